From an optimization exercise on the open Yosys and OpenROAD flow, aimed at small area; shortcuts taken in it are not production practice.
Where RTL was checked, it was by simulation tests only, not by an equivalence proof against the original.
Order is by start time. A run may have started before the one above it ended, and the first run may already hold edits.
Not every run is shown, and edits may drop behaviour that the tests do not exercise.
No functional check of the RTL was part of run 7.

<file path="flow/config.mk">
export PLATFORM = sky130hd
export DESIGN_NAME = matrix_ctrl
export DESIGN_NICKNAME = matrix_ctrl
export VERILOG_FILES = /design/flow/design.v
export SDC_FILE = /design/flow/constraint.sdc
export NUM_CORES = 4
export LEC_CHECK = 0
export CAP_MARGIN = 20
export CORE_MARGIN = 2
export CORE_UTILIZATION = 40
export PLACE_DENSITY = 0.6
export SETUP_SLACK_MARGIN = 0.15
export SLEW_MARGIN = 20
</file>
<file path="flow/constraint.sdc">
create_clock -name core_clock -period 3.5 [get_ports {clk}]
set_input_delay 0.7000 -clock core_clock [delete_from_list [all_inputs] [get_ports {clk}]]
set_output_delay 0.7000 -clock core_clock [all_outputs]
set_load 0.01 [all_outputs]
</file>
<file path="flow/design.v">
package mcu_pkg;
    typedef logic [28-1:0]       inst_t;
    typedef logic [12-1:0]       addr_t;
    typedef logic [(12 + 2)-1:0]        ptr_t;
    typedef logic [64-1:0]       data_t;
    typedef logic [6-1:0] upc_t;
    typedef logic [14-1:0]      uinst_t;
    typedef logic [11-1:0]       loop_t;
    typedef enum logic [1:0] {
        ST_IDLE,
        ST_FETCH,
        ST_DECODE,
        ST_EXEC
    } ctrl_state_t;
endpackage
module inst_decoder (
    input  logic                clk,
    input  logic                rstn,
    input  mcu_pkg::inst_t      inst,
    input  logic                inst_valid,
    input  mcu_pkg::data_t      table_data,
    input  logic                done,
    output mcu_pkg::addr_t      table_addr,
    output logic                table_en,
    output mcu_pkg::ptr_t       a_start,
    output mcu_pkg::ptr_t       b_start,
    output mcu_pkg::ptr_t       c_start,
    output mcu_pkg::ptr_t       d_start,
    output logic                ptr_load,
    output logic [3:0]          wen_sel,
    output logic [2:0]          opcode,
    output mcu_pkg::loop_t      loop_0,
    output mcu_pkg::loop_t      loop_1,
    output logic                exec,
    output logic                macs_signal
);
    mcu_pkg::ctrl_state_t state, next_state;
    mcu_pkg::inst_t       inst_reg;
    logic [2:0]           dec_cnt;
    logic                 dec_last;
    assign opcode   = inst_reg[27:25];
    assign dec_last = (state == mcu_pkg::ST_DECODE) && (dec_cnt == 3'(6 - 1));
    assign ptr_load = dec_last;    
    assign exec     = (state == mcu_pkg::ST_EXEC);
    always_ff @(posedge clk or negedge rstn) begin
        if (!rstn) begin
            state <= mcu_pkg::ST_IDLE;
        end else begin
            state <= next_state;
        end
    end
    always_comb begin
        next_state = state;
        case (state)
            mcu_pkg::ST_IDLE:   next_state = mcu_pkg::ST_FETCH;
            mcu_pkg::ST_FETCH:  if (inst_valid) next_state = mcu_pkg::ST_DECODE;
            mcu_pkg::ST_DECODE: if (dec_last) next_state = mcu_pkg::ST_EXEC;
            mcu_pkg::ST_EXEC:   if (done) next_state = mcu_pkg::ST_IDLE;
            default:            next_state = mcu_pkg::ST_IDLE;
        endcase
    end
    always_ff @(posedge clk or negedge rstn) begin
        if (!rstn) begin
            inst_reg <= '0;
            dec_cnt  <= '0;
        end else begin
            if (state == mcu_pkg::ST_IDLE) begin
                inst_reg <= '0;
            end else if (state == mcu_pkg::ST_FETCH && inst_valid) begin
                inst_reg <= inst;
            end
            dec_cnt <= (state == mcu_pkg::ST_DECODE) ? dec_cnt + 3'd1 : 3'd0;
        end
    end
    always_ff @(posedge clk or negedge rstn) begin
        if (!rstn) begin
            table_addr <= '0;
            table_en   <= 1'b0;
            a_start    <= '0;
            b_start    <= '0;
            c_start    <= '0;
            d_start    <= '0;
            wen_sel    <= '0;
        end else if (state == mcu_pkg::ST_IDLE) begin
            table_addr <= '0;
            table_en   <= 1'b0;
            a_start    <= '0;
            b_start    <= '0;
            c_start    <= '0;
            d_start    <= '0;
            wen_sel    <= '0;
        end else if (state == mcu_pkg::ST_DECODE) begin
            case (dec_cnt)
                3'd0: begin
                    table_addr <= mcu_pkg::addr_t'(inst_reg[24:21]);
                    table_en   <= 1'b1;
                end
                3'd1: table_addr <= mcu_pkg::addr_t'(inst_reg[20:17]);
                3'd2: begin
                    table_addr <= mcu_pkg::addr_t'(inst_reg[16:13]);
                    a_start    <= table_data[(12 + 2)-1:0];
                end
                3'd3: begin
                    b_start  <= table_data[(12 + 2)-1:0];
                    table_en <= 1'b0;
                end
                3'd4: begin
                    c_start <= table_data[(12 + 2)-1:0];
                    d_start <= {table_data[(12 + 2)-1], ~table_data[12],
                                table_data[12-1:0]};   
                end
                3'd5: wen_sel <= 4'b0001 << d_start[(12 + 2)-1:12];
                default: ;
            endcase
        end
    end
    always_ff @(posedge clk or negedge rstn) begin
        if (!rstn) begin
            loop_0      <= '0;
            loop_1      <= '0;
            macs_signal <= 1'b0;
        end else if (state == mcu_pkg::ST_IDLE) begin
            loop_0      <= '0;
            loop_1      <= '0;
            macs_signal <= 1'b0;
        end else if (state == mcu_pkg::ST_DECODE && dec_cnt == 3'd0 && opcode == 3'b100) begin
            loop_0      <= mcu_pkg::loop_t'(inst_reg[11:6]);    
            loop_1      <= mcu_pkg::loop_t'(2);
            macs_signal <= inst_reg[12];
        end
    end
endmodule
module uinst_rom (
    input  logic              clk,
    input  mcu_pkg::upc_t     upc,
    output mcu_pkg::uinst_t   uinst
);
    mcu_pkg::uinst_t word;
    always_comb begin
        word = '0;
        case (upc)
            0: word[0] = 1'b1;    
            4: word[1] = 1'b1;
            4 + 1: word[2] = 1'b1;
            4 + 2: begin
                word[5]    = 1'b1;
                word[7]  = 1'b1;
                word[8]  = 1'b1;
                word[4] = 1'b1;
            end
            4 + 3: begin
                word[6]    = 1'b1;    
                word[9]  = 1'b1;
                word[10]  = 1'b1;
                word[3] = 1'b1;
            end
            4 + 4: word[0] = 1'b1;
            default: word = '0;
        endcase
    end
    always_ff @(posedge clk) begin
        uinst <= word;
    end
endmodule
module useq (
    input  logic              clk,
    input  logic              rstn,
    input  logic              exec,
    input  logic [2:0]        opcode,
    input  mcu_pkg::loop_t    loop_0,
    input  mcu_pkg::loop_t    loop_1,
    input  mcu_pkg::uinst_t   uinst,
    output mcu_pkg::upc_t     upc,
    output logic              inc_a,
    output logic              inc_b,
    output logic              inc_c,
    output logic              inc_d,
    output logic              mac_en,
    output logic              mem_wen,
    output logic              done
);
    logic            exec_q;
    logic            start;
    logic            run;        
    mcu_pkg::upc_t   cur_pc;     
    mcu_pkg::upc_t   loop_start [2];
    mcu_pkg::loop_t  loop_rem [2];
    mcu_pkg::loop_t  loop_cnt [2];
    logic [1:0]      mark;
    logic [1:0]      take;
    assign start       = exec & ~exec_q;
    assign loop_cnt[0] = loop_0;
    assign loop_cnt[1] = loop_1;
    assign mark        = {uinst[2], uinst[1]} & {2{run}};
    assign take[1]     = run & uinst[4] & (loop_rem[1] != '0);
    assign take[0]     = run & uinst[3] & (loop_rem[0] != '0) & ~take[1];
    always_comb begin
        if (start) begin
            upc = (opcode == 3'b100) ? mcu_pkg::upc_t'(4) : '0;
        end else if (!run) begin
            upc = cur_pc;
        end else if (take[1]) begin
            upc = loop_start[1];
        end else if (take[0]) begin
            upc = loop_start[0];
        end else begin
            upc = cur_pc + 1'b1;
        end
    end
    always_ff @(posedge clk or negedge rstn) begin
        if (!rstn) begin
            exec_q <= 1'b0;
            run    <= 1'b0;
            cur_pc <= '0;
            for (int k = 0; k < 2; k++) begin
                loop_start[k] <= '0;
                loop_rem[k]   <= '0;
            end
        end else begin
            exec_q <= exec;
            run    <= start | (run & ~done);
            cur_pc <= upc;
            for (int k = 0; k < 2; k++) begin
                if (mark[k]) begin
                    loop_start[k] <= cur_pc + 1'b1;    
                    loop_rem[k]   <= loop_cnt[k] - 1'b1;
                end else if (take[k]) begin
                    loop_rem[k] <= loop_rem[k] - 1'b1;
                end
            end
        end
    end
    assign inc_a   = run & uinst[7];
    assign inc_b   = run & uinst[8];
    assign inc_c   = run & uinst[9];
    assign inc_d   = run & uinst[10];
    assign mac_en  = run & uinst[5];
    assign mem_wen = run & uinst[6];
    assign done    = run & uinst[0];
endmodule
module agu (
    input  logic            clk,
    input  logic            rstn,
    input  logic            ptr_load,
    input  mcu_pkg::ptr_t   a_start,
    input  mcu_pkg::ptr_t   b_start,
    input  mcu_pkg::ptr_t   c_start,
    input  mcu_pkg::ptr_t   d_start,
    input  logic            inc_a,
    input  logic            inc_b,
    input  logic            inc_c,
    input  logic            inc_d,
    output mcu_pkg::ptr_t   a_ptr,
    output mcu_pkg::ptr_t   b_ptr,
    output mcu_pkg::ptr_t   c_ptr,
    output mcu_pkg::ptr_t   d_ptr
);
    mcu_pkg::ptr_t start_v [4];
    mcu_pkg::ptr_t ptr_q [4];
    logic [3:0]    inc;
    assign start_v[0] = a_start;
    assign start_v[1] = b_start;
    assign start_v[2] = c_start;
    assign start_v[3] = d_start;
    assign inc        = {inc_d, inc_c, inc_b, inc_a};
    always_ff @(posedge clk or negedge rstn) begin
        if (!rstn) begin
            for (int k = 0; k < 4; k++) ptr_q[k] <= '0;
        end else begin
            for (int k = 0; k < 4; k++) begin
                if (ptr_load) begin
                    ptr_q[k] <= start_v[k];
                end else if (inc[k]) begin
                    ptr_q[k][12-1:0] <= ptr_q[k][12-1:0] + 1'b1;   
                end
            end
        end
    end
    assign a_ptr = ptr_q[0];
    assign b_ptr = ptr_q[1];
    assign c_ptr = ptr_q[2];
    assign d_ptr = ptr_q[3];
endmodule
module mem_bus (
    input  mcu_pkg::addr_t  table_addr,
    input  logic            table_en,
    input  mcu_pkg::ptr_t   a_ptr,
    input  mcu_pkg::ptr_t   b_ptr,
    input  mcu_pkg::ptr_t   c_ptr,
    input  mcu_pkg::ptr_t   d_ptr,
    input  mcu_pkg::data_t  rd_data_0,
    input  mcu_pkg::data_t  rd_data_1,
    input  mcu_pkg::data_t  rd_data_2,
    input  mcu_pkg::data_t  rd_data_3,
    output mcu_pkg::addr_t  mem_addr_0,
    output mcu_pkg::addr_t  mem_addr_1,
    output mcu_pkg::addr_t  mem_addr_2,
    output mcu_pkg::addr_t  mem_addr_3,
    output mcu_pkg::data_t  a_data,
    output mcu_pkg::data_t  b_data,
    output mcu_pkg::data_t  c_data
);
    mcu_pkg::ptr_t  ptr_v [4];
    mcu_pkg::addr_t addr_v [4];
    mcu_pkg::data_t rd_v [4];
    assign ptr_v[0] = a_ptr;
    assign ptr_v[1] = b_ptr;
    assign ptr_v[2] = c_ptr;
    assign ptr_v[3] = d_ptr;
    assign rd_v[0]  = rd_data_0;
    assign rd_v[1]  = rd_data_1;
    assign rd_v[2]  = rd_data_2;
    assign rd_v[3]  = rd_data_3;
    always_comb begin
        for (int p = 0; p < 4; p++) begin
            addr_v[p] = '0;
            for (int s = 0; s < 4; s++) begin
                if (ptr_v[s][(12 + 2)-1:12] == 2'(p)) begin
                    addr_v[p] = ptr_v[s][12-1:0];
                end
            end
        end
        if (table_en) addr_v[0] = table_addr;    
    end
    assign mem_addr_0 = addr_v[0];
    assign mem_addr_1 = addr_v[1];
    assign mem_addr_2 = addr_v[2];
    assign mem_addr_3 = addr_v[3];
    assign a_data = rd_v[a_ptr[(12 + 2)-1:12]];
    assign b_data = rd_v[b_ptr[(12 + 2)-1:12]];
    assign c_data = rd_v[c_ptr[(12 + 2)-1:12]];
endmodule
module matrix_ctrl (
    input  logic            clk,
    input  logic            rstn,
    input  mcu_pkg::inst_t  inst,
    input  logic            inst_valid,
    input  mcu_pkg::data_t  mem_rd_data_0,
    input  mcu_pkg::data_t  mem_rd_data_1,
    input  mcu_pkg::data_t  mem_rd_data_2,
    input  mcu_pkg::data_t  mem_rd_data_3,
    output mcu_pkg::addr_t  mem_addr_0,
    output mcu_pkg::addr_t  mem_addr_1,
    output mcu_pkg::addr_t  mem_addr_2,
    output mcu_pkg::addr_t  mem_addr_3,
    output logic            mem_wr_en_0,
    output logic            mem_wr_en_1,
    output logic            mem_wr_en_2,
    output logic            mem_wr_en_3,
    output mcu_pkg::data_t  a_data,
    output mcu_pkg::data_t  b_data,
    output mcu_pkg::data_t  c_data,
    output logic            macs_en,
    output logic            macs_signal,
    output logic            finish
);
    mcu_pkg::addr_t  table_addr;
    logic            table_en;
    mcu_pkg::ptr_t   a_start, b_start, c_start, d_start;
    mcu_pkg::ptr_t   a_ptr, b_ptr, c_ptr, d_ptr;
    logic            ptr_load;
    logic [3:0]      wen_sel;
    logic [2:0]      opcode;
    mcu_pkg::loop_t  loop_0, loop_1;
    logic            exec;
    mcu_pkg::upc_t   upc;
    mcu_pkg::uinst_t uinst;
    logic            inc_a, inc_b, inc_c, inc_d;
    logic            mem_wen;
    assign mem_wr_en_0 = mem_wen & wen_sel[0];
    assign mem_wr_en_1 = mem_wen & wen_sel[1];
    assign mem_wr_en_2 = mem_wen & wen_sel[2];
    assign mem_wr_en_3 = mem_wen & wen_sel[3];
    inst_decoder inst_decoder_inst (
        .clk(clk), .rstn(rstn), .inst(inst), .inst_valid(inst_valid),
        .table_data(mem_rd_data_0), .done(finish),
        .table_addr(table_addr), .table_en(table_en),
        .a_start(a_start), .b_start(b_start), .c_start(c_start), .d_start(d_start),
        .ptr_load(ptr_load), .wen_sel(wen_sel), .opcode(opcode),
        .loop_0(loop_0), .loop_1(loop_1), .exec(exec), .macs_signal(macs_signal)
    );
    useq useq_inst (
        .clk(clk), .rstn(rstn), .exec(exec), .opcode(opcode),
        .loop_0(loop_0), .loop_1(loop_1), .uinst(uinst), .upc(upc),
        .inc_a(inc_a), .inc_b(inc_b), .inc_c(inc_c), .inc_d(inc_d),
        .mac_en(macs_en), .mem_wen(mem_wen), .done(finish)
    );
    uinst_rom uinst_rom_inst (
        .clk(clk), .upc(upc), .uinst(uinst)
    );
    agu agu_inst (
        .clk(clk), .rstn(rstn), .ptr_load(ptr_load),
        .a_start(a_start), .b_start(b_start), .c_start(c_start), .d_start(d_start),
        .inc_a(inc_a), .inc_b(inc_b), .inc_c(inc_c), .inc_d(inc_d),
        .a_ptr(a_ptr), .b_ptr(b_ptr), .c_ptr(c_ptr), .d_ptr(d_ptr)
    );
    mem_bus mem_bus_inst (
        .table_addr(table_addr), .table_en(table_en),
        .a_ptr(a_ptr), .b_ptr(b_ptr), .c_ptr(c_ptr), .d_ptr(d_ptr),
        .rd_data_0(mem_rd_data_0), .rd_data_1(mem_rd_data_1),
        .rd_data_2(mem_rd_data_2), .rd_data_3(mem_rd_data_3),
        .mem_addr_0(mem_addr_0), .mem_addr_1(mem_addr_1),
        .mem_addr_2(mem_addr_2), .mem_addr_3(mem_addr_3),
        .a_data(a_data), .b_data(b_data), .c_data(c_data)
    );
endmodule
</file>
<file path="flow/run.sh">
#!/bin/bash
# synth_recipe.tcl (not shown) runs the flow's synth.tcl, then flattens the netlist and writes it again
# the make line also repeats each setting of config.mk as NAME=value (left out here)
make -C /OpenROAD-flow-scripts/flow DESIGN_CONFIG=/design/flow/config.mk WORK_HOME=/design/flow/orfs CLKGATE_MAP_FILE= SYNTH_SCRIPT=/design/flow/synth_recipe.tcl finish
</file>
==> results of run 1 <==
[through the flow]
stage	setup WS, ns	util (%)	area, um^2
after floorplan	0.716	-	14900
after global placement	0.355	56.6	20700
after detailed placement	0.350	56.6	20700
after CTS	0.151	58.5	21400
after global routing	0.0469	58.8	21500
final	0.141	58.8	21500
[layout make-up]
class,instances,area (um^2)
well taps,468,586
multi-input cells,1096,9600
clock buffers,23,478
fillers,3179,15100
clock inverters,9,205
repair buffers,574,5730
flip-flops and latches,189,4730
diodes,36,90.1
inverters,33,124
[cells in the mapped netlist, types with 12 or more instances]
cell type / number / area, um^2
buf_1: 25 / 93.8
xor2_1: 30 / 263
nand4_1: 12 / 75.1
a22o_1: 34 / 298
or3_1: 12 / 75.1
xnor2_1: 30 / 263
and3_1: 16 / 100
clkbuf_1: 98 / 368
a21oi_1: 133 / 666
nor3_1: 26 / 130
o21ai_0: 75 / 375
mux4_2: 192 / 4320
nand2_1: 208 / 781
ha_1: 16 / 200
nand2b_1: 14 / 87.6
dfrtp_1: 184 / 4600
inv_1: 32 / 120
nor2_1: 119 / 447
a22oi_1: 41 / 308
a221oi_1: 12 / 105
[path summary, 6_finish.rpt]
kind | end | slack (ns)
max | mem_addr_1[0] | 0.14
min | agu_inst.ptr_q[2][10] | 0.29
max reg2reg | useq_inst.loop_rem[0][10] | 0.78
min reg2reg | useq_inst.run | 0.43
max in group asynchronous | useq_inst.loop_rem[0][10] | 2.31
min in group core_clock | useq_inst.run | 0.43
[what timing repair did]
action,4_1_cts,5_1_grt
endpoints found under the hold margin,0,0
endpoints found under the setup margin,28,60
gates resized for setup,7,10
[metal layers]
metal / routed length, um / vias to the layer above
li1: - / 6445
met1: 26800 / 7398
met2: 35900 / 802
met3: 7480 / 173
met4: 3770 / 26
met5: 157 / -
[cell families after synthesis]
group	count (synthesis)	synth area share (%)
and+or+nand+nor	465	14.2
AOI/OAI and AO/OA	343	14.7
muxes	212	30.5
DFF	189	31.6
buffers and inverters	161	4.10
xor gates and xnor gates	60	3.53
adders and majority gates	16	1.34
==> results.txt, run 1 <==
top achievable clock speed=0.298 GHz; met3 Use GR=13.0%; layout cell share with drive strength beyond 1=16.1%; clk sink count=189; critical path fanouts, max=12; initial antenna violation count=67; H-tree levels=4; largest net degree at the start of global routing=91; global placer's final weighted congestion=between 0.9 and 1; Hold WS=approximately 0.29 ns; unrepaired setup endpoints after global routing=true; yosys warns=13; Largest register FFs=55; Critical Path Source Type=flip-flop; EDFF count, synth=0; Worst R2R Start=useq_inst.loop_rem[1][8]; clk root buf=clkbuf_16; Core ar.=between 30,000 and 40,000 um^2; Hold WC Path Type=input pin to async pin; Layout area overhead=44.7%; cts bufs inserted=17; worst-skew pair later-pin latency=0.44 ns; Net Count, Synth=about 1,700; Final min period=~3.4 ns; die area=between 30,000 and 40,000 um^2; crit path kind=flip-flop to output pin; Mapped Area=between 10,000 and 15,000 um^2; ys async rst share=a little over nine tenths; Primary FF master, synth=dfrtp_1; met1 Usage GRT=between 40% and 50%; post-DR vias/cell=about 6; GRT Overall Usage=38.2%; register area share after synthesis=31.6%; drt pass-1 iters=6; Cell Chain, Critical Path=nor2b_1 -> nor3b_1 -> buf_4 -> a22oi_1 -> o21ai_0 -> clkdlybuf4s50_1; most crowded layer after global routing=met2; status=no timing/DRC/antenna violations; FF+latch count, synth=189; syn avg cell area=10.3 um^2; Worst path top cell family by delay=buffers and inverters; Gate Count Post-Synth=1,446; Slew headroom=a little under 40%; vias in the first global route=14,500; Worst EP required=2.80 ns; max-cap viol count=0; # IOs=534; die width=197 um; Worst setup EP type=output pin; most frequent cells in the layout=clkdlybuf4s50_1, nand2_1, mux4_2; GR Util met2=63.1%; Buffers on Ports=527; Die H=197 um; WP buf/inv=2; Inst Count DP=2,360; Netlist cell types=63; Antenna Nets Post-Route=0; TNS Setup=0 ns; routed wire length=74,100 um; period utilization=a little over nine tenths; most common cell after layout, fill and taps aside=clkdlybuf4s50_1; Slew @ Worst Pin=0.913 ns; Cell Count, Final, Fillers Out=2,428; first-pass GRT wire length=105,000 um; gr ovfl total=0; total number of vias=~15,000; # Post-CTS Setup Buffers=0; Worst path slowest cell=clkdlybuf4s50_1; CTS tree=built; crit path from=agu_inst.ptr_q[1][12]; max-slew violation count=0; clk slew on worst S/H paths=0.07 ns; nets@finish=around 2,200; Critical Path Max Stage Delay=0.63 ns; WP depth=6; DRC viols=0; Rows=70; Crit path arrival time=about 2.7 ns; final setup violating endpoints=0; DR iter-0 viols=around 1,400; Routed wire per std cell=30.5 um; final hold viol count=0; dpl hpwl=around 60,000 um; clk_skew=0.0102 ns; clk buf depth=2; hold_buf cts=0; Worst R2R Path Depth=6; Starting Density=about two fifths
Power of run 1 is not shown: the default activity estimate is doubtful for this run.
==> run 2: changes to the inputs <==
==> flow/design.v (replaced) <==
package mcu_pkg;
    typedef logic [28-1:0]       inst_t;
    typedef logic [12-1:0]       addr_t;
    typedef logic [(12 + 2)-1:0]        ptr_t;
    typedef logic [64-1:0]       data_t;
    typedef logic [6-1:0] upc_t;
    typedef logic [14-1:0]      uinst_t;
    typedef logic [11-1:0]       loop_t;
    typedef enum logic [1:0] {
        ST_IDLE,
        ST_FETCH,
        ST_DECODE,
        ST_EXEC
    } ctrl_state_t;
endpackage
module matrix_ctrl (
    input  logic            clk,
    input  logic            rstn,
    input  mcu_pkg::inst_t  inst,
    input  logic            inst_valid,
    input  mcu_pkg::data_t  mem_rd_data_0,
    input  mcu_pkg::data_t  mem_rd_data_1,
    input  mcu_pkg::data_t  mem_rd_data_2,
    input  mcu_pkg::data_t  mem_rd_data_3,
    output mcu_pkg::addr_t  mem_addr_0,
    output mcu_pkg::addr_t  mem_addr_1,
    output mcu_pkg::addr_t  mem_addr_2,
    output mcu_pkg::addr_t  mem_addr_3,
    output logic            mem_wr_en_0,
    output logic            mem_wr_en_1,
    output logic            mem_wr_en_2,
    output logic            mem_wr_en_3,
    output mcu_pkg::data_t  a_data,
    output mcu_pkg::data_t  b_data,
    output mcu_pkg::data_t  c_data,
    output logic            macs_en,
    output logic            macs_signal,
    output logic            finish
);
    localparam logic [3:0] S_IDLE  = 4'd1,
                           S_FETCH = 4'd2,
                           S_D0    = 4'd3,
                           S_D1    = 4'd4,
                           S_D2    = 4'd5,
                           S_D3    = 4'd6,
                           S_D4    = 4'd7,
                           S_D5    = 4'd8,
                           S_E0    = 4'd9,
                           S_MK0   = 4'd10,
                           S_MK1   = 4'd11,
                           S_MA    = 4'd12,
                           S_MB    = 4'd13,
                           S_WEN   = 4'd14,
                           S_DONE  = 4'd15;
    logic [3:0]  st, st_n;
    logic        sgn;              
    logic [3:0]  ic;               
    logic        cx;               
    logic [5:0]  lp;               
    logic [13:0] sa, sb, sc;       
    logic [13:0] pa, pb, pc;       
    logic        z;                
    wire s_fetch = (st == S_FETCH);
    wire s_d0    = (st == S_D0);
    wire s_d1    = (st == S_D1);
    wire s_d2    = (st == S_D2);
    wire s_d3    = (st == S_D3);
    wire s_d4    = (st == S_D4);
    wire s_d5    = (st == S_D5);
    wire s_mk0   = (st == S_MK0);
    wire s_mk1   = (st == S_MK1);
    wire s_mac   = (st == S_MA) | (st == S_MB);
    wire s_wen   = (st == S_WEN);
    wire s_done  = (st == S_DONE);
    wire [10:0] cnt  = {cx, ic, lp};
    wire        last = (cnt == 11'd0);
    always_comb begin
        st_n = st + 4'd1;
        case (st)
            S_FETCH: if (!inst_valid) st_n = S_FETCH;
            S_E0:    if (!cx) st_n = S_DONE;
            S_WEN:   if (!last) st_n = S_MK1;
            S_DONE:  st_n = S_IDLE;
            default: ;
        endcase
    end
    always_ff @(posedge clk or negedge rstn) begin
        if (!rstn) begin
            st  <= S_IDLE;
            sgn <= 1'b0;
        end else begin
            st <= st_n;
            if (s_fetch) sgn <= inst[12] & (inst[27:25] == 3'b100);
        end
    end
    always_ff @(posedge clk) begin
        if (s_fetch) begin
            cx     <= (inst[27:25] == 3'b100);
            ic     <= inst[16:13];
            lp     <= inst[11:6];
        end else if (s_mk0) begin
            ic     <= '0;
            cx     <= 1'b0;
        end else if (s_mk1) begin
            {cx, ic, lp} <= cnt - 11'd1;
        end
        sc[13:8] <= mem_rd_data_0[13:8];
        sc[7:0]  <= s_fetch ? {inst[24:21], inst[20:17]} : mem_rd_data_0[7:0];
        sb <= sc;
        sa <= sb;
    end
    function automatic logic [11:0] bump(input logic [11:0] p, input logic inc);
        logic c;
        c = inc;
        for (int k = 0; k < 12; k++) begin
            bump[k] = p[k] ^ c;
            c = c & p[k];
        end
    endfunction
    always_ff @(posedge clk or negedge rstn) begin
        if (!rstn) z <= 1'b1;
        else if (s_d5) z <= 1'b0;
    end
    always_ff @(posedge clk) begin
        pa <= s_d5 ? sa : {pa[13:12], bump(pa[11:0], s_mac)};
        pb <= s_d5 ? sb : {pb[13:12], bump(pb[11:0], s_mac)};
        pc <= s_d5 ? sc : {pc[13:12], bump(pc[11:0], s_wen)};
    end
    wire [1:0] ka = pa[13:12] & {2{~z}};    
    wire [1:0] kb = pb[13:12] & {2{~z}};
    wire [1:0] kc = pc[13:12] & {2{~z}};
    assign macs_en     = s_mac;
    assign finish      = s_done;
    assign macs_signal = sgn & ~s_fetch & ~s_d0;
    wire [3:0] dsel = {kc[1] & ~kc[0], kc[1] & kc[0], ~kc[1] & ~kc[0], ~kc[1] & kc[0]};
    assign mem_wr_en_0 = s_wen & dsel[0];
    assign mem_wr_en_1 = s_wen & dsel[1];
    assign mem_wr_en_2 = s_wen & dsel[2];
    assign mem_wr_en_3 = s_wen & dsel[3];
    logic [3:0] ha, hb, hc;
    always_comb begin
        for (int p = 0; p < 4; p++) begin
            ha[p] = (ka == 2'(p));
            hb[p] = (kb == 2'(p));
            hc[p] = (kc == 2'(p));
        end
    end
    wire tbl = s_d1 | s_d2 | s_d3;
    logic [3:0] uc, ub, ua;
    always_comb begin
        for (int p = 0; p < 4; p++) begin
            uc[p] = (pc[13] == p[1]) & ~z;
            ub[p] = (pb[13:12] == 2'(p)) & ~z & ~uc[p];
            ua[p] = (pa[13:12] == 2'(p)) & ~z & ~(pb[13:12] == 2'(p)) & ~uc[p];
        end
    end
    wire       nz0 = uc[0] | ub[0] | ua[0];
    sel6_12 u_m0 (.n({~uc[0] | tbl, ~ub[0] | tbl, ~ua[0] | tbl}), .nz(nz0 & ~tbl),
                  .m({~s_d3, ~s_d2, ~s_d1}), .nzt(nz0 | tbl),
                  .d2(pc[11:0]), .d1(pb[11:0]), .d0(pa[11:0]), .t2(ic), .t1(sa[3:0]), .t0(sb[7:4]), .y(mem_addr_0));
    sel3_12 u_m1 (.n(~{uc[1], ub[1], ua[1]}), .nz(uc[1] | ub[1] | ua[1]),
                  .d2(pc[11:0]), .d1(pb[11:0]), .d0(pa[11:0]), .y(mem_addr_1));
    sel3_12 u_m2 (.n(~{uc[2], ub[2], ua[2]}), .nz(uc[2] | ub[2] | ua[2]),
                  .d2(pc[11:0]), .d1(pb[11:0]), .d0(pa[11:0]), .y(mem_addr_2));
    sel3_12 u_m3 (.n(~{uc[3], ub[3], ua[3]}), .nz(uc[3] | ub[3] | ua[3]),
                  .d2(pc[11:0]), .d1(pb[11:0]), .d0(pa[11:0]), .y(mem_addr_3));
    sel4_64 u_a (.n(~ha), .d0(mem_rd_data_0), .d1(mem_rd_data_1), .d2(mem_rd_data_2), .d3(mem_rd_data_3), .y(a_data));
    sel4_64 u_b (.n(~hb), .d0(mem_rd_data_0), .d1(mem_rd_data_1), .d2(mem_rd_data_2), .d3(mem_rd_data_3), .y(b_data));
    sel4_64 u_c (.n(~hc), .d0(mem_rd_data_0), .d1(mem_rd_data_1), .d2(mem_rd_data_2), .d3(mem_rd_data_3), .y(c_data));
endmodule
module sel4_64 (
    input  logic [3:0]  n,
    input  logic [63:0] d0, d1, d2, d3,
    output logic [63:0] y
);
    assign y = (d0 | {64{n[0]}}) & (d1 | {64{n[1]}}) & (d2 | {64{n[2]}}) & (d3 | {64{n[3]}});
endmodule
module sel3_12 (
    input  logic [2:0]  n,
    input  logic        nz,
    input  logic [11:0] d2, d1, d0,
    output logic [11:0] y
);
    assign y = (d2 | {12{n[2]}}) & (d1 | {12{n[1]}}) & (d0 | {12{n[0]}}) & {12{nz}};
endmodule
module sel6_12 (
    input  logic [2:0]  n,
    input  logic        nz,
    input  logic [2:0]  m,
    input  logic        nzt,
    input  logic [11:0] d2, d1, d0,
    input  logic [3:0]  t2, t1, t0,
    output logic [11:0] y
);
    wire [11:0] w = (d2 | {12{n[2]}}) & (d1 | {12{n[1]}}) & (d0 | {12{n[0]}});
    assign y[11:4] = w[11:4] & {8{nz}};
    assign y[3:0]  = w[3:0] & (t2 | {4{m[2]}}) & (t1 | {4{m[1]}}) & (t0 | {4{m[0]}}) & {4{nzt}};
endmodule
==> flow/flow/run.sh (new file) <==
#!/bin/bash
# Standard ORFS layout with two changes: buf_1 as the port buffer cell, and
# clock tree synthesis without dummy loads.
set -o pipefail
export BUFFER_PORTS_ARGS="-buffer_cell sky130_fd_sc_hd__buf_1"
export CTS_ARGS="-sink_clustering_enable -repair_clock_nets -buf_list {sky130_fd_sc_hd__clkbuf_8 sky130_fd_sc_hd__clkbuf_16} -dont_use_dummy_load"
bash standard.sh > standard.log 2>&1
==> flow/standard.sh (new file) <==
#!/bin/bash
# synth_recipe.tcl (not shown) runs the flow's synth.tcl, then flattens the netlist and writes it again
# the make line also repeats each setting of config.mk as NAME=value (left out here)
make -C /OpenROAD-flow-scripts/flow DESIGN_CONFIG=/design/flow/config.mk WORK_HOME=/design/flow/orfs CLKGATE_MAP_FILE= SYNTH_SCRIPT=/design/flow/synth_recipe.tcl "${@:-finish}"
==> flow/config.mk (replaced) <==
export PLATFORM = sky130hd
export DESIGN_NAME = matrix_ctrl
export DESIGN_NICKNAME = matrix_ctrl
export VERILOG_FILES = /design/flow/design.v
export SDC_FILE = /design/flow/constraint.sdc
export NUM_CORES = 4
export LEC_CHECK = 0
export CAP_MARGIN = 5
export CELL_PAD_IN_SITES_DETAIL_PLACEMENT = 1
export CELL_PAD_IN_SITES_GLOBAL_PLACEMENT = 1
export CORE_AREA = 15 15 185 185
export CTS_BUF_LIST = sky130_fd_sc_hd__clkbuf_8 sky130_fd_sc_hd__clkbuf_16
export DIE_AREA = 0 0 200 200
export PLACE_DENSITY = 0.4
export SETUP_SLACK_MARGIN = 0.02
export SLEW_MARGIN = 5
export SYNTH_HIERARCHICAL = 1
removed: flow/run.sh
==> results.txt, run 2 <==
# IOs=534 (unchanged); period utilization=97.0% (was 96.0%); final hold viol count=0 (unchanged); Worst R2R Path Depth=16 (was 6); syn avg cell area=7.10 um^2 (was 10.3 um^2); Die H=200 um (was 197 um); GRT Overall Usage=27.9% (was 38.2%); ys async rst share=5.94% (was 97.4%); H-tree levels=3 (was 4); dpl hpwl=46,800 um (was 59,600 um); Netlist cell types=49 (was 63); initial antenna violation count=21 (was 67); design area=11,200 um^2 (was 21,500 um^2); Core Util, Final=39.1% (was 58.8%); Slew @ Worst Pin=0.708 ns (was 0.913 ns); Crit path arrival time=3.61 ns (was 2.66 ns); final setup violating endpoints=0 (unchanged); most frequent cell after synthesis=o22ai_1 (was nand2_1); clk slew on worst S/H paths=0.07 ns (about the same); Layout area overhead=25.6% (was 44.7%); drt pass-1 iters=5 (was 6); crit path kind=flip-flop to flip-flop (was flip-flop to output pin); WP buf/inv=1 (was 2); Critical Path Source Type=flip-flop (unchanged); clk buf depth=2 (unchanged); unrepaired setup endpoints after global routing=true (unchanged); CTS tree=built (unchanged); DR iter-0 viols=867 (was 1,361); clk root buf=clkbuf_16 (unchanged); Cell Chain, Critical Path=inv_1 -> ha_2 -> o211a_1 -> ha_2 -> ha_1 -> ha_1 -> ha_1 -> ha_2 -> ha_1 -> ha_2 -> ha_1 -> ha_2 -> ha_1 -> ha_2 -> xnor2_2 -> a21oi_1 (was nor2b_1 -> nor3b_1 -> buf_4 -> a22oi_1 -> o21ai_0 -> clkdlybuf4s50_1); Routed wire per std cell=28.3 um (was 30.5 um); Worst R2R Start=st[0] (was useq_inst.loop_rem[1][8]); global placer's final weighted congestion=0.895 (was 0.981); cts bufs inserted=9 (was 17); critical path fanouts, max=3 (was 12); clk sink count=101 (was 189); vias in the first global route=12,400 (was 14,500); Buffers on Ports=527 (unchanged); Starting Density=31.2% (was 40.7%); most common cell after layout, fill and taps aside=buf_1 (was clkdlybuf4s50_1); layout cell share with drive strength beyond 1=5.74% (was 16.1%); area share of the largest cell type after synthesis=30.4% (was 30.9%); Core ar.=28,600 um^2 (was 36,600 um^2); FF+latch count, synth=101 (was 189); worst-skew pair later-pin latency=0.36 ns (was 0.44 ns); Hold WC Path Type=input pin to async pin (unchanged); max-slew violation count=0 (unchanged); status=no timing/DRC/antenna violations (unchanged); Gate Count Post-Synth=1,256 (was 1,446); top achievable clock speed=0.295 GHz (was 0.298 GHz); Slew headroom=52.7% (was 39.1%); Worst setup EP type=flip-flop (was output pin); most frequent cells in the layout=buf_1, o22ai_1, nor2_1 (was clkdlybuf4s50_1, nand2_1, mux4_2); DRC viols=0 (unchanged); die width=200 um (was 197 um); clk_skew=0.0252 ns (was 0.0102 ns); Rows=62 (was 70); reg-to-reg slack, setup=0.10 ns (was 0.78 ns); Worst EP required=3.72 ns (was 2.80 ns); Worst path slowest cell=dfstp_2 (was clkdlybuf4s50_1); yosys warns=7 (was 13); total number of vias=12,200 (was 14,800); max-cap viol count=0 (unchanged); Worst path top cell family by delay=adder cells (was buffers and inverters); largest net degree at the start of global routing=66 (was 91); Placed Area=10,900 um^2 (was 20,700 um^2); reg2reg end=pb[11] (was useq_inst.loop_rem[0][10]); first-pass GRT wire length=85,000 um (was 105,000 um); Critical Path Max Stage Delay=0.53 ns (was 0.63 ns); Synth area leaders=o22ai_1, dfxtp_1, nor2_1 (was dfrtp_1, mux4_2, nand2_1); Mapped Area=8920 um^2 (was 14,900 um^2); routed wire length=60,400 um (was 74,100 um); post-DR vias/cell=5.73 (was 6.11); Antenna Nets Post-Route=0 (unchanged); post-synthesis cell type with the largest combined area=o22ai_1 (was dfrtp_1); register area share after synthesis=24.9% (was 31.6%); Final min period=3.40 ns (was 3.36 ns); die area=40,000 um^2 (was 38,800 um^2); gr ovfl total=0 (unchanged); EDFF count, synth=17 (was 0); Primary FF master, synth=dfxtp_1 (was dfrtp_1); nets@finish=2,051 (was 2,214); top cells by count, synth=o22ai_1, nor2_1, nand2_1 (was nand2_1, mux4_2, dfrtp_1); Net Count, Synth=1,581 (was 1,749)
run 2: cell count changes after synthesis, sizes merged, moves of 84 or more:
cell,before,now
mux4,192,0
nor2,119,263
clkbuf,98,14
dfrtp,184,4
o22ai,1,433
a21oi,133,10
run 2: layer usage:
metal	track usage [%]	wire length, um	up-vias
li1	-	-	5706
met5	0	50	-
met3	8.87	5230	85
met2	49.0	31000	487
met1	31.1	22600	5928
met4	10.2	1550	8
run 2: area by class of cell:
| cell class | instances | area, um^2 |
|---|---|---|
| antenna | 24 | 60.1 |
| multi-input combinational | 1027 | 5760 |
| sequential | 101 | 2220 |
| inverter | 12 | 45.0 |
| tap | 384 | 480 |
| timing repair buffer | 575 | 2410 |
| clock buffer | 9 | 225 |
| fill | 3934 | 17400 |
run 2: cells by family after synthesis:
kind of cell	after synthesis	share of synthesized area, %
xor gates and xnor gates	12	1.18
AOI/OAI and AO/OA	521	36.1
buffers and inverters	128	11.6
and+or+nand+nor	455	20.8
DFF	101	24.9
muxes	1	0.126
adders and majority gates	38	5.33
run 2: what timing repair did:
item / in CTS / in global routing
pin swaps: 2 / 6
gates cloned: 0 / 0
setup buffers: 1 / 1
hold buffers: 0 / 0
setup endpoints to repair: 7 / 14
resized for setup: 3 / 12
run 2: how the worst max path moves through the flow:
stage	start	endpoint	slack [ns]	depth (start not counted)
floorplan	st[0]	pc[11]	0.10	18
global placement	st[0]	pa[11]	0.06	16
detailed placement	st[0]	pb[11]	-0.004	16
CTS	st[0]	pa[11]	0.01	16
global route	st[0]	pb[11]	-0.02	16
finish	st[0]	pb[11]	0.10	16
run 2: metrics by stage:
step / std cells / hold slack [ns] / setup TNS [ns] / worst slack, ns
6_report: 2132 / 0.283 / 0 / 0.104
5_1_grt: 2123 / 0.285 / -0.0200 / -0.0200
4_1_cts: 2107 / 0.282 / 0 / 0.0105
3_5_place_dp: 2097 / 0.336 / -0.00418 / -0.00418
3_3_place_gp: 2097 / 0.334 / 0 / 0.0631
2_1_floorplan: 1256 / 0.327 / 0 / 0.102
run 2: worst reg2reg max path, stage by stage, from the launching register on:
cell and delay [ns]:
dfstp_2 0.53, inv_1 0.06, ha_2 0.18, o211a_1 0.25, ha_2 0.18, ha_1 0.18, ha_1 0.18, ha_1 0.18
ha_2 0.17, ha_1 0.18, ha_2 0.18, ha_1 0.19, ha_2 0.18, ha_1 0.19, ha_2 0.19, xnor2_2 0.16
a21oi_1 0.08
run 2: Yosys stat by module (local to each module, per instance):
module       times used  cells  flip-flops and latches  area, um^2
sel4_64               3    220                       0        1300
sel3_12               3     40                       0         209
sel6_12               1     47                       0         297
matrix_ctrl           1    429                     101        4090
Power of run 2 is not shown: the default activity estimate is doubtful for this run.
==> run 3: changes to the inputs <==
--- a/flow/config.mk
+++ b/flow/config.mk
@@ -7,11 +7,11 @@
 export LEC_CHECK = 0
 export CAP_MARGIN = 5
 export CELL_PAD_IN_SITES_DETAIL_PLACEMENT = 1
-export CELL_PAD_IN_SITES_GLOBAL_PLACEMENT = 1
+export CELL_PAD_IN_SITES_GLOBAL_PLACEMENT = 0
 export CORE_AREA = 15 15 185 185
 export CTS_BUF_LIST = sky130_fd_sc_hd__clkbuf_8 sky130_fd_sc_hd__clkbuf_16
 export DIE_AREA = 0 0 200 200
-export PLACE_DENSITY = 0.4
+export PLACE_DENSITY = 0.5
 export SETUP_SLACK_MARGIN = 0.02
 export SLEW_MARGIN = 5
 export SYNTH_HIERARCHICAL = 1
==> results.txt, run 3 <==
Worst path slowest cell=dfstp_2 (unchanged); top achievable clock speed=0.297 GHz (was 0.295 GHz); met2 wire length=27,300 um (was 31,000 um); register area=2220 um^2 (unchanged); Core ar.=28,600 um^2 (unchanged); vias in the first global route=12,800 (was 12,400); reg2reg end=pa[11] (was pb[11]); Critical Path Max Stage Delay=0.37 ns (was 0.53 ns); reg-to-reg slack, setup=0.13 ns (was 0.10 ns); Worst R2R Path Depth=16 (unchanged); Met3 Wirelength=7870 um (was 5230 um); Worst path top cell family by delay=adder cells (unchanged); final hold viol count=0 (unchanged); clk_skew=0.0171 ns (was 0.0252 ns); DR iter-0 viols=1,157 (was 867); post-route setup slack=0.128 ns (was 0.104 ns); TNS Setup=0 ns (unchanged); # IOs=534 (unchanged); routed wire length=61,800 um (was 60,400 um); unrepaired setup endpoints after global routing=true (unchanged); syn avg cell area=7.10 um^2 (unchanged); Antenna Nets Post-Route=0 (unchanged); Most common cell on crit path=ha_1; routed length on met1=24,800 um (was 22,600 um); worst-skew pair later-pin latency=0.34 ns (was 0.36 ns); nets@finish=2,056 (was 2,051); Gate Count Post-Synth=1,256 (unchanged); Cell Chain, Critical Path=buf_4 -> ha_1 -> o211a_1 -> ha_2 -> ha_1 -> ha_2 -> ha_2 -> ha_2 -> ha_1 -> ha_1 -> ha_1 -> ha_2 -> ha_1 -> ha_1 -> xnor2_1 -> a21oi_1 (was inv_1 -> ha_2 -> o211a_1 -> ha_2 -> ha_1 -> ha_1 -> ha_1 -> ha_2 -> ha_1 -> ha_2 -> ha_1 -> ha_2 -> ha_1 -> ha_2 -> xnor2_2 -> a21oi_1); Netlist cell types=49 (unchanged); Net Count, Synth=1,581 (unchanged); Worst R2R Start=st[0] (unchanged); GRT Overall Usage=28.9% (was 27.9%); top layer reached by signal wires=met5 (unchanged); most common cell after layout, fill and taps aside=buf_1 (unchanged); Hold WC Path Type=input pin to async pin (unchanged); yosys warns=7 (unchanged); Worst setup EP type=flip-flop (unchanged); global placer's final weighted congestion=0.931 (was 0.895); period utilization=96.3% (was 97.0%); Crit path arrival time=3.58 ns (was 3.61 ns); H-tree levels=3 (unchanged); top cells by count, synth=o22ai_1, nor2_1, nand2_1 (unchanged); Worst EP required=3.71 ns (was 3.72 ns); Mapped Area=8920 um^2 (unchanged); clk buf depth=2 (unchanged); first-pass GRT wire length=88,700 um (was 85,000 um); gr ovfl total=0 (unchanged); post-DR vias/cell=5.96 (was 5.73); final setup violating endpoints=0 (unchanged); ys async rst share=5.94% (unchanged); Primary FF master, synth=dfxtp_1 (unchanged); DRC viols=0 (unchanged); FF+latch count, synth=101 (unchanged); WP buf/inv=1 (unchanged); multi-input logic area=5740 um^2 (was 5760 um^2); cts bufs inserted=9 (unchanged); Final min period=3.37 ns (was 3.40 ns); CTS tree=built (unchanged); layout cell share with drive strength beyond 1=6.02% (was 5.74%); die area=40,000 um^2 (unchanged); clk slew on worst S/H paths=0.07 ns (about the same); die width=200 um (unchanged); drt pass-1 iters=7 (was 5); area share of the largest cell type after synthesis=30.4% (unchanged); total number of vias=12,600 (was 12,200); design area=11,300 um^2 (was 11,200 um^2); register area share after synthesis=24.9% (unchanged); largest net degree at the start of global routing=66 (unchanged); most frequent cells in the layout=buf_1, o22ai_1, nor2_1 (unchanged); Slew @ Worst Pin=0.809 ns (was 0.708 ns); Placed Area=11,000 um^2 (was 10,900 um^2); Starting Density=31.2% (unchanged); Layout area overhead=26.7% (was 25.6%); Die H=200 um (unchanged); crit path from=st[0] (unchanged); Synth area leaders=o22ai_1, dfxtp_1, nor2_1 (unchanged); max-slew violation count=0 (unchanged); clk sink count=101 (unchanged); # fillers=3,893 (was 3,934); EDFF count, synth=17 (unchanged); post-synthesis cell type with the largest combined area=o22ai_1 (unchanged); Slew headroom=45.8% (was 52.7%); Buffers on Ports=527 (unchanged); Critical Path Source Type=flip-flop (unchanged); status=no timing/DRC/antenna violations (unchanged); Rows=62 (unchanged); Placement Setup Slack=-0.0244 ns (was -0.00418 ns); Routed wire per std cell=29.1 um (was 28.3 um); dpl hpwl=48,800 um (was 46,800 um); critical path fanouts, max=4 (was 3); crit path kind=flip-flop to flip-flop (unchanged); most frequent cell after synthesis=o22ai_1 (unchanged); Hold WS=0.271 ns (was 0.283 ns); initial antenna violation count=20 (was 21); max-cap viol count=0 (unchanged); clk root buf=clkbuf_16 (unchanged)
[run 3: cell types whose count changed in the layout (fill, tap and decap cells not counted), sizes merged]
cell   before  now
buf       575  580
diode      24   10
[run 3: cells by family (layout without fill, tap and decap cells)]
group | Yosys count | count (layout) | share of synthesized area, %
multiplexers | 1 | 1 | 0.126
AND/OR/NAND/NOR | 455 | 455 | 20.8
XOR/XNOR | 12 | 12 | 1.18
buffers and inverters | 128 | 601 | 11.6
adder cells (fa/ha/maj) | 38 | 38 | 5.33
AO/OA/AOI/OAI | 521 | 521 | 36.1
flip-flops | 101 | 101 | 24.9
other | 0 | 10 | 0
[run 3: area by class of cell]
type / count / share of cell area (%)
multi-input combinational: 1027 / 50.8
inverter: 12 / 0.398
tap: 384 / 4.25
sequential: 101 / 19.7
clock buffer: 9 / 1.99
antenna: 10 / 0.221
timing repair buffer: 580 / 22.7
[run 3: worst reg2reg max path, stage by stage, from the launching register on]
cell and delay [ns]:
dfstp_2 0.37, buf_4 0.14, ha_1 0.24, o211a_1 0.29, ha_2 0.20, ha_1 0.18
ha_2 0.17, ha_2 0.18, ha_2 0.17, ha_1 0.17, ha_1 0.19, ha_1 0.19
ha_2 0.18, ha_1 0.18, ha_1 0.18, xnor2_1 0.13, a21oi_1 0.08
[run 3: per-layer routing]
metal	GRT usage, %	vias to the layer above
li1	-	5698
met1	35.8	6068
met2	44.9	768
met4	9.04	8
met3	11.8	105
met5	0	-
[run 3: how the worst max path moves through the flow]
stage / cells past startpoint / endpoint / slack, ns
5_1_grt: 16 / pa[11] / 0.002
2_1_floorplan: 18 / pc[11] / 0.10
3_5_place_dp: 16 / pa[11] / -0.02
3_3_place_gp: 16 / pa[11] / -0.007
4_1_cts: 16 / pa[11] / 0.02
6_report: 16 / pa[11] / 0.13
[run 3: timing repair]
action                                 4_1_cts  5_1_grt
cloned                                       0        0
endpoints found under the hold margin        0        0
setup buffers                                0        2
pin swaps                                    2        4
setup endpoints to repair                    2       15
resized for setup                            5        9
hold buffers                                 0        0
[run 3: per-module statistics from Yosys (local to each module, per instance)]
| module | flops+latches | copies in the design | cell area, um^2 |
|---|---|---|---|
| matrix_ctrl | 101 | 1 | 4090 |
| sel3_12 | 0 | 3 | 209 |
| sel4_64 | 0 | 3 | 1300 |
| sel6_12 | 0 | 1 | 297 |
[run 3: through the flow]
step                instances  utilization, %
floorplan                1256               -
global placement         2102            38.4
detailed placement       2102            38.4
CTS                      2111            39.3
global route             2121            39.5
finish                   2123            39.5
Power of run 3 is not shown: the default activity estimate is doubtful for this run.
==> run 4: changes to the inputs <==
--- a/flow/config.mk
+++ b/flow/config.mk
@@ -7,8 +7,8 @@
 export LEC_CHECK = 0
 export CAP_MARGIN = 5
 export CELL_PAD_IN_SITES_DETAIL_PLACEMENT = 1
-export CELL_PAD_IN_SITES_GLOBAL_PLACEMENT = 0
-export CORE_AREA = 15 15 185 185
+export CELL_PAD_IN_SITES_GLOBAL_PLACEMENT = 1
+export CORE_AREA = 25 25 175 175
 export CTS_BUF_LIST = sky130_fd_sc_hd__clkbuf_8 sky130_fd_sc_hd__clkbuf_16
 export DIE_AREA = 0 0 200 200
 export PLACE_DENSITY = 0.5
==> results.txt, run 4 <==
status=no timing/DRC/antenna violations (unchanged); hold_buf cts=0 (unchanged); Slew headroom=42.4% (was 45.8%); nets@finish=2,042 (was 2,056); # IOs=534 (unchanged); period utilization=96.8% (was 96.3%); die area=40,000 um^2 (unchanged); unrepaired setup endpoints after global routing=false (was true); register area share after synthesis=24.9% (unchanged); clk buf depth=2 (unchanged); die width=200 um (unchanged); initial antenna violation count=32 (was 20); most frequent cells in the layout=buf_1, o22ai_1, nor2_1 (unchanged); Hold WS=0.284 ns (was 0.271 ns); ys async rst share=5.94% (unchanged); DRC viols=0 (unchanged); clk sink count=101 (unchanged); area share of the largest cell type after synthesis=30.4% (unchanged); most frequent cell after synthesis=o22ai_1 (unchanged); Die H=200 um (unchanged); clk root buf=clkbuf_16 (unchanged); worst-skew pair later-pin latency=0.36 ns (was 0.34 ns); # fillers=3,123 (was 3,893); largest net degree at the start of global routing=65 (was 66); Gate Count Post-Synth=1,256 (unchanged); top achievable clock speed=0.295 GHz (was 0.297 GHz); gr ovfl total=0 (unchanged); Rows=54 (was 62); Critical Path Source Type=flip-flop (unchanged); final hold viol count=0 (unchanged); post-DR vias/cell=6.21 (was 5.96); Synth area leaders=o22ai_1, dfxtp_1, nor2_1 (unchanged); met2 wire length=32,300 um (was 27,300 um); TNS Setup=0 ns (unchanged); Worst EP required=3.73 ns (was 3.71 ns); vias in the first global route=12,600 (was 12,800); Hold WC Path Type=input pin to async pin (unchanged); final setup violating endpoints=0 (unchanged); Antenna Nets Post-Route=0 (unchanged); post-synthesis cell type with the largest combined area=o22ai_1 (unchanged); Routed wire per std cell=31.6 um (was 29.1 um); Netlist cell types=49 (unchanged); design area=11,000 um^2 (was 11,300 um^2); top cells by count, synth=o22ai_1, nor2_1, nand2_1 (unchanged); H-tree levels=3 (unchanged); Mapped Area=8920 um^2 (unchanged); total number of vias=12,500 (was 12,600); clk slew on worst S/H paths=0.07 ns (about the same); Net Count, Synth=1,581 (unchanged); first-pass GRT wire length=88,600 um (was 88,700 um); layout cell share with drive strength beyond 1=5.01% (was 6.02%); most common cell after layout, fill and taps aside=buf_1 (unchanged); global placer's final weighted congestion=0.943 (was 0.931); DR iter-0 viols=1,286 (was 1,157); crit path kind=flip-flop to flip-flop (unchanged); Worst setup EP type=flip-flop (unchanged); Core ar.=22,000 um^2 (was 28,600 um^2); drt pass-1 iters=8 (was 7); Layout area overhead=23.0% (was 26.7%); routed wire length=63,800 um (was 61,800 um); CTS tree=built (unchanged); GRT Overall Usage=28.6% (was 28.9%); clk_skew=0.0240 ns (was 0.0171 ns); routed length on met1=21,700 um (was 24,800 um); yosys warns=7 (unchanged); Slew @ Worst Pin=0.864 ns (was 0.809 ns); Final min period=3.39 ns (was 3.37 ns); cts bufs inserted=9 (unchanged); max-cap viol count=0 (unchanged); dpl hpwl=51,500 um (was 48,800 um); critical path fanouts, max=3 (was 4); Buffers on Ports=527 (unchanged); top layer reached by signal wires=met5 (unchanged); Primary FF master, synth=dfxtp_1 (unchanged); Core Util, Final=50.0% (was 39.5%); Crit path arrival time=3.62 ns (was 3.58 ns); EDFF count, synth=17 (unchanged); Starting Density=40.6% (was 31.2%); max-slew violation count=0 (unchanged); Placed Area=10,600 um^2 (was 11,000 um^2); FF+latch count, synth=101 (unchanged); syn avg cell area=7.10 um^2 (unchanged); Met3 Wirelength=7230 um (was 7870 um)
[run 4: layout make-up]
cell class | instances | area (um^2) | share of cell area (%)
clock buffers | 9 | 225 | 2.05
multi-input cells | 1027 | 5730 | 52.2
diodes | 22 | 55.1 | 0.501
well taps | 280 | 350 | 3.19
inverters | 12 | 45.0 | 0.410
flip-flops and latches | 101 | 2220 | 20.3
repair buffers | 566 | 2350 | 21.4
[run 4: final timing paths]
| path | start | endpoint | slack, ns | depth (start not counted) |
|---|---|---|---|---|
| worst max-delay path | st[0] | pa[11] | 0.11 | 16 |
| worst min-delay path | rstn | st[1] | 0.28 | 1 |
| worst max register to register | st[0] | pa[11] | 0.11 | 16 |
| worst min register to register | sb[12] | sa[12] | 0.34 | 0 |
| max in group asynchronous | rstn | z | 2.86 | 1 |
| min in group core_clock | sb[12] | sa[12] | 0.34 | 0 |
[run 4: through the flow]
step           std cells  setup WS [ns]
6_report            2017          0.111
5_1_grt             2014         0.0148
4_1_cts             1992         0.0358
3_5_place_dp        1983         0.0342
3_3_place_gp        1983         0.0940
2_1_floorplan       1256          0.102
[run 4: cells by family after synthesis]
group,Yosys count,share of synthesized area [%]
mux,1,0.126
simple gates,455,20.8
xor+xnor,12,1.18
buf+inv,128,11.6
flops,101,24.9
compound gates,521,36.1
fa+ha+maj,38,5.33
[run 4: timing repair]
action / 4_1_cts / 5_1_grt
setup buffers: 0 / 3
gates resized for setup: 0 / 10
setup endpoints to repair: 0 / 22
[run 4: worst max-delay path: stages (launching register included)]
cell	delay [ns]
dfstp_2	0.53
inv_1	0.06
ha_2	0.19
o211a_4	0.27
ha_2	0.17
ha_1	0.17
ha_1	0.18
ha_1	0.18
ha_1	0.18
ha_1	0.18
ha_1	0.19
ha_1	0.19
ha_2	0.18
ha_1	0.18
ha_1	0.19
xnor2_1	0.14
a21oi_1	0.08
[run 4: routing by layer]
| layer | up-vias | track usage [%] |
|---|---|---|
| li1 | 5677 | - |
| met4 | 20 | 12.9 |
| met5 | - | 0 |
| met3 | 131 | 12.8 |
| met1 | 6003 | 29.3 |
| met2 | 686 | 49.1 |
[run 4: Yosys stat by module (local to each module, per instance)]
module | times used | cells inside
matrix_ctrl | 1 | 429
sel4_64 | 3 | 220
sel6_12 | 1 | 47
sel3_12 | 3 | 40
Power of run 4 is not shown: the default activity estimate is doubtful for this run.
==> run 5: changes to the inputs <==
--- a/flow/config.mk
+++ b/flow/config.mk
@@ -8,10 +8,10 @@
 export CAP_MARGIN = 5
 export CELL_PAD_IN_SITES_DETAIL_PLACEMENT = 1
 export CELL_PAD_IN_SITES_GLOBAL_PLACEMENT = 1
-export CORE_AREA = 25 25 175 175
+export CORE_AREA = 27 27 173 173
 export CTS_BUF_LIST = sky130_fd_sc_hd__clkbuf_8 sky130_fd_sc_hd__clkbuf_16
 export DIE_AREA = 0 0 200 200
-export PLACE_DENSITY = 0.5
+export PLACE_DENSITY = 0.55
 export SETUP_SLACK_MARGIN = 0.02
 export SLEW_MARGIN = 5
 export SYNTH_HIERARCHICAL = 1
==> results.txt, run 5 <==
Starting Density=42.4% (was 40.6%); EDFF count, synth=17 (unchanged); CTS tree=built (unchanged); clk root buf=clkbuf_16 (unchanged); critical path fanouts, max=3 (unchanged); routed wire length=65,600 um (was 63,800 um); Rows=53 (was 54); global placer's final weighted congestion=0.955 (was 0.943); area share of the largest cell type after synthesis=30.4% (unchanged); total number of vias=12,700 (was 12,500); vias in the first global route=12,700 (was 12,600); # IOs=534 (unchanged); # fillers=2,994 (was 3,123); DR iter-0 viols=1,611 (was 1,286); clk slew on worst S/H paths=0.07 ns (about the same); CP endpoint=pb[11] (was pa[11]); GRT Overall Usage=29.2% (was 28.6%); max-cap viol count=0 (unchanged); final setup violating endpoints=0 (unchanged); Net Count, Synth=1,581 (unchanged); Mapped Area=8920 um^2 (unchanged); die width=200 um (unchanged); FF+latch count, synth=101 (unchanged); most frequent cell after synthesis=o22ai_1 (unchanged); Synth area leaders=o22ai_1, dfxtp_1, nor2_1 (unchanged); Core ar.=21,000 um^2 (was 22,000 um^2); drt pass-1 iters=7 (was 8); clk sink count=101 (unchanged); post-synthesis cell type with the largest combined area=o22ai_1 (unchanged); crit path kind=flip-flop to flip-flop (unchanged); first-pass GRT wire length=91,000 um (was 88,600 um); die area=40,000 um^2 (unchanged); Slew headroom=53.0% (was 42.4%); WP buf/inv=1 (unchanged); most common cell after layout, fill and taps aside=buf_1 (unchanged); Primary FF master, synth=dfxtp_1 (unchanged); Antenna Nets Post-Route=0 (unchanged); Critical Path Source Type=flip-flop (unchanged); Crit path arrival time=3.62 ns (about the same); register area share after synthesis=24.9% (unchanged); Critical Path Max Stage Delay=0.54 ns (was 0.53 ns); Hold WC Path Type=input pin to async pin (unchanged); WP depth=16 (unchanged); Layout area overhead=24.1% (was 23.0%); Netlist cell types=49 (unchanged); reg-to-reg slack, setup=0.1 ns (was 0.11 ns); max-slew violation count=0 (unchanged); hold_buf cts=0 (unchanged); Buffers on Ports=527 (unchanged); Worst R2R Path Depth=16 (unchanged); Final min period=3.40 ns (was 3.39 ns); unrepaired setup endpoints after global routing=true (was false); H-tree levels=3 (unchanged); Cell Chain, Critical Path=inv_1 -> ha_2 -> o211a_4 -> ha_2 -> ha_1 -> ha_2 -> ha_1 -> ha_1 -> ha_2 -> ha_2 -> ha_4 -> ha_4 -> ha_1 -> ha_1 -> xnor2_1 -> a21oi_1 (was inv_1 -> ha_2 -> o211a_4 -> ha_2 -> ha_1 -> ha_1 -> ha_1 -> ha_1 -> ha_1 -> ha_1 -> ha_1 -> ha_2 -> ha_1 -> ha_1 -> xnor2_1 -> a21oi_1); clk_skew=0.00697 ns (was 0.0240 ns); gr ovfl total=0 (unchanged); Routed wire per std cell=32.7 um (was 31.6 um); yosys warns=7 (unchanged); post-DR vias/cell=6.32 (was 6.21); Worst path slowest cell=dfstp_2 (unchanged); period utilization=97.2% (was 96.8%); Worst R2R Start=st[0] (unchanged); Worst setup EP type=flip-flop (unchanged); syn avg cell area=7.10 um^2 (unchanged); layout cell share with drive strength beyond 1=5.48% (was 5.01%); clk buf depth=2 (unchanged); nets@finish=2,042 (unchanged); top cells by count, synth=o22ai_1, nor2_1, nand2_1 (unchanged); Placed Area=10,700 um^2 (was 10,600 um^2); Gate Count Post-Synth=1,256 (unchanged); multi-input logic area=5780 um^2 (was 5730 um^2); design area=11,100 um^2 (was 11,000 um^2); Slew @ Worst Pin=0.704 ns (was 0.864 ns); largest net degree at the start of global routing=66 (was 65); worst-skew pair later-pin latency=0.35 ns (was 0.36 ns); Worst EP required=3.72 ns (was 3.73 ns); Die H=200 um (unchanged); status=no timing/DRC/antenna violations (unchanged); reg2reg end=pb[11] (was pa[11]); top achievable clock speed=0.294 GHz (was 0.295 GHz); crit path from=st[0] (unchanged); DRC viols=0 (unchanged); initial antenna violation count=19 (was 32); most frequent cells in the layout=buf_1, o22ai_1, nor2_1 (unchanged); ys async rst share=5.94% (unchanged); Worst path top cell family by delay=adder cells (unchanged); cts bufs inserted=9 (unchanged); register area=2220 um^2 (unchanged); final hold viol count=0 (unchanged); dpl hpwl=52,300 um (was 51,500 um)
run 5: per-module statistics from Yosys (local to each module, per instance):
module       cells inside  copies in the design  area, um^2
matrix_ctrl           429                     1        4090
sel4_64               220                     3        1300
sel6_12                47                     1         297
sel3_12                40                     3         209
run 5: per-layer routing:
layer	track usage (%)	vias up	share of wire, %
met3	11.0	133	11
met4	10.2	12	3.2
met2	51.5	739	52
met1	30.8	6124	34
li1	-	5670	-
met5	0	-	0.11
run 5: cells by family (layout without fill, tap and decap cells):
logic type / count (synthesis) / after routing / synth area share (%)
other: 0 / 17 / 0
AOI/OAI and AO/OA: 521 / 521 / 36.1
xor gates and xnor gates: 12 / 12 / 1.18
and+or+nand+nor: 455 / 455 / 20.8
muxes: 1 / 1 / 0.126
DFF: 101 / 101 / 24.9
buffers and inverters: 128 / 587 / 11.6
adders and majority gates: 38 / 38 / 5.33
run 5: what timing repair did:
item                       in CTS  in global routing
setup endpoints to repair       3                 29
resized for setup               6                 15
pin swaps                       2                  6
setup buffers                   0                  1
run 5: worst min-delay path by stage:
stage                 from      to  cells after the start
finish                rstn   st[3]                      1
global route          rstn   st[2]                      1
CTS                   rstn   st[2]                      1
detailed placement  sc[12]  sb[12]                      0
global placement    sb[13]  sa[13]                      0
floorplan           sb[12]  sa[12]                      0
run 5: cell type report:
class	instances	area share (%)
well taps	275	3.11
clock buffers	9	2.03
repair buffers	566	21.7
inverters	12	0.407
diodes	17	0.384
multi-input cells	1027	52.2
flip-flops and latches	101	20.1
run 5: per-stage QoR:
step / std cells / TNS, ns / setup slack [ns] / hold slack (ns) / utilization (%)
finish: 2007 / 0 / 0.0968 / 0.279 / 52.7
global route: 2005 / -0.0253 / -0.0253 / 0.287 / 52.7
CTS: 1989 / 0 / 0.0327 / 0.279 / 52.1
detailed placement: 1980 / -0.0278 / -0.0278 / 0.335 / 51.0
global placement: 1980 / 0 / 0.0622 / 0.332 / 51.0
floorplan: 1256 / 0 / 0.102 / 0.327 / -
Power of run 5 is not shown: the default activity estimate is doubtful for this run.
==> run 6: changes to the inputs <==
--- a/flow/config.mk
+++ b/flow/config.mk
@@ -8,10 +8,10 @@
 export CAP_MARGIN = 5
 export CELL_PAD_IN_SITES_DETAIL_PLACEMENT = 1
 export CELL_PAD_IN_SITES_GLOBAL_PLACEMENT = 1
-export CORE_AREA = 27 27 173 173
+export CORE_AREA = 17.5 17.5 167.5 167.5
 export CTS_BUF_LIST = sky130_fd_sc_hd__clkbuf_8 sky130_fd_sc_hd__clkbuf_16
-export DIE_AREA = 0 0 200 200
-export PLACE_DENSITY = 0.55
+export DIE_AREA = 0 0 185 185
+export PLACE_DENSITY = 0.5
 export SETUP_SLACK_MARGIN = 0.02
 export SLEW_MARGIN = 5
 export SYNTH_HIERARCHICAL = 1
==> results.txt, run 6 <==
# IOs=534 (unchanged); crit path from=st[0] (unchanged); FF+latch count, synth=101 (unchanged); max-slew violation count=0 (unchanged); Cell Count, Final, Fillers Out=2,018 (was 2,007); Hold WC Path Type=input pin to async pin (unchanged); DR iter-0 viols=1,304 (was 1,611); Core Util, Final=50.2% (was 52.7%); layout cell share with drive strength beyond 1=5.42% (was 5.48%); area share of the largest cell type after synthesis=30.4% (unchanged); adder and majority gate portion of the synthesized area=5.33% (unchanged); dpl hpwl=47,800 um (was 52,300 um); initial antenna violation count=19 (unchanged); Net Count, Synth=1,581 (unchanged); Slew @ Worst Pin=1.13 ns (was 0.704 ns); gr ovfl total=0 (unchanged); largest family of logic cells by synthesized area=compound AO/OA/AOI/OAI gates (unchanged); drt pass-1 iters=5 (was 7); simple-gate area share of the yosys netlist=20.8% (unchanged); CTS tree=built (unchanged); die area=34,200 um^2 (was 40,000 um^2); clk buf depth=2 (unchanged); ys async rst share=5.94% (unchanged); yosys warns=7 (unchanged); clk_skew=0.00823 ns (was 0.00697 ns); Netlist cell types=49 (unchanged); top achievable clock speed=0.293 GHz (was 0.294 GHz); syn avg cell area=7.10 um^2 (unchanged); final setup violating endpoints=0 (unchanged); Core ar.=22,000 um^2 (was 21,000 um^2); Routed wire per std cell=29.9 um (was 32.7 um); hold_buf cts=0 (unchanged); clk root buf=clkbuf_16 (unchanged); worst-skew pair later-pin latency=0.34 ns (was 0.35 ns); Rows=54 (was 53); Worst R2R Start=st[0] (unchanged); most frequent cells in the layout=buf_1, o22ai_1, nor2_1 (unchanged); xor and xnor area share after synthesis=1.18% (unchanged); register area share after synthesis=24.9% (unchanged); Slew headroom=24.1% (was 53.0%); EDFF count, synth=17 (unchanged); status=no timing/DRC/antenna violations (unchanged); final hold viol count=0 (unchanged); critical path fanouts, max=12 (was 3); Inst Count DP=1,987 (was 1,980); largest net degree at the start of global routing=66 (unchanged); post-synthesis cell type with the largest combined area=o22ai_1 (unchanged); most common cell after layout, fill and taps aside=buf_1 (unchanged); # fillers=3,135 (was 2,994); Worst setup EP type=output pin (was flip-flop); Layout area overhead=23.6% (was 24.1%); DRC viols=0 (unchanged); multiplexer share of the synthesized area=0.126% (unchanged); Buffers on Ports=527 (unchanged); Antenna Nets Post-Route=0 (unchanged); post-synthesis compound-gate area fraction=36.1% (unchanged); global placer's final weighted congestion=0.930 (was 0.955); first-pass GRT wire length=85,900 um (was 91,000 um); vias in the first global route=12,700 (about the same); Final min period=3.41 ns (was 3.40 ns); Starting Density=40.6% (was 42.4%); post-DR vias/cell=6.30 (was 6.32); crit path kind=flip-flop to output pin (was flip-flop to flip-flop); Die H=185 um (was 200 um); clk sink count=101 (unchanged); GRT Overall Usage=32.1% (was 29.2%); Crit path arrival time=2.71 ns (was 3.62 ns); routed wire length=60,300 um (was 65,600 um); Primary FF master, synth=dfxtp_1 (unchanged); nets@finish=2,044 (was 2,042); Worst EP required=2.80 ns (was 3.72 ns); clk slew on worst S/H paths=0.06 ns (was 0.07 ns); top cells by count, synth=o22ai_1, nor2_1, nand2_1 (unchanged); most frequent cell after synthesis=o22ai_1 (unchanged); H-tree levels=3 (unchanged); cts bufs inserted=9 (unchanged); max-cap viol count=0 (unchanged); Gate Count Post-Synth=1,256 (unchanged); Critical Path Source Type=flip-flop (unchanged); unrepaired setup endpoints after global routing=true (unchanged); period utilization=97.5% (was 97.2%); die width=185 um (was 200 um); total number of vias=12,700 (about the same); Synth area leaders=o22ai_1, dfxtp_1, nor2_1 (unchanged); TNS Setup=0 ns (unchanged); Mapped Area=8920 um^2 (unchanged)
[run 6: cell counts after synthesis]
Identical to the previous run, type by type.
[run 6: layer usage]
metal,GRT usage [%],share of wire [%],up-vias
met1,36.5,36,6165
met2,54.0,50,737
met3,12.5,11,110
met5,0,0.080,-
li1,-,-,5689
met4,11.8,3.0,6
[run 6: timing repair]
item / in CTS / in global routing
hold endpoints to repair: 0 / 0
gates resized for setup: 3 / 12
setup buffers: 0 / 1
endpoints found under the setup margin: 3 / 6
pin swaps: 2 / 5
[run 6: cell type report]
class                      instances  area, um^2  share of cell area (%)
antenna                           21        52.6                   0.477
tap                              280         350                    3.18
timing repair buffer             568        2370                    21.5
inverter                          12        45.0                   0.408
clock buffer                       9         225                    2.04
sequential                       101        2220                    20.2
multi-input combinational       1027        5760                    52.2
[run 6: through the flow]
step	setup WS [ns]	hold slack, ns	instance area [um^2]
floorplan	0.102	0.327	8920
global placement	0.0652	0.331	10700
detailed placement	0.00780	0.338	10700
CTS	0.0184	0.281	10900
global route	-0.0243	0.299	11000
finish	0.0873	0.292	11000
[run 6: logic make-up (layout without fill, tap and decap cells)]
| group | after synthesis | count (layout) |
|---|---|---|
| compound gates | 521 | 521 |
| xor+xnor | 12 | 12 |
| fa+ha+maj | 38 | 38 |
| buf+inv | 128 | 589 |
| flops | 101 | 101 |
| mux | 1 | 1 |
| other cells | 0 | 21 |
| simple gates | 455 | 455 |
[run 6: worst max-delay path, cell delays in order (launching register included)]
cell	delay [ns]
dfstp_2	0.53
inv_1	0.06
ha_1	0.22
buf_4	0.17
o31ai_1	0.25
buf_4	0.19
nand2_1	0.32
o22a_2	0.37
o21ai_2	0.06
nor3_2	0.07
buf_1	0.14
[run 6: final timing paths]
check	endpoint	slack [ns]	cells past startpoint
max in group asynchronous	st[0]	2.84	1
worst min-delay path	st[2]	0.29	1
min in group core_clock	sa[13]	0.35	0
worst min register to register	sa[13]	0.35	0
worst max register to register	pb[11]	0.13	16
worst max-delay path	mem_addr_0[3]	0.09	10
[run 6: modules after synthesis, one instance, submodules excluded]
| module | cell area [um^2] | copies in the design | flops+latches | cells inside |
|---|---|---|---|---|
| matrix_ctrl | 4090 | 1 | 101 | 429 |
| sel4_64 | 1300 | 3 | 0 | 220 |
| sel6_12 | 297 | 1 | 0 | 47 |
| sel3_12 | 209 | 3 | 0 | 40 |
Power of run 6 is not shown: the default activity estimate is doubtful for this run.
==> run 7: changes to the inputs <==
--- a/flow/design.v
+++ b/flow/design.v
@@ -69,8 +69,7 @@
     wire s_d5    = (st == S_D5);
     wire s_mk0   = (st == S_MK0);
     wire s_mk1   = (st == S_MK1);
-    wire s_mac   = (st == S_MA) | (st == S_MB);
-    wire s_wen   = (st == S_WEN);
+    logic s_mac, s_wen;            
     wire s_done  = (st == S_DONE);
     wire [10:0] cnt  = {cx, ic, lp};
     wire        last = (cnt == 11'd0);
@@ -86,10 +85,14 @@
     end
     always_ff @(posedge clk or negedge rstn) begin
         if (!rstn) begin
-            st  <= S_IDLE;
-            sgn <= 1'b0;
+            st    <= S_IDLE;
+            sgn   <= 1'b0;
+            s_mac <= 1'b0;
+            s_wen <= 1'b0;
         end else begin
-            st <= st_n;
+            st    <= st_n;
+            s_mac <= (st == S_MK1) | (st == S_MA);    
+            s_wen <= (st == S_MB);                     
             if (s_fetch) sgn <= inst[12] & (inst[27:25] == 3'b100);
         end
     end
--- a/flow/config.mk
+++ b/flow/config.mk
@@ -8,9 +8,9 @@
 export CAP_MARGIN = 5
 export CELL_PAD_IN_SITES_DETAIL_PLACEMENT = 1
 export CELL_PAD_IN_SITES_GLOBAL_PLACEMENT = 1
-export CORE_AREA = 17.5 17.5 167.5 167.5
+export CORE_AREA = 25 25 175 175
 export CTS_BUF_LIST = sky130_fd_sc_hd__clkbuf_8 sky130_fd_sc_hd__clkbuf_16
-export DIE_AREA = 0 0 185 185
+export DIE_AREA = 0 0 200 200
 export PLACE_DENSITY = 0.5
 export SETUP_SLACK_MARGIN = 0.02
 export SLEW_MARGIN = 5
==> results.txt, run 7 <==
Worst path slowest cell=dfstp_2 (unchanged); reg2reg end=pb[11] (unchanged); # IOs=534 (unchanged); Die H=200 um (was 185 um); CTS tree=built (unchanged); Worst setup EP type=output pin (unchanged); clk root buf=clkbuf_16 (unchanged); Primary FF master, synth=dfxtp_1 (unchanged); clk slew on worst S/H paths=0.07 ns (was 0.06 ns); drt pass-1 iters=5 (unchanged); first-pass GRT wire length=89,100 um (was 85,900 um); post-DR vias/cell=6.29 (was 6.30); final hold viol count=0 (unchanged); Rows=54 (unchanged); DR iter-0 viols=1,250 (was 1,304); gr ovfl total=0 (unchanged); Core ar.=22,000 um^2 (unchanged); most common cell after layout, fill and taps aside=buf_1 (unchanged); largest net degree at the start of global routing=66 (unchanged); reg-to-reg slack, setup=0.47 ns (was 0.13 ns); most frequent cells in the layout=buf_1, o22ai_1, nor2_1 (unchanged); Cell Chain, Critical Path=or3b_2 -> buf_4 -> o22ai_1 -> nor2_1 -> buf_1 (was inv_1 -> ha_1 -> buf_4 -> o31ai_1 -> buf_4 -> nand2_1 -> o22a_2 -> o21ai_2 -> nor3_2 -> buf_1); critical path fanouts, max=64 (was 12); Starting Density=41.1% (was 40.6%); design area=11,000 um^2 (about the same); Mapped Area=9030 um^2 (was 8920 um^2); register area share after synthesis=25.2% (was 24.9%); Worst R2R Path Depth=13 (was 16); Netlist cell types=50 (was 49); worst-skew pair later-pin latency=0.35 ns (was 0.34 ns); Synth area leaders=o22ai_1, dfxtp_1, nor2_1 (unchanged); DRC viols=0 (unchanged); most frequent cell after synthesis=o22ai_1 (unchanged); global placer's final weighted congestion=0.950 (was 0.930); Crit path arrival time=2.69 ns (was 2.71 ns); Antenna Nets Post-Route=0 (unchanged); unrepaired setup endpoints after global routing=false (was true); H-tree levels=3 (unchanged); hold_buf cts=0 (unchanged); max-cap viol count=0 (unchanged); status=no timing/DRC/antenna violations (unchanged); Routed wire per std cell=32.0 um (was 29.9 um); clk sink count=103 (was 101); clk buf depth=2 (unchanged); dpl hpwl=51,700 um (was 47,800 um); total number of vias=12,700 (unchanged); Worst path top cell family by delay=buffers and inverters (was compound AO/OA/AOI/OAI gates); routed wire length=64,600 um (was 60,300 um); cts bufs inserted=9 (unchanged); top cells by count, synth=o22ai_1, nor2_1, nand2_1 (unchanged); Placed Area=10,700 um^2 (about the same); Worst EP required=2.80 ns (about the same); top achievable clock speed=0.295 GHz (was 0.293 GHz); Cell Count, Final, Fillers Out=2,021 (was 2,018); die width=200 um (was 185 um); initial antenna violation count=27 (was 19); die area=40,000 um^2 (was 34,200 um^2); multi-input logic area=5760 um^2 (about the same); layout cell share with drive strength beyond 1=3.96% (was 5.42%); Slew headroom=41.8% (was 24.1%); Worst R2R Start=s_mac (was st[0]); Inst Count DP=1,989 (was 1,987); area share of the largest cell type after synthesis=30.0% (was 30.4%); vias in the first global route=12,700 (about the same); Core Util, Final=50.3% (was 50.2%); crit path kind=flip-flop to output pin (unchanged); ys async rst share=7.77% (was 5.94%); max-slew violation count=0 (unchanged); yosys warns=7 (unchanged); WP buf/inv=2 (was 4); TNS Setup=0 ns (unchanged); clk_skew=0.0139 ns (was 0.00823 ns); period utilization=96.8% (was 97.5%); post-synthesis cell type with the largest combined area=o22ai_1 (unchanged); Net Count, Synth=1,593 (was 1,581); Critical Path Max Stage Delay=0.71 ns (was 0.53 ns); Buffers on Ports=527 (unchanged); FF+latch count, synth=103 (was 101); Hold WC Path Type=input pin to async pin (unchanged); final setup violating endpoints=0 (unchanged); Gate Count Post-Synth=1,267 (was 1,256); Final min period=3.39 ns (was 3.41 ns); Slew @ Worst Pin=0.872 ns (was 1.13 ns); GRT Overall Usage=28.8% (was 32.1%); Critical Path Source Type=flip-flop (unchanged); syn avg cell area=7.13 um^2 (was 7.10 um^2); nets@finish=2,047 (was 2,044); EDFF count, synth=17 (unchanged); Layout area overhead=22.2% (was 23.6%); # fillers=3,148 (was 3,135); register area=2270 um^2 (was 2220 um^2)
run 7: cell count changes in the layout (fill, tap and decap cells not counted), moves of 3 or more:
cell,change
buf_4,-9
nand3b_1,+3
ha_2,-9
nor2b_1,-4
xnor2_1,+3
ha_1,+10
nand3_1,+4
run 7: metal layers:
layer / vias up / track usage (%) / routed length (um)
li1: 5702 / - / -
met3: 150 / 11.7 / 6980
met2: 722 / 49.5 / 32900
met4: 12 / 13.7 / 2800
met5: - / 0 / 66
met1: 6121 / 29.7 / 21800
run 7: timing repair:
action	in CTS	in global routing
endpoints found under the setup margin	0	11
resized for setup	0	1
setup buffers	0	1
run 7: final cells by class:
cell class / instances / share of cell area (%)
clock buffer: 9 / 2.04
sequential: 103 / 20.6
tap: 280 / 3.17
multi-input combinational: 1035 / 52.2
antenna: 22 / 0.499
inverter: 12 / 0.408
timing repair buffer: 560 / 21.1
run 7: worst register-to-register path, delay by kind of cell (launching register included):
kind / cells / cell delay [ns]
adders and majority gates: 11 / 2.18
AOI/OAI and AO/OA: 1 / 0.08
xor gates and xnor gates: 1 / 0.18
DFF: 1 / 0.43
run 7: how the worst max path moves through the flow:
stage / endpoint / cells after the start / start / slack (ns)
floorplan: mem_addr_0[10] / 7 / st[0] / 0.81
global placement: mem_addr_0[3] / 9 / st[0] / 0.50
detailed placement: pb[11] / 13 / s_mac / 0.47
CTS: mem_addr_0[6] / 9 / st[0] / 0.09
global route: mem_addr_2[11] / 8 / pc[13] / 0.008
finish: a_data[11] / 5 / z / 0.11
run 7: cells by family after synthesis:
group	Yosys count	synth area share, %
AO/OA/AOI/OAI	522	35.7
AND/OR/NAND/NOR	460	20.9
buffers and inverters	129	11.5
flip-flops	103	25.2
adder cells (fa/ha/maj)	39	5.40
XOR/XNOR	13	1.26
multiplexers	1	0.111
run 7: modules after synthesis (local to each module, per instance):
module	copies in the design	cells inside
sel6_12	1	47
sel4_64	3	220
sel3_12	3	40
matrix_ctrl	1	440
run 7: metrics by stage:
stage	worst slack, ns	hold WS [ns]
floorplan	0.806	0.327
global placement	0.501	0.332
detailed placement	0.469	0.340
CTS	0.0866	0.337
global route	0.00825	0.357
finish	0.111	0.336
Power of run 7 is not shown: the default activity estimate is doubtful for this run.
==> run 8: changes to the inputs <==
--- a/flow/design.v
+++ b/flow/design.v
@@ -69,7 +69,8 @@
     wire s_d5    = (st == S_D5);
     wire s_mk0   = (st == S_MK0);
     wire s_mk1   = (st == S_MK1);
-    logic s_mac, s_wen;            
+    wire s_mac   = (st == S_MA) | (st == S_MB);
+    wire s_wen   = (st == S_WEN);
     wire s_done  = (st == S_DONE);
     wire [10:0] cnt  = {cx, ic, lp};
     wire        last = (cnt == 11'd0);
@@ -85,14 +86,10 @@
     end
     always_ff @(posedge clk or negedge rstn) begin
         if (!rstn) begin
-            st    <= S_IDLE;
-            sgn   <= 1'b0;
-            s_mac <= 1'b0;
-            s_wen <= 1'b0;
+            st  <= S_IDLE;
+            sgn <= 1'b0;
         end else begin
-            st    <= st_n;
-            s_mac <= (st == S_MK1) | (st == S_MA);    
-            s_wen <= (st == S_MB);                     
+            st <= st_n;
             if (s_fetch) sgn <= inst[12] & (inst[27:25] == 3'b100);
         end
     end
--- a/flow/config.mk
+++ b/flow/config.mk
@@ -7,7 +7,7 @@
 export LEC_CHECK = 0
 export CAP_MARGIN = 5
 export CELL_PAD_IN_SITES_DETAIL_PLACEMENT = 1
-export CELL_PAD_IN_SITES_GLOBAL_PLACEMENT = 1
+export CELL_PAD_IN_SITES_GLOBAL_PLACEMENT = 2
 export CORE_AREA = 25 25 175 175
 export CTS_BUF_LIST = sky130_fd_sc_hd__clkbuf_8 sky130_fd_sc_hd__clkbuf_16
 export DIE_AREA = 0 0 200 200
==> results.txt, run 8 <==
Critical Path Source Type=flip-flop (unchanged); EDFF count, synth=17 (unchanged); DRC viols=0 (unchanged); Worst R2R Path Depth=16 (was 13); vias in the first global route=12,800 (was 12,700); Worst setup EP type=output pin (unchanged); max-cap viol count=0 (unchanged); die width=200 um (unchanged); period utilization=97.1% (was 96.8%); Slew headroom=50.0% (was 41.8%); cts bufs inserted=9 (unchanged); Slew @ Worst Pin=0.748 ns (was 0.872 ns); register area share after synthesis=24.9% (was 25.2%); status=no timing/DRC/antenna violations (unchanged); nets@finish=2,056 (was 2,047); clk slew on worst S/H paths=0.07 ns (about the same); crit path from=z (unchanged); GRT Overall Usage=29.3% (was 28.8%); Hold WC Path Type=input pin to async pin (unchanged); largest net degree at the start of global routing=65 (was 66); final hold viol count=0 (unchanged); Starting Density=40.6% (was 41.1%); top achievable clock speed=0.294 GHz (was 0.295 GHz); most common cell after layout, fill and taps aside=buf_1 (unchanged); dpl hpwl=52,400 um (was 51,700 um); multi-input logic area=5760 um^2 (about the same); # IOs=534 (unchanged); clk root buf=clkbuf_16 (unchanged); die area=40,000 um^2 (unchanged); Final min period=3.40 ns (was 3.39 ns); total number of vias=12,800 (was 12,700); DR iter-0 viols=1,405 (was 1,250); crit path kind=flip-flop to output pin (unchanged); Netlist cell types=49 (was 50); clk sink count=101 (was 103); worst-skew pair later-pin latency=0.36 ns (was 0.35 ns); Placement Setup Slack=-0.0409 ns (was 0.469 ns); Crit path arrival time=2.70 ns (was 2.69 ns); global placer's final weighted congestion=0.936 (was 0.950); syn avg cell area=7.10 um^2 (was 7.13 um^2); gr ovfl total=0 (unchanged); Routed wire per std cell=32.3 um (was 32.0 um); max-slew violation count=0 (unchanged); Antenna Nets Post-Route=0 (unchanged); post-synthesis cell type with the largest combined area=o22ai_1 (unchanged); Gate Count Post-Synth=1,256 (was 1,267); register area=2220 um^2 (was 2270 um^2); CP endpoint=mem_addr_1[10] (was a_data[11]); Inst Count DP=1,997 (was 1,989); clk_skew=0.0242 ns (was 0.0139 ns); hold_buf cts=0 (unchanged); final setup violating endpoints=0 (unchanged); clk buf depth=2 (unchanged); critical path fanouts, max=13 (was 64); first-pass GRT wire length=90,900 um (was 89,100 um); Net Count, Synth=1,581 (was 1,593); Die H=200 um (unchanged); unrepaired setup endpoints after global routing=true (was false); yosys warns=7 (unchanged); # fillers=3,113 (was 3,148); post-route setup slack=0.101 ns (was 0.111 ns); most frequent cell after synthesis=o22ai_1 (unchanged); Layout area overhead=25.9% (was 22.2%); area share of the largest cell type after synthesis=30.4% (was 30.0%); post-DR vias/cell=6.31 (was 6.29); ys async rst share=5.94% (was 7.77%); most frequent cells in the layout=buf_1, o22ai_1, nor2_1 (unchanged); Synth area leaders=o22ai_1, dfxtp_1, nor2_1 (unchanged); Core ar.=22,000 um^2 (unchanged); Worst R2R Start=st[0] (was s_mac); reg2reg end=pb[11] (unchanged); top cells by count, synth=o22ai_1, nor2_1, nand2_1 (unchanged); Cell Count, Final, Fillers Out=2,032 (was 2,021); layout cell share with drive strength beyond 1=6.19% (was 3.96%); Mapped Area=8920 um^2 (was 9030 um^2); initial antenna violation count=25 (was 27); routed wire length=65,600 um (was 64,600 um); Core Util, Final=51.2% (was 50.3%); Worst EP required=2.80 ns (about the same); drt pass-1 iters=9 (was 5); Buffers on Ports=527 (unchanged); Rows=54 (unchanged); H-tree levels=3 (unchanged); FF+latch count, synth=101 (was 103); Primary FF master, synth=dfxtp_1 (unchanged); reg-to-reg slack, setup=0.11 ns (was 0.47 ns); CTS tree=built (unchanged)
run 8: cell count changes in the layout (fill, tap and decap cells not counted), moves of 3 or more:
cell	previous run	this run
nand3b_1	6	3
ha_1	39	28
ha_2	0	10
nor2b_1	6	9
nand3_1	10	6
buf_4	25	37
buf_12	8	16
run 8: Yosys stat by module (local to each module, per instance):
module / flip-flops and latches / times used / area (um^2) / cells inside
matrix_ctrl: 101 / 1 / 4090 / 429
sel3_12: 0 / 3 / 209 / 40
sel4_64: 0 / 3 / 1300 / 220
sel6_12: 0 / 1 / 297 / 47
run 8: per-stage QoR:
| step | area (um^2) | hold WS, ns | setup TNS [ns] |
|---|---|---|---|
| finish | 11200 | 0.295 | 0 |
| global route | 11200 | 0.314 | 0 |
| CTS | 11100 | 0.292 | 0 |
| detailed placement | 10900 | 0.340 | -0.0750 |
| global placement | 10900 | 0.330 | 0 |
| floorplan | 8920 | 0.327 | 0 |
run 8: routing by layer:
layer | routed length [um] | vias to the layer above | share of wire, % | global-route usage (%)
met4 | 2570 | 12 | 3.9 | 12.0
met1 | 22000 | 6119 | 34 | 30.7
met2 | 33200 | 807 | 51 | 50.5
met5 | 92 | - | 0.14 | 0
met3 | 7750 | 172 | 12 | 12.5
li1 | - | 5703 | - | -
run 8: how the worst min path moves through the flow:
stage | to | slack (ns) | cells after the start
global placement | sb[12] | 0.33 | 0
floorplan | sa[12] | 0.33 | 0
global route | sgn | 0.31 | 1
CTS | sgn | 0.29 | 1
finish | sgn | 0.29 | 1
detailed placement | sb[0] | 0.34 | 0
run 8: area by class of cell:
cell class | instances | area share (%)
repair buffers | 580 | 22.9
flip-flops and latches | 101 | 19.8
well taps | 280 | 3.12
multi-input cells | 1027 | 51.2
inverters | 12 | 0.401
clock buffers | 9 | 2.00
diodes | 23 | 0.512
run 8: critical path, cell delays in order (launching register included):
cell     delay, ns
dfstp_2       0.74
nor2_1        0.12
nand2_2       0.32
nor2_1        0.11
nand2_1       0.51
o22ai_1       0.18
nor2_1        0.13
buf_1         0.22
run 8: cells by family after synthesis:
| kind of cell | count (synthesis) | share of synthesized area [%] |
|---|---|---|
| and+or+nand+nor | 455 | 20.8 |
| muxes | 1 | 0.126 |
| adders and majority gates | 38 | 5.33 |
| DFF | 101 | 24.9 |
| buffers and inverters | 128 | 11.6 |
| AOI/OAI and AO/OA | 521 | 36.1 |
| xor gates and xnor gates | 12 | 1.18 |
run 8: timing repair:
action | 4_1_cts | 5_1_grt
setup buffers | 3 | 0
endpoints found under the setup margin | 19 | 23
resized for setup | 4 | 13
pin swaps | 4 | 6
Power of run 8 is not shown: the default activity estimate is doubtful for this run.
==> run 9: changes to the inputs <==
==> flow/flow/run.sh (replaced) <==
#!/bin/bash
# Standard ORFS layout with two changes: buf_1 as the port buffer cell, and
# clock tree synthesis options (smaller sink clusters, no dummy loads).
set -o pipefail
export BUFFER_PORTS_ARGS="-buffer_cell sky130_fd_sc_hd__buf_1"
export CTS_ARGS="-sink_clustering_enable -repair_clock_nets -buf_list {sky130_fd_sc_hd__clkbuf_4 sky130_fd_sc_hd__clkbuf_8 sky130_fd_sc_hd__clkbuf_16} -sink_clustering_size 10 -sink_clustering_max_diameter 30 -sink_clustering_levels 1 -dont_use_dummy_load"
bash standard.sh > standard.log 2>&1
--- a/flow/config.mk
+++ b/flow/config.mk
@@ -7,7 +7,7 @@
 export LEC_CHECK = 0
 export CAP_MARGIN = 5
 export CELL_PAD_IN_SITES_DETAIL_PLACEMENT = 1
-export CELL_PAD_IN_SITES_GLOBAL_PLACEMENT = 2
+export CELL_PAD_IN_SITES_GLOBAL_PLACEMENT = 1
 export CORE_AREA = 25 25 175 175
 export CTS_BUF_LIST = sky130_fd_sc_hd__clkbuf_8 sky130_fd_sc_hd__clkbuf_16
 export DIE_AREA = 0 0 200 200
==> results.txt, run 9 <==
Net Count, Synth=1,581 (unchanged); crit path from=st[0] (was z); period utilization=96.8% (was 97.1%); final setup violating endpoints=0 (unchanged); design area=11,000 um^2 (was 11,200 um^2); Cell Count, Final, Fillers Out=2,017 (was 2,032); CTS tree=built (unchanged); Antenna Nets Post-Route=0 (unchanged); cts bufs inserted=9 (unchanged); GRT Overall Usage=28.6% (was 29.3%); max-slew violation count=0 (unchanged); syn avg cell area=7.10 um^2 (unchanged); TNS Setup=0 ns (unchanged); unrepaired setup endpoints after global routing=false (was true); DR iter-0 viols=1,286 (was 1,405); top achievable clock speed=0.295 GHz (was 0.294 GHz); Core Util, Final=50.0% (was 51.2%); die width=200 um (unchanged); Worst R2R Path Depth=16 (unchanged); max-cap viol count=0 (unchanged); Worst EP required=3.73 ns (was 2.80 ns); most frequent cells in the layout=buf_1, o22ai_1, nor2_1 (unchanged); H-tree levels=3 (unchanged); post-DR vias/cell=6.21 (was 6.31); ys async rst share=5.94% (unchanged); area share of the largest cell type after synthesis=30.4% (unchanged); Inst Count DP=1,983 (was 1,997); Layout area overhead=23.0% (was 25.9%); crit path kind=flip-flop to flip-flop (was flip-flop to output pin); register area share after synthesis=24.9% (unchanged); clk slew on worst S/H paths=0.07 ns (about the same); Gate Count Post-Synth=1,256 (unchanged); routed wire length=63,800 um (was 65,600 um); post-synthesis cell type with the largest combined area=o22ai_1 (unchanged); total number of vias=12,500 (was 12,800); top cells by count, synth=o22ai_1, nor2_1, nand2_1 (unchanged); CP endpoint=pa[11] (was mem_addr_1[10]); die area=40,000 um^2 (unchanged); EDFF count, synth=17 (unchanged); first-pass GRT wire length=88,600 um (was 90,900 um); most frequent cell after synthesis=o22ai_1 (unchanged); gr ovfl total=0 (unchanged); reg-to-reg slack, setup=0.11 ns (about the same); yosys warns=7 (unchanged); vias in the first global route=12,600 (was 12,800); critical path fanouts, max=3 (was 13); status=no timing/DRC/antenna violations (unchanged); clk buf depth=2 (unchanged); Hold WC Path Type=input pin to async pin (unchanged); Synth area leaders=o22ai_1, dfxtp_1, nor2_1 (unchanged); Netlist cell types=49 (unchanged); Starting Density=40.6% (unchanged); Final min period=3.39 ns (was 3.40 ns); clk sink count=101 (unchanged); Mapped Area=8920 um^2 (unchanged); Crit path arrival time=3.62 ns (was 2.70 ns); Routed wire per std cell=31.6 um (was 32.3 um); layout cell share with drive strength beyond 1=5.01% (was 6.19%); Worst setup EP type=flip-flop (was output pin); clk root buf=clkbuf_16 (unchanged); # IOs=534 (unchanged); initial antenna violation count=32 (was 25); final hold viol count=0 (unchanged); global placer's final weighted congestion=0.943 (was 0.936); Rows=54 (unchanged); Buffers on Ports=527 (unchanged); FF+latch count, synth=101 (unchanged); Slew @ Worst Pin=0.864 ns (was 0.748 ns); Primary FF master, synth=dfxtp_1 (unchanged); worst-skew pair later-pin latency=0.36 ns (about the same); drt pass-1 iters=8 (was 9); Die H=200 um (unchanged); Core ar.=22,000 um^2 (unchanged); Critical Path Source Type=flip-flop (unchanged); Placed Area=10,600 um^2 (was 10,900 um^2); most common cell after layout, fill and taps aside=buf_1 (unchanged); dpl hpwl=51,500 um (was 52,400 um); DRC viols=0 (unchanged); Slew headroom=42.4% (was 50.0%); reg2reg end=pa[11] (was pb[11]); Worst R2R Start=st[0] (unchanged); largest net degree at the start of global routing=65 (unchanged); clk_skew=0.0240 ns (was 0.0242 ns); nets@finish=2,042 (was 2,056)
## run 9: worst min-delay path by stage
stage / start / cells past startpoint / to
floorplan: sb[12] / 0 / sa[12]
CTS: rstn / 1 / st[1]
detailed placement: sb[13] / 0 / sa[13]
finish: rstn / 1 / st[1]
global placement: sb[13] / 0 / sa[13]
global route: rstn / 1 / st[3]
## run 9: repair_timing
item,CTS,global route
setup endpoints to repair,0,22
gates resized for setup,0,10
setup buffers,0,3
hold buffers,0,0
## run 9: critical path: stages (launching register included)
cell     delay [ns]
dfstp_2        0.53
inv_1          0.06
ha_2           0.19
o211a_4        0.27
ha_2           0.17
ha_1           0.17
ha_1           0.18
ha_1           0.18
ha_1           0.18
ha_1           0.18
ha_1           0.19
ha_1           0.19
ha_2           0.18
ha_1           0.18
ha_1           0.19
xnor2_1        0.14
a21oi_1        0.08
## run 9: area by class of cell
class | instances | area, um^2
Clock buffer | 9 | 225
Fill cell | 3123 | 11000
Tap cell | 280 | 350
Sequential cell | 101 | 2220
Inverter | 12 | 45.0
Timing Repair Buffer | 566 | 2350
Antenna cell | 22 | 55.1
Multi-Input combinational cell | 1027 | 5730
## run 9: Yosys stat by module (local to each module, per instance)
module,cells inside,flops+latches,area (um^2)
matrix_ctrl,429,101,4090
sel3_12,40,0,209
sel4_64,220,0,1300
sel6_12,47,0,297
## run 9: cell families after synthesis
group | count (synthesis) | share of synthesized area, %
XOR/XNOR | 12 | 1.18
AO/OA/AOI/OAI | 521 | 36.1
multiplexers | 1 | 0.126
adder cells (fa/ha/maj) | 38 | 5.33
buffers and inverters | 128 | 11.6
AND/OR/NAND/NOR | 455 | 20.8
flip-flops | 101 | 24.9
## run 9: per-stage QoR
stage / setup WS (ns) / hold slack (ns)
6_report: 0.111 / 0.284
5_1_grt: 0.0148 / 0.294
4_1_cts: 0.0358 / 0.273
3_5_place_dp: 0.0342 / 0.344
3_3_place_gp: 0.0940 / 0.329
2_1_floorplan: 0.102 / 0.327
## run 9: per-layer routing
| metal | wire length (um) | global-route usage (%) |
|---|---|---|
| met1 | 21700 | 29.3 |
| met5 | 129 | 0 |
| met2 | 32300 | 49.1 |
| met4 | 2420 | 12.9 |
| met3 | 7230 | 12.8 |
Power of run 9 is not shown: the default activity estimate is doubtful for this run.
==> run 10: changes to the inputs <==
==> flow/flow/run.sh (replaced) <==
#!/bin/bash
# Standard ORFS layout with two changes: buf_1 as the port buffer cell, and
# clock tree synthesis without dummy loads.
set -o pipefail
export BUFFER_PORTS_ARGS="-buffer_cell sky130_fd_sc_hd__buf_1"
export CTS_ARGS="-sink_clustering_enable -repair_clock_nets -buf_list {sky130_fd_sc_hd__clkbuf_8 sky130_fd_sc_hd__clkbuf_16} -dont_use_dummy_load"
bash standard.sh > standard.log 2>&1
==> flow/config.mk (replaced) <==
export PLATFORM = sky130hd
export DESIGN_NAME = matrix_ctrl
export DESIGN_NICKNAME = matrix_ctrl
export VERILOG_FILES = /design/flow/design.v
export SDC_FILE = /design/flow/constraint.sdc
export NUM_CORES = 4
export LEC_CHECK = 0
export CAP_MARGIN = 0
export CELL_PAD_IN_SITES_DETAIL_PLACEMENT = 1
export CELL_PAD_IN_SITES_GLOBAL_PLACEMENT = 1
export CORE_AREA = 25 25 175 175
export CTS_BUF_LIST = sky130_fd_sc_hd__clkbuf_8 sky130_fd_sc_hd__clkbuf_16
export DIE_AREA = 0 0 200 200
export PLACE_DENSITY = 0.5
export SETUP_SLACK_MARGIN = 0
export SLEW_MARGIN = 0
export SYNTH_HIERARCHICAL = 1
==> results.txt, run 10 <==
status=no timing/DRC/antenna violations (unchanged); Core ar.=22,000 um^2 (unchanged); Mapped Area=8920 um^2 (unchanged); vias in the first global route=12,600 (unchanged); Die H=200 um (unchanged); Layout area overhead=22.9% (was 23.0%); H-tree levels=3 (unchanged); nets@finish=2,042 (unchanged); global placer's final weighted congestion=0.943 (unchanged); design area=11,000 um^2 (about the same); clk buf depth=2 (unchanged); first-pass GRT wire length=88,600 um (unchanged); register area=2220 um^2 (unchanged); top achievable clock speed=0.292 GHz (was 0.295 GHz); CTS tree=built (unchanged); Starting Density=40.6% (unchanged); clk sink count=101 (unchanged); Gate Count Post-Synth=1,256 (unchanged); GRT Overall Usage=28.6% (unchanged); initial antenna violation count=32 (unchanged); multi-input logic area=5720 um^2 (was 5730 um^2); Primary FF master, synth=dfxtp_1 (unchanged); max-cap viol count=0 (unchanged); Synth area leaders=o22ai_1, dfxtp_1, nor2_1 (unchanged); total number of vias=12,600 (was 12,500); final hold viol count=0 (unchanged); Worst EP required=3.73 ns (about the same); largest net degree at the start of global routing=65 (unchanged); most frequent cell after synthesis=o22ai_1 (unchanged); Worst R2R Start=st[0] (unchanged); Net Count, Synth=1,581 (unchanged); EDFF count, synth=17 (unchanged); cts bufs inserted=9 (unchanged); Rows=54 (unchanged); most common cell after layout, fill and taps aside=buf_1 (unchanged); Critical Path Source Type=flip-flop (unchanged); syn avg cell area=7.10 um^2 (unchanged); Worst setup EP type=flip-flop (unchanged); ys async rst share=5.94% (unchanged); Hold WC Path Type=input pin to async pin (unchanged); top cells by count, synth=o22ai_1, nor2_1, nand2_1 (unchanged); reg2reg end=pa[11] (unchanged); Buffers on Ports=527 (unchanged); Inst Count DP=1,983 (unchanged); Antenna Nets Post-Route=0 (unchanged); Worst R2R Path Depth=16 (unchanged); Slew @ Worst Pin=0.856 ns (was 0.864 ns); max-slew violation count=0 (unchanged); hold_buf cts=0 (unchanged); routed wire length=63,800 um (about the same); critical path fanouts, max=3 (unchanged); Crit path arrival time=3.65 ns (was 3.62 ns); DR iter-0 viols=1,294 (was 1,286); dpl hpwl=51,500 um (unchanged); Cell Count, Final, Fillers Out=2,017 (unchanged); post-synthesis cell type with the largest combined area=o22ai_1 (unchanged); clk slew on worst S/H paths=0.07 ns (about the same); # fillers=3,122 (was 3,123); Slew headroom=42.9% (was 42.4%); clk root buf=clkbuf_16 (unchanged); post-DR vias/cell=6.25 (was 6.21); Final min period=3.42 ns (was 3.39 ns); die area=40,000 um^2 (unchanged); FF+latch count, synth=101 (unchanged); yosys warns=7 (unchanged); DRC viols=0 (unchanged); layout cell share with drive strength beyond 1=4.90% (was 5.01%); Routed wire per std cell=31.6 um (about the same); final setup violating endpoints=0 (unchanged); most frequent cells in the layout=buf_1, o22ai_1, nor2_1 (unchanged); die width=200 um (unchanged); reg-to-reg slack, setup=0.08 ns (was 0.11 ns); # IOs=534 (unchanged); period utilization=97.8% (was 96.8%); register area share after synthesis=24.9% (unchanged); crit path kind=flip-flop to flip-flop (unchanged); worst-skew pair later-pin latency=0.36 ns (about the same); area share of the largest cell type after synthesis=30.4% (unchanged); Placed Area=10,600 um^2 (unchanged); gr ovfl total=0 (unchanged); drt pass-1 iters=5 (was 8); clk_skew=0.0238 ns (was 0.0240 ns); Netlist cell types=49 (unchanged)
run 10: kinds of logic (layout without fill, tap and decap cells):
kind of cell | count (synthesis) | count (layout) | share of synthesized area, %
xor gates and xnor gates | 12 | 12 | 1.18
AOI/OAI and AO/OA | 521 | 521 | 36.1
muxes | 1 | 1 | 0.126
and+or+nand+nor | 455 | 455 | 20.8
other | 0 | 22 | 0
buffers and inverters | 128 | 587 | 11.6
DFF | 101 | 101 | 24.9
adders and majority gates | 38 | 38 | 5.33
run 10: worst max-delay path, stage by stage, from the launching register on:
cell	delay [ns]
dfstp_2	0.53
inv_1	0.07
ha_2	0.19
o211a_1	0.28
ha_1	0.20
ha_1	0.18
ha_1	0.18
ha_1	0.18
ha_1	0.18
ha_1	0.18
ha_1	0.19
ha_1	0.19
ha_2	0.18
ha_1	0.18
ha_1	0.19
xnor2_1	0.14
a21oi_1	0.08
run 10: per-stage QoR:
step                      TNS (ns)  hold slack (ns)  setup slack, ns  utilization (%)
after floorplan                  0            0.327            0.102                -
after global placement           0            0.329           0.0940             48.4
after detailed placement         0            0.344           0.0342             48.4
after CTS                        0            0.273           0.0358             49.4
after global routing       -0.0196            0.294          -0.0196             49.9
final                            0            0.284           0.0778             49.9
run 10: timing repair:
item | CTS | global route
setup buffers | 0 | 3
gates resized for setup | 0 | 8
endpoints found under the setup margin | 0 | 19
hold endpoints to repair | 0 | 0
run 10: worst max-delay path by stage:
stage / startpoint / end / slack, ns / cells past startpoint
after floorplan: st[0] / pc[11] / 0.10 / 18
after global placement: st[0] / pa[11] / 0.09 / 16
after detailed placement: st[0] / pb[11] / 0.03 / 16
after CTS: st[0] / pa[11] / 0.04 / 16
after global routing: st[0] / pa[11] / -0.02 / 16
final: st[0] / pa[11] / 0.08 / 16
run 10: modules after synthesis (local to each module, per instance):
module	cell area, um^2	cells inside	flops+latches
sel3_12	209	40	0
sel6_12	297	47	0
matrix_ctrl	4090	429	101
sel4_64	1300	220	0
run 10: layout make-up:
type / count / area share [%]
Inverter: 12 / 0.411
Clock buffer: 9 / 2.05
Timing Repair Buffer: 566 / 21.4
Multi-Input combinational cell: 1027 / 52.2
Sequential cell: 101 / 20.3
Tap cell: 280 / 3.19
Antenna cell: 22 / 0.502
run 10: routing by layer:
layer / track usage, % / routed length, um
met1: 29.3 / 21400
met2: 49.1 / 32100
met3: 12.8 / 7510
met4: 12.9 / 2630
met5: 0 / 129
Power of run 10 is not shown: the default activity estimate is doubtful for this run.
==> run 11: changes to the inputs <==
==> flow/config.mk (replaced) <==
export PLATFORM = sky130hd
export DESIGN_NAME = matrix_ctrl
export DESIGN_NICKNAME = matrix_ctrl
export VERILOG_FILES = /design/flow/design.v
export SDC_FILE = /design/flow/constraint.sdc
export NUM_CORES = 4
export LEC_CHECK = 0
export CAP_MARGIN = 5
export CELL_PAD_IN_SITES_DETAIL_PLACEMENT = 1
export CELL_PAD_IN_SITES_GLOBAL_PLACEMENT = 1
export CORE_AREA = 25 25 175 175
export CTS_BUF_LIST = sky130_fd_sc_hd__clkbuf_8 sky130_fd_sc_hd__clkbuf_16
export DIE_AREA = 0 0 200 200
export GPL_TIMING_DRIVEN = 0
export PLACE_DENSITY = 0.5
export SETUP_SLACK_MARGIN = 0.02
export SLEW_MARGIN = 5
export SYNTH_HIERARCHICAL = 1
==> results.txt, run 11 <==
Layout area overhead=30.9% (was 22.9%); first-pass GRT wire length=91,700 um (was 88,600 um); # IOs=534 (unchanged); Mapped Area=8920 um^2 (unchanged); Worst R2R Path Depth=18 (was 16); vias in the first global route=13,300 (was 12,600); post-DR vias/cell=6.27 (was 6.25); status=no timing/DRC/antenna violations (unchanged); Final min period=3.44 ns (was 3.42 ns); Crit path arrival time=2.74 ns (was 3.65 ns); post-route setup slack=0.0646 ns (was 0.0778 ns); multiplexer share of the synthesized area=0.126% (unchanged); crit path from=st[0] (unchanged); Buffers on Ports=527 (unchanged); largest family of logic cells by synthesized area=compound AO/OA/AOI/OAI gates (unchanged); multi-input logic area=5770 um^2 (was 5720 um^2); Slew headroom=45.4% (was 42.9%); total number of vias=13,100 (was 12,600); Primary FF master, synth=dfxtp_1 (unchanged); Routed wire per std cell=31.6 um (about the same); clk sink count=101 (unchanged); post-synthesis cell type with the largest combined area=o22ai_1 (unchanged); Antenna Nets Post-Route=0 (unchanged); register area share after synthesis=24.9% (unchanged); Starting Density=40.6% (unchanged); ys async rst share=5.94% (unchanged); Critical Path Source Type=flip-flop (unchanged); most frequent cells in the layout=buf_1, o22ai_1, nor2_1 (unchanged); Placement Setup Slack=-0.309 ns (was 0.0342 ns); die area=40,000 um^2 (unchanged); dpl hpwl=54,800 um (was 51,500 um); xor and xnor area share after synthesis=1.18% (unchanged); top cells by count, synth=o22ai_1, nor2_1, nand2_1 (unchanged); die width=200 um (unchanged); initial antenna violation count=26 (was 32); nets@finish=2,124 (was 2,042); Slew @ Worst Pin=0.819 ns (was 0.856 ns); global placer's final weighted congestion=0.968 (was 0.943); Gate Count Post-Synth=1,256 (unchanged); top achievable clock speed=0.291 GHz (was 0.292 GHz); clk slew on worst S/H paths=0.07 ns (about the same); TNS Setup=0 ns (unchanged); H-tree levels=3 (unchanged); post-synthesis compound-gate area fraction=36.1% (unchanged); CP endpoint=mem_addr_0[1] (was pa[11]); EDFF count, synth=17 (unchanged); cts bufs inserted=9 (unchanged); adder and majority gate portion of the synthesized area=5.33% (unchanged); register area=2220 um^2 (unchanged); final hold viol count=0 (unchanged); Die H=200 um (unchanged); clk_skew=0.0178 ns (was 0.0238 ns); max-slew violation count=0 (unchanged); Worst setup EP type=output pin (was flip-flop); largest net degree at the start of global routing=17 (was 65); clk buf depth=2 (unchanged); hold_buf cts=0 (unchanged); FF+latch count, synth=101 (unchanged); layout cell share with drive strength beyond 1=9.18% (was 4.90%); clk root buf=clkbuf_16 (unchanged); crit path kind=flip-flop to output pin (was flip-flop to flip-flop); drt pass-1 iters=5 (unchanged); syn avg cell area=7.10 um^2 (unchanged); simple-gate area share of the yosys netlist=20.8% (unchanged); DR iter-0 viols=1,431 (was 1,294); reg-to-reg slack, setup=0.11 ns (was 0.08 ns); routed wire length=66,300 um (was 63,800 um); DRC viols=0 (unchanged); most frequent cell after synthesis=o22ai_1 (unchanged); Worst EP required=2.80 ns (was 3.73 ns); CTS tree=built (unchanged); # fillers=3,097 (was 3,122); Core ar.=22,000 um^2 (unchanged); yosys warns=7 (unchanged); reg2reg end=pc[11] (was pa[11]); critical path fanouts, max=10 (was 3); Synth area leaders=o22ai_1, dfxtp_1, nor2_1 (unchanged); Net Count, Synth=1,581 (unchanged); final setup violating endpoints=0 (unchanged); area share of the largest cell type after synthesis=30.4% (unchanged); most common cell after layout, fill and taps aside=buf_1 (unchanged); worst-skew pair later-pin latency=0.35 ns (was 0.36 ns); GRT Overall Usage=29.4% (was 28.6%); Hold WC Path Type=input pin to async pin (unchanged); Rows=54 (unchanged); max-cap viol count=0 (unchanged); period utilization=98.2% (was 97.8%); gr ovfl total=0 (unchanged); Worst R2R Start=st[0] (unchanged); Netlist cell types=49 (unchanged)
[run 11: cell counts after synthesis]
Identical to the previous run, type by type.
[run 11: modules after synthesis (local to each module, per instance)]
| module | flops+latches | cells inside | times used |
|---|---|---|---|
| matrix_ctrl | 101 | 429 | 1 |
| sel3_12 | 0 | 40 | 3 |
| sel6_12 | 0 | 47 | 1 |
| sel4_64 | 0 | 220 | 3 |
[run 11: worst max-delay path: stages, from the launching register on]
cell	delay (ns)
dfstp_2	0.55
inv_2	0.06
ha_2	0.19
buf_6	0.13
o31ai_4	0.40
nand3_1	0.28
buf_4	0.29
o21ai_0	0.27
nor3_2	0.09
buf_1	0.14
[run 11: through the flow]
step	instance area, um^2	hold WS [ns]	cells	utilization (%)
floorplan	8920	0.327	1256	-
global placement	11300	0.335	2063	51.2
detailed placement	11300	0.337	2063	51.2
CTS	11600	0.275	2077	52.8
global route	11700	0.284	2095	53.2
finish	11700	0.277	2096	53.2
[run 11: per-layer routing]
metal / part of all wire, % / wire (um) / track usage, %
met2: 51 / 33500 / 51.3
met5: 0.18 / 118 / 0
met3: 10 / 6880 / 10.6
met4: 4.5 / 3000 / 13.2
met1: 34 / 22800 / 31.0
[run 11: cells by family (layout without fill, tap and decap cells)]
logic type,count (synthesis),count (layout)
other,0,19
muxes,1,1
DFF,101,101
xor gates and xnor gates,12,12
adders and majority gates,38,38
buffers and inverters,128,669
AOI/OAI and AO/OA,521,521
and+or+nand+nor,455,455
[run 11: worst min-delay path by stage]
stage	start	endpoint	slack [ns]	cells after the start
floorplan	sb[12]	sa[12]	0.33	0
global placement	sc[12]	sb[12]	0.34	0
detailed placement	sb[12]	sa[12]	0.34	0
CTS	rstn	sgn	0.28	1
global route	rstn	sgn	0.28	1
finish	rstn	sgn	0.28	1
[run 11: what timing repair did]
action / in CTS / in global routing
setup endpoints to repair: 20 / 12
setup buffers: 5 / 1
resized for setup: 17 / 15
pin swaps: 4 / 4
[run 11: cell type report]
class	count	area share, %
Antenna cell	19	0.407
Buffer	115	8.49
Clock buffer	9	1.93
Inverter	12	0.407
Multi-Input combinational cell	1027	49.4
Sequential cell	101	19.1
Tap cell	280	3.00
Timing Repair Buffer	533	17.3
Power of run 11 is not shown: the default activity estimate is doubtful for this run.
==> run 12: changes to the inputs <==
==> flow/flow/run.sh (replaced) <==
#!/bin/bash
# Standard ORFS layout with two changes: buf_1 as the port buffer cell, and
# clock tree synthesis without dummy loads.
set -o pipefail
export BUFFER_PORTS_ARGS="-buffer_cell sky130_fd_sc_hd__buf_1"
export CTS_ARGS="-sink_clustering_enable -repair_clock_nets -buf_list {sky130_fd_sc_hd__clkbuf_8 sky130_fd_sc_hd__clkbuf_16} -root_buf sky130_fd_sc_hd__clkbuf_16 -sink_clustering_buffer sky130_fd_sc_hd__clkbuf_8 -dont_use_dummy_load"
bash standard.sh > standard.log 2>&1
==> flow/config.mk (replaced) <==
export PLATFORM = sky130hd
export DESIGN_NAME = matrix_ctrl
export DESIGN_NICKNAME = matrix_ctrl
export VERILOG_FILES = /design/flow/design.v
export SDC_FILE = /design/flow/constraint.sdc
export NUM_CORES = 4
export LEC_CHECK = 0
export CAP_MARGIN = 0
export CELL_PAD_IN_SITES_DETAIL_PLACEMENT = 1
export CELL_PAD_IN_SITES_GLOBAL_PLACEMENT = 1
export CORE_AREA = 25 25 175 175
export CTS_BUF_LIST = sky130_fd_sc_hd__clkbuf_8 sky130_fd_sc_hd__clkbuf_16
export DIE_AREA = 0 0 200 200
export PLACE_DENSITY = 0.5
export SETUP_SLACK_MARGIN = 0
export SLEW_MARGIN = 0
export SYNTH_HIERARCHICAL = 1
==> results.txt, run 12 <==
max-slew violation count=0 (unchanged); total number of vias=12,600 (was 13,100); routed wire length=63,800 um (was 66,300 um); Primary FF master, synth=dfxtp_1 (unchanged); reg-to-reg slack, setup=0.08 ns (was 0.11 ns); Antenna Nets Post-Route=0 (unchanged); initial antenna violation count=32 (was 26); nets@finish=2,042 (was 2,124); syn avg cell area=7.10 um^2 (unchanged); CTS tree=built (unchanged); dpl hpwl=51,500 um (was 54,800 um); DR iter-0 viols=1,294 (was 1,431); post-DR vias/cell=6.25 (was 6.27); Die H=200 um (unchanged); Critical Path Source Type=flip-flop (unchanged); ys async rst share=5.94% (unchanged); worst-skew pair later-pin latency=0.36 ns (was 0.35 ns); most frequent cells in the layout=buf_1, o22ai_1, nor2_1 (unchanged); H-tree levels=3 (unchanged); Net Count, Synth=1,581 (unchanged); Worst path top cell family by delay=adder cells (was compound AO/OA/AOI/OAI gates); Layout area overhead=22.9% (was 30.9%); Worst setup EP type=flip-flop (was output pin); Buffers on Ports=527 (unchanged); Placed Area=10,600 um^2 (was 11,300 um^2); Rows=54 (unchanged); clk buf depth=2 (unchanged); # IOs=534 (unchanged); period utilization=97.8% (was 98.2%); status=no timing/DRC/antenna violations (unchanged); Cell Chain, Critical Path=inv_1 -> ha_2 -> o211a_1 -> ha_1 -> ha_1 -> ha_1 -> ha_1 -> ha_1 -> ha_1 -> ha_1 -> ha_1 -> ha_2 -> ha_1 -> ha_1 -> xnor2_1 -> a21oi_1 (was inv_2 -> ha_2 -> buf_6 -> o31ai_4 -> nand3_1 -> buf_4 -> o21ai_0 -> nor3_2 -> buf_1); FF+latch count, synth=101 (unchanged); Worst EP required=3.73 ns (was 2.80 ns); crit path kind=flip-flop to flip-flop (was flip-flop to output pin); cts bufs inserted=9 (unchanged); critical path fanouts, max=3 (was 10); first-pass GRT wire length=88,600 um (was 91,700 um); final setup violating endpoints=0 (unchanged); yosys warns=7 (unchanged); top cells by count, synth=o22ai_1, nor2_1, nand2_1 (unchanged); Routed wire per std cell=31.6 um (about the same); Critical Path Max Stage Delay=0.53 ns (was 0.55 ns); most common cell after layout, fill and taps aside=buf_1 (unchanged); design area=11,000 um^2 (was 11,700 um^2); Starting Density=40.6% (unchanged); WP buf/inv=1 (was 4); Mapped Area=8920 um^2 (unchanged); area share of the largest cell type after synthesis=30.4% (unchanged); register area share after synthesis=24.9% (unchanged); Crit path arrival time=3.65 ns (was 2.74 ns); gr ovfl total=0 (unchanged); clk_skew=0.0238 ns (was 0.0178 ns); Netlist cell types=49 (unchanged); drt pass-1 iters=5 (unchanged); layout cell share with drive strength beyond 1=4.90% (was 9.18%); vias in the first global route=12,600 (was 13,300); Slew headroom=42.9% (was 45.4%); Most common cell on crit path=ha_1; Final min period=3.42 ns (was 3.44 ns); global placer's final weighted congestion=0.943 (was 0.968); clk root buf=clkbuf_16 (unchanged); largest net degree at the start of global routing=65 (was 17); Slew @ Worst Pin=0.856 ns (was 0.819 ns); clk sink count=101 (unchanged); Core ar.=22,000 um^2 (unchanged); Hold WC Path Type=input pin to async pin (unchanged); die area=40,000 um^2 (unchanged); Synth area leaders=o22ai_1, dfxtp_1, nor2_1 (unchanged); max-cap viol count=0 (unchanged); clk slew on worst S/H paths=0.07 ns (about the same); post-synthesis cell type with the largest combined area=o22ai_1 (unchanged); Worst path slowest cell=dfstp_2 (unchanged); final hold viol count=0 (unchanged); GRT Overall Usage=28.6% (was 29.4%); die width=200 um (unchanged); DRC viols=0 (unchanged); Gate Count Post-Synth=1,256 (unchanged); EDFF count, synth=17 (unchanged); most frequent cell after synthesis=o22ai_1 (unchanged); top achievable clock speed=0.292 GHz (was 0.291 GHz); hold_buf cts=0 (unchanged)
## run 12: cell counts after synthesis
No cell type changed its count.
## run 12: repair_timing
item	CTS	global route
setup buffers	0	3
setup endpoints to repair	0	19
endpoints found under the hold margin	0	0
gates resized for setup	0	8
## run 12: layout make-up
cell class	instances	area (um^2)
Antenna cell	22	55.1
Clock buffer	9	225
Fill cell	3122	11000
Inverter	12	45.0
Multi-Input combinational cell	1027	5720
Sequential cell	101	2220
Tap cell	280	350
Timing Repair Buffer	566	2350
## run 12: worst paths after layout
kind,start,end,cells after the start
max in group asynchronous,rstn,z,1
setup reg to reg,st[0],pa[11],16
hold reg to reg,sb[12],sa[12],0
min in group core_clock,sb[12],sa[12],0
hold / removal,rstn,st[1],1
setup / recovery,st[0],pa[11],16
## run 12: Yosys stat by module, one instance, submodules excluded
module       copies in the design  cell area [um^2]  flip-flops and latches  cells inside
sel4_64                         3              1300                       0           220
matrix_ctrl                     1              4090                     101           429
sel6_12                         1               297                       0            47
sel3_12                         3               209                       0            40
## run 12: stage by stage
stage,setup TNS (ns),utilization (%),hold slack [ns],std cells,setup slack (ns)
floorplan,0,-,0.327,1256,0.102
global placement,0,48.4,0.329,1983,0.0940
detailed placement,0,48.4,0.344,1983,0.0342
CTS,0,49.4,0.273,1992,0.0358
global route,-0.0196,49.9,0.294,2014,-0.0196
finish,0,49.9,0.284,2017,0.0778
## run 12: worst register-to-register path: stages, from the launching register on
cell     delay (ns)
dfstp_2        0.53
inv_1          0.07
ha_2           0.19
o211a_1        0.28
ha_1           0.20
ha_1           0.18
ha_1           0.18
ha_1           0.18
ha_1           0.18
ha_1           0.18
ha_1           0.19
ha_1           0.19
ha_2           0.18
ha_1           0.18
ha_1           0.19
xnor2_1        0.14
a21oi_1        0.08
## run 12: per-layer routing
| layer | GRT usage [%] | vias up | wire length (um) |
|---|---|---|---|
| li1 | - | 5678 | - |
| met1 | 29.3 | 6015 | 21400 |
| met2 | 49.1 | 725 | 32100 |
| met3 | 12.8 | 165 | 7510 |
| met4 | 12.9 | 20 | 2630 |
| met5 | 0 | - | 129 |
## run 12: kinds of logic after synthesis
| kind of cell | count (synthesis) | share of synthesized area, % |
|---|---|---|
| adders and majority gates | 38 | 5.33 |
| DFF | 101 | 24.9 |
| and+or+nand+nor | 455 | 20.8 |
| AOI/OAI and AO/OA | 521 | 36.1 |
| muxes | 1 | 0.126 |
| xor gates and xnor gates | 12 | 1.18 |
| buffers and inverters | 128 | 11.6 |
Power of run 12 is not shown: the default activity estimate is doubtful for this run.
==> run 13: changes to the inputs <==
==> flow/flow/run.sh (replaced) <==
#!/bin/bash
# Standard ORFS layout with two changes: buf_1 as the port buffer cell, and
# clock tree synthesis without dummy loads.
set -o pipefail
export BUFFER_PORTS_ARGS="-buffer_cell sky130_fd_sc_hd__buf_1"
export CTS_ARGS="-sink_clustering_enable -repair_clock_nets -buf_list sky130_fd_sc_hd__clkbuf_8 -dont_use_dummy_load"
bash standard.sh > standard.log 2>&1
==> results.txt, run 13 <==
status=no timing/DRC/antenna violations (unchanged); Core Util, Final=49.5% (was 49.9%); Net Count, Synth=1,581 (unchanged); Die H=200 um (unchanged); period utilization=97.7% (was 97.8%); Rows=54 (unchanged); Mapped Area=8920 um^2 (unchanged); clk root buf=clkbuf_8 (was clkbuf_16); top cells by count, synth=o22ai_1, nor2_1, nand2_1 (unchanged); Core ar.=22,000 um^2 (unchanged); Netlist cell types=49 (unchanged); Final min period=3.42 ns (about the same); post-synthesis cell type with the largest combined area=o22ai_1 (unchanged); CTS tree=built (unchanged); # IOs=534 (unchanged); die width=200 um (unchanged); syn avg cell area=7.10 um^2 (unchanged); clk buf depth=2 (unchanged); multi-input logic area=5720 um^2 (about the same); DR iter-0 viols=1,210 (was 1,294); register area=2220 um^2 (unchanged); die area=40,000 um^2 (unchanged); total number of vias=12,700 (was 12,600); routed wire length=63,600 um (was 63,800 um); clk sink count=101 (unchanged); area share of the largest cell type after synthesis=30.4% (unchanged); Primary FF master, synth=dfxtp_1 (unchanged); dpl hpwl=51,500 um (unchanged); drt pass-1 iters=6 (was 5); global placer's final weighted congestion=0.943 (unchanged); Starting Density=40.6% (unchanged); FF+latch count, synth=101 (unchanged); Hold WC Path Type=input pin to async pin (unchanged); unrepaired setup endpoints after global routing=false; gr ovfl total=0 (unchanged); Antenna Nets Post-Route=0 (unchanged); Buffers on Ports=527 (unchanged); final hold viol count=0 (unchanged); Synth area leaders=o22ai_1, dfxtp_1, nor2_1 (unchanged); Critical Path Source Type=flip-flop (unchanged); vias in the first global route=12,600 (about the same); hold_buf cts=0 (unchanged); layout cell share with drive strength beyond 1=4.96% (was 4.90%); post-DR vias/cell=6.28 (was 6.25); most frequent cells in the layout=buf_1, o22ai_1, nor2_1 (unchanged); max-cap viol count=0 (unchanged); max-slew violation count=0 (unchanged); Hold WS=0.258 ns (was 0.284 ns); # fillers=3,118 (was 3,122); most frequent cell after synthesis=o22ai_1 (unchanged); GRT Overall Usage=28.5% (was 28.6%); ys async rst share=5.94% (unchanged); Slew @ Worst Pin=0.871 ns (was 0.856 ns); cts bufs inserted=9 (unchanged); clk_skew=0.0363 ns (was 0.0238 ns); clk slew on worst S/H paths=0.10 ns (was 0.07 ns); Worst setup EP type=flip-flop (unchanged); most common cell after layout, fill and taps aside=buf_1 (unchanged); top achievable clock speed=0.292 GHz (about the same); H-tree levels=3 (unchanged); first-pass GRT wire length=88,400 um (was 88,600 um); largest net degree at the start of global routing=65 (unchanged); EDFF count, synth=17 (unchanged); crit path kind=flip-flop to flip-flop (unchanged); Crit path arrival time=3.68 ns (was 3.65 ns); Layout area overhead=21.8% (was 22.9%); critical path fanouts, max=3 (unchanged); Slew headroom=41.9% (was 42.9%); worst-skew pair later-pin latency=0.38 ns (was 0.36 ns); yosys warns=7 (unchanged); final setup violating endpoints=0 (unchanged); Routed wire per std cell=31.6 um (about the same); initial antenna violation count=29 (was 32); Gate Count Post-Synth=1,256 (unchanged); DRC viols=0 (unchanged); register area share after synthesis=24.9% (unchanged); nets@finish=2,042 (unchanged); Worst EP required=3.76 ns (was 3.73 ns); TNS Setup=0 ns (unchanged)
==> run 13: cell types whose count changed in the layout (fill, tap and decap cells not counted) <==
cell       change
clkbuf_16      -9
clkbuf_8       +9
diode_2        -2
ha_1           -1
ha_2           +1
==> run 13: worst max-delay path, cell delays in order (launching register included) <==
cell and delay, ns:
dfstp_2 0.54, inv_1 0.06, ha_2 0.18, o211a_1 0.28
ha_1 0.20, ha_1 0.18, ha_1 0.18, ha_1 0.18
ha_1 0.18, ha_1 0.18, ha_1 0.18, ha_1 0.18
ha_2 0.18, ha_2 0.16, ha_1 0.18, xnor2_1 0.17
a21oi_1 0.10
==> run 13: final timing paths <==
check,cells past startpoint,slack [ns],startpoint,endpoint
hold / removal,1,0.26,rstn,st[2]
setup reg to reg,16,0.08,st[0],pa[11]
max in group asynchronous,1,2.87,rstn,z
min in group core_clock,0,0.32,sb[12],sa[12]
setup / recovery,16,0.08,st[0],pa[11]
hold reg to reg,0,0.32,sb[12],sa[12]
==> run 13: cells by family (layout without fill, tap and decap cells) <==
| family | after synthesis | after routing | share of synthesized area (%) |
|---|---|---|---|
| AOI/OAI and AO/OA | 521 | 521 | 36.1 |
| muxes | 1 | 1 | 0.126 |
| and+or+nand+nor | 455 | 455 | 20.8 |
| buffers and inverters | 128 | 587 | 11.6 |
| adders and majority gates | 38 | 38 | 5.33 |
| other | 0 | 20 | 0 |
| DFF | 101 | 101 | 24.9 |
| xor gates and xnor gates | 12 | 12 | 1.18 |
==> run 13: layout make-up <==
type,count,share of cell area (%)
clock buffers,9,1.14
inverters,12,0.415
flip-flops and latches,101,20.5
repair buffers,566,21.6
well taps,280,3.22
multi-input cells,1027,52.7
diodes,20,0.461
==> run 13: modules after synthesis, one instance, submodules excluded <==
| module | area [um^2] | cells inside | copies in the design |
|---|---|---|---|
| matrix_ctrl | 4090 | 429 | 1 |
| sel4_64 | 1300 | 220 | 3 |
| sel6_12 | 297 | 47 | 1 |
| sel3_12 | 209 | 40 | 3 |
==> run 13: what timing repair did <==
item                                    4_1_cts  5_1_grt
resized for setup                             0        9
endpoints found under the setup margin        0       24
setup buffers                                 0        3
==> run 13: routing by layer <==
layer	GRT usage (%)	vias up	wire [um]
li1	-	5680	-
met1	28.8	6001	21100
met2	49.1	782	31900
met3	13.3	173	7800
met4	12.8	20	2670
met5	0	-	129
==> run 13: per-stage QoR <==
step           instances  cell area, um^2  setup slack [ns]
3_3_place_gp        1983            10600            0.0940
3_5_place_dp        1983            10600            0.0342
2_1_floorplan       1256             8920             0.102
4_1_cts             1992            10800           0.00828
6_report            2015            10900            0.0803
5_1_grt             2011            10900           0.00878
Power of run 13 is not shown: the default activity estimate is doubtful for this run.
==> run 14: changes to the inputs <==
--- a/flow/config.mk
+++ b/flow/config.mk
@@ -8,10 +8,10 @@
 export CAP_MARGIN = 0
 export CELL_PAD_IN_SITES_DETAIL_PLACEMENT = 1
 export CELL_PAD_IN_SITES_GLOBAL_PLACEMENT = 1
-export CORE_AREA = 25 25 175 175
+export CORE_AREA = 27 27 173 173
 export CTS_BUF_LIST = sky130_fd_sc_hd__clkbuf_8 sky130_fd_sc_hd__clkbuf_16
 export DIE_AREA = 0 0 200 200
-export PLACE_DENSITY = 0.5
+export PLACE_DENSITY = 0.55
 export SETUP_SLACK_MARGIN = 0
 export SLEW_MARGIN = 0
 export SYNTH_HIERARCHICAL = 1
==> results.txt, run 14 <==
critical path fanouts, max=8 (was 3); cts bufs inserted=9 (unchanged); post-synthesis cell type with the largest combined area=o22ai_1 (unchanged); die width=200 um (unchanged); routed wire length=65,300 um (was 63,600 um); Buffers on Ports=527 (unchanged); gr ovfl total=0 (unchanged); final hold viol count=0 (unchanged); clk buf depth=2 (unchanged); Rows=53 (was 54); DR iter-0 viols=1,444 (was 1,210); Worst path top cell family by delay=buffers and inverters (was adder cells); Worst EP required=2.80 ns (was 3.76 ns); Crit path arrival time=2.73 ns (was 3.68 ns); Netlist cell types=49 (unchanged); initial antenna violation count=20 (was 29); # fillers=3,001 (was 3,118); first-pass GRT wire length=90,800 um (was 88,400 um); Most common cell on crit path=buf_4 (was ha_1); largest net degree at the start of global routing=66 (was 65); Critical Path Max Stage Delay=0.55 ns (was 0.54 ns); register area share after synthesis=24.9% (unchanged); Cell Chain, Critical Path=inv_1 -> ha_1 -> buf_4 -> o31ai_2 -> buf_4 -> nand4b_1 -> buf_4 -> o22a_1 -> o21ai_1 -> nor3_2 -> buf_1 (was inv_1 -> ha_2 -> o211a_1 -> ha_1 -> ha_1 -> ha_1 -> ha_1 -> ha_1 -> ha_1 -> ha_1 -> ha_1 -> ha_2 -> ha_2 -> ha_1 -> xnor2_1 -> a21oi_1); clk sink count=101 (unchanged); Core Util, Final=52.3% (was 49.5%); Primary FF master, synth=dfxtp_1 (unchanged); total number of vias=12,800 (was 12,700); final setup violating endpoints=0 (unchanged); reg-to-reg slack, setup=0.09 ns (was 0.08 ns); Worst R2R Start=st[0] (unchanged); most frequent cells in the layout=buf_1, o22ai_1, nor2_1 (unchanged); area share of the largest cell type after synthesis=30.4% (unchanged); Slew headroom=50.9% (was 41.9%); crit path kind=flip-flop to output pin (was flip-flop to flip-flop); Critical Path Source Type=flip-flop (unchanged); Final min period=3.43 ns (was 3.42 ns); Antenna Nets Post-Route=0 (unchanged); worst-skew pair later-pin latency=0.39 ns (was 0.38 ns); Routed wire per std cell=32.5 um (was 31.6 um); Cell Count, Final, Fillers Out=2,010 (was 2,015); status=no timing/DRC/antenna violations (unchanged); Mapped Area=8920 um^2 (unchanged); Worst path slowest cell=dfstp_2 (unchanged); Hold WC Path Type=input pin to async pin (unchanged); FF+latch count, synth=101 (unchanged); max-cap viol count=0 (unchanged); Starting Density=42.4% (was 40.6%); # IOs=534 (unchanged); drt pass-1 iters=7 (was 6); layout cell share with drive strength beyond 1=5.48% (was 4.96%); max-slew violation count=0 (unchanged); Worst R2R Path Depth=16 (unchanged); most common cell after layout, fill and taps aside=buf_1 (unchanged); clk root buf=clkbuf_8 (unchanged); ys async rst share=5.94% (unchanged); GRT Overall Usage=29.1% (was 28.5%); EDFF count, synth=17 (unchanged); CTS tree=built (unchanged); die area=40,000 um^2 (unchanged); Slew @ Worst Pin=0.736 ns (was 0.871 ns); Inst Count DP=1,980 (was 1,983); DRC viols=0 (unchanged); Synth area leaders=o22ai_1, dfxtp_1, nor2_1 (unchanged); clk slew on worst S/H paths=0.09 ns (was 0.10 ns); most frequent cell after synthesis=o22ai_1 (unchanged); Layout area overhead=23.2% (was 21.8%); Worst setup EP type=output pin (was flip-flop); WP buf/inv=5 (was 1); reg2reg end=pa[11] (unchanged); Core ar.=21,000 um^2 (was 22,000 um^2); Net Count, Synth=1,581 (unchanged); Die H=200 um (unchanged); hold_buf cts=0 (unchanged); yosys warns=7 (unchanged); clk_skew=0.0152 ns (was 0.0363 ns); Gate Count Post-Synth=1,256 (unchanged); dpl hpwl=52,300 um (was 51,500 um); vias in the first global route=12,700 (was 12,600); top achievable clock speed=0.291 GHz (was 0.292 GHz); post-DR vias/cell=6.34 (was 6.28); global placer's final weighted congestion=0.955 (was 0.943); syn avg cell area=7.10 um^2 (unchanged); period utilization=98.1% (was 97.7%); H-tree levels=3 (unchanged); nets@finish=2,043 (was 2,042); top cells by count, synth=o22ai_1, nor2_1, nand2_1 (unchanged)
## run 14: cell types whose count changed in the layout (fill, tap and decap cells not counted), moves of 4 or more
cell	delta
ha_1	-4
buf_12	+5
buf_4	-4
ha_4	+4
## run 14: worst reg2reg max path: cells and delay by family, from the launching register on
kind | cells | cell delay [ns]
compound gates | 2 | 0.33
xor+xnor | 1 | 0.13
fa+ha+maj | 12 | 2.20
buf+inv | 1 | 0.06
flops | 1 | 0.55
## run 14: timing repair
action / in CTS / in global routing
pin swaps: 2 / 5
cloned: 0 / 0
setup buffers: 1 / 1
endpoints found under the hold margin: 0 / 0
resized for setup: 5 / 17
setup endpoints to repair: 3 / 28
## run 14: modules after synthesis, one instance, submodules excluded
module | cell area, um^2 | flops+latches | cells inside | copies in the design
matrix_ctrl | 4090 | 101 | 429 | 1
sel3_12 | 209 | 0 | 40 | 3
sel4_64 | 1300 | 0 | 220 | 3
sel6_12 | 297 | 0 | 47 | 1
## run 14: logic make-up (layout without fill, tap and decap cells)
family                   Yosys count  after routing  share of synthesized area [%]
AO/OA/AOI/OAI                    521            521                           36.1
AND/OR/NAND/NOR                  455            455                           20.8
buffers and inverters            128            588                           11.6
flip-flops                       101            101                           24.9
XOR/XNOR                          12             12                           1.18
adder cells (fa/ha/maj)           38             38                           5.33
multiplexers                       1              1                          0.126
other                              0             19                              0
## run 14: routing by layer
metal,GRT usage (%),part of all wire [%]
met3,11.1,11
met4,10.4,2.8
met5,0,0.073
met2,51.3,52
met1,30.7,34
## run 14: how the worst max path moves through the flow
stage | start | to | slack (ns) | cells past startpoint
5_1_grt | st[0] | pa[11] | -0.04 | 16
3_3_place_gp | st[0] | pa[11] | 0.06 | 16
3_5_place_dp | st[0] | pb[11] | -0.03 | 16
2_1_floorplan | st[0] | pc[11] | 0.10 | 18
6_report | st[0] | mem_addr_0[0] | 0.07 | 11
4_1_cts | st[0] | pb[11] | 0.0008 | 16
## run 14: area by class of cell
type	count	area, um^2	area share (%)
tap	275	344	3.13
sequential	101	2220	20.2
multi-input combinational	1027	5790	52.7
inverter	12	45.0	0.410
antenna	19	47.5	0.432
timing repair buffer	567	2420	22.0
clock buffer	9	124	1.13
## run 14: stage by stage
step / setup WS [ns] / setup TNS [ns] / area, um^2 / hold slack [ns]
after global placement: 0.0622 / 0 / 10700 / 0.332
after detailed placement: -0.0278 / -0.0278 / 10700 / 0.335
after global routing: -0.0427 / -0.0515 / 11000 / 0.250
after floorplan: 0.102 / 0 / 8920 / 0.327
after CTS: 0.000778 / 0 / 10900 / 0.239
final: 0.0673 / 0 / 11000 / 0.236
Power of run 14 is not shown: the default activity estimate is doubtful for this run.
==> run 15: changes to the inputs <==
--- a/flow/config.mk
+++ b/flow/config.mk
@@ -8,10 +8,10 @@
 export CAP_MARGIN = 0
 export CELL_PAD_IN_SITES_DETAIL_PLACEMENT = 1
 export CELL_PAD_IN_SITES_GLOBAL_PLACEMENT = 1
-export CORE_AREA = 27 27 173 173
+export CORE_AREA = 25 25 175 175
 export CTS_BUF_LIST = sky130_fd_sc_hd__clkbuf_8 sky130_fd_sc_hd__clkbuf_16
 export DIE_AREA = 0 0 200 200
-export PLACE_DENSITY = 0.55
+export PLACE_DENSITY = 0.45
 export SETUP_SLACK_MARGIN = 0
 export SLEW_MARGIN = 0
 export SYNTH_HIERARCHICAL = 1
==> results.txt, run 15 <==
FF+latch count, synth=101 (unchanged); final hold viol count=0 (unchanged); dpl hpwl=51,500 um (was 52,300 um); crit path kind=flip-flop to flip-flop (was flip-flop to output pin); final setup violating endpoints=0 (unchanged); Core ar.=22,000 um^2 (was 21,000 um^2); max-slew violation count=0 (unchanged); # fillers=3,118 (was 3,001); yosys warns=7 (unchanged); Primary FF master, synth=dfxtp_1 (unchanged); Gate Count Post-Synth=1,256 (unchanged); max-cap viol count=0 (unchanged); Hold WS=0.258 ns (was 0.236 ns); Hold WC Path Type=input pin to async pin (unchanged); routed wire length=63,600 um (was 65,300 um); Net Count, Synth=1,581 (unchanged); most frequent cells in the layout=buf_1, o22ai_1, nor2_1 (unchanged); register area=2220 um^2 (unchanged); Crit path arrival time=3.68 ns (was 2.73 ns); Buffers on Ports=527 (unchanged); Antenna Nets Post-Route=0 (unchanged); Final min period=3.42 ns (was 3.43 ns); syn avg cell area=7.10 um^2 (unchanged); Critical Path Source Type=flip-flop (unchanged); DR iter-0 viols=1,210 (was 1,444); most frequent cell after synthesis=o22ai_1 (unchanged); Mapped Area=8920 um^2 (unchanged); hold_buf cts=0 (unchanged); EDFF count, synth=17 (unchanged); die area=40,000 um^2 (unchanged); area share of the largest cell type after synthesis=30.4% (unchanged); Die H=200 um (unchanged); Slew headroom=41.9% (was 50.9%); die width=200 um (unchanged); cts bufs inserted=9 (unchanged); Cell Count, Final, Fillers Out=2,015 (was 2,010); most common cell after layout, fill and taps aside=buf_1 (unchanged); nets@finish=2,042 (was 2,043); gr ovfl total=0 (unchanged); # IOs=534 (unchanged); critical path fanouts, max=3 (was 8); post-synthesis cell type with the largest combined area=o22ai_1 (unchanged); post-DR vias/cell=6.28 (was 6.34); Synth area leaders=o22ai_1, dfxtp_1, nor2_1 (unchanged); Inst Count DP=1,983 (was 1,980); global placer's final weighted congestion=0.943 (was 0.955); period utilization=97.7% (was 98.1%); Netlist cell types=49 (unchanged); ys async rst share=5.94% (unchanged); clk root buf=clkbuf_8 (unchanged); top cells by count, synth=o22ai_1, nor2_1, nand2_1 (unchanged); clk slew on worst S/H paths=0.10 ns (was 0.09 ns); GRT Overall Usage=28.5% (was 29.1%); register area share after synthesis=24.9% (unchanged); worst-skew pair later-pin latency=0.38 ns (was 0.39 ns); Rows=54 (was 53); Worst EP required=3.76 ns (was 2.80 ns); unrepaired setup endpoints after global routing=false; clk buf depth=2 (unchanged); Layout area overhead=21.8% (was 23.2%); first-pass GRT wire length=88,400 um (was 90,800 um); top achievable clock speed=0.292 GHz (was 0.291 GHz); status=no timing/DRC/antenna violations (unchanged); DRC viols=0 (unchanged); Starting Density=40.6% (was 42.4%); drt pass-1 iters=6 (was 7); TNS Setup=0 ns (unchanged); clk_skew=0.0363 ns (was 0.0152 ns); initial antenna violation count=29 (was 20); Worst setup EP type=flip-flop (was output pin); layout cell share with drive strength beyond 1=4.96% (was 5.48%); total number of vias=12,700 (was 12,800); vias in the first global route=12,600 (was 12,700); multi-input logic area=5720 um^2 (was 5790 um^2); Routed wire per std cell=31.6 um (was 32.5 um); clk sink count=101 (unchanged); CTS tree=built (unchanged); Slew @ Worst Pin=0.871 ns (was 0.736 ns); H-tree levels=3 (unchanged); largest net degree at the start of global routing=65 (was 66)
-- run 15: cell counts after synthesis --
No cell type changed its count.
-- run 15: metrics by stage --
step	area (um^2)	setup slack [ns]	utilization, %
after floorplan	8920	0.102	-
after global placement	10600	0.0940	48.4
after detailed placement	10600	0.0342	48.4
after CTS	10800	0.00828	49.0
after global routing	10900	0.00878	49.4
final	10900	0.0803	49.5
-- run 15: worst paths after layout --
| path | from | endpoint | slack, ns | depth (start not counted) |
|---|---|---|---|---|
| min | rstn | st[2] | 0.26 | 1 |
| max in group asynchronous | rstn | z | 2.87 | 1 |
| min reg2reg | sb[12] | sa[12] | 0.32 | 0 |
| min in group core_clock | sb[12] | sa[12] | 0.32 | 0 |
| max | st[0] | pa[11] | 0.08 | 16 |
| max reg2reg | st[0] | pa[11] | 0.08 | 16 |
-- run 15: critical path: stages, from the launching register on --
cell     delay [ns]
dfstp_2        0.54
inv_1          0.06
ha_2           0.18
o211a_1        0.28
ha_1           0.20
ha_1           0.18
ha_1           0.18
ha_1           0.18
ha_1           0.18
ha_1           0.18
ha_1           0.18
ha_1           0.18
ha_2           0.18
ha_2           0.16
ha_1           0.18
xnor2_1        0.17
a21oi_1        0.10
-- run 15: routing by layer --
metal | part of all wire [%] | GRT usage [%] | routed length (um)
met3 | 12 | 13.3 | 7800
met5 | 0.20 | 0 | 129
met2 | 50 | 49.1 | 31900
met4 | 4.2 | 12.8 | 2670
met1 | 33 | 28.8 | 21100
-- run 15: area by class of cell --
class	count	share of cell area, %
Multi-Input combinational cell	1027	52.7
Timing Repair Buffer	566	21.6
Sequential cell	101	20.5
Tap cell	280	3.22
Clock buffer	9	1.14
Antenna cell	20	0.461
Inverter	12	0.415
-- run 15: modules after synthesis, one instance, submodules excluded --
module,copies in the design,flops+latches,cells
sel3_12,3,0,40
matrix_ctrl,1,101,429
sel4_64,3,0,220
sel6_12,1,0,47
-- run 15: cell families after synthesis --
group	count (synthesis)	synth area share, %
xor+xnor	12	1.18
mux	1	0.126
flops	101	24.9
simple gates	455	20.8
compound gates	521	36.1
buf+inv	128	11.6
fa+ha+maj	38	5.33
-- run 15: timing repair --
action                                  CTS  global route
resized for setup                         0             9
endpoints found under the setup margin    0            24
setup buffers                             0             3
Power of run 15 is not shown: the default activity estimate is doubtful for this run.
==> run 16: changes to the inputs <==
--- a/flow/config.mk
+++ b/flow/config.mk
@@ -8,10 +8,10 @@
 export CAP_MARGIN = 0
 export CELL_PAD_IN_SITES_DETAIL_PLACEMENT = 1
 export CELL_PAD_IN_SITES_GLOBAL_PLACEMENT = 1
-export CORE_AREA = 25 25 175 175
+export CORE_AREA = 22 22 178 178
 export CTS_BUF_LIST = sky130_fd_sc_hd__clkbuf_8 sky130_fd_sc_hd__clkbuf_16
 export DIE_AREA = 0 0 200 200
-export PLACE_DENSITY = 0.45
+export PLACE_DENSITY = 0.5
 export SETUP_SLACK_MARGIN = 0
 export SLEW_MARGIN = 0
 export SYNTH_HIERARCHICAL = 1
==> results.txt, run 16 <==
status=no timing/DRC/antenna violations (unchanged); Die H=200 um (unchanged); FF+latch count, synth=101 (unchanged); post-route setup slack=0.101 ns (was 0.0803 ns); critical path fanouts, max=4 (was 3); max-slew violation count=0 (unchanged); Placement Setup Slack=-0.0212 ns (was 0.0342 ns); most frequent cells in the layout=buf_1, o22ai_1, nor2_1 (unchanged); register area share after synthesis=24.9% (unchanged); area share of the largest cell type after synthesis=30.4% (unchanged); clk_skew=0.0234 ns (was 0.0363 ns); post-synthesis cell type with the largest combined area=o22ai_1 (unchanged); gr ovfl total=0 (unchanged); Hold WC Path Type=input pin to async pin (unchanged); Primary FF master, synth=dfxtp_1 (unchanged); layout cell share with drive strength beyond 1=6.23% (was 4.96%); Slew @ Worst Pin=0.726 ns (was 0.871 ns); reg-to-reg slack, setup=0.10 ns (was 0.08 ns); Worst setup EP type=flip-flop (unchanged); Synth area leaders=o22ai_1, dfxtp_1, nor2_1 (unchanged); syn avg cell area=7.10 um^2 (unchanged); most frequent cell after synthesis=o22ai_1 (unchanged); crit path kind=flip-flop to flip-flop (unchanged); top achievable clock speed=0.294 GHz (was 0.292 GHz); hold_buf cts=0 (unchanged); CTS tree=built (unchanged); Antenna Nets Post-Route=0 (unchanged); clk slew on worst S/H paths=0.10 ns (about the same); Netlist cell types=49 (unchanged); H-tree levels=3 (unchanged); largest net degree at the start of global routing=66 (was 65); initial antenna violation count=19 (was 29); cts bufs inserted=9 (unchanged); clk root buf=clkbuf_8 (unchanged); final setup violating endpoints=0 (unchanged); drt pass-1 iters=5 (was 6); die width=200 um (unchanged); clk buf depth=2 (unchanged); die area=40,000 um^2 (unchanged); Worst R2R Start=st[0] (unchanged); nets@finish=2,045 (was 2,042); Gate Count Post-Synth=1,256 (unchanged); Net Count, Synth=1,581 (unchanged); Worst EP required=3.76 ns (about the same); design area=11,100 um^2 (was 10,900 um^2); Core ar.=23,700 um^2 (was 22,000 um^2); first-pass GRT wire length=87,600 um (was 88,400 um); period utilization=97.1% (was 97.7%); Slew headroom=51.4% (was 41.9%); Critical Path Source Type=flip-flop (unchanged); clk sink count=101 (unchanged); Routed wire per std cell=30.7 um (was 31.6 um); GRT Overall Usage=28.3% (was 28.5%); Crit path arrival time=3.65 ns (was 3.68 ns); Placed Area=10,800 um^2 (was 10,600 um^2); ys async rst share=5.94% (unchanged); crit path from=st[0] (unchanged); most common cell after layout, fill and taps aside=buf_1 (unchanged); final hold viol count=0 (unchanged); dpl hpwl=50,100 um (was 51,500 um); DRC viols=0 (unchanged); EDFF count, synth=17 (unchanged); vias in the first global route=12,500 (was 12,600); Worst R2R Path Depth=16 (unchanged); worst-skew pair later-pin latency=0.38 ns (about the same); total number of vias=12,500 (was 12,700); # IOs=534 (unchanged); Rows=56 (was 54); yosys warns=7 (unchanged); post-DR vias/cell=6.09 (was 6.28); Starting Density=37.7% (was 40.6%); CP endpoint=pa[11] (unchanged); global placer's final weighted congestion=0.949 (was 0.943); DR iter-0 viols=1,165 (was 1,210); top cells by count, synth=o22ai_1, nor2_1, nand2_1 (unchanged); routed wire length=63,200 um (was 63,600 um); Mapped Area=8920 um^2 (unchanged); Final min period=3.40 ns (was 3.42 ns); Buffers on Ports=527 (unchanged); reg2reg end=pa[11] (unchanged); Layout area overhead=23.9% (was 21.8%); max-cap viol count=0 (unchanged)
run 16: layer usage:
| metal | up-vias | global-route usage (%) | part of all wire, % |
|---|---|---|---|
| met4 | 4 | 11.6 | 4.3 |
| li1 | 5684 | - | - |
| met5 | - | 0 | 0.036 |
| met3 | 139 | 10.3 | 11 |
| met2 | 693 | 49.3 | 50 |
| met1 | 6016 | 30.3 | 35 |
run 16: worst min-delay path by stage:
| stage | end | slack [ns] | cells past startpoint | startpoint |
|---|---|---|---|---|
| floorplan | sa[12] | 0.33 | 0 | sb[12] |
| global placement | sb[12] | 0.33 | 0 | sc[12] |
| detailed placement | sa[12] | 0.34 | 0 | sb[12] |
| CTS | st[3] | 0.22 | 1 | rstn |
| global route | st[3] | 0.26 | 1 | rstn |
| finish | st[3] | 0.24 | 1 | rstn |
run 16: cell families after synthesis:
| logic type | synth area share, % |
|---|---|
| AND/OR/NAND/NOR | 20.8 |
| AO/OA/AOI/OAI | 36.1 |
| XOR/XNOR | 1.18 |
| adder cells (fa/ha/maj) | 5.33 |
| multiplexers | 0.126 |
| flip-flops | 24.9 |
| buffers and inverters | 11.6 |
run 16: modules after synthesis, one instance, submodules excluded:
module / cells / copies in the design / flip-flops and latches / area [um^2]
matrix_ctrl: 429 / 1 / 101 / 4090
sel4_64: 220 / 3 / 0 / 1300
sel6_12: 47 / 1 / 0 / 297
sel3_12: 40 / 3 / 0 / 209
run 16: timing repair:
item,in CTS,in global routing
setup buffers,2,0
pin swaps,2,5
hold endpoints to repair,0,0
endpoints found under the setup margin,13,24
gates resized for setup,6,23
run 16: metrics by stage:
stage / TNS, ns / hold WS [ns] / util (%) / instances
3_3_place_gp: 0 / 0.328 / 45.5 / 2026
3_5_place_dp: -0.0284 / 0.336 / 45.5 / 2026
4_1_cts: 0 / 0.222 / 46.1 / 2037
6_report: 0 / 0.241 / 46.7 / 2059
2_1_floorplan: 0 / 0.327 / - / 1256
5_1_grt: -0.0415 / 0.259 / 46.6 / 2053
run 16: final cells by class:
| class | count | area, um^2 |
|---|---|---|
| Antenna cell | 22 | 55.1 |
| Clock buffer | 9 | 124 |
| Fill cell | 3402 | 12600 |
| Inverter | 12 | 45.0 |
| Multi-Input combinational cell | 1027 | 5780 |
| Sequential cell | 101 | 2220 |
| Tap cell | 319 | 399 |
| Timing Repair Buffer | 569 | 2430 |
run 16: critical path: stages, from the launching register on:
cell	delay (ns)
dfstp_2	0.38
buf_4	0.14
ha_1	0.24
o211a_4	0.28
ha_2	0.17
ha_1	0.19
ha_2	0.17
ha_1	0.17
ha_1	0.19
ha_1	0.18
ha_1	0.18
ha_2	0.19
ha_4	0.16
ha_1	0.19
ha_2	0.19
xnor2_2	0.15
a21oi_1	0.08
Power of run 16 is not shown: the default activity estimate is doubtful for this run.
==> run 17: changes to the inputs <==
--- a/flow/config.mk
+++ b/flow/config.mk
@@ -6,9 +6,9 @@
 export NUM_CORES = 4
 export LEC_CHECK = 0
 export CAP_MARGIN = 0
-export CELL_PAD_IN_SITES_DETAIL_PLACEMENT = 1
+export CELL_PAD_IN_SITES_DETAIL_PLACEMENT = 0
 export CELL_PAD_IN_SITES_GLOBAL_PLACEMENT = 1
-export CORE_AREA = 22 22 178 178
+export CORE_AREA = 25 25 175 175
 export CTS_BUF_LIST = sky130_fd_sc_hd__clkbuf_8 sky130_fd_sc_hd__clkbuf_16
 export DIE_AREA = 0 0 200 200
 export PLACE_DENSITY = 0.5
==> results.txt, run 17 <==
die width=200 um (unchanged); H-tree levels=3 (unchanged); clk root buf=clkbuf_8 (unchanged); top achievable clock speed=0.298 GHz (was 0.294 GHz); Worst EP required=2.80 ns (was 3.76 ns); Routed wire per std cell=30.2 um (was 30.7 um); clk slew on worst S/H paths=0.07 ns (was 0.10 ns); drt pass-1 iters=5 (unchanged); global placer's final weighted congestion=0.943 (was 0.949); Buffers on Ports=527 (unchanged); Critical Path Source Type=flip-flop (unchanged); post-route setup slack=0.143 ns (was 0.101 ns); Synth area leaders=o22ai_1, dfxtp_1, nor2_1 (unchanged); total number of vias=12,300 (was 12,500); unrepaired setup endpoints after global routing=false; DR iter-0 viols=1,465 (was 1,165); largest net degree at the start of global routing=65 (was 66); GRT Overall Usage=27.1% (was 28.3%); Final min period=3.36 ns (was 3.40 ns); Primary FF master, synth=dfxtp_1 (unchanged); layout cell share with drive strength beyond 1=4.85% (was 6.23%); syn avg cell area=7.10 um^2 (unchanged); Slew @ Worst Pin=0.873 ns (was 0.726 ns); clk sink count=101 (unchanged); critical path fanouts, max=64 (was 4); Core ar.=22,000 um^2 (was 23,700 um^2); Met3 Wirelength=7130 um (was 6660 um); initial antenna violation count=24 (was 19); hold_buf cts=0 (unchanged); Placement Setup Slack=0.0615 ns (was -0.0212 ns); yosys warns=7 (unchanged); reg-to-reg slack, setup=0.14 ns (was 0.10 ns); die area=40,000 um^2 (unchanged); clk buf depth=2 (unchanged); max-slew violation count=0 (unchanged); EDFF count, synth=17 (unchanged); Gate Count Post-Synth=1,256 (unchanged); period utilization=95.9% (was 97.1%); CTS tree=built (unchanged); Rows=54 (was 56); most common cell after layout, fill and taps aside=buf_1 (unchanged); gr ovfl total=0 (unchanged); crit path kind=flip-flop to output pin (was flip-flop to flip-flop); clk_skew=0.0286 ns (was 0.0234 ns); Hold WS=0.258 ns (was 0.241 ns); Cell Count, Final, Fillers Out=2,013 (was 2,059); worst-skew pair later-pin latency=0.37 ns (was 0.38 ns); TNS Setup=0 ns (unchanged); Netlist cell types=49 (unchanged); Starting Density=40.6% (was 37.7%); DRC viols=0 (unchanged); final setup violating endpoints=0 (unchanged); Net Count, Synth=1,581 (unchanged); Crit path arrival time=2.66 ns (was 3.65 ns); post-synthesis cell type with the largest combined area=o22ai_1 (unchanged); vias in the first global route=11,700 (was 12,500); Layout area overhead=21.6% (was 23.9%); Hold WC Path Type=input pin to async pin (unchanged); # IOs=534 (unchanged); # fillers=2,422 (was 3,402); Worst setup EP type=output pin (was flip-flop); first-pass GRT wire length=83,600 um (was 87,600 um); ys async rst share=5.94% (unchanged); Mapped Area=8920 um^2 (unchanged); dpl hpwl=48,700 um (was 50,100 um); most frequent cells in the layout=buf_1, o22ai_1, nor2_1 (unchanged); Inst Count DP=1,983 (was 2,026); final hold viol count=0 (unchanged); max-cap viol count=0 (unchanged); routed length on met1=20,900 um (was 22,200 um); most frequent cell after synthesis=o22ai_1 (unchanged); reg2reg end=pb[11] (was pa[11]); register area share after synthesis=24.9% (unchanged); Slew headroom=41.8% (was 51.4%); cts bufs inserted=9 (unchanged); FF+latch count, synth=101 (unchanged); met2 wire length=30,800 um (was 31,600 um); Worst R2R Path Depth=16 (unchanged); Die H=200 um (unchanged); area share of the largest cell type after synthesis=30.4% (unchanged); post-DR vias/cell=6.11 (was 6.09); Antenna Nets Post-Route=0 (unchanged); nets@finish=2,040 (was 2,045); routed wire length=60,900 um (was 63,200 um); top layer reached by signal wires=met5 (unchanged); Worst R2R Start=st[0] (unchanged); status=no timing/DRC/antenna violations (unchanged); top cells by count, synth=o22ai_1, nor2_1, nand2_1 (unchanged)
run 17: cell counts after synthesis:
Identical to the previous run, type by type.
run 17: per-layer routing:
metal  track usage, %  vias up
met5                0        -
met3             10.4      123
met1             29.2     5708
met4             10.7       14
met2             46.4      758
li1                 -     5691
run 17: worst max-delay path by stage:
stage	from	end	slack, ns	cells after the start
after global routing	st[0]	pc[11]	0.008	17
after floorplan	st[0]	pc[11]	0.10	18
after global placement	st[0]	pa[11]	0.09	16
after detailed placement	st[0]	pa[11]	0.06	16
after CTS	st[0]	pa[11]	0.06	16
final	z	a_data[11]	0.14	6
run 17: area by class of cell:
cell class,count,area (um^2),share of cell area [%]
Antenna cell,20,50.0,0.461
Clock buffer,9,124,1.14
Inverter,12,45.0,0.415
Multi-Input combinational cell,1027,5730,52.9
Sequential cell,101,2220,20.5
Tap cell,280,350,3.23
Timing Repair Buffer,564,2320,21.4
run 17: modules after synthesis (local to each module, per instance):
module	cell area [um^2]	flip-flops and latches	times used
sel3_12	209	0	3
sel6_12	297	0	1
sel4_64	1300	0	3
matrix_ctrl	4090	101	1
run 17: critical path, stage by stage (launching register included):
cell	delay (ns)
dfstp_2	0.72
nor2_1	0.10
nand2_2	0.10
buf_4	0.66
o22ai_1	0.13
nor2_1	0.30
buf_1	0.22
run 17: metrics by stage:
| stage | area (um^2) | util (%) |
|---|---|---|
| finish | 10800 | 49.4 |
| global placement | 10600 | 48.4 |
| global route | 10800 | 49.4 |
| CTS | 10800 | 49.0 |
| detailed placement | 10600 | 48.4 |
| floorplan | 8920 | - |
run 17: kinds of logic after synthesis:
family,share of synthesized area [%]
adders and majority gates,5.33
DFF,24.9
buffers and inverters,11.6
AOI/OAI and AO/OA,36.1
muxes,0.126
xor gates and xnor gates,1.18
and+or+nand+nor,20.8
run 17: what timing repair did:
| action | in CTS | in global routing |
|---|---|---|
| endpoints found under the setup margin | 0 | 19 |
| setup buffers | 0 | 1 |
| resized for setup | 0 | 9 |
Power of run 17 is not shown: the default activity estimate is doubtful for this run.
==> run 18: changes to the inputs <==
==> flow/flow/run.sh (replaced) <==
#!/bin/bash
# Standard ORFS layout with two changes: buf_1 as the port buffer cell, and
# clock tree synthesis with clkbuf_8 buffers and no dummy loads.
set -o pipefail
export BUFFER_PORTS_ARGS="-buffer_cell sky130_fd_sc_hd__buf_1"
export CTS_ARGS="-sink_clustering_enable -repair_clock_nets -buf_list sky130_fd_sc_hd__clkbuf_8 -dont_use_dummy_load"
bash standard.sh > standard.log 2>&1
==> results.txt, run 18 <==
status=no timing/DRC/antenna violations (unchanged); nets@finish=2,040 (unchanged); final hold viol count=0 (unchanged); Crit path arrival time=2.66 ns (about the same); syn avg cell area=7.10 um^2 (unchanged); Antenna Nets Post-Route=0 (unchanged); top achievable clock speed=0.298 GHz (unchanged); Final min period=3.36 ns (unchanged); vias in the first global route=11,700 (unchanged); Critical Path Source Type=flip-flop (unchanged); post-synthesis compound-gate area fraction=36.1% (unchanged); Hold WC Path Type=input pin to async pin (unchanged); layout cell share with drive strength beyond 1=4.85% (unchanged); global placer's final weighted congestion=0.943 (unchanged); clk root buf=clkbuf_8 (unchanged); simple-gate area share of the yosys netlist=20.8% (unchanged); die width=200 um (unchanged); # fillers=2,422 (unchanged); top cells by count, synth=o22ai_1, nor2_1, nand2_1 (unchanged); Cell Count, Final, Fillers Out=2,013 (unchanged); clk_skew=0.0286 ns (unchanged); Inst Count DP=1,983 (unchanged); largest family of logic cells by synthesized area=compound AO/OA/AOI/OAI gates (unchanged); Synth area leaders=o22ai_1, dfxtp_1, nor2_1 (unchanged); Gate Count Post-Synth=1,256 (unchanged); most frequent cells in the layout=buf_1, o22ai_1, nor2_1 (unchanged); worst-skew pair later-pin latency=0.37 ns (about the same); TNS Setup=0 ns (unchanged); multiplexer share of the synthesized area=0.126% (unchanged); Net Count, Synth=1,581 (unchanged); EDFF count, synth=17 (unchanged); max-slew violation count=0 (unchanged); register area=2220 um^2 (unchanged); register area share after synthesis=24.9% (unchanged); routed wire length=60,900 um (unchanged); Starting Density=40.6% (unchanged); Layout area overhead=21.6% (unchanged); post-DR vias/cell=6.11 (unchanged); total number of vias=12,300 (unchanged); Netlist cell types=49 (unchanged); Routed wire per std cell=30.2 um (unchanged); critical path fanouts, max=64 (unchanged); clk sink count=101 (unchanged); most common cell after layout, fill and taps aside=buf_1 (unchanged); Core ar.=22,000 um^2 (unchanged); unrepaired setup endpoints after global routing=false (unchanged); yosys warns=7 (unchanged); most frequent cell after synthesis=o22ai_1 (unchanged); clk slew on worst S/H paths=0.07 ns (about the same); drt pass-1 iters=5 (unchanged); final setup violating endpoints=0 (unchanged); Worst setup EP type=output pin (unchanged); H-tree levels=3 (unchanged); Buffers on Ports=527 (unchanged); FF+latch count, synth=101 (unchanged); Rows=54 (unchanged); adder and majority gate portion of the synthesized area=5.33% (unchanged); gr ovfl total=0 (unchanged); max-cap viol count=0 (unchanged); area share of the largest cell type after synthesis=30.4% (unchanged); die area=40,000 um^2 (unchanged); Slew @ Worst Pin=0.873 ns (unchanged); Mapped Area=8920 um^2 (unchanged); multi-input logic area=5730 um^2 (unchanged); Die H=200 um (unchanged); # IOs=534 (unchanged); post-synthesis cell type with the largest combined area=o22ai_1 (unchanged); DR iter-0 viols=1,465 (unchanged); crit path kind=flip-flop to output pin (unchanged); Worst EP required=2.80 ns (about the same); Primary FF master, synth=dfxtp_1 (unchanged); initial antenna violation count=24 (unchanged); ys async rst share=5.94% (unchanged); xor and xnor area share after synthesis=1.18% (unchanged); Slew headroom=41.8% (unchanged); clk buf depth=2 (unchanged); GRT Overall Usage=27.1% (unchanged); first-pass GRT wire length=83,600 um (unchanged); period utilization=95.9% (unchanged); largest net degree at the start of global routing=65 (unchanged); hold_buf cts=0 (unchanged); cts bufs inserted=9 (unchanged); CTS tree=built (unchanged); dpl hpwl=48,700 um (unchanged); DRC viols=0 (unchanged)
## run 18: final cells by class
cell class | instances | area share, %
Timing Repair Buffer | 564 | 21.4
Tap cell | 280 | 3.23
Sequential cell | 101 | 20.5
Multi-Input combinational cell | 1027 | 52.9
Clock buffer | 9 | 1.14
Inverter | 12 | 0.415
Antenna cell | 20 | 0.461
## run 18: per-module statistics from Yosys, one instance, submodules excluded
module       cell area, um^2  cells  times used  flops+latches
sel4_64                 1300    220           3              0
sel6_12                  297     47           1              0
matrix_ctrl             4090    429           1            101
sel3_12                  209     40           3              0
## run 18: cells by family (layout without fill, tap and decap cells)
family / after synthesis / count (layout)
other: 0 / 20
AOI/OAI and AO/OA: 521 / 521
DFF: 101 / 101
adders and majority gates: 38 / 38
muxes: 1 / 1
buffers and inverters: 128 / 585
and+or+nand+nor: 455 / 455
xor gates and xnor gates: 12 / 12
## run 18: worst paths after layout
| check | from | end | slack [ns] | depth (start not counted) |
|---|---|---|---|---|
| min | rstn | st[3] | 0.26 | 1 |
| min reg2reg | sb[10] | sa[10] | 0.32 | 0 |
| min in group core_clock | sb[10] | sa[10] | 0.32 | 0 |
| max reg2reg | st[0] | pb[11] | 0.14 | 16 |
| max | z | a_data[11] | 0.14 | 6 |
| max in group asynchronous | rstn | st[0] | 2.90 | 1 |
## run 18: what timing repair did
action,4_1_cts,5_1_grt
endpoints found under the setup margin,0,19
setup buffers,0,1
resized for setup,0,9
## run 18: through the flow
stage | area [um^2] | hold WS (ns) | worst slack, ns | utilization (%)
after global placement | 10600 | 0.329 | 0.0940 | 48.4
after detailed placement | 10600 | 0.340 | 0.0615 | 48.4
after floorplan | 8920 | 0.327 | 0.102 | -
after global routing | 10800 | 0.254 | 0.00761 | 49.4
final | 10800 | 0.258 | 0.143 | 49.4
after CTS | 10800 | 0.246 | 0.0623 | 49.0
## run 18: routing by layer
metal / up-vias / track usage [%] / part of all wire [%]
li1: 5691 / - / -
met1: 5708 / 29.2 / 34
met2: 758 / 46.4 / 51
met3: 123 / 10.4 / 12
met4: 14 / 10.7 / 3.2
met5: - / 0 / 0.20
## run 18: worst max-delay path: stages (launching register included)
cell,delay (ns)
dfstp_2,0.72
nor2_1,0.10
nand2_2,0.10
buf_4,0.66
o22ai_1,0.13
nor2_1,0.30
buf_1,0.22
Power of run 18 is not shown: the default activity estimate is doubtful for this run.

[afterwards: timing with drivers on the ports]
No port has a modelled driver above. Below, the same layouts with a new extraction and two added sets of constraints.
Step 1 assumes that a clkbuf_16 drives the clock port and a buf_2 every other input.
Step 2 moves the port delays by t, midway between the first and last clock arrival at a register: inputs arrive t later, outputs are due t later. That takes back most of the time a late clock gives input paths.
Three values: ideal ports, drivers, drivers and shift; two values: the first two.
run	shift t [ns]	setup slack, ns	worst slew at a driven data input, ns	cell pins on the clock port's net
run 1	0.486	0.141 / 0.092 / 0.271	0.23	1
run 2	0.392	0.104 / 0.104 / 0.104	0.12	1
run 3	0.387	0.128 / 0.121 / 0.128	0.21	1
run 4	0.399	0.111 / 0.107 / 0.111	0.13	1
run 5	0.397	0.097 / 0.097 / 0.097	0.12	1
run 6	0.393	0.087 / 0.035 / 0.127	0.13	1
run 7	0.391	0.111 / 0.061 / 0.452	0.13	1
run 8	0.392	0.101 / 0.053 / 0.107	0.13	1
run 9	0.399	0.111 / 0.107 / 0.111	0.13	1
run 10	0.398	0.078 / 0.078 / 0.078	0.13	1
run 11	0.390	0.065 / 0.015 / 0.109	0.14	1
run 12	0.398	0.078 / 0.078 / 0.078	0.13	1
run 13	0.411	0.080 / 0.080 / 0.080	0.14	1
run 14	0.421	0.067 / 0.026 / 0.090	0.13	1
run 15	0.411	0.080 / 0.080 / 0.080	0.14	1
run 16	0.411	0.101 / 0.101 / 0.101	0.14	1
run 17	0.404	0.143 / 0.098 / 0.144	0.14	1
run 18	0.404	0.143 / 0.098 / 0.144	0.14	1
After both steps setup and hold are still met in every run listed.
